Source: an optimization exercise on an open RTL-to-GDS flow (aim: small area). Production flows keep margins and buffers that such runs may drop. Where RTL was checked, it was by simulation tests only, not by an equivalence proof against the original. Runs are listed by start time; runs that overlapped did not see each other's results, and the first one shown may already differ from the original design. Some runs may be left out. An edit can pass the tests and still lose a function that they never use. The RTL of runs 1 and 3 was laid out without a check of its function. No activity file was given, so power comes from the tool's default toggle rates.

File: flow/design.v
module force_wb_scheduler #(
  parameter int NUM_SRC    = 4,
  parameter int WB_WIDTH   = 112,
  parameter int FIFO_DEPTH = 8
) (
  input  logic                        clk,
  input  logic                        rst,
  input  logic                        phase_done,
  input  logic [NUM_SRC*WB_WIDTH-1:0] src_wb_out,
  input  logic [NUM_SRC-1:0]          src_wb_valid,
  input  logic [NUM_SRC-1:0]          src_all_ref_issued,
  output logic [NUM_SRC-1:0]          src_ready,
  output logic [NUM_SRC-1:0]          src_start_wb,
  output logic [WB_WIDTH-1:0]         net_out,
  output logic                        net_valid,
  input  logic                        net_ready,
  output logic                        busy,
  output logic                        wb_done,
  output logic                        overflow
);
  localparam int AW = $clog2(FIFO_DEPTH);
  localparam int CW = AW + 1;
  localparam int SW = (NUM_SRC > 1) ? $clog2(NUM_SRC) : 1;
  localparam logic [CW-1:0] DEPTH_C  = FIFO_DEPTH;
  localparam logic [CW-1:0] ALMOST_C = FIFO_DEPTH - 1;
  localparam logic [SW-1:0] LAST_SRC = NUM_SRC - 1;
  typedef enum logic [1:0] {IDLE, START, DRAIN, FLUSH} state_t;
  state_t state, next_state;
  logic [SW-1:0] cur_src, next_src;
  logic [SW-1:0] rr_ptr, sel;
  logic any_valid;
  logic [NUM_SRC-1:0] push, pop, nonempty, start_vec;
  logic [NUM_SRC-1:0][WB_WIDTH-1:0] head;
  for (genvar g = 0; g < NUM_SRC; g++) begin : g_src
    logic [WB_WIDTH-1:0] mem [FIFO_DEPTH];
    logic [AW-1:0] wr_ptr, rd_ptr;
    logic [CW-1:0] count;
    localparam logic [SW-1:0] GI = g;
    assign nonempty[g] = (count != '0);
    assign head[g] = mem[rd_ptr];
    assign pop[g] = any_valid && net_ready && (sel == GI);
    assign push[g] = src_wb_valid[g] && ((count < DEPTH_C) || pop[g]);
    assign src_ready[g] = (count < ALMOST_C);
    always_ff @(posedge clk) begin
      if (push[g]) mem[wr_ptr] <= src_wb_out[g*WB_WIDTH +: WB_WIDTH];
    end
    always_ff @(posedge clk or negedge rst) begin
      if (!rst) begin
        wr_ptr <= '0;
        rd_ptr <= '0;
        count  <= '0;
      end else begin
        if (push[g]) wr_ptr <= wr_ptr + 1'b1;
        if (pop[g])  rd_ptr <= rd_ptr + 1'b1;
        count <= count + {{AW{1'b0}}, push[g]} - {{AW{1'b0}}, pop[g]};
      end
    end
  end
  logic [SW:0] cand;
  always_comb begin
    cand = '0;
    sel = rr_ptr;
    any_valid = 1'b0;
    for (int i = NUM_SRC - 1; i >= 0; i--) begin
      cand = {1'b0, rr_ptr} + i[SW:0];
      if (cand >= NUM_SRC) cand = cand - NUM_SRC;
      if (nonempty[cand[SW-1:0]]) begin
        sel = cand[SW-1:0];
        any_valid = 1'b1;
      end
    end
  end
  assign net_valid = any_valid;
  assign net_out   = any_valid ? head[sel] : '0;
  always_ff @(posedge clk or negedge rst) begin
    if (!rst) begin
      rr_ptr <= '0;
    end else if (any_valid && net_ready) begin
      rr_ptr <= (sel == LAST_SRC) ? '0 : sel + 1'b1;
    end
  end
  always_ff @(posedge clk or negedge rst) begin
    if (!rst) begin
      state   <= IDLE;
      cur_src <= '0;
    end else begin
      state   <= next_state;
      cur_src <= next_src;
    end
  end
  always_comb begin
    next_state = state;
    next_src   = cur_src;
    start_vec  = '0;
    wb_done    = 1'b0;
    case (state)
      IDLE: begin
        if (phase_done) begin
          next_state = START;
          next_src   = '0;
        end
      end
      START: begin
        start_vec[cur_src] = 1'b1;
        next_state = DRAIN;
      end
      DRAIN: begin
        if (src_all_ref_issued[cur_src]) begin
          if (cur_src == LAST_SRC) begin
            next_state = FLUSH;
          end else begin
            next_src   = cur_src + 1'b1;
            next_state = START;
          end
        end
      end
      FLUSH: begin
        if (nonempty == '0) begin
          wb_done    = 1'b1;
          next_state = IDLE;
        end
      end
      default: next_state = IDLE;
    endcase
  end
  assign src_start_wb = start_vec;
  assign busy = (state != IDLE);
  logic [NUM_SRC-1:0] refused;
  assign refused = src_wb_valid & ~push;
  always_ff @(posedge clk or negedge rst) begin
    if (!rst) overflow <= 1'b0;
    else if (|refused) overflow <= 1'b1;
  end
endmodule
File: flow/run.sh
#!/bin/bash
# synth_recipe.tcl (not shown) runs the flow's synth.tcl, then flattens the netlist and writes it again
# the make line also repeats each setting of config.mk as NAME=value (left out here)
make -C /OpenROAD-flow-scripts/flow DESIGN_CONFIG=/design/flow/config.mk WORK_HOME=/design/flow/orfs CLKGATE_MAP_FILE= SYNTH_SCRIPT=/design/flow/synth_recipe.tcl finish
File: flow/config.mk
export PLATFORM = sky130hd
export DESIGN_NAME = force_wb_scheduler
export DESIGN_NICKNAME = force_wb_scheduler
export VERILOG_FILES = /design/flow/design.v
export SDC_FILE = /design/flow/constraint.sdc
export NUM_CORES = 4
export LEC_CHECK = 0
export CAP_MARGIN = 20
export CORE_MARGIN = 2
export CORE_UTILIZATION = 40
export SLEW_MARGIN = 20
File: flow/constraint.sdc
create_clock -name core_clock -period 6.0 [get_ports {clk}]
set_input_delay 1.2000 -clock core_clock [delete_from_list [all_inputs] [get_ports {clk}]]
set_output_delay 1.2000 -clock core_clock [all_outputs]
set_load 0.01 [all_outputs]
==> impl_results.rst, run 1 <==
.. list-table::
   :header-rows: 1

   * - Metric
     - Value
   * - Area overhead of the layout relative to synthesis
     - 18.7%
   * - Sequential power share
     - 0.379
   * - Yosys synthesis warning count
     - 1
   * - FP Rows
     - about 220
   * - Post-Synthesis Net Count
     - around 6,600
   * - DIE WIDTH
     - 596 um
   * - Critical Path AT
     - approximately 4.7 ns
   * - Crit start category
     - flop
   * - Largest area contributor in the netlist
     - sky130_fd_sc_hd__edfxtp_1
   * - Number of buffers added by the clock tree synthesis step
     - approximately 380
   * - Critical path destination
     - net_out[72]
   * - Asr flop ratio synth
     - 0.0129
   * - Clock slew seen by the registers of the worst setup and hold paths
     - roughly 0.06 ns
   * - Share of synthesized area occupied by flip-flops and latches
     - 0.777
   * - Final instance count without filler cells
     - 12,000
   * - Final hold violation count
     - 0
   * - Cell area after synthesis
     - ~140,000 sq um
   * - Routed WL
     - 377,000 um
   * - Largest voltage drop on the vdd net
     - approximately 620 uV
   * - Startpoint of the most critical register-to-register path
     - g_src[3].count[3]
   * - Highest achievable clock rate
     - 0.169 GHz
   * - Internal power consumption
     - between 50,000 and 60,000 uW
   * - Leak
     - approximately 0.052 uW
   * - Switching Power
     - approximately 28,000 uW
   * - Count of nets after finishing
     - 7,505
   * - Headroom to the max-slew limit
     - 0.305
   * - Start point of the critical path
     - g_src[3].count[3]
   * - CP Capture Type
     - output port
   * - Delay of the slowest cell on the worst path
     - 0.63 ns
   * - Wire length of the first global-routing pass
     - around 530,000 um
   * - Portion of total power attributed to the clock network
     - 0.264
   * - I/O pin count
     - roughly 580
   * - Count of TritonRoute iterations in the first routing pass
     - 5
   * - Effective utilization at floorplan
     - 0.402
   * - Buffer levels on the longest clock path
     - 4
   * - Post-route DRC violation count
     - 0
   * - Fraction of layout cells with a size suffix above 1
     - 0.273
   * - CTS tree
     - built
   * - Detailed-route wire length per cell
     - around 31 um
   * - Final core area utilization
     - 0.477
   * - Class of the most critical setup path
     - reg -> out
   * - GRT overflow
     - 0
   * - Antenna violations before repair
     - about 180
   * - Largest delay contributor family on the critical path
     - buffers and inverters
   * - Worst path buffer plus inverter count
     - 3
   * - Data required time of the worst path
     - approximately 4.8 ns
   * - Skew final
     - ~0.057 ns
   * - Outcome
     - complete, no violations
   * - Main flop type after synthesis
     - sky130_fd_sc_hd__edfxtp_1
   * - Combinational power share
     - 0.357
   * - All-Layer GR Usage
     - 0.209
   * - Global placer's final weighted congestion
     - 0.844
   * - First DRT Iteration DRCs
     - between 6,000 and 7,000
   * - DR vias/cell
     - about 5.5
   * - Total via count after detailed routing
     - around 66,000
   * - Post-CTS Hold Buffers
     - 0
   * - Buffer type at the clock tree root
     - sky130_fd_sc_hd__clkbuf_16
   * - Count of placed standard cells including taps
     - 11,200
   * - Chip Height
     - roughly 600 um
   * - Total of max-cap violations
     - 0
   * - Minimum setup slack among reg-to-reg paths
     - between 1 and 1.5 ns
   * - Biggest area contributors in the synthesized netlist
     - sky130_fd_sc_hd__edfxtp_1 (77%), sky130_fd_sc_hd__mux4_2 (14%), sky130_fd_sc_hd__mux2_2 (1.8%), sky130_fd_sc_hd__mux2i_1 (1.6%), sky130_fd_sc_hd__o211ai_1 (1.2%)
   * - Final setup violation count
     - 0
   * - Source-to-sink clock delay at the later pin of the worst-skew pair
     - a little over 0.9 ns
   * - Total core area
     - ~350,000 sq um
   * - Total half-perimeter wirelength after legalization and detailed placement
     - between 200,000 and 250,000 um
   * - Period utilization
     - 0.985
   * - Die outline area
     - approximately 360,000 sq um
   * - Max-slew violation count
     - 0
   * - Worst R2R End
     - g_src[3].mem[6][111]
   * - TritonCTS Sinks
     - roughly 3,600
   * - Post-synth EDFFs
     - 3,584
   * - Post-Synthesis Mean Instance Area
     - about 23 sq um
   * - Distinct cells, synth
     - 56
   * - Cell area power density
     - 512 nW/um^2
   * - Crit path cell chain
     - inv_1 > ha_1 > or3b_1 > o21a_1 > nor2_4 > buf_6 > o211ai_1 > a21oi_1 > clkdlybuf4s50_1
   * - Critical-path top delay cell
     - sky130_fd_sc_hd__clkdlybuf4s50_1
   * - Commonest cells after routing, fill and taps aside
     - sky130_fd_sc_hd__edfxtp_1 (3,584), sky130_fd_sc_hd__mux4_2 (897), sky130_fd_sc_hd__clkdlybuf4s50_1 (581)
   * - WP depth
     - 9
   * - Largest net degree at the start of global routing
     - around 120
   * - Depth of the CTS H-tree
     - 5
   * - Remaining antenna violation count
     - 0
   * - Path type of the worst min-delay path
     - in -> async
   * - Commonest non-fill, non-tap cell in the layout
     - sky130_fd_sc_hd__edfxtp_1
   * - Fraction of post-synthesis cell area in the top cell type by area
     - 0.768
   * - Count of state elements after synthesis
     - between 3,000 and 4,000
   * - Tightest Pin Transition
     - roughly 1.0 ns
   * - Largest fanout on the critical path
     - 49
   * - Sw Share
     - 0.334
   * - Synthesized instance count
     - between 6,000 and 7,000
   * - Port Buffer Count
     - 583
   * - Worst R2R Path Depth
     - 14
   * - Number of global-route vias before repair
     - just under 70,000
   * - Final critical-path required period
     - roughly 6 ns
## sequential cells by signal, indices dropped and copies added (netlist names)
signal and count:
cur_src 2, g_src.count 16, g_src.mem 3584, g_src.rd_ptr 12, g_src.wr_ptr 12, overflow 1, rr_ptr 2, state 2
## kinds of logic after synthesis
family | share of synthesized area
flops | 0.777
compound gates | 0.0179
xor+xnor | 0.00144
fa+ha+maj | 0.00388
mux | 0.179
simple gates | 0.0102
buf+inv | 0.0112
## cells in the mapped netlist, types with 6 or more instances
cell,number
sky130_fd_sc_hd__a21oi_1,119
sky130_fd_sc_hd__and2_1,6
sky130_fd_sc_hd__buf_1,46
sky130_fd_sc_hd__buf_2,82
sky130_fd_sc_hd__clkbuf_1,216
sky130_fd_sc_hd__dfrtp_1,47
sky130_fd_sc_hd__edfxtp_1,3584
sky130_fd_sc_hd__ha_1,37
sky130_fd_sc_hd__inv_1,38
sky130_fd_sc_hd__mux2_2,230
sky130_fd_sc_hd__mux2i_1,224
sky130_fd_sc_hd__mux4_2,897
sky130_fd_sc_hd__nand2_1,242
sky130_fd_sc_hd__nand2b_1,8
sky130_fd_sc_hd__nand3_1,7
sky130_fd_sc_hd__nor2_1,14
sky130_fd_sc_hd__nor3_1,11
sky130_fd_sc_hd__nor4b_1,7
sky130_fd_sc_hd__o211ai_1,225
sky130_fd_sc_hd__xnor2_1,14
sky130_fd_sc_hd__xor2_1,9
## power groups by stage
stage	clock network [uW]	registers [uW]	logic, uW
after global routing	23900	32500	31900
final	22400	32300	30400
after global placement	0	32700	30300
after floorplan	0	32200	17100
after detailed placement	0	32900	30400
after CTS	22900	32400	31000
## through the flow
| stage | cell area, sq um | setup WS (ns) | power [uW] | hold WS, ns | setup TNS (ns) |
|---|---|---|---|---|---|
| 2_1_floorplan | 140000 | -2.30 | 49300 | 0.480 | -3640.36 |
| 5_1_grt | 166000 | -0.0145 | 88400 | 0.421 | -0.0175 |
| 6_report | 166000 | 0.0883 | 85100 | 0.402 | 0 |
| 4_1_cts | 166000 | 0.000373 | 86300 | 0.361 | 0 |
| 3_5_place_dp | 154000 | 0.225 | 63200 | 0.525 | 0 |
| 3_3_place_gp | 154000 | 0.0711 | 63000 | 0.508 | 0 |
## worst min-delay path by stage
stage | from | to | slack (ns)
global route | rst | g_src[3].rd_ptr[2] | 0.42
finish | rst | g_src[3].rd_ptr[2] | 0.40
floorplan | g_src[3].wr_ptr[0] | g_src[3].wr_ptr[0] | 0.48
detailed placement | g_src[3].wr_ptr[0] | g_src[3].wr_ptr[0] | 0.52
CTS | rst | g_src[3].rd_ptr[2] | 0.36
global placement | g_src[3].wr_ptr[0] | g_src[3].wr_ptr[0] | 0.51
## metal layers
| metal | wire [um] | track usage |
|---|---|---|
| met1 | 140000 | 0.258 |
| met2 | 191000 | 0.359 |
| met3 | 29700 | 0.0510 |
| met4 | 15200 | 0.0759 |
| met5 | 739 | 0 |
## worst reg2reg max path, stage by stage, from the launching register on
cell                       delay [ns]
sky130_fd_sc_hd__dfrtp_1         0.39
sky130_fd_sc_hd__inv_1           0.08
sky130_fd_sc_hd__ha_1            0.19
sky130_fd_sc_hd__or3b_1          0.37
sky130_fd_sc_hd__o32ai_1         0.16
sky130_fd_sc_hd__or4_4           0.60
sky130_fd_sc_hd__buf_4           0.22
sky130_fd_sc_hd__inv_6           0.35
sky130_fd_sc_hd__ha_1            0.24
sky130_fd_sc_hd__nand3_1         0.26
sky130_fd_sc_hd__a21boi_1        0.51
sky130_fd_sc_hd__nand2b_1        0.35
sky130_fd_sc_hd__nor2_4          0.22
sky130_fd_sc_hd__buf_12          0.28
sky130_fd_sc_hd__buf_4           0.38
## final cells by class
type / instances / area [sq um]
well taps: 4599 / 5750
fillers: 28200 / 183000
repair inverters: 1 / 8.76
inverters: 43 / 190
flip-flops and latches: 3631 / 109000
repair buffers: 833 / 9160
clock inverters: 221 / 1850
diodes: 73 / 183
multi-input cells: 2111 / 30300
clock buffers: 473 / 10000
## timing repair
| action | 4_1_cts | 5_1_grt |
|---|---|---|
| setup buffers | 3 | 3 |
| endpoints found under the setup margin | 112 | 21 |
| resized for setup | 37 | 11 |
| pin swaps | 12 | 3 |
| gates cloned | 4 | 1 |
==> inputs of run 2 (changes only) <==
--- a/flow/design.v
+++ b/flow/design.v
@@ -29,18 +29,22 @@
   logic [SW-1:0] cur_src, next_src;
-  logic [SW-1:0] rr_ptr, sel;
+  logic [SW-1:0] rr_ptr;
   logic any_valid;
-  logic [NUM_SRC-1:0] push, pop, nonempty, start_vec;
-  logic [NUM_SRC-1:0][WB_WIDTH-1:0] head;
+  logic [NUM_SRC-1:0] push, pop, nonempty, start_vec, sel_oh;
+  logic [NUM_SRC*FIFO_DEPTH-1:0] rsel;
+  logic [WB_WIDTH-1:0] rdata [NUM_SRC*FIFO_DEPTH];
   for (genvar g = 0; g < NUM_SRC; g++) begin : g_src
-    logic [WB_WIDTH-1:0] mem [FIFO_DEPTH];
     logic [AW-1:0] wr_ptr, rd_ptr;
     logic [CW-1:0] count;
-    localparam logic [SW-1:0] GI = g;
     assign nonempty[g] = (count != '0);
-    assign head[g] = mem[rd_ptr];
-    assign pop[g] = any_valid && net_ready && (sel == GI);
+    assign pop[g] = sel_oh[g] && net_ready;
     assign push[g] = src_wb_valid[g] && ((count < DEPTH_C) || pop[g]);
     assign src_ready[g] = (count < ALMOST_C);
-    always_ff @(posedge clk) begin
-      if (push[g]) mem[wr_ptr] <= src_wb_out[g*WB_WIDTH +: WB_WIDTH];
+    for (genvar s = 0; s < FIFO_DEPTH; s++) begin : g_slot
+      localparam logic [AW-1:0] SI = s;
+      logic [WB_WIDTH-1:0] word;
+      always_ff @(posedge clk) begin
+        if (push[g] && (wr_ptr == SI)) word <= src_wb_out[g*WB_WIDTH +: WB_WIDTH];
+      end
+      assign rsel[g*FIFO_DEPTH+s] = sel_oh[g] && (rd_ptr == SI);
+      assign rdata[g*FIFO_DEPTH+s] = word;
     end
@@ -58,18 +62,34 @@
   end
-  logic [SW:0] cand;
+  logic [2*NUM_SRC-1:0] ne2, first2;
+  logic [NUM_SRC-1:0] rot, first;
   always_comb begin
-    cand = '0;
-    sel = rr_ptr;
-    any_valid = 1'b0;
-    for (int i = NUM_SRC - 1; i >= 0; i--) begin
-      cand = {1'b0, rr_ptr} + i[SW:0];
-      if (cand >= NUM_SRC) cand = cand - NUM_SRC;
-      if (nonempty[cand[SW-1:0]]) begin
-        sel = cand[SW-1:0];
-        any_valid = 1'b1;
-      end
+    ne2 = {nonempty, nonempty} >> rr_ptr;    
+    rot = ne2[NUM_SRC-1:0];
+    first = rot & ~(rot - 1'b1);             
+    first2 = {first, first} << rr_ptr;
+    sel_oh = first2[2*NUM_SRC-1:NUM_SRC];
+  end
+  assign any_valid = |nonempty;
+  for (genvar b = 0; b < WB_WIDTH; b++) begin : g_rd
+    logic [10:0] y;
+    logic [2:0] p;
+    for (genvar j = 0; j < 10; j++) begin : g_aoi
+      fwb_aoi222 u_aoi (
+        .a1(rdata[3*j][b]),   .a2(rsel[3*j]),
+        .b1(rdata[3*j+1][b]), .b2(rsel[3*j+1]),
+        .c1(rdata[3*j+2][b]), .c2(rsel[3*j+2]),
+        .y(y[j]));
     end
+    fwb_aoi22 u_aoi22 (.a1(rdata[30][b]), .a2(rsel[30]), .b1(rdata[31][b]), .b2(rsel[31]), .y(y[10]));
+    fwb_nand4 u_n0 (.a(y[0]), .b(y[1]), .c(y[2]), .d(y[3]), .y(p[0]));
+    fwb_nand4 u_n1 (.a(y[4]), .b(y[5]), .c(y[6]), .d(y[7]), .y(p[1]));
+    fwb_nand3 u_n2 (.a(y[8]), .b(y[9]), .c(y[10]), .y(p[2]));
+    fwb_or3   u_o  (.a(p[0]), .b(p[1]), .c(p[2]), .y(net_out[b]));
   end
   assign net_valid = any_valid;
-  assign net_out   = any_valid ? head[sel] : '0;
+  logic [SW-1:0] sel_bin;
+  always_comb begin
+    sel_bin = '0;
+    for (int i = 0; i < NUM_SRC; i++) if (sel_oh[i]) sel_bin = sel_bin | i[SW-1:0];
+  end
   always_ff @(posedge clk or negedge rst) begin
@@ -78,3 +98,3 @@
     end else if (any_valid && net_ready) begin
-      rr_ptr <= (sel == LAST_SRC) ? '0 : sel + 1'b1;
+      rr_ptr <= sel_bin + 1'b1;
     end
@@ -134 +154,31 @@
 endmodule
+module fwb_aoi222 (
+  input  logic a1, a2, b1, b2, c1, c2,
+  output logic y
+);
+  assign y = ~((a1 & a2) | (b1 & b2) | (c1 & c2));
+endmodule
+module fwb_aoi22 (
+  input  logic a1, a2, b1, b2,
+  output logic y
+);
+  assign y = ~((a1 & a2) | (b1 & b2));
+endmodule
+module fwb_nand4 (
+  input  logic a, b, c, d,
+  output logic y
+);
+  assign y = ~(a & b & c & d);
+endmodule
+module fwb_nand3 (
+  input  logic a, b, c,
+  output logic y
+);
+  assign y = ~(a & b & c);
+endmodule
+module fwb_or3 (
+  input  logic a, b, c,
+  output logic y
+);
+  assign y = a | b | c;
+endmodule
==> flow/flow/run.sh (new file) <==
#!/bin/bash
# Standard ORFS layout with three changes: port buffers are plain buf_1 cells (resized by repair
# as needed), the clock tree uses larger sink clusters and no dummy loads, and global routing
# recovers area on paths with slack.
set -euo pipefail
export BUFFER_PORTS_ARGS="-buffer_cell sky130_fd_sc_hd__buf_1"
export CTS_ARGS="-sink_clustering_enable -repair_clock_nets -sink_clustering_size 25 -sink_clustering_max_diameter 200 -dont_use_dummy_load"
bash standard.sh > standard.log 2>&1
==> flow/standard.sh (new file) <==
#!/bin/bash
# synth_recipe.tcl (not shown) runs the flow's synth.tcl, then flattens the netlist and writes it again
# the make line also repeats each setting of config.mk as NAME=value (left out here)
make -C /OpenROAD-flow-scripts/flow DESIGN_CONFIG=/design/flow/config.mk WORK_HOME=/design/flow/orfs CLKGATE_MAP_FILE= SYNTH_SCRIPT=/design/flow/synth_recipe.tcl "${@:-finish}"
--- a/flow/config.mk
+++ b/flow/config.mk
@@ -9,3 +9,4 @@
 export CORE_MARGIN = 2
-export CORE_UTILIZATION = 40
+export CORE_UTILIZATION = 55
 export SLEW_MARGIN = 20
+export SYNTH_HIERARCHICAL = 1
removed: flow/run.sh
==> impl_results.rst, run 2 <==
.. list-table::
   :header-rows: 1

   * - Metric
     - Value
   * - Combinational power share
     - 0.249
   * - Largest delay contributor family on the critical path
     - simple AND/OR/NAND/NOR gates
   * - Most common cell in the netlist
     - sky130_fd_sc_hd__edfxtp_1
   * - Area overhead of the layout relative to synthesis
     - 11.0%
   * - Largest net degree at the start of global routing
     - 77
   * - FP Rows
     - 176
   * - I/O pin count
     - 584
   * - Sequential power share
     - 0.542
   * - Total via count after detailed routing
     - 72,300
   * - Portion of total power attributed to the clock network
     - 0.209
   * - Source-to-sink clock delay at the later pin of the worst-skew pair
     - 0.86 ns
   * - Fraction of layout cells with a size suffix above 1
     - 0.0931
   * - Final instance count without filler cells
     - roughly 9,800
   * - DR vias/cell
     - 7.41
   * - Count of TritonRoute iterations in the first routing pass
     - 11
   * - Leading post-synthesis cells by instance count
     - sky130_fd_sc_hd__edfxtp_1 (3,584), sky130_fd_sc_hd__a222oi_1 (1,120), sky130_fd_sc_hd__nand4_1 (225)
   * - Total half-perimeter wirelength after legalization and detailed placement
     - between 200,000 and 250,000 um
   * - Final setup violation count
     - 0
   * - Leak
     - 0.0431 uW
   * - Commonest cells after routing, fill and taps aside
     - sky130_fd_sc_hd__edfxtp_1 (3,584), sky130_fd_sc_hd__a222oi_1 (1,120), sky130_fd_sc_hd__buf_1 (582)
   * - Final sum of negative setup slack
     - 0 ns
   * - Overall power of the completed layout
     - 58,300 uW
   * - Yosys synthesis warning count
     - 9
   * - Tightest Pin Transition
     - between 1 and 1.5 ns
   * - Clock slew seen by the registers of the worst setup and hold paths
     - between 0.1 and 0.15 ns
   * - Cell area power density
     - 414 nW/um^2
   * - CP Capture Type
     - output port
   * - Critical Path AT
     - 4.72 ns
   * - TritonCTS Sinks
     - about 3,600
   * - Port Buffer Count
     - 583
   * - Headroom to the max-slew limit
     - 0.201
   * - Depth of the CTS H-tree
     - 4
   * - Detailed-route wire length per cell
     - 41.9 um
   * - Delay of the slowest cell on the worst path
     - just under 0.7 ns
   * - Buffer levels on the longest clock path
     - 3
   * - Crit path cell chain
     - inv_1 > ha_1 > and3_4 > buf_4 > a222oi_1 > nand4_1 > or3_1 > buf_1
   * - Post-route DRC violation count
     - 0
   * - Flip-flop count of the largest register after layout
     - between 3,000 and 4,000
   * - Total of max-cap violations
     - 0
   * - Final hold violation count
     - 0
   * - Die outline area
     - roughly 230,000 sq um
   * - Effective utilization at floorplan
     - 0.552
   * - Largest fanout on the critical path
     - 37
   * - Main flop type after synthesis
     - sky130_fd_sc_hd__edfxtp_1
   * - Data required time of the worst path
     - between 4 and 5 ns
   * - Asr flop ratio synth
     - 0.0129
   * - Path type of the worst min-delay path
     - in -> async
   * - Post-Synthesis Mean Instance Area
     - between 20 and 25 sq um
   * - Crit start category
     - flop
   * - Number of buffers added by the clock tree synthesis step
     - around 160
   * - Worst slack on hold paths
     - 0.453 ns
   * - Wire length of the first global-routing pass
     - around 560,000 um
   * - Largest area contributor in the netlist
     - sky130_fd_sc_hd__edfxtp_1
   * - Count of state elements after synthesis
     - 3,631
   * - Number of global-route vias before repair
     - 69,400
   * - Remaining antenna violation count
     - 0
   * - Global placer's final weighted congestion
     - roughly 0.82
   * - Worst path buffer plus inverter count
     - 3
   * - Critical-path top delay cell
     - sky130_fd_sc_hd__dfrtp_2
   * - DIE WIDTH
     - about 480 um
   * - Count of placed standard cells including taps
     - about 9,500
   * - Switching Power
     - around 18,000 uW
   * - Largest Register
     - g_src.g_slot.word
   * - Max-slew violation count
     - 0
   * - All-Layer GR Usage
     - 0.343
   * - Class of the most critical setup path
     - reg -> out
   * - Sw Share
     - 0.316
   * - Internal power consumption
     - between 30,000 and 40,000 uW
   * - Chip Height
     - approximately 480 um
   * - Total core area
     - between 200,000 and 250,000 sq um
   * - Outcome
     - complete, no violations
   * - Highest achievable clock rate
     - ~0.17 GHz
   * - Unrepaired setup endpoints after global routing
     - no
   * - CTS tree
     - built
   * - Share of synthesized area occupied by flip-flops and latches
     - 0.858
   * - Synthesized instance count
     - approximately 5,700
   * - Count of nets after finishing
     - roughly 7,000
   * - Largest registers
     - g_src.g_slot.word (3584), g_src.count (16)
   * - Fraction of post-synthesis cell area in the top cell type by area
     - 0.849
   * - Distinct cells, synth
     - 57
   * - Routed WL
     - 409,000 um
   * - GRT overflow
     - 0
   * - Antenna violations before repair
     - 146
   * - Skew final
     - 0.0759 ns
   * - Post-Synthesis Net Count
     - ~6,200
   * - Largest voltage drop on the vdd net
     - 304 uV
   * - Post-synth EDFFs
     - ~3,600
   * - Post-CTS Hold Buffers
     - 0
   * - Cell area after synthesis
     - approximately 130,000 sq um
   * - Buffer type at the clock tree root
     - sky130_fd_sc_hd__clkbuf_16
   * - First DRT Iteration DRCs
     - 14,900
   * - Commonest non-fill, non-tap cell in the layout
     - sky130_fd_sc_hd__edfxtp_1
   * - Final critical-path required period
     - between 5 and 6 ns
   * - Period utilization
     - 0.987
   * - Biggest area contributors in the synthesized netlist
     - sky130_fd_sc_hd__edfxtp_1 (85%), sky130_fd_sc_hd__a222oi_1 (8.8%), sky130_fd_sc_hd__nand4_1 (1.1%), sky130_fd_sc_hd__a22oi_2 (1.1%), sky130_fd_sc_hd__dfrtp_1 (0.93%)
==> run 2: final timing paths <==
check	startpoint	to	slack (ns)	cells after the start
setup / recovery	g_src[0].rd_ptr[2]	net_out[80]	0.08	8
max in group asynchronous	rst	g_src[2].rd_ptr[0]	5.01	2
setup reg to reg	g_src[3].count[3]	g_src[2].g_slot[4].word[77]	1.52	8
hold reg to reg	g_src[1].rd_ptr[0]	g_src[1].rd_ptr[0]	0.55	1
hold / removal	rst	state[0]	0.45	2
min in group core_clock	g_src[1].rd_ptr[0]	g_src[1].rd_ptr[0]	0.55	1
==> run 2: through the flow <==
step	setup slack (ns)	instance area (sq um)	utilization
detailed placement	0.844	136000	0.593
floorplan	0.680	127000	-
finish	0.0758	141000	0.613
global route	0.0210	141000	0.613
global placement	0.934	136000	0.593
CTS	0.0828	140000	0.612
==> run 2: power groups by stage <==
stage | clock, uW | combinational (uW) | sequential (uW)
floorplan | 0 | 6630 | 32200
global placement | 0 | 13900 | 32000
detailed placement | 0 | 14100 | 32100
CTS | 12200 | 14300 | 31600
global route | 13000 | 15100 | 31800
finish | 12200 | 14500 | 31600
==> run 2: what timing repair did <==
action	CTS	global route
gates cloned	8	1
endpoints found under the setup margin	11	64
setup buffers	9	11
pin swaps	0	1
resized for setup	5	2
endpoints found under the hold margin	0	0
==> run 2: cells by family after synthesis <==
logic type                 synth area share
AOI/OAI and AO/OA                     0.102
and+or+nand+nor                      0.0264
buffers and inverters               0.00238
xor gates and xnor gates            0.00111
DFF                                   0.858
adders and majority gates           0.00813
muxes                               0.00127
==> run 2: area by class of cell <==
type,count,area [sq um]
sequential,3631,109000
fill,16300,88800
multi-input combinational,1963,18000
timing repair buffer,833,5580
clock buffer,163,4080
tap,3026,3790
inverter,61,229
antenna,81,203
==> run 2: modules after synthesis (local to each module, per instance) <==
| module | copies in the design | cells |
|---|---|---|
| fwb_nand3 | 112 | 1 |
| fwb_aoi222 | 1120 | 1 |
| force_wb_scheduler | 1 | 3975 |
| fwb_or3 | 112 | 1 |
| fwb_nand4 | 224 | 1 |
| fwb_aoi22 | 112 | 1 |
==> run 2: worst reg2reg max path, delay by kind of cell (launching register included) <==
family / cells / cell delay [ns]
adder cells (fa/ha/maj): 1 / 0.19
buffers and inverters: 2 / 0.60
AND/OR/NAND/NOR: 2 / 1.41
AO/OA/AOI/OAI: 3 / 1.43
flip-flops: 1 / 0.44
==> run 2: metal layers <==
layer  global-route usage  vias to the layer above  wire length [um]
li1                     -                    28300                 -
met1                0.481                    37800            149000
met2                0.522                     5358            188000
met3               0.0963                      736             56500
met4                0.120                      124             14600
met5              0.00102                        -               748
==> inputs of run 3 (changes only) <==
--- a/flow/design.v
+++ b/flow/design.v
@@ -32,3 +32,5 @@
   logic [NUM_SRC-1:0] push, pop, nonempty, start_vec, sel_oh;
-  logic [NUM_SRC*FIFO_DEPTH-1:0] rsel;
+  localparam int NSL = 4;                
+  localparam int SLW = WB_WIDTH / NSL;    
+  logic [NUM_SRC*FIFO_DEPTH*NSL-1:0] rsel;
   logic [WB_WIDTH-1:0] rdata [NUM_SRC*FIFO_DEPTH];
@@ -37,6 +39,9 @@
     logic [CW-1:0] count;
+    assign wr_ptr = rd_ptr + count[AW-1:0];
     assign nonempty[g] = (count != '0);
     assign pop[g] = sel_oh[g] && net_ready;
-    assign push[g] = src_wb_valid[g] && ((count < DEPTH_C) || pop[g]);
+    assign push[g] = src_wb_valid[g] && (!count[AW] || pop[g]);
     assign src_ready[g] = (count < ALMOST_C);
+    logic push_n;
+    assign push_n = !push[g];
     for (genvar s = 0; s < FIFO_DEPTH; s++) begin : g_slot
@@ -44,6 +49,11 @@
       logic [WB_WIDTH-1:0] word;
-      always_ff @(posedge clk) begin
-        if (push[g] && (wr_ptr == SI)) word <= src_wb_out[g*WB_WIDTH +: WB_WIDTH];
+      logic [NSL-1:0] we, re;
+      for (genvar k = 0; k < NSL; k++) begin : g_sl
+        fwb_nor2 u_we (.a(push_n), .b(wr_ptr != SI), .y(we[k]));
+        fwb_and2 u_re (.a(sel_oh[g]), .b(rd_ptr == SI), .y(re[k]));
+        always_ff @(posedge clk) begin
+          if (we[k]) word[k*SLW +: SLW] <= src_wb_out[g*WB_WIDTH + k*SLW +: SLW];
+        end
+        assign rsel[(g*FIFO_DEPTH+s)*NSL+k] = re[k];
       end
-      assign rsel[g*FIFO_DEPTH+s] = sel_oh[g] && (rd_ptr == SI);
       assign rdata[g*FIFO_DEPTH+s] = word;
@@ -52,3 +62,2 @@
       if (!rst) begin
-        wr_ptr <= '0;
         rd_ptr <= '0;
@@ -56,5 +65,4 @@
       end else begin
-        if (push[g]) wr_ptr <= wr_ptr + 1'b1;
-        if (pop[g])  rd_ptr <= rd_ptr + 1'b1;
-        count <= count + {{AW{1'b0}}, push[g]} - {{AW{1'b0}}, pop[g]};
+        if (pop[g]) rd_ptr <= rd_ptr + 1'b1;
+        if (push[g] != pop[g]) count <= push[g] ? count + 1'b1 : count - 1'b1;
       end
@@ -73,3 +81,3 @@
   for (genvar b = 0; b < WB_WIDTH; b++) begin : g_rd
-    logic [10:0] y;
+    logic [9:0] y;
     logic [2:0] p;
@@ -77,11 +85,11 @@
       fwb_aoi222 u_aoi (
-        .a1(rdata[3*j][b]),   .a2(rsel[3*j]),
-        .b1(rdata[3*j+1][b]), .b2(rsel[3*j+1]),
-        .c1(rdata[3*j+2][b]), .c2(rsel[3*j+2]),
+        .a1(rdata[3*j][b]),   .a2(rsel[(3*j)*NSL + b/SLW]),
+        .b1(rdata[3*j+1][b]), .b2(rsel[(3*j+1)*NSL + b/SLW]),
+        .c1(rdata[3*j+2][b]), .c2(rsel[(3*j+2)*NSL + b/SLW]),
         .y(y[j]));
     end
-    fwb_aoi22 u_aoi22 (.a1(rdata[30][b]), .a2(rsel[30]), .b1(rdata[31][b]), .b2(rsel[31]), .y(y[10]));
     fwb_nand4 u_n0 (.a(y[0]), .b(y[1]), .c(y[2]), .d(y[3]), .y(p[0]));
     fwb_nand4 u_n1 (.a(y[4]), .b(y[5]), .c(y[6]), .d(y[7]), .y(p[1]));
-    fwb_nand3 u_n2 (.a(y[8]), .b(y[9]), .c(y[10]), .y(p[2]));
+    fwb_last  u_n2 (.a1(rdata[30][b]), .a2(rsel[30*NSL + b/SLW]), .b1(rdata[31][b]), .b2(rsel[31*NSL + b/SLW]),
+                    .p(y[8]), .q(y[9]), .y(p[2]));
     fwb_or3   u_o  (.a(p[0]), .b(p[1]), .c(p[2]), .y(net_out[b]));
@@ -160,7 +168,7 @@
 endmodule
-module fwb_aoi22 (
-  input  logic a1, a2, b1, b2,
+module fwb_last (
+  input  logic a1, a2, b1, b2, p, q,
   output logic y
 );
-  assign y = ~((a1 & a2) | (b1 & b2));
+  assign y = ~(p & q & ~((a1 & a2) | (b1 & b2)));
 endmodule
@@ -172,8 +180,2 @@
 endmodule
-module fwb_nand3 (
-  input  logic a, b, c,
-  output logic y
-);
-  assign y = ~(a & b & c);
-endmodule
 module fwb_or3 (
@@ -184 +186,13 @@
 endmodule
+module fwb_and2 (
+  input  logic a, b,
+  output logic y
+);
+  assign y = a & b;
+endmodule
+module fwb_nor2 (
+  input  logic a, b,
+  output logic y
+);
+  assign y = ~(a | b);
+endmodule
==> flow/flow/run.sh (replaced) <==
#!/bin/bash
# Standard ORFS layout with two changes: port buffers are plain buf_1 cells (resized by repair
# as needed), and the clock tree uses larger sink clusters and no dummy loads.
set -euo pipefail
export BUFFER_PORTS_ARGS="-buffer_cell sky130_fd_sc_hd__buf_1"
export CTS_ARGS="-sink_clustering_enable -repair_clock_nets -sink_clustering_size 25 -sink_clustering_max_diameter 200 -dont_use_dummy_load"
bash standard.sh > standard.log 2>&1
==> impl_results.rst, run 3 <==
.. list-table::
   :header-rows: 1

   * - Metric
     - Value
   * - Outcome
     - complete, no violations
   * - Fraction of layout cells with a size suffix above 1
     - 0.0949
   * - Asr flop ratio synth
     - 0.00967
   * - Largest net degree at the start of global routing
     - 36
   * - Effective utilization at floorplan
     - 0.553
   * - Depth of the CTS H-tree
     - 4
   * - Area overhead of the layout relative to synthesis
     - 10.9%
   * - Remaining antenna violation count
     - 0
   * - All-Layer GR Usage
     - 0.319
   * - Final setup violation count
     - 0
   * - Final core area utilization
     - 0.613
   * - Detailed-route wire length per cell
     - ~38 um
   * - Total half-perimeter wirelength after legalization and detailed placement
     - approximately 250,000 um
   * - Leading post-synthesis cells by instance count
     - sky130_fd_sc_hd__edfxtp_1 (3,584), sky130_fd_sc_hd__a222oi_1 (1,120), sky130_fd_sc_hd__nand4_1 (225)
   * - Standard cell area after detailed placement
     - around 140,000 sq um
   * - Main flop type after synthesis
     - sky130_fd_sc_hd__edfxtp_1
   * - Routed WL
     - 381,000 um
   * - Headroom to the max-slew limit
     - 0.180
   * - I/O pin count
     - between 500 and 600
   * - Total via count after detailed routing
     - between 70,000 and 80,000
   * - Source-to-sink clock delay at the later pin of the worst-skew pair
     - ~0.88 ns
   * - CP Capture Type
     - output port
   * - Distinct cells, synth
     - 52
   * - Largest voltage drop on the vdd net
     - around 470 uV
   * - Minimum setup slack among reg-to-reg paths
     - 1.75 ns
   * - Data required time of the worst path
     - 4.80 ns
   * - Total of fill cells in the finished design
     - roughly 16,000
   * - Highest achievable clock rate
     - around 0.17 GHz
   * - Buffer levels on the longest clock path
     - 3
   * - Cell area power density
     - 412 nW/um^2
   * - Antenna violations before repair
     - 150
   * - Unrepaired setup endpoints after global routing
     - no
   * - Final hold violation count
     - 0
   * - Share of synthesized area occupied by flip-flops and latches
     - 0.854
   * - Delay of the slowest cell on the worst path
     - around 0.59 ns
   * - Yosys synthesis warning count
     - 9
   * - Number of global-route vias before repair
     - 67,800
   * - Skew final
     - 0.0733 ns
   * - Post-Synthesis Mean Instance Area
     - between 20 and 25 sq um
   * - Count of TritonRoute iterations in the first routing pass
     - 13
   * - Crit path cell chain
     - nor4_4 > buf_4 > a22oi_1 > o22ai_2 > and2b_2 > buf_4 > and2_1 > buf_4 > a222oi_1 > nand4_1 > or3_1 > buf_1
   * - First DRT Iteration DRCs
     - between 10,000 and 15,000
   * - Critical Path AT
     - between 4 and 5 ns
   * - GRT overflow
     - 0
   * - Count of state elements after synthesis
     - roughly 3,600
   * - DIE WIDTH
     - slightly below 500 um
   * - Cell area after synthesis
     - between 100,000 and 150,000 sq um
   * - Largest registers
     - g_src.g_slot.word (3584), g_src.count (16), g_src.rd_ptr (12)
   * - Port Buffer Count
     - 583
   * - Period utilization
     - 0.989
   * - Critical-path top delay cell
     - sky130_fd_sc_hd__dfrtp_1
   * - Crit start category
     - flop
   * - Post-route DRC violation count
     - 0
   * - Chip Height
     - 485 um
   * - Final critical-path required period
     - about 6 ns
   * - Count of nets after finishing
     - around 7,400
   * - Worst R2R Path Depth
     - 8
   * - Leak
     - roughly 0.043 uW
   * - Path type of the worst min-delay path
     - in -> async
   * - Tightest Pin Transition
     - approximately 1.2 ns
   * - Wire length of the first global-routing pass
     - around 530,000 um
   * - Die outline area
     - roughly 230,000 sq um
   * - Number of buffers added by the clock tree synthesis step
     - about 160
   * - Largest area contributor in the netlist
     - sky130_fd_sc_hd__edfxtp_1
   * - Post-CTS Hold Buffers
     - 0
   * - Count of placed standard cells including taps
     - 9,750
   * - Start point of the critical path
     - g_src[2].count[1]
   * - Final instance count without filler cells
     - around 10,000
   * - Global placer's final weighted congestion
     - 0.898
   * - Post-synth EDFFs
     - 3,584
   * - Commonest cells after routing, fill and taps aside
     - sky130_fd_sc_hd__edfxtp_1 (3,584), sky130_fd_sc_hd__a222oi_1 (1,120), sky130_fd_sc_hd__buf_1 (582)
   * - TritonCTS Sinks
     - about 3,600
   * - Clock slew seen by the registers of the worst setup and hold paths
     - between 0.1 and 0.15 ns
   * - Commonest non-fill, non-tap cell in the layout
     - sky130_fd_sc_hd__edfxtp_1
   * - Synthesized instance count
     - roughly 5,900
   * - Class of the most critical setup path
     - reg -> out
   * - Post-route cell area
     - between 100,000 and 150,000 sq um
   * - Buffer type at the clock tree root
     - sky130_fd_sc_hd__clkbuf_16
   * - Biggest area contributors in the synthesized netlist
     - sky130_fd_sc_hd__edfxtp_1 (85%), sky130_fd_sc_hd__a222oi_1 (8.8%), sky130_fd_sc_hd__nand4_1 (1.1%), sky130_fd_sc_hd__and2_1 (0.71%), sky130_fd_sc_hd__dfrtp_1 (0.69%)
   * - Most common cell in the netlist
     - sky130_fd_sc_hd__edfxtp_1
   * - DR vias/cell
     - approximately 7
   * - Startpoint of the most critical register-to-register path
     - g_src[1].count[2]
   * - Flip-flop count of the largest register after layout
     - roughly 3,600
   * - Post-Synthesis Net Count
     - approximately 6,400
   * - Total of max-cap violations
     - 0
   * - Cell mode on critical path
     - sky130_fd_sc_hd__buf_4
   * - Total core area
     - approximately 230,000 sq um
   * - CTS tree
     - built
   * - Max-slew violation count
     - 0
   * - Largest fanout on the critical path
     - 28
   * - Largest Register
     - g_src.g_slot.word
   * - Fraction of post-synthesis cell area in the top cell type by area
     - 0.848
   * - FP Rows
     - between 150 and 200
==> run 3: power breakdown <==
| group | leakage, uW | internal (uW) | switching, uW |
|---|---|---|---|
| sequential | 0.0326 | 30100 | 654 |
| clock | 0.00200 | 4840 | 7190 |
| combinational | 0.00816 | 3890 | 11400 |
==> run 3: stage by stage <==
step	setup TNS (ns)	power (uW)	setup WS, ns	hold slack, ns
6_report	0	58100	0.0648	0.442
5_1_grt	0	59700	0.00875	0.425
4_1_cts	-0.0184	58000	-0.0184	0.406
3_5_place_dp	0	46400	0.459	0.487
3_3_place_gp	0	46200	0.526	0.481
2_1_floorplan	0	37600	0.842	0.510
==> run 3: repair_timing <==
action | 4_1_cts | 5_1_grt
setup buffers | 0 | 5
pin swaps | 0 | 3
gates resized for setup | 36 | 15
gates cloned | 0 | 0
endpoints found under the setup margin | 98 | 103
==> run 3: cells by family (layout without fill, tap and decap cells) <==
group / Yosys count / count (layout) / share of synthesized area
buffers and inverters: 39 / 1054 / 0.00126
AND/OR/NAND/NOR: 832 / 832 / 0.0366
multiplexers: 31 / 31 / 0.00263
adder cells (fa/ha/maj): 48 / 48 / 0.00520
AO/OA/AOI/OAI: 1294 / 1294 / 0.0982
other: 0 / 89 / 0
XOR/XNOR: 24 / 24 / 0.00166
flip-flops: 3619 / 3619 / 0.854
==> run 3: final timing paths <==
check / end
max in group asynchronous: g_src[0].rd_ptr[1]
setup / recovery: net_out[43]
min in group core_clock: overflow
hold / removal: state[0]
setup reg to reg: g_src[0].g_slot[0].word[82]
hold reg to reg: overflow
==> run 3: Yosys stat by module (local to each module, per instance) <==
| module | cells inside | flip-flops and latches | cell area (sq um) | times used |
|---|---|---|---|---|
| fwb_aoi222 | 1 | 0 | 10.0 | 1120 |
| fwb_and2 | 1 | 0 | 6.26 | 128 |
| fwb_nor2 | 1 | 0 | 3.75 | 128 |
| fwb_nand4 | 1 | 0 | 6.26 | 224 |
| fwb_last | 2 | 0 | 12.5 | 112 |
| fwb_or3 | 1 | 0 | 6.26 | 112 |
| force_wb_scheduler | 3951 | 3619 | 111000 | 1 |
==> run 3: final cells by class <==
cell class / count / area, sq um / share of cell area
flip-flops and latches: 3619 / 108000 / 0.770
multi-input cells: 2229 / 19400 / 0.138
repair buffers: 870 / 4770 / 0.0339
clock buffers: 162 / 4050 / 0.0288
well taps: 3026 / 3790 / 0.0269
diodes: 89 / 223 / 0.00158
inverters: 22 / 82.6 / 0.000586
==> run 3: per-layer routing <==
metal,track usage,up-vias,share of wire
met5,0,-,0.0019
met4,0.115,112,0.038
met3,0.0743,636,0.12
met2,0.490,4377,0.46
met1,0.451,37100,0.37
li1,-,29100,-
==> run 3: worst max-delay path, delay by kind of cell, from the launching register on <==
kind,cells,cell delay (ns)
simple gates,5,1.59
buf+inv,4,0.88
compound gates,3,0.81
flops,1,0.59
==> inputs of run 4 (changes only) <==
--- a/flow/design.v
+++ b/flow/design.v
@@ -44,4 +44,2 @@
     assign src_ready[g] = (count < ALMOST_C);
-    logic push_n;
-    assign push_n = !push[g];
     for (genvar s = 0; s < FIFO_DEPTH; s++) begin : g_slot
@@ -51,3 +49,3 @@
       for (genvar k = 0; k < NSL; k++) begin : g_sl
-        fwb_nor2 u_we (.a(push_n), .b(wr_ptr != SI), .y(we[k]));
+        fwb_and2 u_we (.a(push[g]), .b(wr_ptr == SI), .y(we[k]));
         fwb_and2 u_re (.a(sel_oh[g]), .b(rd_ptr == SI), .y(re[k]));
@@ -192,7 +190 @@
 endmodule
-module fwb_nor2 (
-  input  logic a, b,
-  output logic y
-);
-  assign y = ~(a | b);
-endmodule
==> flow/flow/run.sh (replaced) <==
#!/bin/bash
# Standard ORFS layout with two changes: port buffers are plain buf_1 cells (resized by repair
# as needed), and the clock tree uses larger sink clusters and no dummy loads.
set -euo pipefail
export BUFFER_PORTS_ARGS="-buffer_cell sky130_fd_sc_hd__buf_1"
export CTS_ARGS="-sink_clustering_enable -repair_clock_nets -sink_clustering_size 28 -sink_clustering_max_diameter 80 -dont_use_dummy_load"
bash standard.sh > standard.log 2>&1
==> impl_results.rst, run 4 <==
.. list-table::
   :header-rows: 1

   * - Metric
     - Value
   * - Synthesized instance count
     - just under 6,000
   * - Highest achievable clock rate
     - around 0.17 GHz
   * - Sequential cell area in the final layout
     - 108,000 sq um
   * - Chip Height
     - roughly 490 um
   * - Crit start category
     - flop
   * - Post-synth EDFFs
     - about 3,600
   * - Crit path cell chain
     - nor4_4 > a21boi_0 > o22ai_2 > and2_1 > buf_4 > and2_1 > buf_4 > a222oi_1 > nand4_1 > or3_1 > buf_1
   * - Total half-perimeter wirelength after legalization and detailed placement
     - roughly 230,000 um
   * - Sw Share
     - 0.324
   * - Wire length of the first global-routing pass
     - ~520,000 um
   * - Number of buffers added by the clock tree synthesis step
     - 158
   * - CP Capture Type
     - output port
   * - Worst path buffer plus inverter count
     - 3
   * - Portion of total power attributed to the clock network
     - 0.208
   * - Data required time of the worst path
     - 4.80 ns
   * - Largest net degree at the start of global routing
     - 36
   * - Effective utilization at floorplan
     - 0.553
   * - Biggest area contributors in the synthesized netlist
     - sky130_fd_sc_hd__edfxtp_1 (85%), sky130_fd_sc_hd__a222oi_1 (8.8%), sky130_fd_sc_hd__and2_1 (1.4%), sky130_fd_sc_hd__nand4_1 (1.1%), sky130_fd_sc_hd__dfrtp_1 (0.69%)
   * - Flip-flop count of the largest register after layout
     - 3,584
   * - Largest delay contributor family on the critical path
     - simple AND/OR/NAND/NOR gates
   * - DIE WIDTH
     - between 400 and 500 um
   * - Total of fill cells in the finished design
     - between 15,000 and 20,000
   * - Routed WL
     - 379,000 um
   * - Final critical-path required period
     - roughly 6 ns
   * - Fraction of post-synthesis cell area in the top cell type by area
     - 0.846
   * - Source-to-sink clock delay at the later pin of the worst-skew pair
     - approximately 0.86 ns
   * - Final setup violation count
     - 0
   * - Share of synthesized area occupied by flip-flops and latches
     - 0.853
   * - Final core area utilization
     - 0.605
   * - Post-route DRC violation count
     - 0
   * - Most common cell in the netlist
     - sky130_fd_sc_hd__edfxtp_1
   * - Largest fanout on the critical path
     - 32
   * - Asr flop ratio synth
     - 0.00967
   * - Die outline area
     - approximately 240,000 sq um
   * - Skew final
     - 0.0857 ns
   * - Total via count after detailed routing
     - 71,200
   * - Antenna violations before repair
     - ~150
   * - Final sum of negative setup slack
     - 0 ns
   * - Port Buffer Count
     - between 500 and 600
   * - Critical-path top delay cell
     - sky130_fd_sc_hd__and2_1
   * - Commonest cells after routing, fill and taps aside
     - sky130_fd_sc_hd__edfxtp_1 (3,584), sky130_fd_sc_hd__a222oi_1 (1,120), sky130_fd_sc_hd__buf_1 (582)
   * - Outcome
     - complete, no violations
   * - Switching Power
     - ~18,000 uW
   * - First DRT Iteration DRCs
     - between 10,000 and 15,000
   * - Total of max-cap violations
     - 0
   * - Count of TritonRoute iterations in the first routing pass
     - 13
   * - Detailed-route wire length per cell
     - about 38 um
   * - Buffer type at the clock tree root
     - sky130_fd_sc_hd__clkbuf_16
   * - Leading post-synthesis cells by instance count
     - sky130_fd_sc_hd__edfxtp_1 (3,584), sky130_fd_sc_hd__a222oi_1 (1,120), sky130_fd_sc_hd__and2_1 (275)
   * - DR vias/cell
     - 7.16
   * - Cell area after synthesis
     - approximately 130,000 sq um
   * - Depth of the CTS H-tree
     - 4
   * - Unrepaired setup endpoints after global routing
     - no
   * - Period utilization
     - 0.977
   * - Total core area
     - 230,000 sq um
   * - Class of the most critical setup path
     - reg -> out
   * - Clock slew seen by the registers of the worst setup and hold paths
     - roughly 0.09 ns
   * - I/O pin count
     - 584
   * - GRT overflow
     - 0
   * - Yosys synthesis warning count
     - 9
   * - TritonCTS Sinks
     - ~3,600
   * - Final hold violation count
     - 0
   * - Largest registers
     - g_src.g_slot.word (3584), g_src.count (16), g_src.rd_ptr (12)
   * - Max-slew violation count
     - 0
   * - Sequential power share
     - 0.541
   * - Global placer's final weighted congestion
     - approximately 0.83
   * - Distinct cells, synth
     - 56
   * - Cell area power density
     - between 400 and 500 nW/um^2
   * - Count of state elements after synthesis
     - around 3,600
   * - Area used by multi-input combinational logic
     - between 15,000 and 20,000 sq um
   * - Leak
     - 0.0425 uW
   * - Post-Synthesis Net Count
     - around 6,400
   * - Count of nets after finishing
     - 7,333
   * - Number of setup buffers added after CTS
     - 0
   * - FP Rows
     - ~180
   * - Main flop type after synthesis
     - sky130_fd_sc_hd__edfxtp_1
   * - All-Layer GR Usage
     - 0.316
   * - Headroom to the max-slew limit
     - 0.162
   * - Area overhead of the layout relative to synthesis
     - 9.38%
   * - Combinational power share
     - 0.251
   * - Critical Path AT
     - approximately 4.7 ns
   * - Fraction of layout cells with a size suffix above 1
     - 0.0793
   * - Post-Synthesis Mean Instance Area
     - between 20 and 25 sq um
   * - Internal power consumption
     - just under 40,000 uW
   * - CTS tree
     - built
   * - Remaining antenna violation count
     - 0
   * - Commonest non-fill, non-tap cell in the layout
     - sky130_fd_sc_hd__edfxtp_1
   * - Largest voltage drop on the vdd net
     - between 300 and 400 uV
   * - Delay of the slowest cell on the worst path
     - a little over 0.6 ns
   * - Largest Register
     - g_src.g_slot.word
   * - Largest area contributor in the netlist
     - sky130_fd_sc_hd__edfxtp_1
   * - Path type of the worst min-delay path
     - in -> async
   * - Tightest Pin Transition
     - about 1.3 ns
   * - Number of global-route vias before repair
     - between 60,000 and 70,000
   * - Buffer levels on the longest clock path
     - 3
## run 4: cell count changes after synthesis, sizes merged, moves of 4 or more
cell    before  now
nor2       147   40
mux2i       24   12
nor2b       22   14
nor3         3    9
nand2b       2   10
and3         0    4
a22o         4    0
a21oi       18   13
and2       144  275
nand2       43   24
## run 4: worst register-to-register path, stage by stage (launching register included)
cell	delay (ns)
sky130_fd_sc_hd__dfrtp_1	0.49
sky130_fd_sc_hd__nor4_2	0.52
sky130_fd_sc_hd__o21ai_2	0.18
sky130_fd_sc_hd__a2111oi_4	0.37
sky130_fd_sc_hd__buf_4	0.27
sky130_fd_sc_hd__nand2b_1	0.13
sky130_fd_sc_hd__nand2_1	0.14
sky130_fd_sc_hd__inv_1	0.76
sky130_fd_sc_hd__and2_2	0.99
## run 4: metrics by stage
step	instances	hold WS (ns)	setup WS [ns]	power (uW)	cell area (sq um)
detailed placement	9689	0.554	0.360	45500	135000
finish	9940	0.427	0.138	57000	139000
CTS	9847	0.391	0.00167	57000	139000
floorplan	5890	0.510	1.36	37500	127000
global route	9878	0.440	0.00290	58700	139000
global placement	9689	0.549	0.509	45300	135000
## run 4: layer usage
layer	routed length, um	track usage	up-vias	share of wire
met3	45200	0.0716	546	0.12
li1	-	-	28900	-
met1	146000	0.461	37100	0.39
met5	777	0	-	0.0020
met2	175000	0.478	4504	0.46
met4	12200	0.107	128	0.032
## run 4: worst paths after layout
| path | from | endpoint | slack [ns] | depth (start not counted) |
|---|---|---|---|---|
| hold / removal | rst | cur_src[1] | 0.43 | 2 |
| max in group asynchronous | rst | g_src[2].count[3] | 5.07 | 2 |
| setup / recovery | g_src[3].count[0] | net_out[96] | 0.14 | 11 |
| min in group core_clock | overflow | overflow | 0.56 | 2 |
| hold reg to reg | overflow | overflow | 0.56 | 2 |
| setup reg to reg | g_src[0].count[1] | g_src[3].g_slot[1].word[105] | 1.76 | 8 |
## run 4: cell families (layout without fill, tap and decap cells)
group	after synthesis	count (layout)	synth area share
DFF	3619	3619	0.853
AOI/OAI and AO/OA	1297	1297	0.0983
and+or+nand+nor	843	843	0.0395
adders and majority gates	48	48	0.00519
buffers and inverters	41	974	0.00139
xor gates and xnor gates	24	24	0.00165
muxes	18	18	0.00156
other	0	91	0
## run 4: power groups by stage
stage | sequential, uW | combinational (uW) | clock [uW]
after detailed placement | 31400 | 14100 | 0
final | 30800 | 14300 | 11900
after global routing | 31000 | 14800 | 12800
after CTS | 30800 | 14200 | 12000
after floorplan | 31200 | 6330 | 0
after global placement | 31300 | 14000 | 0
## run 4: modules after synthesis (local to each module, per instance)
module	flops+latches	cell area [sq um]	cells inside	copies in the design
fwb_last	0	12.5	2	112
force_wb_scheduler	3619	111000	3954	1
fwb_and2	0	6.26	1	256
fwb_nand4	0	6.26	1	224
fwb_or3	0	6.26	1	112
fwb_aoi222	0	10.0	1	1120
## run 4: area by class of cell
cell class,count,share of cell area
Multi-Input combinational cell,2230,0.135
Inverter,25,0.000674
Clock buffer,158,0.0284
Sequential cell,3619,0.779
Tap cell,3026,0.0272
Antenna cell,91,0.00164
Timing Repair Buffer,791,0.0274
## run 4: repair_timing
item                       CTS  global route
resized for setup            6            14
setup endpoints to repair  103            68
hold buffers                 0             0
cloned                       0             0
pin swaps                    0             1
==> inputs of run 5 (changes only) <==
--- a/flow/design.v
+++ b/flow/design.v
@@ -79,3 +79,3 @@
   for (genvar b = 0; b < WB_WIDTH; b++) begin : g_rd
-    logic [9:0] y;
+    logic [10:0] y;
     logic [2:0] p;
@@ -88,6 +88,6 @@
     end
+    fwb_aoi22 u_aoi22 (.a1(rdata[30][b]), .a2(rsel[30*NSL + b/SLW]), .b1(rdata[31][b]), .b2(rsel[31*NSL + b/SLW]), .y(y[10]));
     fwb_nand4 u_n0 (.a(y[0]), .b(y[1]), .c(y[2]), .d(y[3]), .y(p[0]));
     fwb_nand4 u_n1 (.a(y[4]), .b(y[5]), .c(y[6]), .d(y[7]), .y(p[1]));
-    fwb_last  u_n2 (.a1(rdata[30][b]), .a2(rsel[30*NSL + b/SLW]), .b1(rdata[31][b]), .b2(rsel[31*NSL + b/SLW]),
-                    .p(y[8]), .q(y[9]), .y(p[2]));
+    fwb_nand3 u_n2 (.a(y[8]), .b(y[9]), .c(y[10]), .y(p[2]));
     fwb_or3   u_o  (.a(p[0]), .b(p[1]), .c(p[2]), .y(net_out[b]));
@@ -166,7 +166,7 @@
 endmodule
-module fwb_last (
-  input  logic a1, a2, b1, b2, p, q,
+module fwb_aoi22 (
+  input  logic a1, a2, b1, b2,
   output logic y
 );
-  assign y = ~(p & q & ~((a1 & a2) | (b1 & b2)));
+  assign y = ~((a1 & a2) | (b1 & b2));
 endmodule
@@ -177,2 +177,8 @@
   assign y = ~(a & b & c & d);
+endmodule
+module fwb_nand3 (
+  input  logic a, b, c,
+  output logic y
+);
+  assign y = ~(a & b & c);
 endmodule
==> flow/flow/run.sh (replaced) <==
#!/bin/bash
# Standard ORFS layout with two changes: port buffers are plain buf_1 cells (resized by repair
# as needed), and the clock tree uses larger sink clusters and no dummy loads.
set -euo pipefail
export BUFFER_PORTS_ARGS="-buffer_cell sky130_fd_sc_hd__buf_1"
export CTS_ARGS="-sink_clustering_enable -repair_clock_nets -sink_clustering_size 25 -sink_clustering_max_diameter 200 -dont_use_dummy_load"
bash standard.sh > standard.log 2>&1
==> impl_results.rst, run 5 <==
.. list-table::
   :header-rows: 1

   * - Metric
     - Value
   * - Outcome
     - complete, no violations
   * - Largest fanout on the critical path
     - 33
   * - Yosys synthesis warning count
     - 9
   * - Commonest non-fill, non-tap cell in the layout
     - sky130_fd_sc_hd__edfxtp_1
   * - Asr flop ratio synth
     - 0.00967
   * - Period utilization
     - 0.978
   * - Clock slew seen by the registers of the worst setup and hold paths
     - ~0.1 ns
   * - Number of buffers added by the clock tree synthesis step
     - roughly 160
   * - Total core area
     - between 200,000 and 250,000 sq um
   * - Biggest area contributors in the synthesized netlist
     - sky130_fd_sc_hd__edfxtp_1 (84%), sky130_fd_sc_hd__a222oi_1 (8.8%), sky130_fd_sc_hd__and2_1 (1.3%), sky130_fd_sc_hd__nand4_1 (1.1%), sky130_fd_sc_hd__a22oi_2 (1.1%)
   * - Largest voltage drop on the vdd net
     - ~430 uV
   * - Grt met2 use
     - 0.487
   * - Path type of the worst min-delay path
     - in -> async
   * - Final hold violation count
     - 0
   * - Post-synth EDFFs
     - approximately 3,600
   * - Standard cell area after detailed placement
     - around 140,000 sq um
   * - Final critical-path required period
     - around 5.9 ns
   * - Number of global-route vias before repair
     - a little under 70,000
   * - Buffer levels on the longest clock path
     - 3
   * - Area overhead of the layout relative to synthesis
     - 9.41%
   * - Unrepaired setup endpoints after global routing
     - no
   * - Switching Power
     - 18,200 uW
   * - Max-slew violation count
     - 0
   * - Sequential power share
     - 0.541
   * - Leak
     - about 0.043 uW
   * - Port Buffer Count
     - roughly 580
   * - Count of nets after finishing
     - between 7,000 and 8,000
   * - Headroom to the max-slew limit
     - 0.196
   * - Count of TritonRoute iterations in the first routing pass
     - 13
   * - Total via count after detailed routing
     - between 70,000 and 80,000
   * - Sw Share
     - 0.321
   * - Share of synthesized area occupied by flip-flops and latches
     - 0.849
   * - First DRT Iteration DRCs
     - between 10,000 and 15,000
   * - Largest registers
     - g_src.g_slot.word (3584), g_src.count (16), g_src.rd_ptr (12)
   * - Portion of total power attributed to the clock network
     - 0.212
   * - Post-CTS Hold Buffers
     - 0
   * - CTS tree
     - built
   * - Distinct cells, synth
     - 54
   * - Remaining antenna violation count
     - 0
   * - Final setup violation count
     - 0
   * - Cell area after synthesis
     - about 130,000 sq um
   * - Routed WL
     - approximately 380,000 um
   * - Antenna violations before repair
     - 157
   * - Post-route DRC violation count
     - 0
   * - Tightest Pin Transition
     - 1.20 ns
   * - Most common cell in the netlist
     - sky130_fd_sc_hd__edfxtp_1
   * - Buffer type at the clock tree root
     - sky130_fd_sc_hd__clkbuf_16
   * - FP Rows
     - between 150 and 200
   * - Skew final
     - around 0.046 ns
   * - Overall power of the completed layout
     - 56,900 uW
   * - Global placer's final weighted congestion
     - 0.818
   * - Post-Synthesis Net Count
     - around 6,400
   * - Die outline area
     - 236,000 sq um
   * - Main flop type after synthesis
     - sky130_fd_sc_hd__edfxtp_1
   * - DIE WIDTH
     - between 400 and 500 um
   * - Post-route cell area
     - 140,000 sq um
   * - Met3 track demand over resource in global routing
     - 0.0779
   * - Total half-perimeter wirelength after legalization and detailed placement
     - around 230,000 um
   * - Critical Path AT
     - about 4.7 ns
   * - Post-Synthesis Mean Instance Area
     - 21.7 sq um
   * - DR vias/cell
     - about 7.2
   * - Data required time of the worst path
     - around 4.8 ns
   * - Commonest cells after routing, fill and taps aside
     - sky130_fd_sc_hd__edfxtp_1 (3,584), sky130_fd_sc_hd__a222oi_1 (1,120), sky130_fd_sc_hd__buf_1 (582)
   * - Chip Height
     - a little under 500 um
   * - Combinational power share
     - 0.247
   * - Effective utilization at floorplan
     - 0.554
   * - Synthesized instance count
     - just under 6,000
   * - Internal power consumption
     - 38,600 uW
   * - CP Capture Type
     - output port
   * - Flip-flop count of the largest register after layout
     - about 3,600
   * - Count of state elements after synthesis
     - 3,619
   * - Fraction of layout cells with a size suffix above 1
     - 0.0923
   * - Class of the most critical setup path
     - reg -> out
   * - All-Layer GR Usage
     - 0.319
   * - TritonCTS Sinks
     - between 3,000 and 4,000
   * - Met1 layer usage reported by global route
     - 0.454
   * - Depth of the CTS H-tree
     - 4
   * - GRT overflow
     - 0
   * - Crit start category
     - flop
   * - Number of setup buffers added after CTS
     - 0
   * - Total of max-cap violations
     - 0
   * - Leading post-synthesis cells by instance count
     - sky130_fd_sc_hd__edfxtp_1 (3,584), sky130_fd_sc_hd__a222oi_1 (1,120), sky130_fd_sc_hd__and2_1 (273)
   * - Largest area contributor in the netlist
     - sky130_fd_sc_hd__edfxtp_1
   * - Source-to-sink clock delay at the later pin of the worst-skew pair
     - 0.84 ns
   * - Fraction of post-synthesis cell area in the top cell type by area
     - 0.842
   * - Detailed-route wire length per cell
     - slightly below 40 um
   * - Most congested layer reported by global routing
     - met2
   * - Largest net degree at the start of global routing
     - 36
   * - Final sum of negative setup slack
     - 0 ns
   * - Cell area power density
     - roughly 400 nW/um^2
   * - Wire length of the first global-routing pass
     - roughly 530,000 um
   * - Largest Register
     - g_src.g_slot.word
   * - Highest achievable clock rate
     - roughly 0.17 GHz
   * - I/O pin count
     - about 600
   * - Resize count post-CTS
     - 0
## run 5: changes by cell type after synthesis, moves of 3 or more
| cell | before | now |
|---|---|---|
| sky130_fd_sc_hd__a21oi_1 | 11 | 19 |
| sky130_fd_sc_hd__a22o_1 | 0 | 4 |
| sky130_fd_sc_hd__a22oi_2 | 0 | 112 |
| sky130_fd_sc_hd__a22oi_1 | 113 | 0 |
| sky130_fd_sc_hd__nor2_1 | 40 | 37 |
## run 5: through the flow
stage,utilization,hold slack [ns],setup slack (ns),cells
global placement,0.588,0.483,1.02,9685
detailed placement,0.588,0.493,0.987,9685
floorplan,-,0.518,1.01,5891
finish,0.607,0.406,0.133,9936
global route,0.606,0.431,0.00766,9878
CTS,0.605,0.393,0.0488,9847
## run 5: logic make-up (layout without fill, tap and decap cells)
logic type,count (synthesis),count (layout),synth area share
and+or+nand+nor,843,843,0.0393
xor gates and xnor gates,24,24,0.00164
other,0,87,0
adders and majority gates,48,48,0.00517
AOI/OAI and AO/OA,1297,1297,0.102
muxes,22,22,0.00198
DFF,3619,3619,0.849
buffers and inverters,38,970,0.00125
## run 5: area by class of cell
class / count / area, sq um
Clock buffer: 162 / 4050
Timing Repair Buffer: 784 / 3840
Tap cell: 3026 / 3790
Sequential cell: 3619 / 108000
Fill cell: 16500 / 90700
Antenna cell: 87 / 218
Inverter: 24 / 90.1
Multi-Input combinational cell: 2234 / 19400
## run 5: critical path, stage by stage, from the launching register on
cell                       delay (ns)
sky130_fd_sc_hd__dfrtp_1         0.51
sky130_fd_sc_hd__or4_1           0.61
sky130_fd_sc_hd__o21ai_1         0.23
sky130_fd_sc_hd__and3_1          0.19
sky130_fd_sc_hd__buf_4           0.41
sky130_fd_sc_hd__and2_1          0.83
sky130_fd_sc_hd__buf_4           0.40
sky130_fd_sc_hd__a222oi_1        0.13
sky130_fd_sc_hd__nand4_1         0.16
sky130_fd_sc_hd__or3_1           0.16
sky130_fd_sc_hd__buf_1           0.18
## run 5: power groups by stage
stage | Combinational [uW] | Clock (uW) | Sequential (uW)
2_1_floorplan | 6290 | 0 | 31100
3_3_place_gp | 13700 | 0 | 31200
3_5_place_dp | 13900 | 0 | 31300
4_1_cts | 13900 | 12200 | 30800
5_1_grt | 14500 | 13000 | 30900
6_report | 14000 | 12100 | 30800
## run 5: final timing paths
| kind | start | endpoint | slack [ns] | cells past startpoint |
|---|---|---|---|---|
| setup / recovery | g_src[3].count[1] | net_out[62] | 0.13 | 10 |
| hold / removal | rst | state[0] | 0.41 | 2 |
| setup reg to reg | g_src[3].count[1] | g_src[0].g_slot[7].word[56] | 1.42 | 8 |
| hold reg to reg | overflow | overflow | 0.52 | 2 |
| max in group asynchronous | rst | g_src[1].rd_ptr[0] | 5.10 | 2 |
| min in group core_clock | overflow | overflow | 0.52 | 2 |
## run 5: per-module statistics from Yosys, one instance, submodules excluded
module | flip-flops and latches | times used | cells | area (sq um)
fwb_aoi22 | 0 | 112 | 1 | 12.5
fwb_nand4 | 0 | 224 | 1 | 6.26
fwb_or3 | 0 | 112 | 1 | 6.26
force_wb_scheduler | 3619 | 1 | 3955 | 111000
fwb_nand3 | 0 | 112 | 1 | 5.00
fwb_aoi222 | 0 | 1120 | 1 | 10.0
fwb_and2 | 0 | 256 | 1 | 6.26
## run 5: metal layers
layer	vias up	wire (um)
met4	130	13700
li1	28900	-
met5	-	816
met1	37000	146000
met3	640	46700
met2	4495	178000
==> inputs of run 6 (changes only) <==
--- a/flow/design.v
+++ b/flow/design.v
@@ -31,3 +31,5 @@
   logic any_valid;
-  logic [NUM_SRC-1:0] push, pop, nonempty, start_vec, sel_oh;
+  logic [NUM_SRC-1:0] push, pop, start_vec, sel_oh;
+  logic [NUM_SRC-1:0] nonempty_next, sel_next;
+  logic [SW-1:0] rr_next;
   localparam int NSL = 4;                
@@ -38,5 +40,6 @@
     logic [AW-1:0] wr_ptr, rd_ptr;
-    logic [CW-1:0] count;
+    logic [CW-1:0] count, count_next;
     assign wr_ptr = rd_ptr + count[AW-1:0];
-    assign nonempty[g] = (count != '0);
+    assign count_next = (push[g] == pop[g]) ? count : push[g] ? count + 1'b1 : count - 1'b1;
+    assign nonempty_next[g] = (count_next != '0);
     assign pop[g] = sel_oh[g] && net_ready;
@@ -64,3 +67,3 @@
         if (pop[g]) rd_ptr <= rd_ptr + 1'b1;
-        if (push[g] != pop[g]) count <= push[g] ? count + 1'b1 : count - 1'b1;
+        count <= count_next;
       end
@@ -71,11 +74,15 @@
   always_comb begin
-    ne2 = {nonempty, nonempty} >> rr_ptr;    
+    ne2 = {nonempty_next, nonempty_next} >> rr_next;    
     rot = ne2[NUM_SRC-1:0];
-    first = rot & ~(rot - 1'b1);             
-    first2 = {first, first} << rr_ptr;
-    sel_oh = first2[2*NUM_SRC-1:NUM_SRC];
+    first = rot & ~(rot - 1'b1);                        
+    first2 = {first, first} << rr_next;
+    sel_next = first2[2*NUM_SRC-1:NUM_SRC];
   end
-  assign any_valid = |nonempty;
+  always_ff @(posedge clk or negedge rst) begin
+    if (!rst) sel_oh <= '0;
+    else      sel_oh <= sel_next;
+  end
+  assign any_valid = |sel_oh;
   for (genvar b = 0; b < WB_WIDTH; b++) begin : g_rd
-    logic [10:0] y;
+    logic [9:0] y;
     logic [2:0] p;
@@ -88,6 +95,6 @@
     end
-    fwb_aoi22 u_aoi22 (.a1(rdata[30][b]), .a2(rsel[30*NSL + b/SLW]), .b1(rdata[31][b]), .b2(rsel[31*NSL + b/SLW]), .y(y[10]));
     fwb_nand4 u_n0 (.a(y[0]), .b(y[1]), .c(y[2]), .d(y[3]), .y(p[0]));
     fwb_nand4 u_n1 (.a(y[4]), .b(y[5]), .c(y[6]), .d(y[7]), .y(p[1]));
-    fwb_nand3 u_n2 (.a(y[8]), .b(y[9]), .c(y[10]), .y(p[2]));
+    fwb_last  u_n2 (.a1(rdata[30][b]), .a2(rsel[30*NSL + b/SLW]), .b1(rdata[31][b]), .b2(rsel[31*NSL + b/SLW]),
+                    .p(y[8]), .q(y[9]), .y(p[2]));
     fwb_or3   u_o  (.a(p[0]), .b(p[1]), .c(p[2]), .y(net_out[b]));
@@ -100,8 +107,6 @@
   end
+  assign rr_next = (any_valid && net_ready) ? sel_bin + 1'b1 : rr_ptr;
   always_ff @(posedge clk or negedge rst) begin
-    if (!rst) begin
-      rr_ptr <= '0;
-    end else if (any_valid && net_ready) begin
-      rr_ptr <= sel_bin + 1'b1;
-    end
+    if (!rst) rr_ptr <= '0;
+    else      rr_ptr <= rr_next;
   end
@@ -143,3 +148,3 @@
       FLUSH: begin
-        if (nonempty == '0) begin
+        if (!any_valid) begin
           wb_done    = 1'b1;
@@ -166,7 +171,7 @@
 endmodule
-module fwb_aoi22 (
-  input  logic a1, a2, b1, b2,
+module fwb_last (
+  input  logic a1, a2, b1, b2, p, q,
   output logic y
 );
-  assign y = ~((a1 & a2) | (b1 & b2));
+  assign y = ~(p & q & ~((a1 & a2) | (b1 & b2)));
 endmodule
@@ -177,8 +182,2 @@
   assign y = ~(a & b & c & d);
-endmodule
-module fwb_nand3 (
-  input  logic a, b, c,
-  output logic y
-);
-  assign y = ~(a & b & c);
 endmodule
==> flow/flow/run.sh (replaced) <==
#!/bin/bash
# Standard ORFS layout with two changes: port buffers are plain buf_1 cells (resized by repair
# as needed), and the clock tree uses larger sink clusters and no dummy loads.
set -euo pipefail
export BUFFER_PORTS_ARGS="-buffer_cell sky130_fd_sc_hd__buf_1"
export CTS_ARGS="-sink_clustering_enable -repair_clock_nets -sink_clustering_size 28 -sink_clustering_max_diameter 80 -dont_use_dummy_load"
bash standard.sh > standard.log 2>&1
==> impl_results.rst, run 6 <==
.. list-table::
   :header-rows: 1

   * - Metric
     - Value
   * - Detailed-route wire length per cell
     - a little under 40 um
   * - Unrepaired setup endpoints after global routing
     - no
   * - Asr flop ratio synth
     - 0.0108
   * - Max-slew violation count
     - 0
   * - Wire length of the first global-routing pass
     - 527,000 um
   * - Remaining antenna violation count
     - 0
   * - Worst setup slack after placement
     - around 1.3 ns
   * - Post-route DRC violation count
     - 0
   * - Largest fanout on the critical path
     - 17
   * - Number of setup buffers added after CTS
     - 0
   * - Fraction of post-synthesis cell area in the top cell type by area
     - 0.845
   * - Die outline area
     - 235,000 sq um
   * - Overall power of the completed layout
     - 55,300 uW
   * - Leading post-synthesis cells by instance count
     - sky130_fd_sc_hd__edfxtp_1 (3,584), sky130_fd_sc_hd__a222oi_1 (1,120), sky130_fd_sc_hd__and2_1 (272)
   * - Post-Synthesis Net Count
     - between 6,000 and 7,000
   * - Post-CTS Hold Buffers
     - 0
   * - Fraction of layout cells with a size suffix above 1
     - 0.0751
   * - GRT overflow
     - 0
   * - Commonest non-fill, non-tap cell in the layout
     - sky130_fd_sc_hd__edfxtp_1
   * - Data required time of the worst path
     - roughly 4.8 ns
   * - I/O pin count
     - around 580
   * - Cell area after synthesis
     - approximately 130,000 sq um
   * - TritonCTS Sinks
     - roughly 3,600
   * - Final hold violation count
     - 0
   * - All-Layer GR Usage
     - 0.319
   * - FP Rows
     - about 180
   * - Total via count after detailed routing
     - ~71,000
   * - Most common cell in the netlist
     - sky130_fd_sc_hd__edfxtp_1
   * - Routed WL
     - 382,000 um
   * - Outcome
     - complete, no violations
   * - DR vias/cell
     - a little over 7
   * - Minimum setup slack among reg-to-reg paths
     - between 2 and 2.5 ns
   * - Path type of the worst min-delay path
     - in -> async
   * - Leak
     - 0.0424 uW
   * - Setup ws final
     - 0.378 ns
   * - Cell area power density
     - around 400 nW/um^2
   * - CP Capture Type
     - output port
   * - Synthesized instance count
     - between 5,000 and 6,000
   * - Area overhead of the layout relative to synthesis
     - 9.23%
   * - Buffer levels on the longest clock path
     - 3
   * - Total of max-cap violations
     - 0
   * - Distinct cells, synth
     - 55
   * - Critical Path AT
     - around 4.4 ns
   * - Antenna violations before repair
     - between 100 and 150
   * - Buffer type at the clock tree root
     - sky130_fd_sc_hd__clkbuf_16
   * - Worst R2R End
     - g_src[3].g_slot[1].word[67]
   * - Count of nets after finishing
     - around 7,300
   * - Depth of the CTS H-tree
     - 4
   * - Period utilization
     - 0.937
   * - Count of state elements after synthesis
     - between 3,000 and 4,000
   * - Final core area utilization
     - 0.604
   * - Largest net degree at the start of global routing
     - 40
   * - First DRT Iteration DRCs
     - roughly 14,000
   * - Skew final
     - 0.0768 ns
   * - Startpoint of the most critical register-to-register path
     - g_src[3].count[0]
   * - Highest achievable clock rate
     - roughly 0.18 GHz
   * - Number of global-route vias before repair
     - slightly below 70,000
   * - Number of buffers added by the clock tree synthesis step
     - 157
   * - Post-Synthesis Mean Instance Area
     - 21.7 sq um
   * - Total half-perimeter wirelength after legalization and detailed placement
     - 235,000 um
   * - Main flop type after synthesis
     - sky130_fd_sc_hd__edfxtp_1
   * - Count of TritonRoute iterations in the first routing pass
     - 14
   * - Count of placed standard cells including taps
     - between 9,000 and 10,000
   * - Share of synthesized area occupied by flip-flops and latches
     - 0.853
   * - CTS tree
     - built
   * - Total core area
     - ~230,000 sq um
   * - Largest area contributor in the netlist
     - sky130_fd_sc_hd__edfxtp_1
   * - Headroom to the max-slew limit
     - 0.176
   * - Yosys synthesis warning count
     - 9
   * - Resize count post-CTS
     - 0
   * - Port Buffer Count
     - around 580
   * - Chip Height
     - roughly 490 um
   * - Commonest cells after routing, fill and taps aside
     - sky130_fd_sc_hd__edfxtp_1 (3,584), sky130_fd_sc_hd__a222oi_1 (1,120), sky130_fd_sc_hd__buf_1 (582)
   * - Largest registers
     - g_src.g_slot.word (3584), g_src.count (16), g_src.rd_ptr (12)
   * - Worst R2R Path Depth
     - 6
   * - Largest voltage drop on the vdd net
     - between 300 and 400 uV
   * - Post-synth EDFFs
     - ~3,600
   * - Tightest Pin Transition
     - roughly 1.2 ns
   * - Clock slew seen by the registers of the worst setup and hold paths
     - roughly 0.1 ns
   * - Final critical-path required period
     - ~5.6 ns
   * - Global placer's final weighted congestion
     - a little under 0.9
   * - Biggest area contributors in the synthesized netlist
     - sky130_fd_sc_hd__edfxtp_1 (85%), sky130_fd_sc_hd__a222oi_1 (8.8%), sky130_fd_sc_hd__and2_1 (1.3%), sky130_fd_sc_hd__nand4_1 (1.1%), sky130_fd_sc_hd__dfrtp_1 (0.77%)
   * - Source-to-sink clock delay at the later pin of the worst-skew pair
     - 0.85 ns
   * - Largest Register
     - g_src.g_slot.word
   * - Flip-flop count of the largest register after layout
     - between 3,000 and 4,000
   * - Crit start category
     - flop
   * - Class of the most critical setup path
     - reg -> out
   * - Final instance count without filler cells
     - 9,906
   * - Final setup violation count
     - 0
   * - DIE WIDTH
     - a little under 500 um
   * - Effective utilization at floorplan
     - 0.553
   * - Final sum of negative setup slack
     - 0 ns
run 6: cell types whose count changed after synthesis, sizes merged, moves of 5 or more:
cell,before,now
clkbuf,9,4
nor4,5,0
nand3b,0,6
o21ai,18,12
a21oi,19,11
mux2i,15,5
mux2,6,14
run 6: stage by stage:
stage,instance area (sq um),hold WS [ns]
4_1_cts,139000,0.485
3_3_place_gp,135000,0.526
3_5_place_dp,135000,0.525
6_report,139000,0.497
2_1_floorplan,127000,0.520
5_1_grt,139000,0.498
run 6: modules after synthesis (local to each module, per instance):
module | flops+latches | times used | area (sq um) | cells
force_wb_scheduler | 3623 | 1 | 111000 | 3935
fwb_and2 | 0 | 256 | 6.26 | 1
fwb_aoi222 | 0 | 1120 | 10.0 | 1
fwb_last | 0 | 112 | 12.5 | 2
fwb_nand4 | 0 | 224 | 6.26 | 1
fwb_or3 | 0 | 112 | 6.26 | 1
run 6: critical path, stage by stage (launching register included):
cell and delay, ns:
sky130_fd_sc_hd__dfrtp_1 0.46, sky130_fd_sc_hd__inv_1 0.10, sky130_fd_sc_hd__ha_1 0.21, sky130_fd_sc_hd__and2_1 0.29, sky130_fd_sc_hd__and2_1 0.58, sky130_fd_sc_hd__buf_4 0.41
sky130_fd_sc_hd__a222oi_1 0.63, sky130_fd_sc_hd__nand4_1 0.24, sky130_fd_sc_hd__or3_1 0.52, sky130_fd_sc_hd__buf_1 0.17
run 6: how the worst max path moves through the flow:
stage	from	to	slack, ns	depth (start not counted)
after floorplan	g_src[1].rd_ptr[0]	net_out[0]	2.73	7
after global placement	net_ready	g_src[0].g_slot[0].word[66]	1.08	8
after detailed placement	g_src[2].rd_ptr[0]	net_out[0]	1.32	9
after CTS	sel_oh[2]	net_out[0]	0.44	7
after global routing	sel_oh[2]	net_out[0]	0.36	7
final	g_src[2].rd_ptr[0]	net_out[0]	0.38	9
run 6: cells by family after synthesis:
group	count (synthesis)	synth area share
AND/OR/NAND/NOR	838	0.0393
multiplexers	20	0.00202
buffers and inverters	29	0.000983
adder cells (fa/ha/maj)	48	0.00519
flip-flops	3623	0.853
XOR/XNOR	25	0.00172
AO/OA/AOI/OAI	1288	0.0979
run 6: report_power, final:
| part | switching, uW | internal, uW |
|---|---|---|
| sequential | 650 | 29900 |
| clock | 7160 | 4700 |
| combinational | 9420 | 3410 |
| total | 17200 | 38000 |
run 6: per-layer routing:
metal	GRT usage	vias to the layer above	share of wire
met2	0.500	4371	0.47
met1	0.449	36800	0.37
met3	0.0696	609	0.12
li1	-	28800	-
met4	0.110	74	0.036
met5	0	-	0.0012
run 6: area by class of cell:
cell class	instances	area [sq um]
clock buffers	157	3930
diodes	85	213
repair buffers	774	3660
inverters	22	82.6
well taps	3026	3790
flip-flops and latches	3623	109000
fillers	16500	91000
multi-input cells	2219	18800
==> inputs of run 7 (changes only) <==
==> flow/flow/run.sh (replaced) <==
#!/bin/bash
# Standard ORFS layout with two changes: port buffers are plain buf_1 cells (resized by repair
# as needed), and the clock tree uses larger sink clusters and no dummy loads.
set -euo pipefail
export BUFFER_PORTS_ARGS="-buffer_cell sky130_fd_sc_hd__buf_1"
export CTS_ARGS="-sink_clustering_enable -repair_clock_nets -sink_clustering_size 30 -sink_clustering_max_diameter 80 -dont_use_dummy_load"
bash standard.sh > standard.log 2>&1
--- a/flow/config.mk
+++ b/flow/config.mk
@@ -7,6 +7,6 @@
 export LEC_CHECK = 0
-export CAP_MARGIN = 20
+export CAP_MARGIN = 5
 export CORE_MARGIN = 2
 export CORE_UTILIZATION = 55
-export SLEW_MARGIN = 20
+export SLEW_MARGIN = 5
 export SYNTH_HIERARCHICAL = 1
==> impl_results.rst, run 7 <==
.. list-table::
   :header-rows: 1

   * - Metric
     - Value
   * - Distinct cells, synth
     - 55
   * - Number of setup buffers added after CTS
     - 0
   * - Outcome
     - complete, no violations
   * - Final setup violation count
     - 0
   * - CP Capture Type
     - output port
   * - Buffer levels on the longest clock path
     - 3
   * - Tightest Pin Transition
     - 1.36 ns
   * - Source-to-sink clock delay at the later pin of the worst-skew pair
     - approximately 0.86 ns
   * - Remaining antenna violation count
     - 0
   * - Cell area power density
     - 397 nW/um^2
   * - Final hold violation count
     - 0
   * - TritonCTS Sinks
     - around 3,600
   * - Main flop type after synthesis
     - sky130_fd_sc_hd__edfxtp_1
   * - Largest Register
     - g_src.g_slot.word
   * - I/O pin count
     - around 580
   * - Skew final
     - between 0.09 and 0.1 ns
   * - Path type of the worst min-delay path
     - in -> async
   * - Total via count after detailed routing
     - approximately 71,000
   * - Wire length of the first global-routing pass
     - between 500,000 and 600,000 um
   * - GRT overflow
     - 0
   * - Post-Synthesis Net Count
     - roughly 6,400
   * - Final instance count without filler cells
     - just under 10,000
   * - FP Rows
     - roughly 180
   * - Post-synth EDFFs
     - between 3,000 and 4,000
   * - Depth of the CTS H-tree
     - 4
   * - Leak
     - 0.0423 uW
   * - Resize count post-CTS
     - 0
   * - Asr flop ratio synth
     - 0.0108
   * - Commonest cells after routing, fill and taps aside
     - sky130_fd_sc_hd__edfxtp_1 (3,584), sky130_fd_sc_hd__a222oi_1 (1,120), sky130_fd_sc_hd__buf_1 (582)
   * - Count of TritonRoute iterations in the first routing pass
     - 13
   * - Start point of the critical path
     - g_src[3].rd_ptr[1]
   * - Area overhead of the layout relative to synthesis
     - 9.08%
   * - Final core area utilization
     - 0.604
   * - Highest achievable clock rate
     - 0.174 GHz
   * - Overall power of the completed layout
     - about 55,000 uW
   * - Buffer type at the clock tree root
     - sky130_fd_sc_hd__clkbuf_16
   * - Final critical-path required period
     - ~5.7 ns
   * - Total of fill cells in the finished design
     - about 17,000
   * - Largest registers
     - g_src.g_slot.word (3584), g_src.count (16), g_src.rd_ptr (12)
   * - Leading post-synthesis cells by instance count
     - sky130_fd_sc_hd__edfxtp_1 (3,584), sky130_fd_sc_hd__a222oi_1 (1,120), sky130_fd_sc_hd__and2_1 (272)
   * - Flip-flop count of the largest register after layout
     - approximately 3,600
   * - All-Layer GR Usage
     - 0.319
   * - Worst R2R Path Depth
     - 6
   * - Total core area
     - approximately 230,000 sq um
   * - Yosys synthesis warning count
     - 9
   * - Post-route DRC violation count
     - 0
   * - Max-slew violation count
     - 0
   * - Final sum of negative setup slack
     - 0 ns
   * - Minimum setup slack among reg-to-reg paths
     - ~1.9 ns
   * - Clock slew seen by the registers of the worst setup and hold paths
     - around 0.10 ns
   * - Largest voltage drop on the vdd net
     - around 320 uV
   * - Number of buffers added by the clock tree synthesis step
     - ~150
   * - Post-Synthesis Mean Instance Area
     - between 20 and 25 sq um
   * - Total of max-cap violations
     - 0
   * - Total half-perimeter wirelength after legalization and detailed placement
     - 235,000 um
   * - Global placer's final weighted congestion
     - between 0.8 and 0.9
   * - Largest net degree at the start of global routing
     - 40
   * - Number of global-route vias before repair
     - 68,000
   * - Worst R2R End
     - g_src[2].g_slot[4].word[3]
   * - Headroom to the max-slew limit
     - 0.0930
   * - Critical path destination
     - net_out[39]
   * - Count of state elements after synthesis
     - 3,623
   * - Count of nets after finishing
     - 7,300
   * - Synthesized instance count
     - 5,871
   * - Startpoint of the most critical register-to-register path
     - g_src[2].count[0]
   * - Commonest non-fill, non-tap cell in the layout
     - sky130_fd_sc_hd__edfxtp_1
   * - Crit start category
     - flop
   * - Class of the most critical setup path
     - reg -> out
   * - Antenna violations before repair
     - between 100 and 150
   * - Largest fanout on the critical path
     - 22
   * - DR vias/cell
     - just over 7
   * - Data required time of the worst path
     - 4.80 ns
   * - Detailed-route wire length per cell
     - a little under 40 um
   * - Cell area after synthesis
     - between 100,000 and 150,000 sq um
   * - Share of synthesized area occupied by flip-flops and latches
     - 0.853
   * - Port Buffer Count
     - 583
   * - Critical Path AT
     - ~4.5 ns
   * - Fraction of post-synthesis cell area in the top cell type by area
     - 0.845
   * - Fraction of layout cells with a size suffix above 1
     - 0.0736
   * - Post-CTS Hold Buffers
     - 0
   * - Chip Height
     - roughly 490 um
   * - Most common cell in the netlist
     - sky130_fd_sc_hd__edfxtp_1
   * - Routed WL
     - roughly 380,000 um
   * - Unrepaired setup endpoints after global routing
     - no
   * - Period utilization
     - 0.957
   * - Die outline area
     - approximately 240,000 sq um
   * - Standard cell area after detailed placement
     - approximately 130,000 sq um
   * - DIE WIDTH
     - between 400 and 500 um
   * - Largest area contributor in the netlist
     - sky130_fd_sc_hd__edfxtp_1
   * - Biggest area contributors in the synthesized netlist
     - sky130_fd_sc_hd__edfxtp_1 (85%), sky130_fd_sc_hd__a222oi_1 (8.8%), sky130_fd_sc_hd__and2_1 (1.3%), sky130_fd_sc_hd__nand4_1 (1.1%), sky130_fd_sc_hd__dfrtp_1 (0.77%)
   * - CTS tree
     - built
   * - Post-route cell area
     - ~140,000 sq um
   * - Effective utilization at floorplan
     - 0.553
   * - Count of placed standard cells including taps
     - between 9,000 and 10,000
   * - First DRT Iteration DRCs
     - between 10,000 and 15,000
## run 7: cell types whose count changed in the layout (fill, tap and decap cells not counted), moves of 2 or more
cell                        previous run  this run
sky130_fd_sc_hd__and2_4                6         0
sky130_fd_sc_hd__diode_2              85        63
sky130_fd_sc_hd__nor3_2                6         4
sky130_fd_sc_hd__clkbuf_16           157       154
sky130_fd_sc_hd__nor3_1                4         6
sky130_fd_sc_hd__buf_12                3         1
sky130_fd_sc_hd__and2_2              124       129
## run 7: how the worst min path moves through the flow
| stage | start | end | slack (ns) | cells past startpoint |
|---|---|---|---|---|
| CTS | rst | g_src[3].count[0] | 0.49 | 2 |
| global placement | overflow | overflow | 0.53 | 2 |
| finish | rst | g_src[3].count[0] | 0.51 | 2 |
| global route | rst | g_src[3].count[2] | 0.52 | 2 |
| floorplan | g_src[1].rd_ptr[0] | g_src[1].rd_ptr[0] | 0.52 | 1 |
| detailed placement | overflow | overflow | 0.53 | 2 |
## run 7: metrics by stage
| stage | hold slack (ns) | setup slack, ns |
|---|---|---|
| 2_1_floorplan | 0.520 | 2.73 |
| 3_5_place_dp | 0.534 | 1.04 |
| 6_report | 0.511 | 0.258 |
| 4_1_cts | 0.492 | 0.357 |
| 3_3_place_gp | 0.526 | 1.08 |
| 5_1_grt | 0.517 | 0.133 |
## run 7: cell families (layout without fill, tap and decap cells)
group	after synthesis	in the layout	synth area share
muxes	20	20	0.00202
other	0	63	0
xor gates and xnor gates	25	25	0.00172
adders and majority gates	48	48	0.00519
buffers and inverters	29	948	0.000983
AOI/OAI and AO/OA	1288	1288	0.0979
DFF	3623	3623	0.853
and+or+nand+nor	838	838	0.0393
## run 7: per-module statistics from Yosys (local to each module, per instance)
| module | cells inside | cell area (sq um) |
|---|---|---|
| force_wb_scheduler | 3935 | 111000 |
| fwb_and2 | 1 | 6.26 |
| fwb_aoi222 | 1 | 10.0 |
| fwb_last | 2 | 12.5 |
| fwb_nand4 | 1 | 6.26 |
| fwb_or3 | 1 | 6.26 |
## run 7: area by class of cell
class                      instances  area (sq um)  share of cell area
tap                             3026          3790              0.0273
sequential                      3623        109000               0.782
inverter                          22          82.6            0.000595
multi-input combinational       2219         18800               0.135
clock buffer                     154          3850              0.0277
antenna                           63           158             0.00114
timing repair buffer             772          3620              0.0261
## run 7: routing by layer
metal  part of all wire  GRT usage  routed length [um]  up-vias
met5             0.0015          0                 577        -
met4              0.040      0.119               15200       92
met3               0.12     0.0732               44800      642
met2               0.47      0.497              179000     4325
met1               0.37      0.445              142000    36800
li1                   -          -                   -    28800
## run 7: power by group
group          internal, uW  switching [uW]
clock                  4620            7120
sequential            29900             653
combinational          3400            9420
## run 7: critical path: stages (launching register included)
cell and delay (ns):
sky130_fd_sc_hd__dfrtp_1 0.45, sky130_fd_sc_hd__inv_1 0.11, sky130_fd_sc_hd__ha_1 0.15, sky130_fd_sc_hd__nor2b_1 0.84
sky130_fd_sc_hd__and2_1 1.15, sky130_fd_sc_hd__a222oi_1 0.27, sky130_fd_sc_hd__nand3_1 0.31, sky130_fd_sc_hd__or3_1 0.27
sky130_fd_sc_hd__buf_1 0.18
==> inputs of run 8 (changes only) <==
--- a/flow/design.v
+++ b/flow/design.v
@@ -42,3 +42,3 @@
     assign wr_ptr = rd_ptr + count[AW-1:0];
-    assign count_next = (push[g] == pop[g]) ? count : push[g] ? count + 1'b1 : count - 1'b1;
+    assign count_next = count + {{AW{pop[g] & !push[g]}}, push[g] ^ pop[g]};
     assign nonempty_next[g] = (count_next != '0);
@@ -66,3 +66,3 @@
       end else begin
-        if (pop[g]) rd_ptr <= rd_ptr + 1'b1;
+        rd_ptr <= rd_ptr + {{(AW-1){1'b0}}, pop[g]};
         count <= count_next;
@@ -76,3 +76,6 @@
     rot = ne2[NUM_SRC-1:0];
-    first = rot & ~(rot - 1'b1);                        
+    for (int i = 0; i < NUM_SRC; i++) begin             
+      first[i] = rot[i];
+      for (int j = 0; j < i; j++) first[i] = first[i] & !rot[j];
+    end
     first2 = {first, first} << rr_next;
==> flow/flow/run.sh (replaced) <==
#!/bin/bash
# Standard ORFS layout with three changes: the AND gates that drive the wide read-select and
# write-enable nets get the strongest AND2 cell before placement (flow/drive.tcl), port
# buffers are plain buf_1 cells (resized by repair as needed), and the clock tree uses larger
# sink clusters and no dummy loads.
set -euo pipefail
export BUFFER_PORTS_ARGS="-buffer_cell sky130_fd_sc_hd__buf_1"
export CTS_ARGS="-sink_clustering_enable -repair_clock_nets -sink_clustering_size 28 -sink_clustering_max_diameter 80 -dont_use_dummy_load"
bash standard.sh synth floorplan > standard_floorplan.log 2>&1
RESULTS="$PWD/orfs/results/$FLOW_PLATFORM/force_wb_scheduler/base" openroad -no_init -exit flow/drive.tcl > drive.log 2>&1
bash standard.sh > standard.log 2>&1
==> flow/flow/drive.tcl (new file) <==
# Give each AND gate that drives a wide read-select or write-enable net (one slice of a
# stored word) the strongest AND2 cell before placement, so that repair does not have to
# buffer these nets.
set r $::env(RESULTS)
read_db $r/2_floorplan.odb
set m4 [[ord::get_db] findMaster sky130_fd_sc_hd__and2_4]
set n 0
foreach i [[ord::get_db_block] getInsts] {
  if {[[$i getMaster] getName] ne "sky130_fd_sc_hd__and2_1"} { continue }
  set net "NULL"
  foreach it [$i getITerms] {
    if {[$it isOutputSignal]} { set net [$it getNet] }
  }
  if {$net eq "NULL"} { continue }
  if {[llength [$net getITerms]] > 12} {
    $i swapMaster $m4
    incr n
  }
}
puts "drive.tcl: $n AND2 gates set to and2_4"
write_db $r/2_floorplan.odb
--- a/flow/config.mk
+++ b/flow/config.mk
@@ -7,6 +7,6 @@
 export LEC_CHECK = 0
-export CAP_MARGIN = 5
+export CAP_MARGIN = 20
 export CORE_MARGIN = 2
 export CORE_UTILIZATION = 55
-export SLEW_MARGIN = 5
+export SLEW_MARGIN = 20
 export SYNTH_HIERARCHICAL = 1
==> impl_results.rst, run 8 <==
.. list-table::
   :header-rows: 1

   * - Metric
     - Value
   * - Final sum of negative setup slack
     - 0 ns
   * - Commonest cells after routing, fill and taps aside
     - sky130_fd_sc_hd__edfxtp_1 (3,584), sky130_fd_sc_hd__a222oi_1 (1,120), sky130_fd_sc_hd__buf_1 (582)
   * - Largest fanout on the critical path
     - 28
   * - Crit start category
     - flop
   * - Data required time of the worst path
     - 4.80 ns
   * - Final setup violation count
     - 0
   * - Resize count post-CTS
     - 0
   * - Fraction of post-synthesis cell area in the top cell type by area
     - 0.848
   * - Routed WL
     - 369,000 um
   * - Largest net degree at the start of global routing
     - 40
   * - Fraction of layout cells with a size suffix above 1
     - 0.0691
   * - Cell area power density
     - 467 nW/um^2
   * - Final hold violation count
     - 0
   * - Total core area
     - ~230,000 sq um
   * - Largest Register
     - g_src.g_slot.word
   * - Skew final
     - ~0.098 ns
   * - I/O pin count
     - around 580
   * - Synthesized instance count
     - about 6,000
   * - Post-Synthesis Mean Instance Area
     - between 20 and 25 sq um
   * - Number of setup buffers added after CTS
     - 0
   * - Chip Height
     - a little under 500 um
   * - Most common cell in the netlist
     - sky130_fd_sc_hd__edfxtp_1
   * - Max-slew violation count
     - 0
   * - FP Rows
     - 176
   * - Critical Path AT
     - 3.93 ns
   * - CP Capture Type
     - output port
   * - Yosys synthesis warning count
     - 9
   * - Final critical-path required period
     - a little over 5 ns
   * - Post-synth EDFFs
     - 3,584
   * - Post-route DRC violation count
     - 0
   * - Die outline area
     - approximately 230,000 sq um
   * - Buffer levels on the longest clock path
     - 3
   * - Area overhead of the layout relative to synthesis
     - 8.60%
   * - Post-route cell area
     - 138,000 sq um
   * - Wire length of the first global-routing pass
     - 509,000 um
   * - Outcome
     - complete, no violations
   * - Asr flop ratio synth
     - 0.0108
   * - Highest achievable clock rate
     - approximately 0.2 GHz
   * - Worst path buffer plus inverter count
     - 1
   * - Distinct cells, synth
     - 48
   * - Port Buffer Count
     - approximately 580
   * - Number of buffers added by the clock tree synthesis step
     - 159
   * - TritonCTS Sinks
     - approximately 3,600
   * - Standard cell area after detailed placement
     - around 130,000 sq um
   * - Total of fill cells in the finished design
     - roughly 17,000
   * - Number of global-route vias before repair
     - between 60,000 and 70,000
   * - Leak
     - 0.0418 uW
   * - Total via count after detailed routing
     - 69,800
   * - Count of TritonRoute iterations in the first routing pass
     - 15
   * - Global placer's final weighted congestion
     - 0.834
   * - Biggest area contributors in the synthesized netlist
     - sky130_fd_sc_hd__edfxtp_1 (85%), sky130_fd_sc_hd__a222oi_1 (8.8%), sky130_fd_sc_hd__and2_1 (1.3%), sky130_fd_sc_hd__nand4_1 (1.1%), sky130_fd_sc_hd__dfrtp_1 (0.77%)
   * - All-Layer GR Usage
     - 0.307
   * - DR vias/cell
     - between 7 and 8
   * - Largest area contributor in the netlist
     - sky130_fd_sc_hd__edfxtp_1
   * - Leading post-synthesis cells by instance count
     - sky130_fd_sc_hd__edfxtp_1 (3,584), sky130_fd_sc_hd__a222oi_1 (1,120), sky130_fd_sc_hd__and2_1 (261)
   * - Crit path cell chain
     - nor3b_1 > and2_4 > a222oi_1 > nand4_1 > or3_1 > buf_1
   * - GRT overflow
     - 0
   * - Source-to-sink clock delay at the later pin of the worst-skew pair
     - approximately 0.85 ns
   * - First DRT Iteration DRCs
     - between 10,000 and 15,000
   * - Tightest Pin Transition
     - about 1.3 ns
   * - Detailed-route wire length per cell
     - 38.1 um
   * - DIE WIDTH
     - just under 500 um
   * - Total of max-cap violations
     - 0
   * - Main flop type after synthesis
     - sky130_fd_sc_hd__edfxtp_1
   * - Flip-flop count of the largest register after layout
     - between 3,000 and 4,000
   * - Antenna violations before repair
     - between 150 and 200
   * - Headroom to the max-slew limit
     - 0.150
   * - Post-CTS Hold Buffers
     - 0
   * - Commonest non-fill, non-tap cell in the layout
     - sky130_fd_sc_hd__edfxtp_1
   * - Remaining antenna violation count
     - 0
   * - Largest voltage drop on the vdd net
     - ~450 uV
   * - Clock slew seen by the registers of the worst setup and hold paths
     - 0.11 ns
   * - Delay of the slowest cell on the worst path
     - 0.96 ns
   * - Critical-path top delay cell
     - sky130_fd_sc_hd__nor3b_1
   * - Count of nets after finishing
     - between 7,000 and 8,000
   * - CTS tree
     - built
   * - Effective utilization at floorplan
     - 0.552
   * - Largest registers
     - g_src.g_slot.word (3584), g_src.count (16), g_src.rd_ptr (12)
   * - Path type of the worst min-delay path
     - in -> async
   * - Share of synthesized area occupied by flip-flops and latches
     - 0.856
   * - Start point of the critical path
     - g_src[1].rd_ptr[0]
   * - Cell area after synthesis
     - approximately 130,000 sq um
   * - Post-Synthesis Net Count
     - approximately 6,300
   * - Total half-perimeter wirelength after legalization and detailed placement
     - between 200,000 and 250,000 um
   * - Depth of the CTS H-tree
     - 4
   * - Largest delay contributor family on the critical path
     - simple AND/OR/NAND/NOR gates
   * - Class of the most critical setup path
     - reg -> out
   * - Unrepaired setup endpoints after global routing
     - no
   * - Startpoint of the most critical register-to-register path
     - g_src[1].rd_ptr[0]
   * - Count of state elements after synthesis
     - approximately 3,600
   * - Buffer type at the clock tree root
     - sky130_fd_sc_hd__clkbuf_16
   * - Period utilization
     - 0.854
## run 8: path summary, 6_finish.rpt
| path | slack, ns | cells after the start | to |
|---|---|---|---|
| min in group core_clock | 0.56 | 1 | g_src[3].count[3] |
| worst max-delay path | 0.87 | 6 | net_out[29] |
| worst min register to register | 0.56 | 1 | g_src[3].count[3] |
| worst min-delay path | 0.44 | 2 | state[1] |
| worst max register to register | 2.27 | 6 | g_src[1].g_slot[0].word[77] |
| max in group asynchronous | 5.00 | 2 | g_src[1].count[1] |
## run 8: layout make-up
class,instances,area [sq um],share of cell area
Antenna cell,63,158,0.00114
Tap cell,3026,3790,0.0275
Multi-Input combinational cell,2189,18800,0.137
Sequential cell,3623,109000,0.788
Clock buffer,159,3980,0.0289
Timing Repair Buffer,605,2350,0.0171
Inverter,19,71.3,0.000518
## run 8: through the flow
step                      hold slack [ns]  cells  setup slack [ns]  power (uW)   util
after CTS                           0.431   9621             0.938       64400  0.599
final                               0.445   9684             0.875       64400  0.600
after detailed placement            0.543   9462              1.84       52900  0.582
after global routing                0.459   9649             0.760       66400  0.600
after global placement              0.548   9459              1.43       52500  0.582
after floorplan                     0.511   5838              2.72       43500      -
## run 8: cell families (layout without fill, tap and decap cells)
kind of cell | count (synthesis) | count (layout) | share of synthesized area
xor gates and xnor gates | 32 | 32 | 0.00221
other | 0 | 63 | 0
muxes | 5 | 5 | 0.000523
adders and majority gates | 37 | 37 | 0.00394
buffers and inverters | 26 | 783 | 0.000818
DFF | 3623 | 3623 | 0.856
AOI/OAI and AO/OA | 1274 | 1274 | 0.0974
and+or+nand+nor | 841 | 841 | 0.0392
## run 8: power breakdown
group	internal, uW	switching, uW	total, uW	leakage, uW
logic	3780	13100	16900	0.00699
registers	34200	1430	35600	0.0329
clock network	4760	7160	11900	0.00196
total	42700	21700	64400	0.0418
## run 8: modules after synthesis, one instance, submodules excluded
module | cell area [sq um] | copies in the design | cells
force_wb_scheduler | 111000 | 1 | 3902
fwb_and2 | 6.26 | 256 | 1
fwb_aoi222 | 10.0 | 1120 | 1
fwb_last | 12.5 | 112 | 2
fwb_nand4 | 6.26 | 224 | 1
fwb_or3 | 6.26 | 112 | 1
## run 8: routing by layer
metal / part of all wire / global-route usage / vias up
li1: - / - / 28300
met1: 0.39 / 0.448 / 36500
met2: 0.46 / 0.463 / 4263
met3: 0.13 / 0.0850 / 496
met4: 0.022 / 0.0763 / 124
met5: 0.0024 / 0.00388 / -
==> inputs of run 9 (changes only) <==
--- a/flow/design.v
+++ b/flow/design.v
@@ -34,3 +34,3 @@
   logic [SW-1:0] rr_next;
-  localparam int NSL = 4;                
+  localparam int NSL = 2;                
   localparam int SLW = WB_WIDTH / NSL;    
==> impl_results.rst, run 9 <==
.. list-table::
   :header-rows: 1

   * - Metric
     - Value
   * - Critical-path top delay cell
     - sky130_fd_sc_hd__dfrtp_1
   * - Fraction of post-synthesis cell area in the top cell type by area
     - 0.854
   * - Total half-perimeter wirelength after legalization and detailed placement
     - approximately 210,000 um
   * - CP Capture Type
     - output port
   * - Cell area power density
     - around 470 nW/um^2
   * - Total core area
     - approximately 230,000 sq um
   * - Routed WL
     - 378,000 um
   * - Number of buffers added by the clock tree synthesis step
     - roughly 150
   * - Count of placed standard cells including taps
     - roughly 9,400
   * - Distinct cells, synth
     - 45
   * - Largest net degree at the start of global routing
     - 57
   * - Port Buffer Count
     - roughly 600
   * - Largest registers
     - g_src.g_slot.word (3584), g_src.count (16), g_src.rd_ptr (12)
   * - Crit start category
     - flop
   * - Headroom to the max-slew limit
     - 0.196
   * - Remaining antenna violation count
     - 0
   * - Top sig layer
     - met5
   * - Resize count post-CTS
     - 0
   * - Detailed-route wire length per cell
     - between 30 and 40 um
   * - Worst path buffer plus inverter count
     - 1
   * - Main flop type after synthesis
     - sky130_fd_sc_hd__edfxtp_1
   * - Post-Synthesis Net Count
     - roughly 6,200
   * - Count of TritonRoute iterations in the first routing pass
     - 14
   * - DIE WIDTH
     - slightly below 500 um
   * - Count of state elements after synthesis
     - between 3,000 and 4,000
   * - Chip Height
     - 483 um
   * - Post-CTS Hold Buffers
     - 0
   * - Commonest non-fill, non-tap cell in the layout
     - sky130_fd_sc_hd__edfxtp_1
   * - Flip-flop count of the largest register after layout
     - 3,584
   * - Overall power of the completed layout
     - between 60,000 and 70,000 uW
   * - Largest delay contributor family on the critical path
     - simple AND/OR/NAND/NOR gates
   * - Largest Register
     - g_src.g_slot.word
   * - Leak
     - 0.0415 uW
   * - Post-synth EDFFs
     - around 3,600
   * - Largest voltage drop on the vdd net
     - 509 uV
   * - Final critical-path required period
     - slightly above 5 ns
   * - Global placer's final weighted congestion
     - a little over 0.8
   * - Unrepaired setup endpoints after global routing
     - no
   * - I/O pin count
     - approximately 580
   * - Outcome
     - complete, no violations
   * - Count of nets after finishing
     - ~7,000
   * - Routed length on met3
     - 56,100 um
   * - Post-route DRC violation count
     - 0
   * - Total via count after detailed routing
     - 70,200
   * - Data required time of the worst path
     - approximately 4.8 ns
   * - FP Rows
     - 175
   * - TritonCTS Sinks
     - around 3,600
   * - Leading post-synthesis cells by instance count
     - sky130_fd_sc_hd__edfxtp_1 (3,584), sky130_fd_sc_hd__a222oi_1 (1,120), sky130_fd_sc_hd__nand4_1 (225)
   * - Final instance count without filler cells
     - 9,602
   * - Length of routed met2 wiring
     - 168,000 um
   * - Die outline area
     - 233,000 sq um
   * - Highest achievable clock rate
     - slightly below 0.2 GHz
   * - Number of setup buffers added after CTS
     - 0
   * - Tightest Pin Transition
     - 1.21 ns
   * - CTS tree
     - built
   * - First DRT Iteration DRCs
     - between 10,000 and 15,000
   * - Cell area after synthesis
     - around 130,000 sq um
   * - Biggest area contributors in the synthesized netlist
     - sky130_fd_sc_hd__edfxtp_1 (85%), sky130_fd_sc_hd__a222oi_1 (8.9%), sky130_fd_sc_hd__nand4_1 (1.1%), sky130_fd_sc_hd__dfrtp_1 (0.77%), sky130_fd_sc_hd__a22oi_1 (0.67%)
   * - Final setup violation count
     - 0
   * - Max-slew violation count
     - 0
   * - Fraction of layout cells with a size suffix above 1
     - 0.0550
   * - Antenna violations before repair
     - 203
   * - Total of max-cap violations
     - 0
   * - Number of global-route vias before repair
     - approximately 66,000
   * - Effective utilization at floorplan
     - 0.554
   * - Post-Synthesis Mean Instance Area
     - 22.1 sq um
   * - Buffer levels on the longest clock path
     - 3
   * - Routed met1 length
     - 142,000 um
   * - Commonest cells after routing, fill and taps aside
     - sky130_fd_sc_hd__edfxtp_1 (3,584), sky130_fd_sc_hd__a222oi_1 (1,120), sky130_fd_sc_hd__buf_1 (582)
   * - Period utilization
     - 0.857
   * - Largest area contributor in the netlist
     - sky130_fd_sc_hd__edfxtp_1
   * - Critical Path AT
     - 3.94 ns
   * - Delay of the slowest cell on the worst path
     - roughly 0.66 ns
   * - Share of synthesized area occupied by flip-flops and latches
     - 0.861
   * - Area overhead of the layout relative to synthesis
     - 8.56%
   * - Class of the most critical setup path
     - reg -> out
   * - Yosys synthesis warning count
     - 9
   * - Depth of the CTS H-tree
     - 4
   * - GRT overflow
     - 0
   * - All-Layer GR Usage
     - 0.317
   * - Buffer type at the clock tree root
     - sky130_fd_sc_hd__clkbuf_16
   * - Path type of the worst min-delay path
     - in -> async
   * - Wire length of the first global-routing pass
     - a little over 500,000 um
   * - Clock slew seen by the registers of the worst setup and hold paths
     - around 0.10 ns
   * - DR vias/cell
     - ~7.3
   * - Skew final
     - between 0.04 and 0.05 ns
   * - Most common cell in the netlist
     - sky130_fd_sc_hd__edfxtp_1
   * - Largest fanout on the critical path
     - 56
   * - Final hold violation count
     - 0
   * - Synthesized instance count
     - 5,708
   * - Source-to-sink clock delay at the later pin of the worst-skew pair
     - approximately 0.85 ns
   * - Crit path cell chain
     - and2_4 > a222oi_1 > nand3_1 > or3_1 > buf_1
   * - Asr flop ratio synth
     - 0.0108
   * - Final sum of negative setup slack
     - 0 ns
## run 9: cell types whose count changed after synthesis, sizes merged, moves of 2 or more
cell and change:
and2 -127, nand3 +4, and3b +3, buf -3, nand2 -3, xor2 -3
a22oi -2, clkbuf +2, nand2b -2, nor3 -2, o21ai +2, or4 +2
## run 9: metrics by stage
| stage | util | setup slack [ns] | cell area [sq um] | hold slack (ns) |
|---|---|---|---|---|
| final | 0.601 | 0.860 | 137000 | 0.410 |
| after global routing | 0.601 | 0.670 | 137000 | 0.430 |
| after CTS | 0.600 | 0.921 | 137000 | 0.376 |
| after detailed placement | 0.583 | 1.78 | 133000 | 0.561 |
| after global placement | 0.583 | 1.88 | 133000 | 0.561 |
| after floorplan | - | 2.44 | 126000 | 0.516 |
## run 9: path summary, 6_finish.rpt
check                                   start                           to  slack, ns  cells after the start
min                                       rst                     state[0]       0.41                      2
max in group asynchronous                 rst           g_src[0].rd_ptr[1]       5.14                      2
min reg2reg                 g_src[3].count[3]            g_src[3].count[3]       0.57                      1
max                                 sel_oh[3]                  net_out[40]       0.86                      5
max reg2reg                g_src[2].rd_ptr[0]  g_src[2].g_slot[0].word[54]       2.43                      7
min in group core_clock     g_src[3].count[3]            g_src[3].count[3]       0.57                      1
## run 9: cells by family after synthesis
| logic type | count (synthesis) | synth area share |
|---|---|---|
| fa+ha+maj | 38 | 0.00413 |
| compound gates | 1272 | 0.0978 |
| mux | 5 | 0.000516 |
| simple gates | 715 | 0.0332 |
| buf+inv | 25 | 0.000744 |
| flops | 3623 | 0.861 |
| xor+xnor | 30 | 0.00220 |
## run 9: layout make-up
| type | instances | area (sq um) |
|---|---|---|
| fillers | 16300 | 90800 |
| inverters | 19 | 71.3 |
| clock buffers | 152 | 3800 |
| diodes | 86 | 215 |
| multi-input cells | 2060 | 17700 |
| well taps | 3009 | 3760 |
| flip-flops and latches | 3623 | 109000 |
| repair buffers | 653 | 2720 |
## run 9: Yosys stat by module, one instance, submodules excluded
module,cell area (sq um),copies in the design,flip-flops and latches
force_wb_scheduler,111000,1,3623
fwb_and2,6.26,128,0
fwb_aoi222,10.0,1120,0
fwb_last,12.5,112,0
fwb_nand4,6.26,224,0
fwb_or3,6.26,112,0
## run 9: where the power goes
part	switching, uW	internal, uW
combinational	13000	3570
sequential	1440	34300
clock	7110	4560
total	21500	42400
## run 9: metal layers
metal,up-vias,GRT usage
met5,-,0
li1,28100,-
met3,627,0.118
met2,4556,0.463
met1,36800,0.449
met4,186,0.0925
==> inputs of run 10 (changes only) <==
--- a/flow/flow/run.sh
+++ b/flow/flow/run.sh
@@ -7,3 +7,3 @@
 export BUFFER_PORTS_ARGS="-buffer_cell sky130_fd_sc_hd__buf_1"
-export CTS_ARGS="-sink_clustering_enable -repair_clock_nets -sink_clustering_size 28 -sink_clustering_max_diameter 80 -dont_use_dummy_load"
+export CTS_ARGS="-sink_clustering_enable -repair_clock_nets -sink_clustering_size 30 -sink_clustering_max_diameter 80 -dont_use_dummy_load"
 bash standard.sh synth floorplan > standard_floorplan.log 2>&1
==> impl_results.rst, run 10 <==
.. list-table::
   :header-rows: 1

   * - Metric
     - Value
   * - Period utilization
     - 0.867
   * - Global placer's final weighted congestion
     - 0.804
   * - Depth of the CTS H-tree
     - 4
   * - Crit start category
     - flop
   * - TritonCTS Sinks
     - around 3,600
   * - Count of nets after finishing
     - 7,002
   * - Distinct cells, synth
     - 45
   * - Die outline area
     - roughly 230,000 sq um
   * - Biggest area contributors in the synthesized netlist
     - sky130_fd_sc_hd__edfxtp_1 (85%), sky130_fd_sc_hd__a222oi_1 (8.9%), sky130_fd_sc_hd__nand4_1 (1.1%), sky130_fd_sc_hd__dfrtp_1 (0.77%), sky130_fd_sc_hd__a22oi_1 (0.67%)
   * - Largest area contributor in the netlist
     - sky130_fd_sc_hd__edfxtp_1
   * - Post-CTS Hold Buffers
     - 0
   * - Wire length of the first global-routing pass
     - about 510,000 um
   * - Critical-path top delay cell
     - sky130_fd_sc_hd__nand3_1
   * - Critical Path AT
     - around 4.0 ns
   * - DIE WIDTH
     - between 400 and 500 um
   * - Total via count after detailed routing
     - around 70,000
   * - Effective utilization at floorplan
     - 0.554
   * - Source-to-sink clock delay at the later pin of the worst-skew pair
     - roughly 0.86 ns
   * - Post-route cell area
     - between 100,000 and 150,000 sq um
   * - Class of the most critical setup path
     - reg -> out
   * - Buffer type at the clock tree root
     - sky130_fd_sc_hd__clkbuf_16
   * - Final critical-path required period
     - between 5 and 6 ns
   * - Fraction of post-synthesis cell area in the top cell type by area
     - 0.854
   * - GRT overflow
     - 0
   * - Overall power of the completed layout
     - ~64,000 uW
   * - FP Rows
     - about 180
   * - Total core area
     - between 200,000 and 250,000 sq um
   * - CTS tree
     - built
   * - Commonest non-fill, non-tap cell in the layout
     - sky130_fd_sc_hd__edfxtp_1
   * - Largest registers
     - g_src.g_slot.word (3584), g_src.count (16), g_src.rd_ptr (12)
   * - Largest Register
     - g_src.g_slot.word
   * - Skew final
     - between 0.06 and 0.07 ns
   * - Chip Height
     - 483 um
   * - Main flop type after synthesis
     - sky130_fd_sc_hd__edfxtp_1
   * - Final hold violation count
     - 0
   * - Max-slew violation count
     - 0
   * - Cell area power density
     - about 470 nW/um^2
   * - Area overhead of the layout relative to synthesis
     - 8.54%
   * - All-Layer GR Usage
     - 0.317
   * - Worst path buffer plus inverter count
     - 1
   * - Routed WL
     - ~380,000 um
   * - Standard cell area after detailed placement
     - 133,000 sq um
   * - Headroom to the max-slew limit
     - 0.207
   * - Leading post-synthesis cells by instance count
     - sky130_fd_sc_hd__edfxtp_1 (3,584), sky130_fd_sc_hd__a222oi_1 (1,120), sky130_fd_sc_hd__nand4_1 (225)
   * - Unrepaired setup endpoints after global routing
     - no
   * - Largest net degree at the start of global routing
     - 57
   * - I/O pin count
     - 584
   * - Count of TritonRoute iterations in the first routing pass
     - 13
   * - Highest achievable clock rate
     - just under 0.2 GHz
   * - Final instance count without filler cells
     - 9,637
   * - First DRT Iteration DRCs
     - 15,000
   * - Path type of the worst min-delay path
     - in -> async
   * - Tightest Pin Transition
     - roughly 1.2 ns
   * - Largest delay contributor family on the critical path
     - simple AND/OR/NAND/NOR gates
   * - DR vias/cell
     - 7.29
   * - Yosys synthesis warning count
     - 9
   * - Antenna violations before repair
     - 205
   * - Number of buffers added by the clock tree synthesis step
     - between 100 and 150
   * - Share of synthesized area occupied by flip-flops and latches
     - 0.861
   * - Largest fanout on the critical path
     - 56
   * - Most common cell in the netlist
     - sky130_fd_sc_hd__edfxtp_1
   * - Count of state elements after synthesis
     - 3,623
   * - Buffer levels on the longest clock path
     - 3
   * - Final setup violation count
     - 0
   * - Worst setup slack after placement
     - 1.78 ns
   * - Crit path cell chain
     - and2_4 > a222oi_1 > nand3_1 > or3_1 > buf_1
   * - Port Buffer Count
     - 583
   * - Remaining antenna violation count
     - 0
   * - Count of placed standard cells including taps
     - about 9,400
   * - Number of setup buffers added after CTS
     - 0
   * - CP Capture Type
     - output port
   * - Flip-flop count of the largest register after layout
     - approximately 3,600
   * - Commonest cells after routing, fill and taps aside
     - sky130_fd_sc_hd__edfxtp_1 (3,584), sky130_fd_sc_hd__a222oi_1 (1,120), sky130_fd_sc_hd__buf_1 (582)
   * - Final sum of negative setup slack
     - 0 ns
   * - Cell area after synthesis
     - 126,000 sq um
   * - Data required time of the worst path
     - ~4.8 ns
   * - Post-Synthesis Net Count
     - approximately 6,200
   * - Synthesized instance count
     - 5,708
   * - Total half-perimeter wirelength after legalization and detailed placement
     - 211,000 um
   * - Post-route DRC violation count
     - 0
   * - Resize count post-CTS
     - 0
   * - Post-Synthesis Mean Instance Area
     - approximately 22 sq um
   * - Setup ws final
     - 0.796 ns
   * - Delay of the slowest cell on the worst path
     - roughly 0.72 ns
   * - Outcome
     - complete, no violations
   * - Post-synth EDFFs
     - ~3,600
   * - Number of global-route vias before repair
     - between 60,000 and 70,000
   * - Total of max-cap violations
     - 0
   * - Clock slew seen by the registers of the worst setup and hold paths
     - about 0.11 ns
   * - Detailed-route wire length per cell
     - slightly below 40 um
   * - Asr flop ratio synth
     - 0.0108
   * - Fraction of layout cells with a size suffix above 1
     - 0.0543
   * - Largest voltage drop on the vdd net
     - between 500 and 600 uV
   * - Leak
     - 0.0414 uW
## run 10: cell counts after synthesis
Identical to the previous run, type by type.
## run 10: power by group
| group | switching, uW | total (uW) | internal [uW] | leakage, uW |
|---|---|---|---|---|
| registers | 1450 | 35700 | 34300 | 0.0329 |
| clock network | 7080 | 11500 | 4420 | 0.00181 |
| logic | 13000 | 16600 | 3570 | 0.00672 |
| total | 21500 | 63800 | 42300 | 0.0414 |
## run 10: Yosys stat by module, one instance, submodules excluded
| module | cells inside | cell area (sq um) | copies in the design |
|---|---|---|---|
| force_wb_scheduler | 3900 | 111000 | 1 |
| fwb_last | 2 | 12.5 | 112 |
| fwb_aoi222 | 1 | 10.0 | 1120 |
| fwb_and2 | 1 | 6.26 | 128 |
| fwb_nand4 | 1 | 6.26 | 224 |
| fwb_or3 | 1 | 6.26 | 112 |
## run 10: through the flow
| stage | hold slack [ns] | utilization |
|---|---|---|
| floorplan | 0.516 | - |
| global placement | 0.561 | 0.583 |
| detailed placement | 0.561 | 0.583 |
| CTS | 0.403 | 0.600 |
| global route | 0.437 | 0.600 |
| finish | 0.410 | 0.601 |
## run 10: layer usage
metal  global-route usage  up-vias  part of all wire
li1                     -    28100                 -
met1                0.453    36700              0.38
met2                0.462     4607              0.45
met3                0.112      615              0.15
met4               0.0971      170             0.027
met5                    0        -            0.0028
## run 10: cells by family after synthesis
logic type / Yosys count / share of synthesized area
buf+inv: 25 / 0.000744
compound gates: 1272 / 0.0978
mux: 5 / 0.000516
simple gates: 715 / 0.0332
fa+ha+maj: 38 / 0.00413
flops: 3623 / 0.861
xor+xnor: 30 / 0.00220
## run 10: cell type report
| type | instances | area (sq um) |
|---|---|---|
| Sequential cell | 3623 | 109000 |
| Fill cell | 16300 | 90900 |
| Multi-Input combinational cell | 2060 | 17700 |
| Tap cell | 3009 | 3760 |
| Clock buffer | 147 | 3680 |
| Timing Repair Buffer | 653 | 2720 |
| Antenna cell | 126 | 315 |
| Inverter | 19 | 71.3 |
## run 10: path summary, 6_finish.rpt
path | cells after the start | slack, ns | end | start
max | 5 | 0.80 | net_out[8] | sel_oh[3]
min | 2 | 0.41 | state[0] | rst
max reg2reg | 7 | 2.43 | g_src[0].g_slot[0].word[1] | g_src[0].rd_ptr[0]
min reg2reg | 1 | 0.58 | g_src[3].count[3] | g_src[3].count[3]
max in group asynchronous | 2 | 5.11 | g_src[2].rd_ptr[1] | rst
min in group core_clock | 1 | 0.58 | g_src[3].count[3] | g_src[3].count[3]
==> inputs of run 11 (changes only) <==
--- a/flow/design.v
+++ b/flow/design.v
@@ -36,3 +36,3 @@
   localparam int SLW = WB_WIDTH / NSL;    
-  logic [NUM_SRC*FIFO_DEPTH*NSL-1:0] rsel;
+  logic [NUM_SRC*FIFO_DEPTH-1:0] rsel;
   logic [WB_WIDTH-1:0] rdata [NUM_SRC*FIFO_DEPTH];
@@ -50,6 +50,5 @@
       logic [WB_WIDTH-1:0] word;
-      logic [NSL-1:0] we, re;
+      logic [NSL-1:0] we;
       for (genvar k = 0; k < NSL; k++) begin : g_sl
         fwb_and2 u_we (.a(push[g]), .b(wr_ptr == SI), .y(we[k]));
-        fwb_and2 u_re (.a(sel_oh[g]), .b(rd_ptr == SI), .y(re[k]));
         always_ff @(posedge clk) begin
@@ -57,4 +56,4 @@
         end
-        assign rsel[(g*FIFO_DEPTH+s)*NSL+k] = re[k];
       end
+      fwb_and2 u_re (.a(sel_oh[g]), .b(rd_ptr == SI), .y(rsel[g*FIFO_DEPTH+s]));
       assign rdata[g*FIFO_DEPTH+s] = word;
@@ -93,5 +92,5 @@
       fwb_aoi222 u_aoi (
-        .a1(rdata[3*j][b]),   .a2(rsel[(3*j)*NSL + b/SLW]),
-        .b1(rdata[3*j+1][b]), .b2(rsel[(3*j+1)*NSL + b/SLW]),
-        .c1(rdata[3*j+2][b]), .c2(rsel[(3*j+2)*NSL + b/SLW]),
+        .a1(rdata[3*j][b]),   .a2(rsel[3*j]),
+        .b1(rdata[3*j+1][b]), .b2(rsel[3*j+1]),
+        .c1(rdata[3*j+2][b]), .c2(rsel[3*j+2]),
         .y(y[j]));
@@ -100,3 +99,3 @@
     fwb_nand4 u_n1 (.a(y[4]), .b(y[5]), .c(y[6]), .d(y[7]), .y(p[1]));
-    fwb_last  u_n2 (.a1(rdata[30][b]), .a2(rsel[30*NSL + b/SLW]), .b1(rdata[31][b]), .b2(rsel[31*NSL + b/SLW]),
+    fwb_last  u_n2 (.a1(rdata[30][b]), .a2(rsel[30]), .b1(rdata[31][b]), .b2(rsel[31]),
                     .p(y[8]), .q(y[9]), .y(p[2]));
--- a/flow/flow/run.sh
+++ b/flow/flow/run.sh
@@ -7,3 +7,3 @@
 export BUFFER_PORTS_ARGS="-buffer_cell sky130_fd_sc_hd__buf_1"
-export CTS_ARGS="-sink_clustering_enable -repair_clock_nets -sink_clustering_size 30 -sink_clustering_max_diameter 80 -dont_use_dummy_load"
+export CTS_ARGS="-sink_clustering_enable -repair_clock_nets -sink_clustering_size 28 -sink_clustering_max_diameter 80 -dont_use_dummy_load"
 bash standard.sh synth floorplan > standard_floorplan.log 2>&1
--- a/flow/flow/drive.tcl
+++ b/flow/flow/drive.tcl
@@ -1,4 +1,4 @@
-# Give each AND gate that drives a wide read-select or write-enable net (one slice of a
-# stored word) the strongest AND2 cell before placement, so that repair does not have to
-# buffer these nets.
+# Give each AND gate that drives a wide read-select or write-enable net (a stored word or
+# one slice of it) the strongest AND2 cell before placement, so that repair has fewer of
+# these nets to buffer.
 set r $::env(RESULTS)
==> impl_results.rst, run 11 <==
.. list-table::
   :header-rows: 1

   * - Metric
     - Value
   * - Global placer's final weighted congestion
     - 0.823
   * - Class of the most critical setup path
     - reg -> out
   * - Post-Synthesis Net Count
     - slightly above 6,000
   * - Wire length of the first global-routing pass
     - 528,000 um
   * - Cell area after synthesis
     - between 100,000 and 150,000 sq um
   * - Final setup violation count
     - 0
   * - Commonest non-fill, non-tap cell in the layout
     - sky130_fd_sc_hd__edfxtp_1
   * - Final sum of negative setup slack
     - 0 ns
   * - Antenna violations before repair
     - 182
   * - Commonest cells after routing, fill and taps aside
     - sky130_fd_sc_hd__edfxtp_1 (3,584), sky130_fd_sc_hd__a222oi_1 (1,120), sky130_fd_sc_hd__buf_1 (582)
   * - Count of nets after finishing
     - about 7,000
   * - Asr flop ratio synth
     - 0.0108
   * - Start point of the critical path
     - g_src[3].rd_ptr[2]
   * - Fraction of post-synthesis cell area in the top cell type by area
     - 0.855
   * - Count of state elements after synthesis
     - ~3,600
   * - Source-to-sink clock delay at the later pin of the worst-skew pair
     - roughly 0.86 ns
   * - Post-CTS Hold Buffers
     - 0
   * - Clock slew seen by the registers of the worst setup and hold paths
     - about 0.10 ns
   * - Data required time of the worst path
     - between 4 and 5 ns
   * - Largest voltage drop on the vdd net
     - ~610 uV
   * - Critical Path AT
     - about 4.2 ns
   * - Simple logic cell fraction of the synthesized area
     - 0.0317
   * - Main flop type after synthesis
     - sky130_fd_sc_hd__edfxtp_1
   * - XOR/XNOR share of the synthesized area
     - 0.00216
   * - Headroom to the max-slew limit
     - 0.190
   * - Crit start category
     - flop
   * - Total of max-cap violations
     - 0
   * - Die outline area
     - ~230,000 sq um
   * - Skew final
     - roughly 0.048 ns
   * - Cell area power density
     - 466 nW/um^2
   * - Yosys synthesis warning count
     - 9
   * - Depth of the CTS H-tree
     - 4
   * - Area fraction in compound gates after synthesis
     - 0.0982
   * - Post-synth EDFFs
     - approximately 3,600
   * - Largest net degree at the start of global routing
     - 90
   * - Biggest area contributors in the synthesized netlist
     - sky130_fd_sc_hd__edfxtp_1 (85%), sky130_fd_sc_hd__a222oi_1 (8.9%), sky130_fd_sc_hd__nand4_1 (1.1%), sky130_fd_sc_hd__dfrtp_1 (0.78%), sky130_fd_sc_hd__a22oi_1 (0.68%)
   * - Port Buffer Count
     - roughly 600
   * - Number of buffers added by the clock tree synthesis step
     - 151
   * - All-Layer GR Usage
     - 0.327
   * - Synthesized instance count
     - 5,684
   * - Max-slew violation count
     - 0
   * - Final instance count without filler cells
     - ~9,700
   * - Total core area
     - ~230,000 sq um
   * - Number of setup buffers added after CTS
     - 0
   * - Distinct cells, synth
     - 48
   * - Highest achievable clock rate
     - ~0.19 GHz
   * - Mux contribution to synthesized area
     - 0.000517
   * - Detailed-route wire length per cell
     - 39.9 um
   * - FP Rows
     - approximately 180
   * - Worst R2R End
     - g_src[1].g_slot[4].word[27]
   * - Total half-perimeter wirelength after legalization and detailed placement
     - between 200,000 and 250,000 um
   * - Largest fanout on the critical path
     - 52
   * - Total of fill cells in the finished design
     - 16,200
   * - Path type of the worst min-delay path
     - in -> async
   * - Post-Synthesis Mean Instance Area
     - 22.2 sq um
   * - CTS tree
     - built
   * - Minimum setup slack among reg-to-reg paths
     - between 2 and 2.5 ns
   * - Combinational family with the most area after synthesis
     - compound AO/OA/AOI/OAI gates
   * - GRT overflow
     - 0
   * - Post-route DRC violation count
     - 0
   * - Share of synthesized area occupied by flip-flops and latches
     - 0.863
   * - Final critical-path required period
     - about 5.4 ns
   * - I/O pin count
     - 584
   * - Total via count after detailed routing
     - 70,700
   * - Startpoint of the most critical register-to-register path
     - g_src[1].rd_ptr[0]
   * - Largest Register
     - g_src.g_slot.word
   * - Period utilization
     - 0.896
   * - Routed WL
     - 387,000 um
   * - Number of global-route vias before repair
     - around 66,000
   * - DR vias/cell
     - ~7.3
   * - Largest registers
     - g_src.g_slot.word (3584), g_src.count (16), g_src.rd_ptr (12)
   * - Fraction of layout cells with a size suffix above 1
     - 0.0629
   * - Final core area utilization
     - 0.605
   * - Tightest Pin Transition
     - 1.22 ns
   * - First DRT Iteration DRCs
     - roughly 15,000
   * - Largest area contributor in the netlist
     - sky130_fd_sc_hd__edfxtp_1
   * - Effective utilization at floorplan
     - 0.553
   * - Outcome
     - complete, no violations
   * - CP Capture Type
     - output port
   * - Share of synthesized cell area in full adder, half adder and majority cells
     - 0.00398
   * - Leading post-synthesis cells by instance count
     - sky130_fd_sc_hd__edfxtp_1 (3,584), sky130_fd_sc_hd__a222oi_1 (1,120), sky130_fd_sc_hd__nand4_1 (226)
   * - Area overhead of the layout relative to synthesis
     - 9.35%
   * - Final hold violation count
     - 0
   * - Most common cell in the netlist
     - sky130_fd_sc_hd__edfxtp_1
   * - Chip Height
     - 482 um
   * - TritonCTS Sinks
     - about 3,600
   * - Remaining antenna violation count
     - 0
   * - Worst slack on hold paths
     - ~0.44 ns
   * - Resize count post-CTS
     - 0
   * - Count of TritonRoute iterations in the first routing pass
     - 13
   * - Buffer levels on the longest clock path
     - 3
   * - Flip-flop count of the largest register after layout
     - 3,584
   * - Leak
     - 0.0419 uW
   * - Unrepaired setup endpoints after global routing
     - no
   * - Buffer type at the clock tree root
     - sky130_fd_sc_hd__clkbuf_16
   * - DIE WIDTH
     - 482 um
   * - Worst R2R Path Depth
     - 7
   * - Count of placed standard cells including taps
     - around 9,400
## run 11: layout make-up
cell class,instances,area [sq um],area share
Inverter,22,82.6,0.000600
Multi-Input combinational cell,2032,17400,0.127
Antenna cell,126,315,0.00229
Sequential cell,3623,109000,0.789
Timing Repair Buffer,741,3690,0.0268
Tap cell,3009,3760,0.0273
Clock buffer,151,3780,0.0274
## run 11: per-module statistics from Yosys, one instance, submodules excluded
module              flip-flops and latches  copies in the design  area (sq um)
fwb_nand4                                0                   224          6.26
fwb_and2                                 0                    96          6.26
fwb_last                                 0                   112          12.5
fwb_or3                                  0                   112          6.26
force_wb_scheduler                    3623                     1        111000
fwb_aoi222                               0                  1120          10.0
## run 11: power breakdown
group | total [uW] | internal (uW) | switching [uW]
clock network | 11600 | 4540 | 7100
logic | 16900 | 3730 | 13100
registers | 35700 | 34300 | 1430
total | 64200 | 42500 | 21700
## run 11: critical path: stages, from the launching register on
cell	delay (ns)
sky130_fd_sc_hd__dfrtp_1	0.56
sky130_fd_sc_hd__and3b_1	0.22
sky130_fd_sc_hd__and2_4	0.39
sky130_fd_sc_hd__buf_4	0.36
sky130_fd_sc_hd__a222oi_1	0.36
sky130_fd_sc_hd__nand3_1	0.58
sky130_fd_sc_hd__or3_1	0.68
sky130_fd_sc_hd__buf_1	0.18
## run 11: worst max path at each step
stage          slack (ns)     endpoint  cells after the start
4_1_cts              0.71   net_out[8]                      7
5_1_grt              0.47  net_out[55]                      7
6_report             0.62  net_out[35]                      7
3_5_place_dp         1.53    sel_oh[3]                     13
2_1_floorplan        1.51   net_out[0]                      6
3_3_place_gp         1.56    sel_oh[3]                     13
## run 11: layer usage
metal	vias to the layer above	track usage	wire, um
met5	-	0	893
met4	148	0.102	10600
met3	592	0.114	53700
met2	4612	0.494	178000
met1	37100	0.453	144000
li1	28200	-	-
## run 11: kinds of logic after synthesis
kind of cell / Yosys count
mux: 5
simple gates: 686
buf+inv: 29
flops: 3623
fa+ha+maj: 37
compound gates: 1273
xor+xnor: 31
## run 11: stage by stage
stage          setup slack, ns  area [sq um]  total power [uW]
2_1_floorplan             1.51        126000             43600
3_3_place_gp              1.56        133000             52500
3_5_place_dp              1.53        133000             52900
4_1_cts                  0.706        137000             64000
5_1_grt                  0.469        137000             66200
6_report                 0.621        138000             64200
==> inputs of run 12 (changes only) <==
--- a/flow/flow/run.sh
+++ b/flow/flow/run.sh
@@ -7,3 +7,3 @@
 export BUFFER_PORTS_ARGS="-buffer_cell sky130_fd_sc_hd__buf_1"
-export CTS_ARGS="-sink_clustering_enable -repair_clock_nets -sink_clustering_size 28 -sink_clustering_max_diameter 80 -dont_use_dummy_load"
+export CTS_ARGS="-sink_clustering_enable -repair_clock_nets -sink_clustering_size 30 -sink_clustering_max_diameter 80 -dont_use_dummy_load"
 bash standard.sh synth floorplan > standard_floorplan.log 2>&1
==> impl_results.rst, run 12 <==
.. list-table::
   :header-rows: 1

   * - Metric
     - Value
   * - Critical Path AT
     - around 4.2 ns
   * - Resize count post-CTS
     - 0
   * - Fraction of layout cells with a size suffix above 1
     - 0.0620
   * - Final critical-path required period
     - 5.37 ns
   * - Data required time of the worst path
     - 4.80 ns
   * - Worst path buffer plus inverter count
     - 2
   * - Area used by multi-input combinational logic
     - 17,400 sq um
   * - Crit path cell chain
     - and3b_1 > and2_4 > buf_4 > a222oi_1 > nand3_1 > or3_1 > buf_1
   * - Detailed-route wire length per cell
     - between 30 and 40 um
   * - Post-CTS Hold Buffers
     - 0
   * - Count of nets after finishing
     - a little over 7,000
   * - Cell area power density
     - about 470 nW/um^2
   * - Path type of the worst min-delay path
     - in -> async
   * - Biggest area contributors in the synthesized netlist
     - sky130_fd_sc_hd__edfxtp_1 (85%), sky130_fd_sc_hd__a222oi_1 (8.9%), sky130_fd_sc_hd__nand4_1 (1.1%), sky130_fd_sc_hd__dfrtp_1 (0.78%), sky130_fd_sc_hd__a22oi_1 (0.68%)
   * - Port Buffer Count
     - 583
   * - Cell area after synthesis
     - roughly 130,000 sq um
   * - Largest fanout on the critical path
     - 52
   * - Commonest cells after routing, fill and taps aside
     - sky130_fd_sc_hd__edfxtp_1 (3,584), sky130_fd_sc_hd__a222oi_1 (1,120), sky130_fd_sc_hd__buf_1 (582)
   * - Yosys synthesis warning count
     - 9
   * - Number of setup buffers added after CTS
     - 0
   * - Area overhead of the layout relative to synthesis
     - 9.25%
   * - FP Rows
     - between 150 and 200
   * - Count of TritonRoute iterations in the first routing pass
     - 14
   * - Asr flop ratio synth
     - 0.0108
   * - Synthesized instance count
     - 5,684
   * - Most common cell in the netlist
     - sky130_fd_sc_hd__edfxtp_1
   * - I/O pin count
     - just under 600
   * - Main flop type after synthesis
     - sky130_fd_sc_hd__edfxtp_1
   * - Tightest Pin Transition
     - between 1 and 1.5 ns
   * - Clock slew seen by the registers of the worst setup and hold paths
     - roughly 0.10 ns
   * - Largest delay contributor family on the critical path
     - simple AND/OR/NAND/NOR gates
   * - GRT overflow
     - 0
   * - Total core area
     - 227,000 sq um
   * - Leak
     - between 0.04 and 0.05 uW
   * - Post-Synthesis Mean Instance Area
     - 22.2 sq um
   * - Source-to-sink clock delay at the later pin of the worst-skew pair
     - between 0.8 and 0.9 ns
   * - Largest registers
     - g_src.g_slot.word (3584), g_src.count (16), g_src.rd_ptr (12)
   * - Delay of the slowest cell on the worst path
     - approximately 0.67 ns
   * - Skew final
     - a little over 0.06 ns
   * - Total of max-cap violations
     - 0
   * - All-Layer GR Usage
     - 0.327
   * - Outcome
     - complete, no violations
   * - Final sum of negative setup slack
     - 0 ns
   * - Final hold violation count
     - 0
   * - Post-synth EDFFs
     - between 3,000 and 4,000
   * - Post-route DRC violation count
     - 0
   * - Buffer type at the clock tree root
     - sky130_fd_sc_hd__clkbuf_16
   * - Remaining antenna violation count
     - 0
   * - Largest area contributor in the netlist
     - sky130_fd_sc_hd__edfxtp_1
   * - Largest net degree at the start of global routing
     - 90
   * - Number of global-route vias before repair
     - around 66,000
   * - First DRT Iteration DRCs
     - around 15,000
   * - Fraction of post-synthesis cell area in the top cell type by area
     - 0.855
   * - Total via count after detailed routing
     - approximately 70,000
   * - Largest voltage drop on the vdd net
     - a little over 600 uV
   * - Worst R2R End
     - g_src[1].g_slot[4].word[27]
   * - Die outline area
     - between 200,000 and 250,000 sq um
   * - Worst R2R Path Depth
     - 7
   * - Leading post-synthesis cells by instance count
     - sky130_fd_sc_hd__edfxtp_1 (3,584), sky130_fd_sc_hd__a222oi_1 (1,120), sky130_fd_sc_hd__nand4_1 (226)
   * - Global placer's final weighted congestion
     - just over 0.8
   * - Max-slew violation count
     - 0
   * - Unrepaired setup endpoints after global routing
     - no
   * - Count of state elements after synthesis
     - 3,623
   * - TritonCTS Sinks
     - 3,623
   * - Effective utilization at floorplan
     - 0.553
   * - Routed WL
     - 387,000 um
   * - Largest Register
     - g_src.g_slot.word
   * - Antenna violations before repair
     - 184
   * - Highest achievable clock rate
     - 0.186 GHz
   * - CTS tree
     - built
   * - Wire length of the first global-routing pass
     - around 530,000 um
   * - Final setup violation count
     - 0
   * - Depth of the CTS H-tree
     - 4
   * - Share of synthesized area occupied by flip-flops and latches
     - 0.863
   * - Crit start category
     - flop
   * - Buffer levels on the longest clock path
     - 3
   * - Period utilization
     - 0.895
   * - Headroom to the max-slew limit
     - 0.179
   * - Total of fill cells in the finished design
     - 16,200
   * - DR vias/cell
     - approximately 7.2
   * - DIE WIDTH
     - just under 500 um
   * - Post-Synthesis Net Count
     - between 6,000 and 7,000
   * - Minimum setup slack among reg-to-reg paths
     - ~2.5 ns
   * - Total half-perimeter wirelength after legalization and detailed placement
     - around 230,000 um
   * - Class of the most critical setup path
     - reg -> out
   * - Startpoint of the most critical register-to-register path
     - g_src[1].rd_ptr[0]
   * - Critical-path top delay cell
     - sky130_fd_sc_hd__or3_1
   * - Distinct cells, synth
     - 48
   * - Final core area utilization
     - 0.605
   * - Flip-flop count of the largest register after layout
     - 3,584
   * - Commonest non-fill, non-tap cell in the layout
     - sky130_fd_sc_hd__edfxtp_1
   * - CP Capture Type
     - output port
   * - Number of buffers added by the clock tree synthesis step
     - approximately 150
   * - Sequential cell area in the final layout
     - 109,000 sq um
   * - Chip Height
     - slightly below 500 um
run 12: modules after synthesis (local to each module, per instance):
module,times used,flops+latches,cells,area (sq um)
force_wb_scheduler,1,3623,3908,111000
fwb_last,112,0,2,12.5
fwb_aoi222,1120,0,1,10.0
fwb_and2,96,0,1,6.26
fwb_nand4,224,0,1,6.26
fwb_or3,112,0,1,6.26
run 12: cell type report:
cell class,instances,area share
multi-input cells,2032,0.127
inverters,22,0.000600
repair buffers,741,0.0269
flip-flops and latches,3623,0.790
diodes,136,0.00247
clock buffers,145,0.0264
well taps,3009,0.0274
run 12: power by group:
group | switching, uW | internal (uW) | leakage [uW]
combinational | 13100 | 3730 | 0.00715
sequential | 1430 | 34300 | 0.0329
clock | 7070 | 4370 | 0.00179
total | 21600 | 42400 | 0.0418
run 12: worst max path at each step:
stage / startpoint / to / slack (ns) / depth (start not counted)
floorplan: g_src[3].rd_ptr[2] / net_out[0] / 1.51 / 6
global placement: net_ready / sel_oh[3] / 1.56 / 13
detailed placement: net_ready / sel_oh[3] / 1.53 / 13
CTS: g_src[3].rd_ptr[2] / net_out[8] / 0.70 / 7
global route: g_src[3].rd_ptr[2] / net_out[55] / 0.46 / 7
finish: g_src[3].rd_ptr[2] / net_out[35] / 0.63 / 7
run 12: worst register-to-register path: cells and delay by family, from the launching register on:
kind	cells	cell delay (ns)
buffers and inverters	1	0.57
AND/OR/NAND/NOR	2	0.98
flip-flops	1	0.49
adder cells (fa/ha/maj)	2	0.64
XOR/XNOR	2	0.46
run 12: kinds of logic after synthesis:
kind of cell | synth area share
AOI/OAI and AO/OA | 0.0982
DFF | 0.863
and+or+nand+nor | 0.0317
buffers and inverters | 0.000865
adders and majority gates | 0.00398
xor gates and xnor gates | 0.00216
muxes | 0.000517
run 12: routing by layer:
| metal | track usage | vias to the layer above | share of wire |
|---|---|---|---|
| met1 | 0.451 | 36700 | 0.37 |
| met3 | 0.116 | 581 | 0.14 |
| met5 | 0 | - | 0.0025 |
| li1 | - | 28200 | - |
| met2 | 0.494 | 4483 | 0.46 |
| met4 | 0.0988 | 160 | 0.029 |
run 12: per-stage QoR:
stage          std cells  setup WS [ns]  area, sq um  total power [uW]  hold slack [ns]
3_3_place_gp        9422           1.56       133000             52500            0.576
5_1_grt             9607          0.460       137000             65900            0.452
2_1_floorplan       5684           1.51       126000             43600            0.515
3_5_place_dp        9422           1.53       133000             52900            0.566
4_1_cts             9567          0.701       137000             63800            0.412
6_report            9708          0.633       138000             64000            0.444

-- re-timing with driven ports --
The results above use ideal ports. As a check the final layouts listed here were re-extracted and re-timed, cells and wires unchanged. Step 1 assumes that a clkbuf_16 drives the clock port and a buf_2 every other input. Step 2 also shifts input and output timing later by t, the mid clock arrival at the registers, as if the neighbouring blocks saw the same clock. Slacks: no drivers / after step 1 / after step 2; pairs: no drivers / after step 1.
| run | t (ns) | setup slack, ns | hold WS [ns] | worst register clock-pin slew, ns | cell pins on the clock port's net |
|---|---|---|---|---|---|
| run 1 | 1.022 | 0.088 / -0.025 / 0.998 | 0.402 / 0.413 / 0.531 | 0.07 / 0.07 | 1 |
| run 2 | 0.921 | 0.076 / -0.027 / 0.895 | 0.453 / 0.390 / 0.550 | 0.12 / 0.12 | 1 |
| run 3 | 0.936 | 0.065 / -0.030 / 0.906 | 0.442 / 0.371 / 0.509 | 0.11 / 0.11 | 1 |
| run 4 | 0.927 | 0.138 / 0.032 / 0.959 | 0.427 / 0.343 / 0.559 | 0.11 / 0.11 | 1 |
| run 5 | 0.931 | 0.133 / 0.030 / 0.961 | 0.406 / 0.329 / 0.520 | 0.12 / 0.12 | 1 |
| run 6 | 0.913 | 0.378 / 0.276 / 1.190 | 0.497 / 0.419 / 0.534 | 0.11 / 0.11 | 1 |
| run 7 | 0.905 | 0.258 / 0.162 / 0.827 | 0.511 / 0.438 / 0.553 | 0.11 / 0.11 | 1 |
| run 8 | 0.905 | 0.875 / 0.771 / 1.676 | 0.445 / 0.364 / 0.565 | 0.11 / 0.11 | 1 |
| run 9 | 0.924 | 0.860 / 0.761 / 1.556 | 0.410 / 0.337 / 0.574 | 0.11 / 0.11 | 1 |
| run 10 | 0.924 | 0.796 / 0.695 / 1.605 | 0.410 / 0.337 / 0.580 | 0.11 / 0.11 | 1 |
| run 11 | 0.929 | 0.621 / 0.526 / 1.412 | 0.442 / 0.370 / 0.594 | 0.11 / 0.11 | 1 |
| run 12 | 0.940 | 0.633 / 0.536 / 1.446 | 0.444 / 0.371 / 0.595 | 0.12 / 0.12 | 1 |
After both steps every run listed still meets setup and hold.
